This design comes from an exercise in tuning for small area and a short achievable clock period on the open sky130 flow, not from production work.
Where RTL was checked, it was by simulation tests only, not by an equivalence proof against the original.
Runs are listed by start time; runs that overlapped did not see each other's results, and the first one shown may already differ from the original design.
Not every run is shown, and edits may drop behaviour that the tests do not exercise.
For runs 13, 14 and 27, only the layout was checked, not whether the RTL still works.
Power and IR drop assume default switching activity.

## config.mk

```make
export PLATFORM = sky130hd
export DESIGN_NAME = rename_top
export DESIGN_NICKNAME = rename_top
export VERILOG_FILES = /design/flow/design.v
export SDC_FILE = /design/flow/constraint.sdc
export NUM_CORES = 4
export LEC_CHECK = 0
export CAP_MARGIN = 20
export CELL_PAD_IN_SITES_DETAIL_PLACEMENT = 1
export CELL_PAD_IN_SITES_GLOBAL_PLACEMENT = 2
export CORE_MARGIN = 2
export CORE_UTILIZATION = 25
export PLACE_DENSITY = 0.45
export SLEW_MARGIN = 20
```

## constraint.sdc

```tcl
create_clock -name core_clock -period 6.0 [get_ports {clk}]
set_input_delay 1.2000 -clock core_clock [delete_from_list [all_inputs] [get_ports {clk}]]
set_output_delay 1.2000 -clock core_clock [all_outputs]
set_load 0.01 [all_outputs]
```

## run.sh

```bash
#!/bin/bash
# synth_recipe.tcl (not shown) runs the flow's synth.tcl, then flattens the netlist and writes it again
# the make line also repeats each setting of config.mk as NAME=value (left out here)
make -C /OpenROAD-flow-scripts/flow DESIGN_CONFIG=/design/flow/config.mk WORK_HOME=/design/flow/orfs CLKGATE_MAP_FILE= SYNTH_SCRIPT=/design/flow/synth_recipe.tcl finish
```

## design.v

```verilog
`timescale 1ns/1ps
module front_rat (
    input  logic      clk,
    input  logic      rst,
    input  logic      flush,
    input  logic [$clog2(32)-1:0] rs1_arch,
    input  logic [$clog2(32)-1:0] rs2_arch,
    input  logic [$clog2(32)-1:0] rd_arch,
    input  logic      alloc_fire,
    input  logic [$clog2(64)-1:0]  alloc_phy,
    input  logic [32*$clog2(64)-1:0]  back_map,
    output logic [$clog2(64)-1:0]  rs1_phy,
    output logic [$clog2(64)-1:0]  rs2_phy,
    output logic [$clog2(64)-1:0]  old_phy
);
    logic [$clog2(64)-1:0] map_q [32];
    assign rs1_phy = map_q[rs1_arch];
    assign rs2_phy = map_q[rs2_arch];
    assign old_phy = map_q[rd_arch];
    always_ff @(posedge clk or posedge rst) begin
        if (rst) begin
            for (int i = 0; i < 32; i++) begin
                map_q[i] <= i[$clog2(64)-1:0];
            end
        end else if (flush) begin
            for (int i = 0; i < 32; i++) begin
                map_q[i] <= back_map[i*$clog2(64) +: $clog2(64)];
            end
        end else if (alloc_fire && (rd_arch != '0)) begin
            map_q[rd_arch] <= alloc_phy;
        end
    end
endmodule
`timescale 1ns/1ps
module free_list (
    input  logic     clk,
    input  logic     rst,
    input  logic     flush,
    input  logic     alloc_fire,
    input  logic     release_valid,
    input  logic [$clog2(64)-1:0] release_phy,
    input  logic [32*$clog2(64)-1:0] back_map,
    output logic     free_avail,
    output logic [$clog2(64)-1:0] alloc_phy
);
    logic [64-1:0] free_q;
    logic [64-1:0] held_vec;
    assign free_avail = |free_q;
    always_comb begin
        alloc_phy = '0;
        for (int i = 64-1; i >= 0; i--) begin
            if (free_q[i]) begin
                alloc_phy = i[$clog2(64)-1:0];
            end
        end
    end
    always_comb begin
        held_vec = '0;
        for (int i = 0; i < 32; i++) begin
            held_vec[back_map[i*$clog2(64) +: $clog2(64)]] = 1'b1;
        end
    end
    always_ff @(posedge clk or posedge rst) begin
        if (rst) begin
            free_q <= {{(64-32){1'b1}}, {32{1'b0}}};
        end else if (flush) begin
            free_q <= ~held_vec;
        end else begin
            if (alloc_fire) begin
                free_q[alloc_phy] <= 1'b0;
            end
            if (release_valid) begin
                free_q[release_phy] <= 1'b1;
            end
        end
    end
endmodule
`timescale 1ns/1ps
module reorder_buffer (
    input  logic      clk,
    input  logic      rst,
    input  logic      rename_valid,
    input  logic [$clog2(32)-1:0] rd_arch,
    input  logic      free_avail,
    input  logic [$clog2(64)-1:0]  alloc_phy,
    input  logic [$clog2(64)-1:0]  old_phy,
    input  logic      complete_valid,
    input  logic [$clog2(16)-1:0]   complete_rob_id,
    input  logic      complete_mispredict,
    output logic      rename_ready,
    output logic      alloc_fire,
    output logic [$clog2(64)-1:0]  rd_phy,
    output logic [$clog2(16)-1:0]   rob_id,
    output logic      retire_valid,
    output logic [$clog2(32)-1:0] retire_rd_arch,
    output logic [$clog2(64)-1:0]  retire_rd_phy,
    output logic      release_valid,
    output logic [$clog2(64)-1:0]  release_phy,
    output logic      flush
);
    logic [$clog2(16)-1:0]    head_q;
    logic [$clog2(16)-1:0]    tail_q;
    logic [$clog2(16):0] count_q;
    logic [$clog2(32)-1:0] ent_rd_arch [16];
    logic [$clog2(64)-1:0]  ent_new_phy [16];
    logic [$clog2(64)-1:0]  ent_old_phy [16];
    logic [16-1:0] ent_done;
    logic [16-1:0] ent_misp;
    logic retire_misp;
    logic recovering;
    logic full;
    logic rename_fire;
    logic pop;
    assign recovering = (retire_valid && retire_misp) || flush;
    assign full = (count_q == 16);
    assign rename_ready = !full && (free_avail || (rd_arch == '0)) && !recovering;
    assign rename_fire = rename_valid && rename_ready;
    assign alloc_fire = rename_fire && (rd_arch != '0);
    assign rd_phy = alloc_fire ? alloc_phy : '0;
    assign rob_id = tail_q;
    assign pop = (count_q != '0) && ent_done[head_q] && !recovering;
    assign release_valid = retire_valid && (retire_rd_arch != '0);
    always_ff @(posedge clk or posedge rst) begin
        if (rst) begin
            head_q <= '0;
            tail_q <= '0;
            count_q <= '0;
            ent_done <= '0;
            ent_misp <= '0;
            retire_valid <= 1'b0;
            retire_misp <= 1'b0;
            flush <= 1'b0;
        end else begin
            retire_valid <= pop;
            retire_misp <= pop && ent_misp[head_q];
            flush <= retire_valid && retire_misp;
            if (flush) begin
                head_q <= tail_q;
                count_q <= '0;
            end else begin
                if (pop) begin
                    head_q <= head_q + 1'b1;
                end
                if (rename_fire) begin
                    tail_q <= tail_q + 1'b1;
                end
                case ({rename_fire, pop})
                    2'b10: count_q <= count_q + 1'b1;
                    2'b01: count_q <= count_q - 1'b1;
                    default: count_q <= count_q;
                endcase
            end
            if (complete_valid && !recovering) begin
                ent_done[complete_rob_id] <= 1'b1;
                ent_misp[complete_rob_id] <= complete_mispredict;
            end
            if (rename_fire) begin
                ent_done[tail_q] <= 1'b0;
                ent_misp[tail_q] <= 1'b0;
            end
        end
    end
    always_ff @(posedge clk) begin
        if (rename_fire) begin
            ent_rd_arch[tail_q] <= rd_arch;
            ent_new_phy[tail_q] <= rd_phy;
            ent_old_phy[tail_q] <= old_phy;
        end
        if (pop) begin
            retire_rd_arch <= ent_rd_arch[head_q];
            retire_rd_phy <= ent_new_phy[head_q];
            release_phy <= ent_old_phy[head_q];
        end
    end
endmodule
`timescale 1ns/1ps
module back_rat (
    input  logic      clk,
    input  logic      rst,
    input  logic      retire_valid,
    input  logic [$clog2(32)-1:0] retire_rd_arch,
    input  logic [$clog2(64)-1:0]  retire_rd_phy,
    output logic [32*$clog2(64)-1:0]  back_map
);
    logic [$clog2(64)-1:0] map_q [32];
    always_ff @(posedge clk or posedge rst) begin
        if (rst) begin
            for (int i = 0; i < 32; i++) begin
                map_q[i] <= i[$clog2(64)-1:0];
            end
        end else if (retire_valid && (retire_rd_arch != '0)) begin
            map_q[retire_rd_arch] <= retire_rd_phy;
        end
    end
    always_comb begin
        back_map = '0;
        for (int i = 0; i < 32; i++) begin
            back_map[i*$clog2(64) +: $clog2(64)] = map_q[i];
        end
    end
endmodule
`timescale 1ns/1ps
module rename_top (
    input  logic      clk,
    input  logic      rst,
    input  logic      rename_valid,
    input  logic [$clog2(32)-1:0] rs1_arch,
    input  logic [$clog2(32)-1:0] rs2_arch,
    input  logic [$clog2(32)-1:0] rd_arch,
    input  logic      complete_valid,
    input  logic [$clog2(16)-1:0]   complete_rob_id,
    input  logic      complete_mispredict,
    output logic      rename_ready,
    output logic [$clog2(64)-1:0]  rs1_phy,
    output logic [$clog2(64)-1:0]  rs2_phy,
    output logic [$clog2(64)-1:0]  rd_phy,
    output logic [$clog2(16)-1:0]   rob_id,
    output logic      retire_valid,
    output logic [$clog2(32)-1:0] retire_rd_arch,
    output logic [$clog2(64)-1:0]  retire_rd_phy,
    output logic      flush
);
    logic     alloc_fire;
    logic     free_avail;
    logic [$clog2(64)-1:0] alloc_phy;
    logic [$clog2(64)-1:0] old_phy;
    logic     release_valid;
    logic [$clog2(64)-1:0] release_phy;
    logic [32*$clog2(64)-1:0] back_map;
    front_rat front_rat0 (
        .clk        (clk),
        .rst        (rst),
        .flush      (flush),
        .rs1_arch   (rs1_arch),
        .rs2_arch   (rs2_arch),
        .rd_arch    (rd_arch),
        .alloc_fire (alloc_fire),
        .alloc_phy  (alloc_phy),
        .back_map   (back_map),
        .rs1_phy    (rs1_phy),
        .rs2_phy    (rs2_phy),
        .old_phy    (old_phy)
    );
    free_list free_list0 (
        .clk           (clk),
        .rst           (rst),
        .flush         (flush),
        .alloc_fire    (alloc_fire),
        .release_valid (release_valid),
        .release_phy   (release_phy),
        .back_map      (back_map),
        .free_avail    (free_avail),
        .alloc_phy     (alloc_phy)
    );
    reorder_buffer rob0 (
        .clk                 (clk),
        .rst                 (rst),
        .rename_valid        (rename_valid),
        .rd_arch             (rd_arch),
        .free_avail          (free_avail),
        .alloc_phy           (alloc_phy),
        .old_phy             (old_phy),
        .complete_valid      (complete_valid),
        .complete_rob_id     (complete_rob_id),
        .complete_mispredict (complete_mispredict),
        .rename_ready        (rename_ready),
        .alloc_fire          (alloc_fire),
        .rd_phy              (rd_phy),
        .rob_id              (rob_id),
        .retire_valid        (retire_valid),
        .retire_rd_arch      (retire_rd_arch),
        .retire_rd_phy       (retire_rd_phy),
        .release_valid       (release_valid),
        .release_phy         (release_phy),
        .flush               (flush)
    );
    back_rat back_rat0 (
        .clk            (clk),
        .rst            (rst),
        .retire_valid   (retire_valid),
        .retire_rd_arch (retire_rd_arch),
        .retire_rd_phy  (retire_rd_phy),
        .back_map       (back_map)
    );
endmodule
```

==> impl_metrics.yaml, run 1 <==
clocking:
  cts_num_sinks: 785
  cts_buffers: 93
  htreeDepth: 3
  cts.path.max_buffers: 3
  cts_tree: "done"
  cts_setup_buffers: 0
  root_buffer: "clkbuf_16"
  postCtsHoldBufs: 0
  cts.repair.resized: 0
  clk_pin_slew_ps: 60
  insertion_delay_ps: 800
timing:
  fmax_mhz: 175
  final_hold_viol_count: 0
  fin_crit_sh_pct: 95.1
  fin_crit_ps: 5710
  maxSlewHeadroom_pct: 7.49
  rsz0062_at_grt: "false"
  tightest_slew_ps: 1380
  skew_ps: 68.6
  slew_viol_final: 0
  setup_viol: 0
drt:
  final_antenna_net_count: 0
  drt_iter0_drc: 12200
  drc: 0
  via_per_inst: 7.18
  routed_wl_mm: 629
  dr.pass1.iters: 9
  wl_per_cell_um: 57.1
  vias: 79000
setup_path:
  crit_path_end_kind: "primary output"
  crit_type: "flip-flop to primary output"
  cp-start-kind: "flip-flop"
  cp.required_ps: 4800
  worstPathArrival_ps: 4510
  path_max_fanout: 17
grt:
  grt_pass1_wl_mm: 809
  grt_max_degree: 113
  grt_usage_pct: 49.2
  grt_pass1_vias: 72800
  grt_antenna_before_repair: 163
  grt-ovfl-total: 0
synth:
  synthArstFlopShare_pct: 63.2
  syn_inst: 7336
  netlist_area_um2: 62300
  synth_nets: 7512
  ys_seq_area_share_pct: 34.2
  yosys_warnings: 6
  synth_largest_area_cell: "edfxtp_1"
  synth_area_leaders: "edfxtp_1 14%, dfrtp_1 12%, dfstp_2 8.1%"
  synth_edf_count: 289
  syn_avg_cell_area_um2: 8.50
  ys_ff_latch: 785
  synth_top_area_share_pct: 13.9
  synth.distinct_cells: 97
  ys.flop_type: "dfrtp_1"
placement:
  io_buffers: 59
  gp_congestion: 1.12
  dpl.hpwl_mm: 472
floorplan:
  die-area_um2: 253000
  die_y_um: 503
  rows: 183
  top_level_ports: 60
  initial_core_util_pct: 25.1
  coreArea_um2: 248000
  die_w_um: 503
final_layout:
  fillers: 28800
  most-common-layout-cells: "790 x nand2_1, 729 x o22ai_1, 623 x nor2_1, 511 x buf_4, 507 x o21ai_0"
  final_common_cell: "nand2_1"
  post-route-util_pct: 29.8
  syn_to_final_growth_pct: 18.7
  nets: 7650
  drive_gt1_share_pct: 19.3
run_status:
  outcome: "no timing/DRC/antenna violations"
worst_hold_path:
  hold_path_class: "flip-flop to flip-flop"
run:
  maxCapViolations: 0
==> flip-flops by register name, indices dropped and copies added (netlist names), 4 cells and up <==
name,count
back_rat0.map_q,192
front_rat0.map_q,192
rob0.ent_new_phy,96
rob0.ent_old_phy,96
rob0.ent_rd_arch,80
free_list0.free_q,64
rob0.ent_done,16
rob0.ent_misp,16
rob0.release_phy,6
rob0.retire_rd_phy,6
rob0.count_q,5
rob0.retire_rd_arch,5
rob0.head_q,4
rob0.tail_q,4
==> logic make-up after synthesis <==
kind of cell / after synthesis / synth area share (%)
flip-flops: 785 / 34.2
AND/OR/NAND/NOR: 2592 / 20.4
AO/OA/AOI/OAI: 2531 / 27.0
adder cells (fa/ha/maj): 152 / 3.06
XOR/XNOR: 66 / 0.939
multiplexers: 482 / 10.0
buffers and inverters: 728 / 4.42
==> layout make-up <==
type                       instances  area (µm²)  share of cell area, %
antenna                          126         315                  0.426
clock buffer                     135        2660                   3.59
timing repair buffer             615        5100                   6.90
clock inverter                    40         462                  0.624
tap                             3330        4170                   5.63
multi-input combinational       5823       39400                   53.2
sequential                       785       21300                   28.8
inverter                         156         589                  0.796
==> worst max-delay path, cell delays in order, from the launching register on <==
cell             delay, ps
dfrtp_1                440
nor4_1                 700
nand2_1                370
nor3_1                 340
nand2_1                410
and4_1                 510
and2_1                 400
clkdlybuf4s50_1        570
==> cells in the mapped netlist (all sizes together) (160+ instances only) <==
cell    instances
a21oi         230
clkbuf        528
dfrtp         304
dfstp         192
edfxtp        289
mux2          160
mux2i         224
nand2         800
nand3         160
nor2          628
nor3          183
nor4          194
o21ai         583
o22ai         736
==> through the flow <==
| stage | setup WS [ps] | std cells | hold slack [ps] | setup TNS, ps | cell area [µm²] |
|---|---|---|---|---|---|
| after floorplan | -1770 | 7336 | 451 | -538620 | 62300 |
| after global placement | 528 | 10700 | 463 | 0 | 69600 |
| after detailed placement | 552 | 10700 | 498 | 0 | 69700 |
| after CTS | 297 | 10800 | 515 | 0 | 72900 |
| after global routing | 134 | 10900 | 531 | 0 | 73700 |
| final | 291 | 11000 | 510 | 0 | 74000 |
==> routing by layer <==
| layer | part of all wire (%) | up-vias | GRT usage (%) |
|---|---|---|---|
| met2 | 39 | 6654 | 64.8 |
| met1 | 38 | 40700 | 55.8 |
| met3 | 12 | 2728 | 27.2 |
| met4 | 11 | 78 | 44.0 |
| li1 | - | 28800 | - |
| met5 | 0.18 | - | 4.80 |
==> worst paths after layout <==
check	cells past startpoint	to	from	slack [ps]
min in group asynchronous	2	front_rat0.map_q[12][1]	rst	930
max in group asynchronous	3	free_list0.free_q[22]	rst	3740
worst min register to register	2	rob0.ent_done[0]	rob0.ent_done[0]	510
worst min-delay path	2	rob0.ent_done[0]	rob0.ent_done[0]	510
worst max-delay path	7	rd_phy[2]	free_list0.free_q[3]	290
worst max register to register	11	free_list0.free_q[38]	back_rat0.map_q[2][0]	650
Power of run 1 is left out: the tool's default activity adds up to more than one toggle a clock period on the data nets, which glitch-free logic cannot reach.
==> run 2: changes to the inputs <==
==> design.v (replaced) <==
`timescale 1ns/1ps
module rename_top (
    input  logic      clk,
    input  logic      rst,
    input  logic      rename_valid,
    input  logic [$clog2(32)-1:0] rs1_arch,
    input  logic [$clog2(32)-1:0] rs2_arch,
    input  logic [$clog2(32)-1:0] rd_arch,
    input  logic      complete_valid,
    input  logic [$clog2(16)-1:0]   complete_rob_id,
    input  logic      complete_mispredict,
    output logic      rename_ready,
    output logic [$clog2(64)-1:0]  rs1_phy,
    output logic [$clog2(64)-1:0]  rs2_phy,
    output logic [$clog2(64)-1:0]  rd_phy,
    output logic [$clog2(16)-1:0]   rob_id,
    output logic      retire_valid,
    output logic [$clog2(32)-1:0] retire_rd_arch,
    output logic [$clog2(64)-1:0]  retire_rd_phy,
    output logic      flush
);
    logic [$clog2(64)-1:0] fmap_q [1:32-1];
    logic [$clog2(64)-1:0] bmap_q [1:32-1];
    logic [64-1:1] free_q;
    logic [64-1:1] held_q;
    logic [$clog2(16):0] head_q;
    logic [$clog2(16):0] tail_q;
    logic [$clog2(32)-1:0] ent_rd_arch [16];
    logic [$clog2(64)-1:0]  ent_new_phy [16];
    logic [16-1:0] ent_done;
    logic [16-1:0] ent_misp;
    logic retire_misp;
    logic [$clog2(64)-1:0] fmap [32];
    logic [$clog2(64)-1:0] bmap [32];
    always_comb begin
        fmap[0] = '0;
        bmap[0] = '0;
        for (int i = 1; i < 32; i++) begin
            fmap[i] = fmap_q[i];
            bmap[i] = bmap_q[i];
        end
    end
    assign rs1_phy = fmap[rs1_arch];
    assign rs2_phy = fmap[rs2_arch];
    logic [$clog2(64)-1:0] alloc_phy;
    logic free_avail;
    assign free_avail = |free_q;
    always_comb begin
        alloc_phy = '0;
        for (int i = 64-1; i >= 1; i--) begin
            if (free_q[i]) begin
                alloc_phy = i[$clog2(64)-1:0];
            end
        end
    end
    logic empty, full, recovering, rename_fire, alloc_fire, pop;
    logic rd_nz;
    logic [$clog2(16)-1:0] head_slot, tail_slot, ret_slot;
    assign head_slot = head_q[$clog2(16)-1:0];
    assign tail_slot = tail_q[$clog2(16)-1:0];
    assign empty = (head_q == tail_q);
    assign full  = (head_slot == tail_slot) && (head_q[$clog2(16)] != tail_q[$clog2(16)]);
    assign recovering = (retire_valid && retire_misp) || flush;
    assign rd_nz = (rd_arch != '0);
    assign rename_ready = !full && (free_avail || !rd_nz) && !recovering;
    assign rename_fire  = rename_valid && rename_ready;
    assign alloc_fire   = rename_fire && rd_nz;
    assign rd_phy = alloc_fire ? alloc_phy : '0;
    assign rob_id = tail_slot;
    assign pop = !empty && ent_done[head_slot] && !recovering;
    assign ret_slot = head_slot - 1'b1;
    assign retire_rd_arch = ent_rd_arch[ret_slot];
    assign retire_rd_phy  = ent_new_phy[ret_slot];
    logic release_valid;
    logic [$clog2(64)-1:0] release_phy;
    assign release_valid = retire_valid && (retire_rd_arch != '0);
    assign release_phy = bmap[retire_rd_arch];
    always_ff @(posedge clk or posedge rst) begin
        if (rst) begin
            for (int i = 1; i < 32; i++) begin
                fmap_q[i] <= i[$clog2(64)-1:0];
            end
        end else if (flush) begin
            for (int i = 1; i < 32; i++) begin
                fmap_q[i] <= bmap_q[i];
            end
        end else if (alloc_fire) begin
            fmap_q[rd_arch] <= alloc_phy;
        end
    end
    always_ff @(posedge clk or posedge rst) begin
        if (rst) begin
            for (int i = 1; i < 32; i++) begin
                bmap_q[i] <= i[$clog2(64)-1:0];
            end
        end else if (release_valid) begin
            bmap_q[retire_rd_arch] <= retire_rd_phy;
        end
    end
    always_ff @(posedge clk or posedge rst) begin
        if (rst) begin
            free_q <= {{(64-32){1'b1}}, {(32-1){1'b0}}};
            held_q <= {{(64-32){1'b0}}, {(32-1){1'b1}}};
        end else if (flush) begin
            free_q <= ~held_q;
        end else begin
            if (alloc_fire) begin
                free_q[alloc_phy] <= 1'b0;
            end
            if (release_valid) begin
                free_q[release_phy] <= 1'b1;
                held_q[release_phy] <= 1'b0;
                held_q[retire_rd_phy] <= 1'b1;
            end
        end
    end
    always_ff @(posedge clk or posedge rst) begin
        if (rst) begin
            head_q <= '0;
            tail_q <= '0;
            retire_valid <= 1'b0;
            retire_misp <= 1'b0;
            flush <= 1'b0;
        end else begin
            retire_valid <= pop;
            retire_misp <= pop && ent_misp[head_slot];
            flush <= retire_valid && retire_misp;
            if (flush) begin
                head_q <= tail_q;
            end else begin
                if (pop) begin
                    head_q <= head_q + 1'b1;
                end
                if (rename_fire) begin
                    tail_q <= tail_q + 1'b1;
                end
            end
        end
    end
    always_ff @(posedge clk) begin
        if (complete_valid && !recovering) begin
            ent_done[complete_rob_id] <= 1'b1;
            ent_misp[complete_rob_id] <= complete_mispredict;
        end
        if (rename_fire) begin
            ent_done[tail_slot] <= 1'b0;
        end
    end
    always_ff @(posedge clk) begin
        if (rename_fire) begin
            ent_rd_arch[tail_slot] <= rd_arch;
            ent_new_phy[tail_slot] <= rd_phy;
        end
    end
endmodule
==> run 2 against run 1 <==
Against the previous run:
- now fails the layout checks on negative setup slack
- sequential share of layout area increased by 9.7 points
- fmax fell by 19%
- first-iteration DRC count fell by 76%
- clock-buffer cell count down 5
- worst hold slack worse by 58 ps
- critical path depth grew 27
- via count shrank 56%
- non-clock buffer count is 77 higher
- cell count is 43% lower
- setup slack worse by 1300 ps
- critical path type is now flip-flop to flip-flop
==> impl_metrics.yaml, run 2 <==
run_status:
  outcome: "failed layout checks"
  violations: "negative setup slack"
grt:
  grt_pass1_wl_mm: 313
  grt_antenna_before_repair: 23
  grt_pass1_vias: 35800
  grt_usage_pct: 28.9
  grt_max_degree: 159
  grt-ovfl-total: 0
clocking:
  clk_pin_slew_ps: 60
  htreeDepth: 3
  cts_tree: "done"
  cts.path.max_buffers: 3
  root_buffer: "clkbuf_16"
  postCtsHoldBufs: 0
  cts_buffers: 91
  insertion_delay_ps: 720
  cts_num_sinks: 719
timing:
  fmax_mhz: 142
  fin_crit_ps: 7050
  setup_viol: 126
  fin_ws_ps: -1050
  slew_viol_final: 0
  maxSlewHeadroom_pct: 22.4
  tightest_slew_ps: 1160
  fin_crit_sh_pct: 118
  skew_ps: 49.7
  final_hold_viol_count: 0
  rsz0062_at_grt: "true"
synth:
  ys.flop_type: "dfrtp_1"
  synth_top_area_share_pct: 19.0
  ys_ff_latch: 719
  yosys-top-cells-count: "370 x nand2_1, 295 x o21ai_0, 288 x dfrtp_1, 242 x nor2_1, 223 x dfstp_2"
  syn_inst: 3567
  yosys_warnings: 5
  netlist_area_um2: 38000
  synthArstFlopShare_pct: 71.1
  synth_largest_area_cell: "dfrtp_1"
  ys_seq_area_share_pct: 50.4
  synth_nets: 3633
  synth_area_leaders: "dfrtp_1 19%, dfstp_2 15%, edfxtp_1 15%"
  syn_avg_cell_area_um2: 10.7
  yosysMostFrequentCell: "nand2_1"
  synth.distinct_cells: 94
  synth_edf_count: 192
final_layout:
  fillers: 16700
  most-common-layout-cells: "573 x buf_4, 364 x nand2_1, 286 x dfrtp_1, 282 x o21ai_0, 232 x nor2_1"
  largest_registers: "bmap_q: 186 flops, fmap_q: 186 flops, ent_new_phy: 96 flops"
  post-route-util_pct: 32.8
  drive_gt1_share_pct: 33.7
  final_cell_area_um2: 49700
  final_common_cell: "buf_4"
  nets: 4193
  multiInputGateArea_um2: 18700
  seq_area_um2: 19200
  syn_to_final_growth_pct: 30.9
drt:
  drt_iter0_drc: 2882
  via_per_inst: 5.59
  dr.pass1.iters: 6
  final_antenna_net_count: 0
  drc: 0
  routed_wl_mm: 228
  wl_per_cell_um: 36.6
  vias: 34900
placement:
  gp_congestion: 0.961
  dpl_cell_area_um2: 45300
  io_buffers: 59
  dpl.hpwl_mm: 175
setup_path:
  cp-start-kind: "flip-flop"
  slowest_stage: "or4_4"
  cpPeakStageDelay_ps: 510
  cp.required_ps: 6590
  path_max_fanout: 7
  r2r_setup_slack_ps: -1050
  crit_type: "flip-flop to flip-flop"
  crit_path_end_kind: "flip-flop"
  worstPathArrival_ps: 7640
floorplan:
  die-area_um2: 155000
  initial_core_util_pct: 25.1
  rows: 143
  die_w_um: 394
  top_level_ports: 60
  coreArea_um2: 152000
  die_y_um: 394
run:
  maxCapViolations: 0
worst_hold_path:
  hold_path_class: "flip-flop to flip-flop"
[run 2: cell types whose count changed in the layout (fill, tap and decap cells not counted), sizes merged, moves of 83 or more]
| cell | delta |
|---|---|
| ha | -109 |
| mux2i | -88 |
| o21ai | -284 |
| nor2 | -386 |
| a21oi | -104 |
| nor3 | -84 |
| inv | -83 |
| nand2 | -429 |
| diode | -118 |
| nor4 | -162 |
| o22ai | -714 |
| edfxtp | -97 |
[run 2: final timing paths]
check / end / cells past startpoint / from
max: held_q[55] / 34 / head_q[0]
min: free_q[34] / 1 / held_q[34]
max reg2reg: held_q[55] / 34 / head_q[0]
min reg2reg: free_q[34] / 1 / held_q[34]
max in group asynchronous: held_q[55] / 3 / rst
min in group asynchronous: fmap_q[11][2] / 2 / rst
[run 2: stage by stage]
step	cells	setup TNS, ps	setup WS, ps	hold slack (ps)
2_1_floorplan	3567	-713970	-1960	411
3_3_place_gp	6012	-148820	-1430	438
3_5_place_dp	6012	-142250	-1380	439
4_1_cts	6214	-93770	-996	451
5_1_grt	6233	-121740	-1220	463
6_report	6240	-100440	-1050	452
[run 2: timing repair]
item / in CTS / in global routing
pin swaps: 34 / 35
cloned: 1 / 0
setup endpoints to repair: 127 / 127
resized for setup: 97 / 71
setup buffers: 34 / 17
[run 2: critical path: cells and delay by family, from the launching register on]
family	cells	cell delay, ps
fa+ha+maj	3	690
mux	3	660
buf+inv	11	1300
simple gates	9	2010
flops	1	500
compound gates	8	1730
[run 2: layout make-up]
cell class	instances	area share, %
diodes	8	0.0402
clock inverters	38	1.08
multi-input cells	2549	37.5
clock buffers	130	5.22
inverters	74	0.591
repair buffers	692	11.9
well taps	2030	5.11
flip-flops and latches	719	38.5
[run 2: logic make-up after synthesis]
family	count (synthesis)	synth area share [%]
AOI/OAI and AO/OA	911	16.1
xor gates and xnor gates	31	0.764
adders and majority gates	42	1.38
buffers and inverters	299	3.23
DFF	719	50.4
muxes	376	12.5
and+or+nand+nor	1189	15.6
[run 2: per-layer routing]
layer / global-route usage [%] / share of wire, % / vias up
met1: 41.6 / 47 / 18600
met2: 44.1 / 44 / 1142
met3: 4.48 / 5.3 / 305
li1: - / - / 14800
met5: 0 / 0.0057 / -
met4: 9.13 / 3.7 / 2
Power of run 2 is left out for the same reason.
==> run 3: changes to the inputs <==
==> design.v (replaced) <==
`timescale 1ns/1ps
module rename_top (
    input  logic      clk,
    input  logic      rst,
    input  logic      rename_valid,
    input  logic [$clog2(32)-1:0] rs1_arch,
    input  logic [$clog2(32)-1:0] rs2_arch,
    input  logic [$clog2(32)-1:0] rd_arch,
    input  logic      complete_valid,
    input  logic [$clog2(16)-1:0]   complete_rob_id,
    input  logic      complete_mispredict,
    output logic      rename_ready,
    output logic [$clog2(64)-1:0]  rs1_phy,
    output logic [$clog2(64)-1:0]  rs2_phy,
    output logic [$clog2(64)-1:0]  rd_phy,
    output logic [$clog2(16)-1:0]   rob_id,
    output logic      retire_valid,
    output logic [$clog2(32)-1:0] retire_rd_arch,
    output logic [$clog2(64)-1:0]  retire_rd_phy,
    output logic      flush
);
    wire [$clog2(64)-1:0] fmap_q [32];
    wire [$clog2(64)-1:0] bmap_q [32];
    wire [64-1:0] free_q;
    wire [64-1:0] held_q;
    logic [$clog2(16):0] head_q;
    logic [$clog2(16):0] tail_q;
    logic [$clog2(32)-1:0] ent_rd_arch [16];
    logic [$clog2(64)-1:0]  ent_new_phy [16];
    logic [16-1:0] ent_done;
    logic [16-1:0] ent_misp;
    logic retire_misp;
    assign fmap_q[0] = '0;
    assign bmap_q[0] = '0;
    assign free_q[0] = 1'b0;
    assign held_q[0] = 1'b1;
    assign rs1_phy = fmap_q[rs1_arch];
    assign rs2_phy = fmap_q[rs2_arch];
    logic [$clog2(64)-1:0] alloc_phy;
    logic free_avail;
    logic [7:0] grp_any;
    logic [2:0] grp_idx [8];
    always_comb begin
        for (int g = 0; g < 8; g++) begin
            grp_any[g] = |free_q[g*8 +: 8];
            grp_idx[g] = '0;
            for (int j = 7; j >= 0; j--) begin
                if (free_q[g*8 + j]) grp_idx[g] = j[2:0];
            end
        end
        alloc_phy = '0;
        for (int g = 7; g >= 0; g--) begin
            if (grp_any[g]) alloc_phy = {g[2:0], grp_idx[g]};
        end
    end
    assign free_avail = |grp_any;
    logic [64-1:0] lower_free;
    always_comb begin
        lower_free[0] = 1'b0;
        for (int i = 1; i < 64; i++) begin
            lower_free[i] = lower_free[i-1] | free_q[i-1];
        end
    end
    logic empty, full, recovering, rename_fire, alloc_fire, pop;
    logic rd_nz;
    logic [$clog2(16)-1:0] head_slot, tail_slot;
    assign head_slot = head_q[$clog2(16)-1:0];
    assign tail_slot = tail_q[$clog2(16)-1:0];
    assign empty = (head_q == tail_q);
    assign full  = (head_slot == tail_slot) && (head_q[$clog2(16)] != tail_q[$clog2(16)]);
    assign recovering = (retire_valid && retire_misp) || flush;
    assign rd_nz = (rd_arch != '0);
    assign rename_ready = !full && (free_avail || !rd_nz) && !recovering;
    assign rename_fire  = rename_valid && rename_ready;
    assign alloc_fire   = rename_fire && rd_nz;
    assign rd_phy = alloc_fire ? alloc_phy : '0;
    assign rob_id = tail_slot;
    assign pop = !empty && ent_done[head_slot] && !recovering;
    logic release_valid;
    logic [$clog2(64)-1:0] release_phy;
    assign release_valid = retire_valid && (retire_rd_arch != '0);
    assign release_phy = bmap_q[retire_rd_arch];
    for (genvar i = 1; i < 32; i++) begin : g_map
        logic [$clog2(64)-1:0] f_q, b_q;
        assign fmap_q[i] = f_q;
        assign bmap_q[i] = b_q;
        always_ff @(posedge clk or posedge rst) begin
            if (rst) begin
                f_q <= i[$clog2(64)-1:0];
            end else if (flush) begin
                f_q <= b_q;
            end else if (alloc_fire && (rd_arch == i[$clog2(32)-1:0])) begin
                f_q <= alloc_phy;
            end
        end
        always_ff @(posedge clk or posedge rst) begin
            if (rst) begin
                b_q <= i[$clog2(64)-1:0];
            end else if (release_valid && (retire_rd_arch == i[$clog2(32)-1:0])) begin
                b_q <= retire_rd_phy;
            end
        end
    end
    for (genvar i = 1; i < 64; i++) begin : g_phy
        logic rel_hit, new_hit, fr_q, hd_q;
        assign free_q[i] = fr_q;
        assign held_q[i] = hd_q;
        assign rel_hit = release_valid && (release_phy == i[$clog2(64)-1:0]);
        assign new_hit = release_valid && (retire_rd_phy == i[$clog2(64)-1:0]);
        always_ff @(posedge clk or posedge rst) begin
            if (rst) begin
                fr_q <= (i >= 32);
                hd_q <= (i < 32);
            end else if (flush) begin
                fr_q <= ~hd_q;
            end else begin
                fr_q <= (fr_q && (!alloc_fire || lower_free[i])) || rel_hit;
                hd_q <= (hd_q && !rel_hit) || new_hit;
            end
        end
    end
    always_ff @(posedge clk or posedge rst) begin
        if (rst) begin
            head_q <= '0;
            tail_q <= '0;
            retire_valid <= 1'b0;
            retire_misp <= 1'b0;
            flush <= 1'b0;
        end else begin
            retire_valid <= pop;
            retire_misp <= pop && ent_misp[head_slot];
            flush <= retire_valid && retire_misp;
            if (flush) begin
                head_q <= tail_q;
            end else begin
                if (pop) begin
                    head_q <= head_q + 1'b1;
                end
                if (rename_fire) begin
                    tail_q <= tail_q + 1'b1;
                end
            end
        end
    end
    always_ff @(posedge clk) begin
        if (complete_valid && !recovering) begin
            ent_done[complete_rob_id] <= 1'b1;
            ent_misp[complete_rob_id] <= complete_mispredict;
        end
        if (rename_fire) begin
            ent_done[tail_slot] <= 1'b0;
        end
    end
    always_ff @(posedge clk) begin
        if (rename_fire) begin
            ent_rd_arch[tail_slot] <= rd_arch;
            ent_new_phy[tail_slot] <= rd_phy;
        end
        if (pop) begin
            retire_rd_arch <= ent_rd_arch[head_slot];
            retire_rd_phy <= ent_new_phy[head_slot];
        end
    end
endmodule
==> run 3 against run 2 <==
Against the previous run:
- the run now finishes clean
- wire length is 4.3% lower
- fmax grew 23%
- sequential cell count up 11
- critical endpoint is now rd_phy[1]
==> impl_metrics.yaml, run 3 <==
run_status:
  outcome: "no timing/DRC/antenna violations"
power_and_ir_drop:
  internal-power_mw: 14.5
  powerDensity_nw_per_um2: 652
  combPwrFrac_pct: 42.5
  clock_power_share_pct: 20.6
  switchingPower_mw: 14.1
  seq_power_share_pct: 36.9
  p_leak_nw: 16.0
  ir_drop_v: 0.000959
  switching_share_pct: 49.3
floorplan:
  initial_core_util_pct: 25.2
  coreArea_um2: 146000
  top_level_ports: 60
  die_y_um: 387
  die_w_um: 387
  rows: 140
  die-area_um2: 150000
synth:
  synth.distinct_cells: 91
  yosysMostFrequentCell: "dfrtp_1"
  netlist_area_um2: 36700
  yosys-top-cells-count: "288 x dfrtp_1, 275 x nand2_1, 223 x dfstp_2, 203 x edfxtp_1, 197 x mux2_2"
  synth_top_area_share_pct: 19.6
  ys_ff_latch: 730
  synth_largest_area_cell: "dfrtp_1"
  synth_edf_count: 203
  synth_nets: 3253
  ys_seq_area_share_pct: 53.0
  syn_inst: 3218
  synthArstFlopShare_pct: 70.0
  syn_avg_cell_area_um2: 11.4
  ys.flop_type: "dfrtp_1"
  yosys_warnings: 2
  synth_area_leaders: "dfrtp_1 20%, edfxtp_1 17%, dfstp_2 16%"
final_layout:
  syn_to_final_growth_pct: 19.2
  nets: 3373
  post-route-util_pct: 30.0
  final_cells: 5335
  most-common-layout-cells: "285 x dfrtp_1, 275 x nand2_1, 223 x dfstp_2, 208 x buf_4, 203 x edfxtp_1"
  drive_gt1_share_pct: 27.9
  final_common_cell: "dfrtp_1"
  fillers: 15900
  final_cell_area_um2: 43800
  largest_registers: "g_map.b_q: 186 flops, g_map.f_q: 186 flops, ent_new_phy: 96 flops"
timing:
  fmax_mhz: 174
  rsz0062_at_grt: "false"
  setup_tns_ps: 0
  maxSlewHeadroom_pct: 15.9
  skew_ps: 71.4
  fin_ws_ps: 249
  final_hold_viol_count: 0
  fin_crit_sh_pct: 95.8
  fin_crit_ps: 5750
  slew_viol_final: 0
  tightest_slew_ps: 1250
  setup_viol: 0
clocking:
  insertion_delay_ps: 740
  cts_setup_buffers: 0
  htreeDepth: 3
  cts.path.max_buffers: 3
  postCtsHoldBufs: 0
  cts_num_sinks: 730
  clk_pin_slew_ps: 60
  root_buffer: "clkbuf_16"
  cts_buffers: 90
  cts_tree: "done"
worst_hold_path:
  hold_depth: 2
  hold_path_class: "flip-flop to flip-flop"
placement:
  dp_slack_ps: 340
  gp_congestion: 0.946
  dpl.hpwl_mm: 165
  dpl.cell_count: 5163
  io_buffers: 59
  dpl_cell_area_um2: 40600
setup_path:
  crit_path_end_kind: "primary output"
  cp-start-kind: "flip-flop"
  path_max_fanout: 17
  cp.required_ps: 4800
  worstPathArrival_ps: 4550
  crit_type: "flip-flop to primary output"
  reg2reg_depth: 12
grt:
  grt_antenna_before_repair: 7
  grt_usage_pct: 28.6
  grt_max_degree: 131
  grt_pass1_vias: 32200
  grt-ovfl-total: 0
  grt_pass1_wl_mm: 296
drt:
  drc: 0
  vias: 31000
  wl_per_cell_um: 41.0
  drt_iter0_drc: 2612
  dr.pass1.iters: 5
  final_antenna_net_count: 0
  via_per_inst: 5.81
  routed_wl_mm: 219
run:
  maxCapViolations: 0
-- run 3: layout make-up --
cell class	instances	area (µm²)	share of cell area, %
clock inverter	42	671	1.53
timing repair buffer	276	2330	5.33
sequential	730	19500	44.5
inverter	24	96.3	0.220
clock buffer	124	2490	5.69
multi-input combinational	2216	16300	37.2
tap	1917	2400	5.48
antenna	6	15.0	0.0343
-- run 3: logic make-up (layout without fill, tap and decap cells) --
logic type	after synthesis	in the layout	share of synthesized area [%]
muxes	302	302	11.2
AOI/OAI and AO/OA	899	899	18.4
xor gates and xnor gates	13	13	0.310
other	0	6	0
DFF	730	730	53.0
buffers and inverters	272	466	3.12
adders and majority gates	11	11	0.375
and+or+nand+nor	991	991	13.6
-- run 3: worst paths after layout --
path	start	end	slack (ps)
worst max-delay path	g_phy[16].fr_q	rd_phy[1]	250
worst min-delay path	g_map[22].b_q[4]	g_map[22].f_q[4]	440
worst max register to register	retire_rd_arch[3]	g_phy[46].fr_q	970
worst min register to register	g_map[22].b_q[4]	g_map[22].f_q[4]	440
max in group asynchronous	rst	g_map[29].b_q[1]	3600
min in group asynchronous	rst	g_map[26].f_q[5]	990
-- run 3: layer usage --
metal / vias up / share of wire (%) / routed length (µm) / GRT usage (%)
li1: 12900 / - / - / -
met5: - / 0.021 / 46 / 0
met1: 16800 / 43 / 93300 / 37.1
met3: 308 / 4.3 / 9320 / 3.57
met4: 8 / 6.0 / 13100 / 14.4
met2: 947 / 47 / 103000 / 46.9
-- run 3: per-stage QoR --
| step | total power [mW] | hold slack [ps] |
|---|---|---|
| floorplan | 14.9 | 420 |
| global placement | 22.6 | 440 |
| detailed placement | 22.7 | 443 |
| CTS | 28.7 | 431 |
| global route | 29.5 | 459 |
| finish | 28.5 | 442 |
-- run 3: critical path: stages, from the launching register on --
cell             delay, ps
dfrtp_1                460
or4_4                  620
or4_1                  700
nor4_4                 610
or3_1                  490
nor2_1                 340
clkdlybuf4s50_1        580
-- run 3: repair_timing --
item                                    4_1_cts  5_1_grt
resized for setup                             0        3
endpoints found under the setup margin        0        2
hold endpoints to repair                      0        0
-- run 3: power by group through the flow --
stage,Clock [mW],Sequential (mW),Combinational [mW]
final,5.89,10.5,12.1
after global routing,6.20,10.5,12.8
after CTS,6.02,10.5,12.2
after detailed placement,0,10.6,12.2
after global placement,0,10.6,12.0
after floorplan,0,8.30,6.57
==> run 4: changes to the inputs <==
--- a/config.mk
+++ b/config.mk
@@ -9,6 +9,7 @@
 export CELL_PAD_IN_SITES_DETAIL_PLACEMENT = 1
 export CELL_PAD_IN_SITES_GLOBAL_PLACEMENT = 2
 export CORE_MARGIN = 2
-export CORE_UTILIZATION = 25
-export PLACE_DENSITY = 0.45
+export CORE_UTILIZATION = 45
+export PLACE_DENSITY = 0.6
+export SETUP_SLACK_MARGIN = 2.0
 export SLEW_MARGIN = 20
==> run 4 against run 3 <==
Against the previous run:
- power is 0.83% lower
- area after synthesis is the same
- setup slack improved by 1400 ps
- critical path depth rose by 3
- synthesized cell count unchanged
- sequential power about the same
- fmax rose by 32%
- global-route usage is 16 points higher
==> impl_metrics.yaml, run 4 <==
run:
  maxCapViolations: 0
worst_hold_path:
  min_from: "ent_done[8]"
  holdPathEnd: "ent_done[8]"
  hold_depth: 2
  hold_path_class: "flip-flop to flip-flop"
synth:
  netlist_area_um2: 36700
  syn_avg_cell_area_um2: 11.4
  synth.distinct_cells: 91
  yosysMostFrequentCell: "dfrtp_1"
  synth_area_leaders: "dfrtp_1 20%, edfxtp_1 17%, dfstp_2 16%"
  yosys_warnings: 2
  synth_nets: 3253
  synth_largest_area_cell: "dfrtp_1"
  ys_ff_latch: 730
  ys.flop_type: "dfrtp_1"
  synthArstFlopShare_pct: 70.0
  synth_edf_count: 203
  yosys-top-cells-count: "288 x dfrtp_1, 275 x nand2_1, 223 x dfstp_2, 203 x edfxtp_1, 197 x mux2_2"
  ys_seq_area_share_pct: 53.0
  syn_inst: 3218
  synth_top_area_share_pct: 19.6
clocking:
  htreeDepth: 3
  cts_num_sinks: 730
  insertion_delay_ps: 680
  cts_tree: "done"
  cts_buffers: 81
  root_buffer: "clkbuf_16"
  cts.path.max_buffers: 3
  clk_pin_slew_ps: 60
drt:
  wl_per_cell_um: 41.6
  final_antenna_net_count: 0
  drt_iter0_drc: 4026
  via_per_inst: 7.33
  vias: 33200
  dr.pass1.iters: 6
  routed_wl_mm: 188
  drc: 0
floorplan:
  die_y_um: 290
  top_level_ports: 60
  die_w_um: 290
  coreArea_um2: 80700
  die-area_um2: 83900
  rows: 104
  initial_core_util_pct: 45.5
setup_path:
  slowest_stage: "or4_4"
  worstPathArrival_ps: 3160
  worstPathCellList: "or4_4, or4_4, buf_6, nor4_4, buf_6, or3_4, buf_12, nor2_4, buf_6"
  reg2reg_depth: 11
  r2r-end: "g_phy[60].hd_q"
  crit_path_end_kind: "primary output"
  crit_start: "g_phy[24].fr_q"
  path_max_fanout: 5
  cp.required_ps: 4800
  path_buf_inv: 4
  crit_type: "flip-flop to primary output"
  crit_top_cell: "buf_6"
  cp-start-kind: "flip-flop"
  r2r_setup_slack_ps: 1900
  critPathTopFamily: "simple AND/OR/NAND/NOR gates"
  cpPeakStageDelay_ps: 580
  worstReg2RegStart: "retire_rd_arch[4]"
final_layout:
  final_cell_area_um2: 44000
  fillers: 8248
  nets: 3424
  drive_gt1_share_pct: 34.3
  largest_registers: "g_map.b_q: 186 flops, g_map.f_q: 186 flops, ent_new_phy: 96 flops"
  final_common_cell: "dfrtp_1"
  most-common-layout-cells: "277 x dfrtp_1, 270 x nand2_1, 223 x dfstp_2, 219 x buf_4, 203 x edfxtp_1"
  syn_to_final_growth_pct: 19.9
timing:
  setup_tns_ps: 0
  fmax_mhz: 230
  maxSlewHeadroom_pct: 19.1
  fin_crit_sh_pct: 72.6
  hold_slack_ps: 482
  fin_crit_ps: 4360
  fin_ws_ps: 1640
  rsz0062_at_grt: "true"
  final_hold_viol_count: 0
  skew_ps: 47.4
  tightest_slew_ps: 1210
  slew_viol_final: 0
  setup_viol: 0
run_status:
  outcome: "no timing/DRC/antenna violations"
power_and_ir_drop:
  ir_drop_v: 0.000642
  p_leak_nw: 16.5
  powerDensity_nw_per_um2: 643
placement:
  dpl.hpwl_mm: 130
  gp_congestion: 1.08
  dp_slack_ps: 356
  dpl_cell_area_um2: 38800
  io_buffers: 59
grt:
  grt_antenna_before_repair: 10
  grt_usage_pct: 44.6
  grt_pass1_vias: 33300
  grt_max_degree: 189
  grt-ovfl-total: 0
  grt_pass1_wl_mm: 263
## run 4: logic make-up (layout without fill, tap and decap cells)
logic type,after synthesis,count (layout),synth area share [%]
and+or+nand+nor,991,994,13.6
AOI/OAI and AO/OA,899,899,18.4
DFF,730,730,53.0
muxes,302,302,11.2
buffers and inverters,272,509,3.12
xor gates and xnor gates,13,13,0.310
adders and majority gates,11,11,0.375
other,0,3,0
## run 4: area by class of cell
cell class	count	area (µm²)	area share, %
inverter	24	98.8	0.225
tap	1060	1330	3.01
clock buffer	116	2310	5.25
timing repair buffer	333	3100	7.05
multi-input combinational	2219	17300	39.2
clock inverter	36	420	0.955
sequential	730	19500	44.3
antenna	3	7.51	0.0171
## run 4: how the worst max path moves through the flow
stage	cells after the start	slack [ps]	to
after floorplan	1	-1960	flush
after global placement	6	390	rename_ready
after detailed placement	6	360	rd_phy[1]
after CTS	9	1650	rd_phy[1]
after global routing	9	1600	rd_phy[1]
final	9	1640	rd_phy[1]
## run 4: per-stage QoR
| stage | util [%] | instances | total power [mW] |
|---|---|---|---|
| 6_report | 54.6 | 4521 | 28.3 |
| 5_1_grt | 54.6 | 4519 | 28.7 |
| 4_1_cts | 53.9 | 4482 | 27.2 |
| 3_5_place_dp | 48.1 | 4219 | 21.0 |
| 3_3_place_gp | 48.1 | 4219 | 20.6 |
| 2_1_floorplan | - | 3218 | 14.9 |
## run 4: routing by layer
| layer | track usage [%] | part of all wire, % | vias up |
|---|---|---|---|
| li1 | - | - | 13000 |
| met1 | 54.0 | 36 | 17200 |
| met2 | 67.9 | 45 | 2257 |
| met3 | 10.5 | 9.1 | 678 |
| met4 | 36.9 | 10 | 10 |
| met5 | 0.625 | 0.039 | - |
## run 4: report_power, final
part	switching (mW)	internal [mW]
clock	2.25	2.94
sequential	2.93	7.41
combinational	8.59	4.19
## run 4: worst reg2reg max path: stages, from the launching register on
cell and delay, ps:
edfxtp_1 570, buf_4 310, nor2b_2 270, buf_4 240, and3_1 280, a2111oi_1 630, nand4_1 190, buf_4 200
or3_4 510, buf_4 260, o41ai_1 410, nand3_1 130
## run 4: repair_timing
action	CTS	global route
hold buffers	0	0
setup buffers	109	34
pin swaps	80	59
gates cloned	2	2
resized for setup	389	66
endpoints found under the setup margin	437	120
==> run 5: changes to the inputs <==
--- a/config.mk
+++ b/config.mk
@@ -9,7 +9,7 @@
 export CELL_PAD_IN_SITES_DETAIL_PLACEMENT = 1
 export CELL_PAD_IN_SITES_GLOBAL_PLACEMENT = 2
 export CORE_MARGIN = 2
-export CORE_UTILIZATION = 45
-export PLACE_DENSITY = 0.6
+export CORE_UTILIZATION = 25
+export PLACE_DENSITY = 0.45
 export SETUP_SLACK_MARGIN = 2.0
 export SLEW_MARGIN = 20
==> run 5 against run 4 <==
Against the previous run:
- setup slack got worse by 2.1 ps
- sequential cell count stayed put
- utilization fell by 23 points
- worst hold slack got worse by 15 ps
- critical path depth shrank 2
- fmax hardly changed
- largest cell class unchanged
- largest power group unchanged
- non-clock buffer count grew 35
- wire length increased by 16%
- critical path type unchanged
- clock power is 13% higher
- global-route usage is 16 points lower
==> impl_metrics.yaml, run 5 <==
run_status:
  outcome: "no timing/DRC/antenna violations"
drt:
  drc: 0
  routed_wl_mm: 218
  via_per_inst: 5.76
  drt_iter0_drc: 2656
  dr.pass1.iters: 6
  final_antenna_net_count: 0
  wl_per_cell_um: 40.2
  vias: 31300
synth:
  synth_largest_area_cell: "dfrtp_1"
  synthAdderAreaFrac_pct: 0.375
  ys_seq_area_share_pct: 53.0
  yosys-top-cells-count: "288 x dfrtp_1, 275 x nand2_1, 223 x dfstp_2, 203 x edfxtp_1, 197 x mux2_2"
  ys_ff_latch: 730
  synth-xor-area-share_pct: 0.310
  ys.flop_type: "dfrtp_1"
  synth_area_leaders: "dfrtp_1 20%, edfxtp_1 17%, dfstp_2 16%"
  synth_comb_area_leader: "compound AO/OA/AOI/OAI gates"
  yosys_warnings: 2
  synth_nets: 3253
  syn_inst: 3218
  synth_simple_gate_area_share_pct: 13.6
  synth.distinct_cells: 91
  synth_top_area_share_pct: 19.6
  syn_avg_cell_area_um2: 11.4
  synthMuxAreaShare_pct: 11.2
  synth_edf_count: 203
  netlist_area_um2: 36700
  yosysMostFrequentCell: "dfrtp_1"
  synth_compound_area_share_pct: 18.4
  synthArstFlopShare_pct: 70.0
setup_path:
  worstReg2RegStart: "retire_rd_arch[0]"
  crit_path_end_kind: "primary output"
  cp.required_ps: 4800
  path_max_fanout: 5
  r2r_setup_slack_ps: 1990
  cp-start-kind: "flip-flop"
  worstPathArrival_ps: 3160
  r2r-end: "g_phy[20].fr_q"
  crit_type: "flip-flop to primary output"
  reg2reg_depth: 11
placement:
  dpl.hpwl_mm: 163
  dpl.cell_count: 5131
  gp_congestion: 0.997
  dp_slack_ps: 462
  io_buffers: 59
worst_hold_path:
  min_from: "g_map[25].b_q[4]"
  hold_depth: 2
  holdPathEnd: "g_map[25].f_q[4]"
  hold_path_class: "flip-flop to flip-flop"
timing:
  rsz0062_at_grt: "true"
  fmax_mhz: 230
  tightest_slew_ps: 1320
  fin_ws_ps: 1640
  skew_ps: 71.5
  maxSlewHeadroom_pct: 10.8
  slew_viol_final: 0
  fin_crit_sh_pct: 72.6
  final_hold_viol_count: 0
  fin_crit_ps: 4360
  setup_viol: 0
  setup_tns_ps: 0
run:
  maxCapViolations: 0
final_layout:
  syn_to_final_growth_pct: 24.4
  most-common-layout-cells: "277 x dfrtp_1, 270 x nand2_1, 268 x buf_4, 223 x dfstp_2, 203 x edfxtp_1"
  largest_registers: "g_map.b_q: 186 flops, g_map.f_q: 186 flops, ent_new_phy: 96 flops"
  final_common_cell: "dfrtp_1"
  post-route-util_pct: 31.4
  final_cells: 5436
  nets: 3468
  drive_gt1_share_pct: 35.1
clocking:
  clk_pin_slew_ps: 60
  cts.path.max_buffers: 3
  root_buffer: "clkbuf_16"
  insertion_delay_ps: 760
  htreeDepth: 3
  cts_buffers: 92
  cts_num_sinks: 730
  cts_tree: "done"
floorplan:
  die_y_um: 387
  rows: 140
  die-area_um2: 150000
  coreArea_um2: 146000
  initial_core_util_pct: 25.2
  top_level_ports: 60
  die_w_um: 387
grt:
  grt_usage_pct: 28.5
  grt-ovfl-total: 0
  grt_pass1_wl_mm: 295
  grt_max_degree: 170
  grt_antenna_before_repair: 11
  grt_pass1_vias: 32200
power_and_ir_drop:
  powerDensity_nw_per_um2: 651
  ir_drop_v: 0.000849
  p_leak_nw: 16.8
[run 5: cell types whose count changed in the layout (fill, tap and decap cells not counted), moves of 4 or more]
cell | before | now
clkinv_2 | 19 | 14
a221oi_1 | 13 | 8
nor2_4 | 31 | 22
a221oi_4 | 0 | 4
buf_4 | 219 | 268
buf_12 | 25 | 14
clkbuf_1 | 22 | 32
nor3_1 | 26 | 30
dlygate4sd2_1 | 2 | 6
clkbuf_16 | 83 | 96
nor4_2 | 5 | 1
nor2_2 | 20 | 29
[run 5: cells by family after synthesis]
group                    after synthesis
buffers and inverters                272
adder cells (fa/ha/maj)               11
AO/OA/AOI/OAI                        899
XOR/XNOR                              13
AND/OR/NAND/NOR                      991
flip-flops                           730
multiplexers                         302
[run 5: worst max path at each step]
stage	from	end	slack, ps	cells past startpoint
2_1_floorplan	rst	flush	-1960	1
3_3_place_gp	rs2_arch[0]	rs2_phy[4]	510	9
3_5_place_dp	rd_arch[2]	rd_phy[1]	460	6
4_1_cts	g_phy[21].fr_q	rd_phy[1]	1550	7
5_1_grt	g_phy[20].fr_q	rd_phy[1]	1550	7
6_report	g_phy[21].fr_q	rd_phy[1]	1640	7
[run 5: per-stage QoR]
step	instance area, µm²	power, mW	hold slack, ps
after detailed placement	40300	22.9	448
after global routing	45700	30.7	504
after floorplan	36700	14.9	420
final	45700	29.7	467
after global placement	40300	22.8	449
after CTS	45100	29.7	459
[run 5: cell type report]
cell class	count	area (µm²)
fill	15800	100000
sequential	730	19500
multi-input combinational	2217	17300
timing repair buffer	368	3220
clock buffer	140	2690
tap	1917	2400
clock inverter	34	495
inverter	24	104
antenna	6	15.0
[run 5: worst max-delay path, cell delays in order (launching register included)]
cell and delay [ps]:
dfrtp_1 380, or4_4 540, or4_4 650, nor4_4 180, buf_6 140, or3_4 140, nor2_4 50, dlygate4sd2_1 290
[run 5: report_power, final]
group          internal [mW]  leakage (nW)  switching (mW)
clock network           3.43          1.54            2.43
registers               7.41          8.00            3.23
logic                   4.22          7.24            9.02
[run 5: timing repair]
item / 4_1_cts / 5_1_grt
pin swaps: 63 / 42
hold endpoints to repair: 0 / 0
endpoints found under the setup margin: 145 / 51
hold buffers: 0 / 0
gates resized for setup: 379 / 55
gates cloned: 0 / 1
setup buffers: 91 / 33
[run 5: metal layers]
| metal | vias up | global-route usage (%) | wire length (µm) |
|---|---|---|---|
| met5 | - | 0 | 26 |
| met3 | 269 | 4.31 | 10500 |
| met1 | 16900 | 37.3 | 94000 |
| met2 | 1048 | 46.2 | 102000 |
| met4 | 4 | 13.3 | 12000 |
| li1 | 13100 | - | - |
==> run 6: changes to the inputs <==
==> design.v (replaced) <==
`timescale 1ns/1ps
module rename_top (
    input  logic      clk,
    input  logic      rst,
    input  logic      rename_valid,
    input  logic [$clog2(32)-1:0] rs1_arch,
    input  logic [$clog2(32)-1:0] rs2_arch,
    input  logic [$clog2(32)-1:0] rd_arch,
    input  logic      complete_valid,
    input  logic [$clog2(16)-1:0]   complete_rob_id,
    input  logic      complete_mispredict,
    output logic      rename_ready,
    output logic [$clog2(64)-1:0]  rs1_phy,
    output logic [$clog2(64)-1:0]  rs2_phy,
    output logic [$clog2(64)-1:0]  rd_phy,
    output logic [$clog2(16)-1:0]   rob_id,
    output logic      retire_valid,
    output logic [$clog2(32)-1:0] retire_rd_arch,
    output logic [$clog2(64)-1:0]  retire_rd_phy,
    output logic      flush
);
    wire [$clog2(64)-1:0] fmap_q [32];
    wire [$clog2(64)-1:0] bmap_q [32];
    wire [64-1:0] free_q;
    wire [64-1:0] held_q;
    logic [64-1:0] free_d;
    logic [$clog2(64)-1:0] alloc_q;
    logic avail_q;
    logic ready_q;
    logic [$clog2(16):0] head_q;
    logic [$clog2(16):0] tail_q;
    logic [$clog2(32)-1:0] ent_rd_arch [16];
    logic [$clog2(64)-1:0]  ent_new_phy [16];
    logic [16-1:0] ent_done;
    logic [16-1:0] ent_misp;
    logic retire_misp;
    logic [$clog2(64)-1:0] release_phy;
    assign fmap_q[0] = '0;
    assign bmap_q[0] = '0;
    assign free_q[0] = 1'b0;
    assign held_q[0] = 1'b1;
    assign free_d[0] = 1'b0;
    assign rs1_phy = fmap_q[rs1_arch];
    assign rs2_phy = fmap_q[rs2_arch];
    logic [$clog2(64)-1:0] alloc_d;
    logic [7:0] grp_any;
    logic [2:0] grp_idx [8];
    always_comb begin
        for (int g = 0; g < 8; g++) begin
            grp_any[g] = |free_d[g*8 +: 8];
            grp_idx[g] = '0;
            for (int j = 7; j >= 0; j--) begin
                if (free_d[g*8 + j]) grp_idx[g] = j[2:0];
            end
        end
        alloc_d = '0;
        for (int g = 7; g >= 0; g--) begin
            if (grp_any[g]) alloc_d = {g[2:0], grp_idx[g]};
        end
    end
    logic [64-1:0] lower_free;
    always_comb begin
        lower_free[0] = 1'b0;
        for (int i = 1; i < 64; i++) begin
            lower_free[i] = lower_free[i-1] | free_q[i-1];
        end
    end
    logic recovering, rename_fire, alloc_fire, pop;
    logic rd_nz;
    logic [$clog2(16)-1:0] head_slot, tail_slot;
    logic [$clog2(16):0] head_d, tail_d;
    logic full_d, retire_valid_d, retire_misp_d, flush_d;
    assign head_slot = head_q[$clog2(16)-1:0];
    assign tail_slot = tail_q[$clog2(16)-1:0];
    assign recovering = (retire_valid && retire_misp) || flush;
    assign rd_nz = (rd_arch != '0);
    assign rename_ready = ready_q && (avail_q || !rd_nz);
    assign rename_fire  = rename_valid && rename_ready;
    assign alloc_fire   = rename_valid && ready_q && avail_q && rd_nz;
    assign rd_phy = alloc_fire ? alloc_q : '0;
    assign rob_id = tail_slot;
    assign pop = (head_q != tail_q) && ent_done[head_slot] && !recovering;
    assign retire_valid_d = pop;
    assign retire_misp_d = pop && ent_misp[head_slot];
    assign flush_d = retire_valid && retire_misp;
    always_comb begin
        head_d = head_q;
        tail_d = tail_q;
        if (flush) begin
            head_d = tail_q;
        end else begin
            if (pop) head_d = head_q + 1'b1;
            if (rename_fire) tail_d = tail_q + 1'b1;
        end
    end
    assign full_d = (head_d[$clog2(16)-1:0] == tail_d[$clog2(16)-1:0]) &&
                    (head_d[$clog2(16)] != tail_d[$clog2(16)]);
    logic release_valid;
    assign release_valid = retire_valid && (retire_rd_arch != '0);
    for (genvar i = 1; i < 32; i++) begin : g_map
        logic [$clog2(64)-1:0] f_q, b_q;
        assign fmap_q[i] = f_q;
        assign bmap_q[i] = b_q;
        always_ff @(posedge clk or posedge rst) begin
            if (rst) begin
                f_q <= i[$clog2(64)-1:0];
            end else if (flush) begin
                f_q <= b_q;
            end else if (alloc_fire && (rd_arch == i[$clog2(32)-1:0])) begin
                f_q <= alloc_q;
            end
        end
        always_ff @(posedge clk or posedge rst) begin
            if (rst) begin
                b_q <= i[$clog2(64)-1:0];
            end else if (release_valid && (retire_rd_arch == i[$clog2(32)-1:0])) begin
                b_q <= retire_rd_phy;
            end
        end
    end
    for (genvar i = 1; i < 64; i++) begin : g_phy
        logic rel_hit, new_hit, fr_q, hd_q;
        assign free_q[i] = fr_q;
        assign held_q[i] = hd_q;
        assign rel_hit = release_valid && (release_phy == i[$clog2(64)-1:0]);
        assign new_hit = release_valid && (retire_rd_phy == i[$clog2(64)-1:0]);
        assign free_d[i] = flush ? !hd_q
                                 : ((fr_q && (!alloc_fire || lower_free[i])) || rel_hit);
        always_ff @(posedge clk or posedge rst) begin
            if (rst) begin
                fr_q <= (i >= 32);
                hd_q <= (i < 32);
            end else begin
                fr_q <= free_d[i];
                hd_q <= (hd_q && !rel_hit) || new_hit;
            end
        end
    end
    always_ff @(posedge clk or posedge rst) begin
        if (rst) begin
            head_q <= '0;
            tail_q <= '0;
            retire_valid <= 1'b0;
            retire_misp <= 1'b0;
            flush <= 1'b0;
            ready_q <= 1'b1;
            alloc_q <= 32;
            avail_q <= 1'b1;
        end else begin
            head_q <= head_d;
            tail_q <= tail_d;
            retire_valid <= retire_valid_d;
            retire_misp <= retire_misp_d;
            flush <= flush_d;
            ready_q <= !full_d && !(retire_valid_d && retire_misp_d) && !flush_d;
            alloc_q <= alloc_d;
            avail_q <= |free_d;
        end
    end
    always_ff @(posedge clk) begin
        if (complete_valid && !recovering) begin
            ent_done[complete_rob_id] <= 1'b1;
            ent_misp[complete_rob_id] <= complete_mispredict;
        end
        if (rename_fire) begin
            ent_done[tail_slot] <= 1'b0;
        end
    end
    always_ff @(posedge clk) begin
        if (rename_fire) begin
            ent_rd_arch[tail_slot] <= rd_arch;
            ent_new_phy[tail_slot] <= rd_phy;
        end
    end
    logic [$clog2(32)-1:0] head_arch;
    assign head_arch = ent_rd_arch[head_slot];
    always_ff @(posedge clk) begin
        retire_rd_arch <= head_arch;
        retire_rd_phy <= ent_new_phy[head_slot];
        if (release_valid && (retire_rd_arch == head_arch)) begin
            release_phy <= retire_rd_phy;
        end else begin
            release_phy <= bmap_q[head_arch];
        end
    end
endmodule
==> run 6 against run 5 <==
Against the previous run:
- still clean
- non-clock buffer count is 23 lower
- combinational power is 39% lower
- critical path depth increased by 1
- power shrank 17%
- via count decreased by 1.0%
- fmax increased by 5.3%
- die area is 0.48% higher
==> impl_metrics.yaml, run 6 <==
synth:
  yosys_warnings: 2
  yosysMostFrequentCell: "nand2_1"
  synth_area_leaders: "dfrtp_1 20%, dfstp_2 16%, edfxtp_1 16%"
  synthArstFlopShare_pct: 69.8
  syn_inst: 3269
  netlist_area_um2: 36900
  synth_largest_area_cell: "dfrtp_1"
  syn_avg_cell_area_um2: 11.3
  ys.flop_type: "dfrtp_1"
  ys_seq_area_share_pct: 53.4
  synth_edf_count: 192
  ys_ff_latch: 744
  synth.distinct_cells: 86
  yosys-top-cells-count: "370 x nand2_1, 293 x dfrtp_1, 288 x o21ai_0, 226 x dfstp_2, 226 x nor2_1"
  synth_nets: 3304
  synth_top_area_share_pct: 19.9
clocking:
  insertion_delay_ps: 740
  htreeDepth: 3
  cts.path.max_buffers: 3
  root_buffer: "clkbuf_16"
  cts_buffers: 95
  cts_tree: "done"
  clk_pin_slew_ps: 50
  cts_num_sinks: 744
drt:
  wl_per_cell_um: 38.3
  dr.pass1.iters: 6
  drt_iter0_drc: 2732
  routed_wl_mm: 212
  final_antenna_net_count: 0
  via_per_inst: 5.60
  vias: 31000
  drc: 0
setup_path:
  cp-start-kind: "input port"
  cp.required_ps: 4800
  worstPathArrival_ps: 2940
  path_max_fanout: 8
  crit_type: "input port to primary output"
  crit_path_end_kind: "primary output"
floorplan:
  rows: 140
  top_level_ports: 60
  die-area_um2: 151000
  die_y_um: 388
  coreArea_um2: 146000
  initial_core_util_pct: 25.3
  die_w_um: 388
timing:
  rsz0062_at_grt: "true"
  fmax_mhz: 242
  setup_viol: 0
  hold_slack_ps: 477
  fin_crit_ps: 4140
  fin_crit_sh_pct: 69.0
  tightest_slew_ps: 1190
  skew_ps: 68.3
  slew_viol_final: 0
  final_hold_viol_count: 0
  setup_tns_ps: 0
  maxSlewHeadroom_pct: 20.3
grt:
  grt_pass1_wl_mm: 288
  grt_antenna_before_repair: 14
  grt_usage_pct: 27.7
  grt_util_met3_pct: 4.22
  top_usage_layer: "met2"
  grt_max_degree: 155
  grt-ovfl-total: 0
  grt_pass1_vias: 31900
  grt_use_met1_pct: 41.1
  grt_util_met2_pct: 41.3
power_and_ir_drop:
  powerDensity_nw_per_um2: 534
  ir_drop_v: 0.000283
  combPwrFrac_pct: 32.7
  switchingPower_mw: 10.6
  seq_power_share_pct: 43.5
  internal-power_mw: 14.0
  clock_power_share_pct: 23.8
  p_leak_nw: 17.1
  switching_share_pct: 43.1
run_status:
  outcome: "no timing/DRC/antenna violations"
final_layout:
  nets: 3559
  final_common_cell: "nand2_1"
  drive_gt1_share_pct: 32.4
  most-common-layout-cells: "361 x nand2_1, 288 x o21ai_0, 288 x dfrtp_1, 236 x buf_4, 226 x dfstp_2"
  final_cell_area_um2: 46000
  syn_to_final_growth_pct: 24.6
  largest_registers: "g_map.b_q: 186 flops, g_map.f_q: 186 flops, ent_new_phy: 96 flops"
run:
  maxCapViolations: 0
placement:
  io_buffers: 59
  gp_congestion: 0.975
  dpl.hpwl_mm: 159
  dpl_cell_area_um2: 40700
worst_hold_path:
  hold_path_class: "flip-flop to flip-flop"
==> run 6: cell count changes after synthesis, moves of 34 or more <==
| cell | before | now |
|---|---|---|
| o21ai_0 | 177 | 288 |
| a221o_1 | 43 | 0 |
| nor2_1 | 186 | 226 |
| nand3_1 | 175 | 53 |
| a22oi_1 | 152 | 118 |
| o221ai_1 | 55 | 3 |
| o211ai_1 | 75 | 17 |
| mux2i_1 | 39 | 191 |
| nand2_1 | 275 | 370 |
| o41ai_1 | 57 | 5 |
| a22o_1 | 50 | 102 |
==> run 6: stage by stage <==
| step | instances | setup slack (ps) | util, % | power, mW |
|---|---|---|---|---|
| after floorplan | 3269 | -2070 | - | 13.1 |
| after global placement | 5242 | 458 | 27.8 | 17.9 |
| after detailed placement | 5243 | 569 | 27.8 | 18.0 |
| after CTS | 5481 | 1790 | 31.0 | 24.4 |
| after global routing | 5524 | 1790 | 31.5 | 25.5 |
| final | 5529 | 1860 | 31.5 | 24.6 |
==> run 6: worst paths after layout <==
kind | cells after the start | startpoint | end | slack, ps
setup reg to reg | 10 | head_q[0] | release_phy[4] | 2020
min in group asynchronous | 2 | rst | g_phy[23].fr_q | 880
hold / removal | 1 | g_phy[35].hd_q | g_phy[35].fr_q | 480
setup / recovery | 8 | rs1_arch[2] | rs1_phy[4] | 1860
hold reg to reg | 1 | g_phy[35].hd_q | g_phy[35].fr_q | 480
max in group asynchronous | 3 | rst | g_map[11].f_q[5] | 3670
==> run 6: kinds of logic (layout without fill, tap and decap cells) <==
group	after synthesis	count (layout)	synth area share (%)
and+or+nand+nor	978	978	12.7
AOI/OAI and AO/OA	839	839	15.6
DFF	744	744	53.4
muxes	449	449	15.0
buffers and inverters	224	562	2.42
xor gates and xnor gates	24	24	0.570
adders and majority gates	11	11	0.373
other	0	5	0
==> run 6: final cells by class <==
class / instances / area [µm²]
diodes: 5 / 12.5
clock buffers: 145 / 2730
clock inverters: 35 / 425
fillers: 16000 / 100000
inverters: 37 / 143
multi-input cells: 2301 / 17400
flip-flops and latches: 744 / 19700
well taps: 1917 / 2400
repair buffers: 345 / 3180
==> run 6: critical path: stages <==
cell and delay (ps):
buf_12 110, or3b_4 250, nor2_2 40, buf_6 140, a222oi_1 470, nand4_1 190
or3_4 390, buf_6 140
==> run 6: power by group through the flow <==
stage / registers (mW) / logic [mW] / clock network [mW]
final: 10.7 / 8.03 / 5.84
after global routing: 10.7 / 8.61 / 6.18
after CTS: 10.6 / 7.84 / 6.00
after detailed placement: 10.7 / 7.29 / 0
after floorplan: 8.37 / 4.68 / 0
after global placement: 10.7 / 7.19 / 0
==> run 6: per-layer routing <==
layer | vias to the layer above | share of wire (%)
met5 | - | 0.0066
met4 | 2 | 3.3
met3 | 264 | 5.1
met2 | 940 | 43
met1 | 16800 | 49
li1 | 13000 | -
==> run 6: timing repair <==
| item | in CTS | in global routing |
|---|---|---|
| pin swaps | 60 | 56 |
| endpoints found under the hold margin | 0 | 0 |
| gates cloned | 2 | 0 |
| hold buffers | 0 | 0 |
| gates resized for setup | 351 | 71 |
| setup buffers | 56 | 43 |
| setup endpoints to repair | 51 | 30 |
==> run 7: changes to the inputs <==
--- a/config.mk
+++ b/config.mk
@@ -11,5 +11,5 @@
 export CORE_MARGIN = 2
 export CORE_UTILIZATION = 25
 export PLACE_DENSITY = 0.45
-export SETUP_SLACK_MARGIN = 2.0
+export SETUP_SLACK_MARGIN = 2.6
 export SLEW_MARGIN = 20
==> run 7 against run 6 <==
Against the previous run:
- clock power rose by 1%
- final area rose by 4.0%
- largest cell class unchanged
- global-route usage rose by 0.52 points
- synthesized cell count did not move
- fmax barely moved
- critical path type unchanged
- register-to-register slack improved by 180 ps
- non-clock buffer count rose by 63
- die area did not move
==> impl_metrics.yaml, run 7 <==
clocking:
  cts_buffers: 95
  clk_pin_slew_ps: 60
  cts_num_sinks: 744
  cts_tree: "done"
  cts.path.max_buffers: 3
  root_buffer: "clkbuf_16"
  insertion_delay_ps: 720
  htreeDepth: 3
drt:
  drt_iter0_drc: 2857
  final_antenna_net_count: 0
  drc: 0
  vias: 31200
  routed_wl_mm: 216
  via_per_inst: 5.57
  wl_per_cell_um: 38.6
  dr.pass1.iters: 5
setup_path:
  slowest_stage: "or3_4"
  path_max_fanout: 8
  path_buf_inv: 4
  cp.required_ps: 4800
  worstPathArrival_ps: 2940
  cpPeakStageDelay_ps: 380
  crit_path_end_kind: "primary output"
  critPathTopFamily: "simple AND/OR/NAND/NOR gates"
  crit_type: "input port to primary output"
  cp-start-kind: "input port"
  worstPathCellList: "buf_12, or3b_4, buf_6, nor2_4, buf_12, a22o_1, a221oi_2, nand4_1, or3_4, buf_6"
timing:
  setup_viol: 0
  fmax_mhz: 241
  slew_viol_final: 0
  fin_ws_ps: 1860
  skew_ps: 58.5
  fin_crit_sh_pct: 69.0
  hold_slack_ps: 484
  rsz0062_at_grt: "true"
  maxSlewHeadroom_pct: 20.2
  tightest_slew_ps: 1200
  final_hold_viol_count: 0
  fin_crit_ps: 4140
  setup_tns_ps: 0
worst_hold_path:
  hold_path_class: "flip-flop to flip-flop"
placement:
  dpl.hpwl_mm: 156
  dpl.cell_count: 5215
  gp_congestion: 0.952
  io_buffers: 59
  dp_slack_ps: 415
floorplan:
  die_w_um: 388
  initial_core_util_pct: 25.3
  rows: 140
  coreArea_um2: 146000
  die_y_um: 388
  top_level_ports: 60
  die-area_um2: 151000
grt:
  grt_antenna_before_repair: 12
  grt_usage_pct: 28.2
  grt_pass1_wl_mm: 293
  grt_pass1_vias: 31900
  grt_max_degree: 251
  grt-ovfl-total: 0
final_layout:
  most-common-layout-cells: "358 x nand2_1, 285 x dfrtp_1, 284 x o21ai_0, 258 x buf_4, 226 x dfstp_2"
  syn_to_final_growth_pct: 29.6
  drive_gt1_share_pct: 37.2
  final_cells: 5594
  nets: 3623
  final_common_cell: "nand2_1"
  largest_registers: "g_map.b_q: 186 flops, g_map.f_q: 186 flops, ent_new_phy: 96 flops"
run_status:
  outcome: "no timing/DRC/antenna violations"
run:
  maxCapViolations: 0
synth:
  synth.distinct_cells: 86
  yosysMostFrequentCell: "nand2_1"
  synthArstFlopShare_pct: 69.8
  netlist_area_um2: 36900
  ys.flop_type: "dfrtp_1"
  synth_nets: 3304
  ys_seq_area_share_pct: 53.4
  yosys-top-cells-count: "370 x nand2_1, 293 x dfrtp_1, 288 x o21ai_0, 226 x dfstp_2, 226 x nor2_1"
  synth_top_area_share_pct: 19.9
  syn_avg_cell_area_um2: 11.3
  ys_ff_latch: 744
  synth_area_leaders: "dfrtp_1 20%, dfstp_2 16%, edfxtp_1 16%"
  synth_edf_count: 192
  synth_largest_area_cell: "dfrtp_1"
  yosys_warnings: 2
  syn_inst: 3269
power_and_ir_drop:
  ir_drop_v: 0.000231
  p_leak_nw: 17.7
  powerDensity_nw_per_um2: 534
  power.total_mw: 25.5
==> run 7: timing repair <==
action | in CTS | in global routing
setup buffers | 161 | 29
gates cloned | 3 | 0
pin swaps | 132 | 64
hold buffers | 0 | 0
resized for setup | 465 | 76
endpoints found under the setup margin | 241 | 33
==> run 7: logic make-up after synthesis <==
group,after synthesis,synth area share [%]
muxes,449,15.0
buffers and inverters,224,2.42
AOI/OAI and AO/OA,839,15.6
and+or+nand+nor,978,12.7
xor gates and xnor gates,24,0.570
adders and majority gates,11,0.373
DFF,744,53.4
==> run 7: worst reg2reg max path, delay by kind of cell (launching register included) <==
kind	cells	cell delay, ps
multiplexers	2	1110
buffers and inverters	6	910
AND/OR/NAND/NOR	4	840
flip-flops	1	460
AO/OA/AOI/OAI	2	340
==> run 7: cell type report <==
| class | instances | area [µm²] |
|---|---|---|
| Clock inverter | 33 | 435 |
| Timing Repair Buffer | 408 | 3990 |
| Multi-Input combinational cell | 2302 | 18300 |
| Sequential cell | 744 | 19700 |
| Antenna cell | 9 | 22.5 |
| Tap cell | 1917 | 2400 |
| Inverter | 37 | 146 |
| Fill cell | 15800 | 98300 |
| Clock buffer | 144 | 2760 |
==> run 7: metal layers <==
| metal | wire length, µm | share of wire, % | vias to the layer above | GRT usage, % |
|---|---|---|---|---|
| met5 | 0 | 0 | - | 0 |
| met4 | 5470 | 2.5 | 0 | 6.44 |
| met3 | 14900 | 6.9 | 232 | 6.03 |
| met2 | 91200 | 42 | 979 | 41.2 |
| met1 | 104000 | 48 | 16900 | 42.1 |
| li1 | - | - | 13100 | - |
==> run 7: path summary, 6_finish.rpt <==
kind                                 from               to  slack, ps  depth (start not counted)
max in group asynchronous             rst  g_map[4].b_q[4]       3640                          3
max reg2reg                     head_q[0]   release_phy[4]       2200                         14
min in group asynchronous             rst   g_phy[12].fr_q        990                          2
max                           rs1_arch[2]       rs1_phy[1]       1860                         10
min reg2reg                g_phy[28].hd_q   g_phy[28].hd_q        480                          2
min                        g_phy[28].hd_q   g_phy[28].hd_q        480                          2
==> run 7: power by group <==
| part | leakage (nW) | internal (mW) | total, mW | switching [mW] |
|---|---|---|---|---|
| combinational | 7.98 | 3.71 | 9.06 | 5.35 |
| clock | 1.56 | 3.48 | 5.92 | 2.43 |
| sequential | 8.20 | 7.46 | 10.5 | 3.09 |
==> run 7: metrics by stage <==
| step | util [%] | area [µm²] |
|---|---|---|
| 4_1_cts | 32.3 | 47200 |
| 6_report | 32.7 | 47800 |
| 2_1_floorplan | - | 37700 |
| 5_1_grt | 32.7 | 47800 |
| 3_5_place_dp | 28.1 | 41100 |
| 3_3_place_gp | 28.1 | 41000 |
==> run 8: changes to the inputs <==
--- a/config.mk
+++ b/config.mk
@@ -10,6 +10,8 @@
 export CELL_PAD_IN_SITES_GLOBAL_PLACEMENT = 2
 export CORE_MARGIN = 2
 export CORE_UTILIZATION = 25
+export CTS_BUF_LIST = sky130_fd_sc_hd__clkbuf_8
+export CTS_CLUSTER_SIZE = 30
 export PLACE_DENSITY = 0.45
-export SETUP_SLACK_MARGIN = 2.6
+export SETUP_SLACK_MARGIN = 2.0
 export SLEW_MARGIN = 20
==> run 8 against run 7 <==
Against the previous run:
- still clean
- register-to-register slack got worse by 130 ps
- sequential power about the same
- combinational power decreased by 12%
- worst hold slack got worse by 5.8 ps
- cell count increased by 0.30%
- synthesized cell count unchanged
- setup slack got worse by 42 ps
- first-iteration DRC count increased by 0.81%
- fmax decreased by 1.0%
- area after synthesis unchanged
- non-clock buffer count decreased by 78
- largest power group unchanged
- highest routed layer is now met5
==> impl_metrics.yaml, run 8 <==
run_status:
  outcome: "no timing/DRC/antenna violations"
synth:
  ys_ff_latch: 744
  yosys-top-cells-count: "370 x nand2_1, 293 x dfrtp_1, 288 x o21ai_0, 226 x dfstp_2, 226 x nor2_1"
  yosysMostFrequentCell: "nand2_1"
  netlist_area_um2: 36900
  synth.distinct_cells: 86
  synth_nets: 3304
  synth_top_area_share_pct: 19.9
  synth_edf_count: 192
  synth_area_leaders: "dfrtp_1 20%, dfstp_2 16%, edfxtp_1 16%"
  ys.flop_type: "dfrtp_1"
  synthArstFlopShare_pct: 69.8
  ys_seq_area_share_pct: 53.4
  synth_largest_area_cell: "dfrtp_1"
  syn_inst: 3269
  syn_avg_cell_area_um2: 11.3
  yosys_warnings: 2
drt:
  drt_iter0_drc: 2880
  drc: 0
  final_antenna_net_count: 0
  wl_per_cell_um: 37.9
  via_per_inst: 5.55
  dr.pass1.iters: 6
  routed_wl_mm: 213
  vias: 31200
clocking:
  htreeDepth: 4
  cts_buffers: 148
  clk_pin_slew_ps: 50
  postCtsHoldBufs: 0
  insertion_delay_ps: 900
  cts_tree: "done"
  cts_num_sinks: 744
  root_buffer: "clkbuf_8"
  cts.path.max_buffers: 3
floorplan:
  top_level_ports: 60
  die_y_um: 388
  initial_core_util_pct: 25.3
  coreArea_um2: 146000
  rows: 140
  die_w_um: 388
  die-area_um2: 151000
final_layout:
  fillers: 16000
  multiInputGateArea_um2: 17400
  syn_to_final_growth_pct: 24.2
  largest_registers: "g_map.b_q: 186 flops, g_map.f_q: 186 flops, ent_new_phy: 96 flops"
  nets: 3597
  seq_area_um2: 19700
  drive_gt1_share_pct: 32.9
  post-route-util_pct: 31.4
  most-common-layout-cells: "362 x nand2_1, 288 x dfrtp_1, 287 x o21ai_0, 226 x dfstp_2, 225 x buf_4"
  final_common_cell: "nand2_1"
power_and_ir_drop:
  internal-power_mw: 13.5
  clock_power_share_pct: 22.8
  p_leak_nw: 17.3
  ir_drop_v: 0.000258
  combPwrFrac_pct: 32.9
  switching_share_pct: 44.2
  switchingPower_mw: 10.7
  seq_power_share_pct: 44.3
  powerDensity_nw_per_um2: 527
timing:
  fmax_mhz: 239
  tightest_slew_ps: 1210
  setup_viol: 0
  rsz0062_at_grt: "true"
  final_hold_viol_count: 0
  fin_crit_sh_pct: 69.7
  skew_ps: 80.7
  maxSlewHeadroom_pct: 19.2
  setup_tns_ps: 0
  fin_crit_ps: 4180
  slew_viol_final: 0
grt:
  grt_antenna_before_repair: 17
  grt-ovfl-total: 0
  grt_usage_pct: 27.8
  grt_pass1_wl_mm: 289
  grt_max_degree: 155
  grt_pass1_vias: 32500
setup_path:
  cp.required_ps: 4800
  crit_path_end_kind: "primary output"
  slowest_stage: "a222oi_1"
  crit_top_cell: "buf_6"
  worstPathArrival_ps: 2980
  cpPeakStageDelay_ps: 500
  worstPathCellList: "buf_12, or3b_4, nor2_2, buf_6, a222oi_1, nand4_1, or3_4, buf_6"
  path_max_fanout: 8
  crit_type: "input port to primary output"
  cp-start-kind: "input port"
placement:
  dpl.hpwl_mm: 159
  gp_congestion: 0.975
  io_buffers: 59
run:
  maxCapViolations: 0
worst_hold_path:
  hold_path_class: "flip-flop to flip-flop"
run 8: cell counts after synthesis:
No cell type changed its count.
run 8: final timing paths:
kind | start | end | slack [ps] | cells after the start
min reg2reg | g_phy[35].hd_q | g_phy[35].fr_q | 480 | 1
min in group asynchronous | rst | g_phy[23].fr_q | 740 | 2
min | g_phy[35].hd_q | g_phy[35].fr_q | 480 | 1
max | rs1_arch[2] | rs1_phy[4] | 1820 | 8
max in group asynchronous | rst | g_map[11].f_q[5] | 3920 | 3
max reg2reg | head_q[0] | release_phy[0] | 2070 | 12
run 8: area by class of cell:
cell class,instances,area share (%)
antenna,7,0.0382
clock buffer,174,5.23
clock inverter,101,1.56
inverter,37,0.311
multi-input combinational,2301,38.0
sequential,744,43.0
tap,1917,5.23
timing repair buffer,330,6.62
run 8: per-layer routing:
layer | share of wire [%] | GRT usage [%]
met5 | 0.020 | 0
met4 | 3.1 | 8.22
met3 | 5.5 | 4.83
met2 | 43 | 41.3
met1 | 48 | 41.0
run 8: power groups by stage:
stage | sequential, mW | combinational (mW) | clock, mW
2_1_floorplan | 8.37 | 4.68 | 0
3_3_place_gp | 10.7 | 7.19 | 0
3_5_place_dp | 10.7 | 7.29 | 0
4_1_cts | 10.6 | 7.80 | 5.68
5_1_grt | 10.7 | 8.52 | 5.89
6_report | 10.7 | 7.95 | 5.51
run 8: metrics by stage:
step                setup WS [ps]  std cells  hold slack [ps]  power, mW  instance area, µm²
finish                       1820       5611              478       24.1               45800
global route                 1790       5605              513       25.2               45800
CTS                          1790       5578              477       24.0               45200
detailed placement            569       5243              470       18.0               40700
global placement              458       5242              466       17.9               40700
floorplan                   -2070       3269              418       13.1               36900
run 8: critical path: cells and delay by family:
family / cells / cell delay [ps]
compound gates: 1 / 500
simple gates: 4 / 890
buf+inv: 3 / 390
run 8: logic make-up (layout without fill, tap and decap cells):
| kind of cell | count (synthesis) | count (layout) | synth area share (%) |
|---|---|---|---|
| simple gates | 978 | 978 | 12.7 |
| compound gates | 839 | 839 | 15.6 |
| flops | 744 | 744 | 53.4 |
| mux | 449 | 449 | 15.0 |
| buf+inv | 224 | 642 | 2.42 |
| xor+xnor | 24 | 24 | 0.570 |
| fa+ha+maj | 11 | 11 | 0.373 |
| other cells | 0 | 7 | 0 |
run 8: repair_timing:
item | 4_1_cts | 5_1_grt
pin swaps | 57 | 50
gates resized for setup | 339 | 76
gates cloned | 2 | 0
endpoints found under the setup margin | 32 | 32
setup buffers | 58 | 26
==> run 9: changes to the inputs <==
==> config.mk (replaced) <==
export PLATFORM = sky130hd
export DESIGN_NAME = rename_top
export DESIGN_NICKNAME = rename_top
export VERILOG_FILES = /design/flow/design.v
export SDC_FILE = /design/flow/constraint.sdc
export NUM_CORES = 4
export LEC_CHECK = 0
export ABC_AREA = 1
export CAP_MARGIN = 20
export CELL_PAD_IN_SITES_DETAIL_PLACEMENT = 1
export CELL_PAD_IN_SITES_GLOBAL_PLACEMENT = 2
export CORE_MARGIN = 2
export CORE_UTILIZATION = 25
export PLACE_DENSITY = 0.45
export SETUP_SLACK_MARGIN = 2.0
export SLEW_MARGIN = 20
==> run 9 against run 8 <==
Against the previous run:
- sequential share of layout area down 2.5 points
- wire length is 12% lower
- cell count grew 20%
- synthesized cell count grew 33%
- area after synthesis decreased by 0.27%
- power rose by 4.2%
- clock-buffer cell count is 18 lower
- die area fell by 0.27%
- register-to-register slack worse by 1800 ps
- critical path depth up 40
- utilization increased by 2.0 points
- combinational power is 31% higher
- highest routed layer is now met4
==> impl_metrics.yaml, run 9 <==
timing:
  fmax_mhz: 175
  tightest_slew_ps: 1100
  skew_ps: 26.9
  rsz0062_at_grt: "true"
  hold_slack_ps: 444
  setup_tns_ps: 0
  fin_crit_ps: 5710
  maxSlewHeadroom_pct: 26.6
  fin_crit_sh_pct: 95.2
  setup_viol: 0
  slew_viol_final: 0
  final_hold_viol_count: 0
  fin_ws_ps: 286
synth:
  synth_nets: 4374
  synth_edf_count: 192
  ys.flop_type: "dfrtp_1"
  synthArstFlopShare_pct: 69.8
  synth.distinct_cells: 58
  synth_top_area_share_pct: 19.9
  ys_seq_area_share_pct: 53.5
  yosys_warnings: 2
  ys_ff_latch: 744
  synth_area_leaders: "dfrtp_1 20%, dfstp_2 16%, edfxtp_1 16%"
  syn_avg_cell_area_um2: 8.48
  yosys-top-cells-count: "933 x nand2_1, 629 x inv_1, 472 x nor2_1, 462 x o21ai_0, 293 x dfrtp_1"
  netlist_area_um2: 36800
  syn_inst: 4339
  synth_largest_area_cell: "dfrtp_1"
  yosysMostFrequentCell: "nand2_1"
floorplan:
  die-area_um2: 150000
  initial_core_util_pct: 25.2
  coreArea_um2: 146000
  die_y_um: 388
  die_w_um: 388
  rows: 140
  top_level_ports: 60
run:
  maxCapViolations: 0
drt:
  drt_iter0_drc: 1792
  wl_per_cell_um: 27.9
  drc: 0
  drt-met1-wl_mm: 82.6
  final_antenna_net_count: 0
  routed_wl_mm: 188
  wl_met3_mm: 5.12
  dr.max_layer_used: "met4"
  dr.pass1.iters: 7
  vias: 33300
  via_per_inst: 4.95
  met2_length_mm: 94.3
final_layout:
  largest_registers: "g_map.b_q: 186 flops, g_map.f_q: 186 flops, ent_new_phy: 96 flops"
  seq_area_um2: 19700
  final_cells: 6736
  drive_gt1_share_pct: 26.8
  final_common_cell: "nand2_1"
  fillers: 16800
  post-route-util_pct: 33.3
  syn_to_final_growth_pct: 32.2
  most-common-layout-cells: "863 x nand2_1, 541 x inv_1, 432 x o21ai_0, 357 x nor2_1, 323 x buf_4"
  multiInputGateArea_um2: 16500
  nets: 4764
setup_path:
  path_max_fanout: 4
  worstPathArrival_ps: 6340
  crit_path_end_kind: "flip-flop"
  cp.required_ps: 6630
  cp-start-kind: "flip-flop"
  crit_top_cell: "buf_4"
  crit_type: "flip-flop to flip-flop"
  slowest_stage: "dfrtp_1"
  cpPeakStageDelay_ps: 390
clocking:
  root_buffer: "clkbuf_16"
  clk_pin_slew_ps: 60
  htreeDepth: 3
  cts.path.max_buffers: 3
  cts_buffers: 97
  cts_num_sinks: 744
  insertion_delay_ps: 730
  cts_tree: "done"
  postCtsHoldBufs: 0
run_status:
  outcome: "no timing/DRC/antenna violations"
placement:
  dp_slack_ps: -455
  gp_congestion: 0.867
  io_buffers: 59
  dpl.cell_count: 6318
  dpl.hpwl_mm: 134
grt:
  grt_pass1_vias: 34900
  grt_usage_pct: 24.6
  grt-ovfl-total: 0
  grt_pass1_wl_mm: 267
  grt_antenna_before_repair: 8
  grt_max_degree: 137
worst_hold_path:
  hold_path_class: "flip-flop to flip-flop"
power_and_ir_drop:
  powerDensity_nw_per_um2: 517
  p_leak_nw: 19.1
  ir_drop_v: 0.000259
[run 9: cells by family after synthesis]
logic type / Yosys count / synth area share, %
AO/OA/AOI/OAI: 1043 / 18.2
XOR/XNOR: 15 / 0.357
adder cells (fa/ha/maj): 11 / 0.374
buffers and inverters: 818 / 8.40
flip-flops: 744 / 53.5
multiplexers: 1 / 0.0272
AND/OR/NAND/NOR: 1707 / 19.1
[run 9: repair_timing]
| item | 4_1_cts | 5_1_grt |
|---|---|---|
| cloned | 11 | 1 |
| resized for setup | 544 | 343 |
| setup buffers | 138 | 79 |
| setup endpoints to repair | 51 | 61 |
| pin swaps | 96 | 130 |
[run 9: final timing paths]
check	startpoint	end	slack, ps	cells past startpoint
max in group asynchronous	rst	flush	3620	3
max	g_phy[2].fr_q	alloc_q[0]	290	48
min reg2reg	ent_done[4]	ent_done[4]	440	2
min in group asynchronous	rst	g_map[29].b_q[1]	950	2
max reg2reg	g_phy[2].fr_q	alloc_q[0]	290	48
min	ent_done[4]	ent_done[4]	440	2
[run 9: power breakdown]
| group | switching [mW] | internal (mW) |
|---|---|---|
| sequential | 1.54 | 7.29 |
| combinational | 7.01 | 3.44 |
| clock | 2.51 | 3.38 |
| total | 11.1 | 14.1 |
[run 9: cell type report]
| class | instances | area share [%] |
|---|---|---|
| timing repair inverter | 2 | 0.0463 |
| sequential | 744 | 40.5 |
| tap | 1917 | 4.93 |
| antenna | 7 | 0.0360 |
| multi-input combinational | 2777 | 33.9 |
| clock buffer | 156 | 5.84 |
| inverter | 636 | 5.14 |
| timing repair buffer | 471 | 8.98 |
| clock inverter | 26 | 0.597 |
[run 9: metal layers]
layer,GRT usage (%),vias up
li1,-,15600
met1,31.6,17000
met2,43.3,505
met3,2.70,229
met4,7.01,0
met5,0,-
[run 9: per-stage QoR]
step | power [mW] | instance area [µm²]
3_3_place_gp | 17.6 | 40700
4_1_cts | 24.7 | 46700
2_1_floorplan | 12.8 | 36800
3_5_place_dp | 17.6 | 40700
5_1_grt | 26.7 | 48600
6_report | 25.2 | 48600
[run 9: critical path, delay by kind of cell, from the launching register on]
| kind | cells | cell delay, ps |
|---|---|---|
| simple gates | 21 | 2400 |
| buf+inv | 25 | 2440 |
| compound gates | 2 | 360 |
| flops | 1 | 390 |
==> run 10: changes to the inputs <==
--- a/config.mk
+++ b/config.mk
@@ -5,12 +5,14 @@
 export SDC_FILE = /design/flow/constraint.sdc
 export NUM_CORES = 4
 export LEC_CHECK = 0
-export ABC_AREA = 1
 export CAP_MARGIN = 20
 export CELL_PAD_IN_SITES_DETAIL_PLACEMENT = 1
 export CELL_PAD_IN_SITES_GLOBAL_PLACEMENT = 2
 export CORE_MARGIN = 2
 export CORE_UTILIZATION = 25
+export CTS_BUF_LIST = sky130_fd_sc_hd__clkbuf_8 sky130_fd_sc_hd__clkbuf_16
+export CTS_CLUSTER_DIAMETER = 70
+export CTS_CLUSTER_SIZE = 25
 export PLACE_DENSITY = 0.45
 export SETUP_SLACK_MARGIN = 2.0
 export SLEW_MARGIN = 20
==> run 10 against run 9 <==
Against the previous run:
- clock skew is 27 ps higher
- global-route usage is 3.1 points higher
- sequential cell count stayed put
- clock-buffer cell count is 69 lower
- non-clock buffer count is 129 lower
- worst hold slack better by 31 ps
- area after synthesis is 0.27% higher
- cell count is 18% lower
- fmax is 37% higher
- wire length is 13% higher
==> impl_metrics.yaml, run 10 <==
clocking:
  insertion_delay_ps: 730
  postCtsHoldBufs: 0
  cts_num_sinks: 744
  htreeDepth: 3
  cts.path.max_buffers: 3
  cts_tree: "done"
  clk_pin_slew_ps: 60
  root_buffer: "clkbuf_16"
  cts_buffers: 80
setup_path:
  r2r_setup_slack_ps: 1970
  path_max_fanout: 8
  crit_start: "rs1_arch[2]"
  worstReg2RegStart: "head_q[0]"
  worstPathCellList: "buf_12, or3b_4, nor2_4, buf_6, a222oi_1, nand4_1, or3_4, buf_6"
  critPathTopFamily: "simple AND/OR/NAND/NOR gates"
  crit_type: "input port to primary output"
  crit_path_end_kind: "primary output"
  cp-start-kind: "input port"
  cpPeakStageDelay_ps: 500
  crit_top_cell: "buf_6"
  slowest_stage: "a222oi_1"
  worst-path-stages: 8
  cp.required_ps: 4800
  path_buf_inv: 3
  endpoint: "rs1_phy[4]"
  reg2reg_depth: 13
  worstPathArrival_ps: 2960
  r2r-end: "release_phy[3]"
power_and_ir_drop:
  ir_drop_v: 0.000281
  power.total_mw: 24.3
  powerDensity_nw_per_um2: 531
  seq_power_share_pct: 43.8
  internal-power_mw: 13.6
  switchingPower_mw: 10.7
  switching_share_pct: 44.0
  p_leak_nw: 17.0
  clock_power_share_pct: 23.3
  combPwrFrac_pct: 32.9
synth:
  synth_area_leaders: "dfrtp_1 20%, dfstp_2 16%, edfxtp_1 16%"
  syn_avg_cell_area_um2: 11.3
  synth.distinct_cells: 86
  syn_inst: 3269
  yosysMostFrequentCell: "nand2_1"
  synth_top_area_share_pct: 19.9
  ys_ff_latch: 744
  netlist_area_um2: 36900
  ys.flop_type: "dfrtp_1"
  ys_seq_area_share_pct: 53.4
  yosys_warnings: 2
  yosys-top-cells-count: "370 x nand2_1, 293 x dfrtp_1, 288 x o21ai_0, 226 x dfstp_2, 226 x nor2_1"
  synthArstFlopShare_pct: 69.8
  synth_edf_count: 192
  synth_largest_area_cell: "dfrtp_1"
  synth_nets: 3304
final_layout:
  nets: 3542
  most-common-layout-cells: "361 x nand2_1, 288 x dfrtp_1, 287 x o21ai_0, 233 x buf_4, 226 x dfstp_2"
  final_cell_area_um2: 45800
  drive_gt1_share_pct: 33.0
  syn_to_final_growth_pct: 24.2
  largest_registers: "g_map.b_q: 186 flops, g_map.f_q: 186 flops, ent_new_phy: 96 flops"
  post-route-util_pct: 31.4
  final_common_cell: "nand2_1"
timing:
  maxSlewHeadroom_pct: 20.9
  slew_viol_final: 0
  fmax_mhz: 240
  setup_viol: 0
  hold_slack_ps: 475
  tightest_slew_ps: 1180
  fin_crit_ps: 4160
  skew_ps: 54.3
  fin_ws_ps: 1840
  fin_crit_sh_pct: 69.4
  final_hold_viol_count: 0
  rsz0062_at_grt: "true"
grt:
  grt_usage_pct: 27.6
  grt-ovfl-total: 0
  grt_antenna_before_repair: 12
  grt_max_degree: 155
  grt_pass1_wl_mm: 287
  grt_pass1_vias: 31800
drt:
  dr.pass1.iters: 7
  via_per_inst: 5.62
  drt_iter0_drc: 2781
  routed_wl_mm: 212
  final_antenna_net_count: 0
  vias: 30900
  drc: 0
  wl_per_cell_um: 38.5
floorplan:
  initial_core_util_pct: 25.3
  die_w_um: 388
  top_level_ports: 60
  coreArea_um2: 146000
  rows: 140
  die_y_um: 388
  die-area_um2: 151000
placement:
  dp_slack_ps: 569
  gp_congestion: 0.975
  dpl_cell_area_um2: 40700
  io_buffers: 59
  dpl.hpwl_mm: 159
run:
  maxCapViolations: 0
run_status:
  outcome: "no timing/DRC/antenna violations"
worst_hold_path:
  hold_path_class: "flip-flop to flip-flop"
## run 10: final cells by class
type                       count  area, µm²
inverter                      37        143
sequential                   744      19700
tap                         1917       2400
clock buffer                  87       2120
multi-input combinational   2302      17500
antenna                        6       15.0
fill                       15900     100000
clock inverter                62        817
timing repair buffer         342       3150
## run 10: what timing repair did
action,CTS,global route
setup buffers,63,33
cloned,2,1
hold endpoints to repair,0,0
pin swaps,68,56
gates resized for setup,342,96
endpoints found under the setup margin,55,35
## run 10: worst min-delay path by stage
stage                         from        endpoint  slack, ps  depth (start not counted)
floorplan           g_phy[35].hd_q  g_phy[35].fr_q        420                          1
global placement    g_phy[40].hd_q  g_phy[40].hd_q        470                          2
detailed placement  g_phy[35].hd_q  g_phy[35].fr_q        470                          1
CTS                 g_phy[35].hd_q  g_phy[35].fr_q        480                          1
global route        g_phy[43].hd_q  g_phy[43].fr_q        510                          1
finish              g_phy[35].hd_q  g_phy[35].fr_q        480                          1
## run 10: per-stage QoR
step                setup TNS [ps]  instances
finish                           0       5497
detailed placement               0       5243
floorplan                  -638830       3269
global route                     0       5491
global placement                 0       5242
CTS                              0       5457
## run 10: cells by family after synthesis
| logic type | count (synthesis) | synth area share [%] |
|---|---|---|
| flip-flops | 744 | 53.4 |
| adder cells (fa/ha/maj) | 11 | 0.373 |
| buffers and inverters | 224 | 2.42 |
| AO/OA/AOI/OAI | 839 | 15.6 |
| multiplexers | 449 | 15.0 |
| AND/OR/NAND/NOR | 978 | 12.7 |
| XOR/XNOR | 24 | 0.570 |
## run 10: power groups by stage
stage	Sequential (mW)	Clock, mW	Combinational, mW
2_1_floorplan	8.37	0	4.68
3_3_place_gp	10.7	0	7.19
6_report	10.7	5.67	8.01
5_1_grt	10.7	5.97	8.58
3_5_place_dp	10.7	0	7.29
4_1_cts	10.5	5.81	7.75
## run 10: per-layer routing
layer / GRT usage, % / up-vias / share of wire (%)
met5: 0 / - / 0
met4: 7.75 / 0 / 3.2
met3: 4.09 / 263 / 5.0
met2: 41.2 / 970 / 43
met1: 41.2 / 16700 / 49
li1: - / 12900 / -
==> run 11: changes to the inputs <==
--- a/config.mk
+++ b/config.mk
@@ -10,9 +10,9 @@
 export CELL_PAD_IN_SITES_GLOBAL_PLACEMENT = 2
 export CORE_MARGIN = 2
 export CORE_UTILIZATION = 25
-export CTS_BUF_LIST = sky130_fd_sc_hd__clkbuf_8 sky130_fd_sc_hd__clkbuf_16
-export CTS_CLUSTER_DIAMETER = 70
-export CTS_CLUSTER_SIZE = 25
+export CTS_BUF_LIST = sky130_fd_sc_hd__clkbuf_16
+export CTS_CLUSTER_DIAMETER = 100
+export CTS_CLUSTER_SIZE = 20
 export PLACE_DENSITY = 0.45
 export SETUP_SLACK_MARGIN = 2.0
 export SLEW_MARGIN = 20
==> run 11 against run 10 <==
Against the previous run:
- sequential cell count unchanged
- clock-buffer cell count down 37
- clock skew up 9.4 ps
- highest routed layer unchanged
==> impl_metrics.yaml, run 11 <==
grt:
  grt-ovfl-total: 0
  grt_antenna_before_repair: 12
  grt_pass1_vias: 31500
  grt_max_degree: 155
  grt_usage_pct: 27.4
  grt_pass1_wl_mm: 285
synth:
  ys.flop_type: "dfrtp_1"
  synth_area_leaders: "dfrtp_1 20%, dfstp_2 16%, edfxtp_1 16%"
  synth_simple_gate_area_share_pct: 12.7
  synth_edf_count: 192
  synthMuxAreaShare_pct: 15.0
  ys_ff_latch: 744
  netlist_area_um2: 36900
  syn_avg_cell_area_um2: 11.3
  synth_nets: 3304
  yosys_warnings: 2
  ys_seq_area_share_pct: 53.4
  yosysMostFrequentCell: "nand2_1"
  synth-xor-area-share_pct: 0.570
  synth_largest_area_cell: "dfrtp_1"
  synth_top_area_share_pct: 19.9
  synthArstFlopShare_pct: 69.8
  synth_compound_area_share_pct: 15.6
  synth_comb_area_leader: "compound AO/OA/AOI/OAI gates"
  synthAdderAreaFrac_pct: 0.373
  syn_inst: 3269
  synth.distinct_cells: 86
  yosys-top-cells-count: "370 x nand2_1, 293 x dfrtp_1, 288 x o21ai_0, 226 x dfstp_2, 226 x nor2_1"
timing:
  fmax_mhz: 238
  hold_slack_ps: 483
  skew_ps: 63.6
  fin_crit_sh_pct: 70.0
  final_hold_viol_count: 0
  fin_crit_ps: 4200
  setup_viol: 0
  maxSlewHeadroom_pct: 20.1
  rsz0062_at_grt: "true"
  tightest_slew_ps: 1190
  slew_viol_final: 0
  fin_ws_ps: 1800
placement:
  dpl.hpwl_mm: 159
  dpl.cell_count: 5243
  dp_slack_ps: 569
  gp_congestion: 0.975
  io_buffers: 59
  dpl_cell_area_um2: 40700
final_layout:
  nets: 3514
  most-common-layout-cells: "359 x nand2_1, 288 x o21ai_0, 288 x dfrtp_1, 236 x buf_4, 226 x dfstp_2"
  final_cells: 5442
  syn_to_final_growth_pct: 20.3
  fillers: 16000
  largest_registers: "g_map.b_q: 186 flops, g_map.f_q: 186 flops, ent_new_phy: 96 flops"
  final_common_cell: "nand2_1"
  drive_gt1_share_pct: 31.3
  final_cell_area_um2: 44400
power_and_ir_drop:
  switchingPower_mw: 10.2
  ir_drop_v: 0.000235
  power.total_mw: 22.3
  combPwrFrac_pct: 35.8
  switching_share_pct: 45.5
  seq_power_share_pct: 47.8
  powerDensity_nw_per_um2: 503
  p_leak_nw: 16.4
  internal-power_mw: 12.2
  clock_power_share_pct: 16.3
clocking:
  cts_buffers: 48
  cts_tree: "done"
  cts.path.max_buffers: 3
  cts_num_sinks: 744
  insertion_delay_ps: 720
  postCtsHoldBufs: 0
  root_buffer: "clkbuf_16"
  htreeDepth: 2
  clk_pin_slew_ps: 80
setup_path:
  cpPeakStageDelay_ps: 520
  worstPathCellList: "buf_8, or3b_4, nor2_4, buf_6, a222oi_1, nand4_1, or3_4, buf_6"
  worstReg2RegStart: "head_q[0]"
  r2r_setup_slack_ps: 2060
  worstPathArrival_ps: 3000
  slowest_stage: "a222oi_1"
  crit_path_end_kind: "primary output"
  crit_start: "rs1_arch[2]"
  path_max_fanout: 8
  crit_type: "input port to primary output"
  cp.required_ps: 4800
  cp-start-kind: "input port"
  crit_top_cell: "buf_6"
run:
  maxCapViolations: 0
worst_hold_path:
  hold_path_class: "flip-flop to flip-flop"
  min_from: "g_phy[35].hd_q"
drt:
  final_antenna_net_count: 0
  drt_iter0_drc: 2823
  wl_per_cell_um: 38.7
  via_per_inst: 5.64
  routed_wl_mm: 211
  vias: 30700
  dr.pass1.iters: 6
  drc: 0
floorplan:
  initial_core_util_pct: 25.3
  die_y_um: 388
  top_level_ports: 60
  die-area_um2: 151000
  rows: 140
  die_w_um: 388
  coreArea_um2: 146000
run_status:
  outcome: "no timing/DRC/antenna violations"
-- run 11: cell types whose count changed in the layout (fill, tap and decap cells not counted), moves of 5 or more --
cell	previous run	this run
bufinv_16	8	0
inv_1	37	55
inv_8	9	3
inv_6	13	4
clkbuf_16	82	50
clkbuf_8	5	0
nor2_2	28	23
-- run 11: what timing repair did --
action | CTS | global route
gates resized for setup | 347 | 83
endpoints found under the hold margin | 0 | 0
gates cloned | 2 | 0
pin swaps | 63 | 59
setup buffers | 56 | 45
setup endpoints to repair | 63 | 31
-- run 11: worst paths after layout --
path                       cells after the start          endpoint
setup / recovery                               8        rs1_phy[4]
hold / removal                                 1    g_phy[35].fr_q
setup reg to reg                              13    release_phy[3]
hold reg to reg                                1    g_phy[35].fr_q
max in group asynchronous                      3  g_map[22].f_q[0]
min in group asynchronous                      2    g_phy[23].fr_q
-- run 11: logic make-up after synthesis --
group,after synthesis
simple gates,978
fa+ha+maj,11
mux,449
compound gates,839
xor+xnor,24
buf+inv,224
flops,744
-- run 11: cell type report --
cell class                 instances  area [µm²]  share of cell area, %
sequential                       744       19700                   44.4
multi-input combinational       2301       17400                   39.2
timing repair buffer             347        3190                   7.19
tap                             1917        2400                   5.40
clock buffer                      50        1250                   2.82
clock inverter                    40         268                  0.603
inverter                          37         143                  0.321
antenna                            6        15.0                 0.0338
-- run 11: power by group through the flow --
stage | combinational (mW) | sequential, mW | clock, mW
after floorplan | 4.68 | 8.37 | 0
after global placement | 7.19 | 10.7 | 0
after detailed placement | 7.29 | 10.7 | 0
after CTS | 7.80 | 10.5 | 3.76
after global routing | 8.58 | 10.7 | 3.92
final | 8.00 | 10.7 | 3.64
-- run 11: through the flow --
stage / TNS, ps / utilization, %
final: 0 / 30.4
after global routing: 0 / 30.4
after CTS: 0 / 29.9
after detailed placement: 0 / 27.8
after global placement: 0 / 27.8
after floorplan: -638830 / -
-- run 11: worst max-delay path: cells and delay by family --
kind / cells / cell delay, ps
buf+inv: 3 / 380
simple gates: 4 / 880
compound gates: 1 / 520
-- run 11: per-layer routing --
layer | wire length [µm] | GRT usage, % | share of wire, % | vias to the layer above
met2 | 90200 | 41.0 | 43 | 944
met5 | 0 | 0 | 0 | -
met4 | 6380 | 7.23 | 3.0 | 0
met3 | 10600 | 3.65 | 5.1 | 236
met1 | 103000 | 41.3 | 49 | 16700
li1 | - | - | - | 12800
==> run 12: changes to the inputs <==
--- a/config.mk
+++ b/config.mk
@@ -14,5 +14,5 @@
 export CTS_CLUSTER_DIAMETER = 100
 export CTS_CLUSTER_SIZE = 20
 export PLACE_DENSITY = 0.45
-export SETUP_SLACK_MARGIN = 2.0
+export SETUP_SLACK_MARGIN = 1.6
 export SLEW_MARGIN = 20
==> run 12 against run 11 <==
Against the previous run:
- sequential cell count unchanged
- worst hold slack worse by 6.8 ps
- clock-buffer cell count is the same
- synthesized cell count is the same
- fmax down 5.0%
- largest power group unchanged
- still clean
- first-iteration DRC count increased by 0.71%
- combinational power fell by 6.5%
- die area unchanged
- sequential share of layout area up 1.5 points
- utilization decreased by 0.99 points
- critical path type is now input port to flip-flop
- wire length is 0.62% lower
==> impl_metrics.yaml, run 12 <==
run_status:
  outcome: "no timing/DRC/antenna violations"
final_layout:
  final_common_cell: "nand2_1"
  post-route-util_pct: 29.4
  syn_to_final_growth_pct: 16.4
  drive_gt1_share_pct: 26.8
  nets: 3436
  most-common-layout-cells: "367 x nand2_1, 290 x dfrtp_1, 288 x o21ai_0, 226 x dfstp_2, 208 x nor2_1"
  largest_registers: "g_map.b_q: 186 flops, g_map.f_q: 186 flops, ent_new_phy: 96 flops"
setup_path:
  crit_type: "input port to flip-flop"
  r2r-end: "alloc_q[3]"
  worstReg2RegStart: "g_phy[7].fr_q"
  r2r_setup_slack_ps: 1710
  reg2reg_depth: 10
  crit_path_end_kind: "flip-flop"
  cp.required_ps: 6560
  cp-start-kind: "input port"
  worstPathArrival_ps: 4990
  path_max_fanout: 6
synth:
  synth_nets: 3304
  netlist_area_um2: 36900
  synth.distinct_cells: 86
  synth_edf_count: 192
  ys_ff_latch: 744
  syn_avg_cell_area_um2: 11.3
  syn_inst: 3269
  synth_top_area_share_pct: 19.9
  synthArstFlopShare_pct: 69.8
  synth_area_leaders: "dfrtp_1 20%, dfstp_2 16%, edfxtp_1 16%"
  yosys_warnings: 2
  ys_seq_area_share_pct: 53.4
  yosysMostFrequentCell: "nand2_1"
  synth_largest_area_cell: "dfrtp_1"
  ys.flop_type: "dfrtp_1"
  yosys-top-cells-count: "370 x nand2_1, 293 x dfrtp_1, 288 x o21ai_0, 226 x dfstp_2, 226 x nor2_1"
timing:
  fin_ws_ps: 1580
  setup_tns_ps: 0
  fmax_mhz: 226
  skew_ps: 60.6
  fin_crit_ps: 4420
  final_hold_viol_count: 0
  tightest_slew_ps: 1170
  setup_viol: 0
  maxSlewHeadroom_pct: 21.9
  fin_crit_sh_pct: 73.7
  rsz0062_at_grt: "true"
  slew_viol_final: 0
grt:
  grt_antenna_before_repair: 10
  grt_pass1_wl_mm: 284
  grt-ovfl-total: 0
  grt_max_degree: 155
  grt_usage_pct: 27.3
  grt_pass1_vias: 31100
clocking:
  cts_tree: "done"
  cts.path.max_buffers: 3
  cts_buffers: 48
  root_buffer: "clkbuf_16"
  postCtsHoldBufs: 0
  insertion_delay_ps: 720
  htreeDepth: 2
  clk_pin_slew_ps: 80
  cts_num_sinks: 744
drt:
  final_antenna_net_count: 0
  drt_iter0_drc: 2843
  drc: 0
  vias: 30300
  wl_per_cell_um: 39.0
  via_per_inst: 5.64
  dr.pass1.iters: 7
  routed_wl_mm: 209
run:
  maxCapViolations: 0
worst_hold_path:
  hold_depth: 1
  hold_path_class: "flip-flop to flip-flop"
  min_from: "g_phy[35].hd_q"
  holdPathEnd: "g_phy[35].fr_q"
power_and_ir_drop:
  p_leak_nw: 15.7
  powerDensity_nw_per_um2: 507
  ir_drop_v: 0.000222
placement:
  dpl.hpwl_mm: 159
  dp_slack_ps: 569
  io_buffers: 59
  gp_congestion: 0.975
floorplan:
  die_w_um: 388
  die-area_um2: 151000
  initial_core_util_pct: 25.3
  coreArea_um2: 146000
  die_y_um: 388
  top_level_ports: 60
  rows: 140
[run 12: cell counts after synthesis]
No cell type changed its count.
[run 12: per-layer routing]
metal | track usage, % | wire (µm) | vias up
li1 | - | - | 12700
met1 | 41.1 | 102000 | 16400
met2 | 41.0 | 90300 | 927
met3 | 3.62 | 11600 | 217
met4 | 6.64 | 5650 | 2
met5 | 0 | 14 | -
[run 12: layout make-up]
type	count	area, µm²
Clock inverter	40	268
Timing Repair Buffer	269	2280
Fill cell	16100	103000
Sequential cell	744	19700
Multi-Input combinational cell	2301	16900
Inverter	37	143
Tap cell	1917	2400
Antenna cell	9	22.5
Clock buffer	50	1250
[run 12: critical path, cell delays in order]
cell             delay, ps
clkdlybuf4s50_1        600
nor2_1                 170
buf_4                  200
a211oi_4               240
buf_12                 170
buf_4                  120
nand4_1                200
o311a_1                410
or2_1                  290
nor4_4                 340
o211ai_1               230
a21oi_1                350
o21bai_1               160
a21oi_2                290
[run 12: report_power, final]
part           leakage, nW  total [mW]  internal (mW)  switching, mW
logic                 6.74        7.48           2.83           4.65
clock network        0.801        3.63           1.56           2.07
registers             8.21        10.7           7.44           3.22
total                 15.7        21.8           11.8           9.95
[run 12: through the flow]
step | hold WS, ps | area (µm²) | power [mW] | instances
after CTS | 481 | 42700 | 21.8 | 5353
final | 477 | 42900 | 21.8 | 5367
after global routing | 517 | 42900 | 22.7 | 5358
after detailed placement | 470 | 40700 | 18.0 | 5243
after floorplan | 418 | 36900 | 13.1 | 3269
after global placement | 466 | 40700 | 17.9 | 5242
[run 12: kinds of logic after synthesis]
logic type      after synthesis  share of synthesized area [%]
compound gates              839                           15.6
simple gates                978                           12.7
flops                       744                           53.4
fa+ha+maj                    11                          0.373
mux                         449                           15.0
buf+inv                     224                           2.42
xor+xnor                     24                          0.570
[run 12: worst max path at each step]
stage                       to  cells past startpoint  slack (ps)   startpoint
floorplan           alloc_q[0]                      1       -2070          rst
detailed placement  rs1_phy[4]                      8         570  rs1_arch[3]
CTS                 rs2_phy[5]                     10        1530  rs2_arch[2]
finish              alloc_q[3]                     14        1580   rd_arch[3]
global placement    rs2_phy[2]                      7         460  rs2_arch[1]
global route        alloc_q[3]                     13        1560   rd_arch[3]
[run 12: what timing repair did]
item                                    4_1_cts  5_1_grt
resized for setup                           152       45
setup buffers                                20        5
pin swaps                                    18       13
endpoints found under the setup margin       28       19
==> run 13: changes to the inputs <==
--- a/design.v
+++ b/design.v
@@ -40,8 +40,14 @@
     assign free_q[0] = 1'b0;
     assign held_q[0] = 1'b1;
     assign free_d[0] = 1'b0;
-    assign rs1_phy = fmap_q[rs1_arch];
-    assign rs2_phy = fmap_q[rs2_arch];
+    always_comb begin
+        rs1_phy = '0;
+        rs2_phy = '0;
+        for (int i = 1; i < 32; i++) begin
+            rs1_phy = rs1_phy | (fmap_q[i] & {$clog2(64){rs1_arch == i[$clog2(32)-1:0]}});
+            rs2_phy = rs2_phy | (fmap_q[i] & {$clog2(64){rs2_arch == i[$clog2(32)-1:0]}});
+        end
+    end
     logic [$clog2(64)-1:0] alloc_d;
     logic [7:0] grp_any;
     logic [2:0] grp_idx [8];
--- a/config.mk
+++ b/config.mk
@@ -14,5 +14,5 @@
 export CTS_CLUSTER_DIAMETER = 100
 export CTS_CLUSTER_SIZE = 20
 export PLACE_DENSITY = 0.45
-export SETUP_SLACK_MARGIN = 1.6
+export SETUP_SLACK_MARGIN = 1.9
 export SLEW_MARGIN = 20
==> run 13 against run 12 <==
Against the previous run:
- final area grew 6.0%
- area after synthesis is 1.8% higher
- clock-buffer cell count is 1 lower
- via count increased by 4.7%
- synthesized cell count is 3.7% higher
- sequential cell count stayed put
- sequential share of layout area fell by 2.6 points
- first-iteration DRC count up 22%
- critical path depth fell by 3
- sequential power about the same
- register-to-register slack improved by 120 ps
- clock power down 2%
- critical path type is now input port to primary output
- critical endpoint is now rs1_phy[2]
- largest cell class unchanged
- largest power group unchanged
==> impl_metrics.yaml, run 13 <==
run_status:
  outcome: "no timing/DRC/antenna violations"
floorplan:
  top_level_ports: 60
  rows: 142
  die_y_um: 392
  coreArea_um2: 150000
  die_w_um: 392
  initial_core_util_pct: 25.1
  die-area_um2: 153000
synth:
  synth_nets: 3424
  synthArstFlopShare_pct: 69.8
  yosys-top-cells-count: "383 x nand2_1, 293 x dfrtp_1, 268 x o21ai_0, 226 x dfstp_2, 226 x nor2_1"
  synth.distinct_cells: 88
  syn_avg_cell_area_um2: 11.1
  netlist_area_um2: 37600
  syn_inst: 3389
  ys_ff_latch: 744
  synth_largest_area_cell: "dfrtp_1"
  yosysMostFrequentCell: "nand2_1"
  synth_edf_count: 192
  synth_top_area_share_pct: 19.5
  ys.flop_type: "dfrtp_1"
  yosys_warnings: 2
  ys_seq_area_share_pct: 52.4
  synth_area_leaders: "dfrtp_1 20%, dfstp_2 16%, edfxtp_1 15%"
run:
  maxCapViolations: 0
timing:
  final_hold_viol_count: 0
  rsz0062_at_grt: "true"
  fin_crit_sh_pct: 70.2
  tightest_slew_ps: 1240
  setup_viol: 0
  fin_crit_ps: 4210
  fmax_mhz: 237
  slew_viol_final: 0
  maxSlewHeadroom_pct: 17.1
  skew_ps: 87.5
final_layout:
  seq_area_um2: 19700
  nets: 3625
  largest_registers: "g_map.b_q: 186 flops, g_map.f_q: 186 flops, ent_new_phy: 96 flops"
  final_common_cell: "nand2_1"
  drive_gt1_share_pct: 31.2
  fillers: 16500
  syn_to_final_growth_pct: 21.1
  multiInputGateArea_um2: 18300
  most-common-layout-cells: "374 x nand2_1, 290 x dfrtp_1, 258 x o21ai_0, 239 x buf_4, 226 x dfstp_2"
  post-route-util_pct: 30.4
clocking:
  htreeDepth: 2
  root_buffer: "clkbuf_16"
  insertion_delay_ps: 710
  cts_num_sinks: 744
  cts.path.max_buffers: 3
  clk_pin_slew_ps: 90
  cts_tree: "done"
  cts_buffers: 47
worst_hold_path:
  hold_depth: 2
  hold_path_class: "flip-flop to flip-flop"
  min_from: "ent_done[14]"
  holdPathEnd: "ent_done[14]"
drt:
  drc: 0
  routed_wl_mm: 219
  vias: 31700
  wl_per_cell_um: 38.7
  final_antenna_net_count: 0
  dr.pass1.iters: 5
  via_per_inst: 5.60
  drt_iter0_drc: 3459
grt:
  grt_usage_pct: 28.1
  grt_antenna_before_repair: 27
  grt-ovfl-total: 0
  grt_max_degree: 251
  grt_pass1_vias: 32100
  grt_pass1_wl_mm: 295
power_and_ir_drop:
  combPwrFrac_pct: 39.5
  switchingPower_mw: 11.5
  ir_drop_v: 0.000252
  seq_power_share_pct: 45.6
  switching_share_pct: 47.8
  internal-power_mw: 12.5
  powerDensity_nw_per_um2: 526
  clock_power_share_pct: 14.9
  power.total_mw: 23.9
  p_leak_nw: 16.9
setup_path:
  r2r-end: "release_phy[1]"
  cp.required_ps: 4800
  worstPathArrival_ps: 3010
  cp-start-kind: "input port"
  r2r_setup_slack_ps: 1830
  crit_path_end_kind: "primary output"
  reg2reg_depth: 11
  worstReg2RegStart: "head_q[0]"
  crit_type: "input port to primary output"
  path_max_fanout: 7
placement:
  dpl.hpwl_mm: 162
  gp_congestion: 0.913
  io_buffers: 59
==> run 13: changes by cell type in the layout (fill, tap and decap cells not counted), moves of 20 or more <==
| cell | delta |
|---|---|
| buf_4 | +45 |
| buf_6 | +40 |
| a221oi_1 | -39 |
| nand3_1 | +37 |
| o21ai_0 | -30 |
| a221oi_2 | +20 |
| nor2_1 | -20 |
==> run 13: power by group through the flow <==
stage / Combinational [mW] / Clock (mW) / Sequential, mW
final: 9.45 / 3.57 / 10.9
after detailed placement: 8.58 / 0 / 10.8
after floorplan: 5.09 / 0 / 8.32
after global placement: 8.49 / 0 / 10.8
after CTS: 9.27 / 3.70 / 10.7
after global routing: 10.1 / 3.86 / 11.0
==> run 13: how the worst max path moves through the flow <==
stage	start	depth (start not counted)	slack, ps	to
finish	rs1_arch[0]	11	1790	rs1_phy[2]
global route	rs1_arch[0]	11	1730	rs1_phy[2]
CTS	rs1_arch[0]	9	1770	rs1_phy[2]
detailed placement	rs1_arch[4]	8	400	rs1_phy[2]
global placement	rs1_arch[4]	8	210	rs1_phy[2]
floorplan	rst	1	-2070	alloc_q[0]
==> run 13: cell type report <==
type | count | share of cell area [%]
sequential | 744 | 43.3
inverter | 43 | 0.374
clock buffer | 49 | 2.69
clock inverter | 38 | 0.533
antenna | 8 | 0.0440
multi-input combinational | 2396 | 40.1
timing repair buffer | 358 | 7.34
tap | 2016 | 5.54
==> run 13: per-layer routing <==
metal,GRT usage [%],wire length [µm]
met2,40.7,91300
met1,43.3,106000
met4,5.55,4710
met5,0,27
met3,4.71,16300
==> run 13: logic make-up (layout without fill, tap and decap cells) <==
group,count (synthesis),count (layout),share of synthesized area (%)
other,0,8,0
muxes,464,464,15.1
xor gates and xnor gates,23,23,0.536
buffers and inverters,249,488,2.60
AOI/OAI and AO/OA,858,858,15.8
and+or+nand+nor,1039,1039,13.2
adders and majority gates,12,12,0.393
DFF,744,744,52.4
==> run 13: per-stage QoR <==
| step | instances | instance area, µm² | setup slack [ps] | hold slack [ps] | setup TNS (ps) |
|---|---|---|---|---|---|
| 5_1_grt | 5644 | 45500 | 1730 | 529 | 0 |
| 3_3_place_gp | 5435 | 41400 | 215 | 460 | 0 |
| 4_1_cts | 5615 | 44800 | 1770 | 490 | 0 |
| 6_report | 5652 | 45500 | 1790 | 488 | 0 |
| 2_1_floorplan | 3389 | 37600 | -2070 | 422 | -638830 |
| 3_5_place_dp | 5435 | 41400 | 399 | 469 | 0 |
==> run 13: worst max-delay path, stage by stage <==
cell	delay, ps
buf_8	90
buf_8	120
nand2b_4	150
buf_4	120
nor3_1	80
buf_4	190
a22o_1	190
a221oi_2	200
nand3_1	110
or3_4	420
buf_6	140
==> run 13: timing repair <==
action,4_1_cts,5_1_grt
hold buffers,0,0
pin swaps,71,42
gates resized for setup,424,73
setup endpoints to repair,33,31
endpoints found under the hold margin,0,0
setup buffers,91,27
cloned,2,2
==> run 14: changes to the inputs <==
--- a/design.v
+++ b/design.v
@@ -40,14 +40,13 @@
     assign free_q[0] = 1'b0;
     assign held_q[0] = 1'b1;
     assign free_d[0] = 1'b0;
-    always_comb begin
-        rs1_phy = '0;
-        rs2_phy = '0;
-        for (int i = 1; i < 32; i++) begin
-            rs1_phy = rs1_phy | (fmap_q[i] & {$clog2(64){rs1_arch == i[$clog2(32)-1:0]}});
-            rs2_phy = rs2_phy | (fmap_q[i] & {$clog2(64){rs2_arch == i[$clog2(32)-1:0]}});
-        end
-    end
+    logic [$clog2(64)-1:0] rs1_lo, rs1_hi, rs2_lo, rs2_hi;
+    assign rs1_lo = fmap_q[{1'b0, rs1_arch[3:0]}];
+    assign rs1_hi = fmap_q[{1'b1, rs1_arch[3:0]}];
+    assign rs2_lo = fmap_q[{1'b0, rs2_arch[3:0]}];
+    assign rs2_hi = fmap_q[{1'b1, rs2_arch[3:0]}];
+    assign rs1_phy = rs1_arch[4] ? rs1_hi : rs1_lo;
+    assign rs2_phy = rs2_arch[4] ? rs2_hi : rs2_lo;
     logic [$clog2(64)-1:0] alloc_d;
     logic [7:0] grp_any;
     logic [2:0] grp_idx [8];
==> run 14 against run 13 <==
Against the previous run:
- still clean
- setup slack gained 72 ps
- register-to-register slack better by 80 ps
- clock skew shrank 58 ps
- combinational power down 3.6%
- clock power up 6.4%
- critical endpoint is now rs1_phy[3]
- largest cell class unchanged
- largest power group unchanged
==> impl_metrics.yaml, run 14 <==
synth:
  yosys_warnings: 2
  yosys-top-cells-count: "367 x nand2_1, 293 x dfrtp_1, 274 x o21ai_0, 226 x dfstp_2, 210 x clkbuf_1"
  syn_inst: 3380
  synth_top_area_share_pct: 19.5
  ys.flop_type: "dfrtp_1"
  yosysMostFrequentCell: "nand2_1"
  netlist_area_um2: 37700
  ys_ff_latch: 744
  synth.distinct_cells: 104
  ys_seq_area_share_pct: 52.3
  synth_area_leaders: "dfrtp_1 19%, dfstp_2 16%, edfxtp_1 15%"
  synth_nets: 3413
  syn_avg_cell_area_um2: 11.1
  synthArstFlopShare_pct: 69.8
  synth_largest_area_cell: "dfrtp_1"
  synth_edf_count: 192
drt:
  met2_length_mm: 98.8
  dr.max_layer_used: "met5"
  routed_wl_mm: 202
  final_antenna_net_count: 0
  wl_met3_mm: 7.43
  vias: 30200
  drt-met1-wl_mm: 87.3
  wl_per_cell_um: 36.3
  dr.pass1.iters: 6
  drc: 0
  drt_iter0_drc: 2612
  via_per_inst: 5.43
clocking:
  clk_pin_slew_ps: 90
  insertion_delay_ps: 700
  cts_num_sinks: 744
  root_buffer: "clkbuf_16"
  cts.path.max_buffers: 3
  cts_tree: "done"
  postCtsHoldBufs: 0
  htreeDepth: 2
  cts_buffers: 49
placement:
  gp_congestion: 0.898
  dpl_cell_area_um2: 41400
  io_buffers: 59
  dpl.hpwl_mm: 149
run_status:
  outcome: "no timing/DRC/antenna violations"
worst_hold_path:
  hold_path_class: "flip-flop to flip-flop"
setup_path:
  crit_type: "input port to primary output"
  crit_top_cell: "buf_4"
  cp.required_ps: 4800
  critPathTopFamily: "buffers and inverters"
  path_buf_inv: 4
  slowest_stage: "a222oi_1"
  crit_path_end_kind: "primary output"
  worstPathCellList: "buf_8, nand2b_4, nor3_4, buf_4, buf_4, a222oi_1, nand3_1, nor3_2, a21oi_1, clkbuf_2"
  cp-start-kind: "input port"
  worstPathArrival_ps: 2940
  cpPeakStageDelay_ps: 440
  path_max_fanout: 13
timing:
  slew_viol_final: 0
  fin_crit_sh_pct: 69.0
  rsz0062_at_grt: "true"
  setup_viol: 0
  tightest_slew_ps: 1170
  maxSlewHeadroom_pct: 21.8
  fmax_mhz: 242
  skew_ps: 29.8
  final_hold_viol_count: 0
  fin_crit_ps: 4140
final_layout:
  post-route-util_pct: 29.8
  largest_registers: "g_map.b_q: 186 flops, g_map.f_q: 186 flops, ent_new_phy: 96 flops"
  most-common-layout-cells: "362 x nand2_1, 290 x dfrtp_1, 274 x o21ai_0, 226 x dfstp_2, 213 x buf_4"
  syn_to_final_growth_pct: 18.4
  final_cell_area_um2: 44600
  final_common_cell: "nand2_1"
  fillers: 16300
  nets: 3538
  drive_gt1_share_pct: 29.0
floorplan:
  coreArea_um2: 150000
  rows: 142
  initial_core_util_pct: 25.2
  top_level_ports: 60
  die_y_um: 392
  die-area_um2: 154000
  die_w_um: 392
power_and_ir_drop:
  power.total_mw: 22.8
  ir_drop_v: 0.000273
  powerDensity_nw_per_um2: 511
  p_leak_nw: 17.0
grt:
  grt_max_degree: 219
  grt_antenna_before_repair: 13
  grt_pass1_wl_mm: 277
  grt_pass1_vias: 31800
  grt-ovfl-total: 0
  grt_usage_pct: 25.9
run:
  maxCapViolations: 0
## run 14: cell count changes in the layout (fill, tap and decap cells not counted), moves of 17 or more
cell | previous run | this run
a31oi_1 | 49 | 26
a22o_1 | 117 | 100
buf_6 | 47 | 24
a221oi_2 | 45 | 10
a22oi_1 | 101 | 158
buf_4 | 239 | 213
a21oi_1 | 59 | 97
nor2_1 | 188 | 146
## run 14: area by class of cell
cell class | instances | area (µm²) | share of cell area (%)
multi-input cells | 2348 | 17700 | 39.6
diodes | 2 | 5.00 | 0.0112
inverters | 42 | 164 | 0.368
flip-flops and latches | 744 | 19700 | 44.2
clock inverters | 43 | 399 | 0.895
well taps | 2016 | 2520 | 5.66
clock buffers | 49 | 1230 | 2.75
repair buffers | 320 | 2910 | 6.51
## run 14: worst register-to-register path, stage by stage (launching register included)
cell       delay (ps)
dfrtp_4           530
clkbuf_16         190
mux4_2            420
buf_4             160
nor2_1             40
mux4_2            580
nor2b_2           320
a22o_2            370
a222oi_1          680
nand3_1           230
a2111oi_4         240
buf_4             180
o21ai_1            60
## run 14: per-stage QoR
stage | hold WS, ps | instances | setup WS [ps] | TNS [ps]
after detailed placement | 472 | 5397 | 405 | 0
after global routing | 508 | 5562 | 1800 | 0
after global placement | 470 | 5397 | 590 | 0
final | 488 | 5564 | 1860 | 0
after floorplan | 421 | 3380 | -2070 | -638830
after CTS | 488 | 5531 | 1810 | 0
## run 14: worst paths after layout
path	start	end	slack, ps	cells after the start
worst max-delay path	rs1_arch[2]	rs1_phy[3]	1860	10
max in group asynchronous	rst	g_phy[28].hd_q	3560	4
worst max register to register	head_q[0]	release_phy[5]	1910	12
worst min register to register	g_phy[33].hd_q	g_phy[33].fr_q	490	1
worst min-delay path	g_phy[33].hd_q	g_phy[33].fr_q	490	1
min in group asynchronous	rst	g_map[9].f_q[1]	1070	2
## run 14: routing by layer
metal  global-route usage, %  vias up
met5                       0        -
met4                    8.95        2
met3                    2.79      239
met2                    44.5      798
met1                    33.7    16200
li1                        -    13000
## run 14: cell families (layout without fill, tap and decap cells)
logic type | Yosys count | in the layout | share of synthesized area, %
AO/OA/AOI/OAI | 893 | 893 | 16.2
XOR/XNOR | 26 | 26 | 0.604
adder cells (fa/ha/maj) | 9 | 9 | 0.299
buffers and inverters | 288 | 454 | 3.02
flip-flops | 744 | 744 | 52.3
multiplexers | 466 | 466 | 15.3
other | 0 | 2 | 0
AND/OR/NAND/NOR | 954 | 954 | 12.4
## run 14: where the power goes
part | internal (mW) | switching, mW | leakage [nW]
logic | 3.43 | 5.68 | 7.94
clock network | 1.68 | 2.12 | 0.858
registers | 7.28 | 2.59 | 8.17
total | 12.4 | 10.4 | 17.0
## run 14: what timing repair did
action / 4_1_cts / 5_1_grt
pin swaps: 47 / 56
setup endpoints to repair: 32 / 26
gates resized for setup: 243 / 80
gates cloned: 0 / 4
setup buffers: 42 / 27
==> run 15: changes to the inputs <==
--- a/design.v
+++ b/design.v
@@ -40,13 +40,8 @@
     assign free_q[0] = 1'b0;
     assign held_q[0] = 1'b1;
     assign free_d[0] = 1'b0;
-    logic [$clog2(64)-1:0] rs1_lo, rs1_hi, rs2_lo, rs2_hi;
-    assign rs1_lo = fmap_q[{1'b0, rs1_arch[3:0]}];
-    assign rs1_hi = fmap_q[{1'b1, rs1_arch[3:0]}];
-    assign rs2_lo = fmap_q[{1'b0, rs2_arch[3:0]}];
-    assign rs2_hi = fmap_q[{1'b1, rs2_arch[3:0]}];
-    assign rs1_phy = rs1_arch[4] ? rs1_hi : rs1_lo;
-    assign rs2_phy = rs2_arch[4] ? rs2_hi : rs2_lo;
+    assign rs1_phy = fmap_q[rs1_arch];
+    assign rs2_phy = fmap_q[rs2_arch];
     logic [$clog2(64)-1:0] alloc_d;
     logic [7:0] grp_any;
     logic [2:0] grp_idx [8];
--- a/config.mk
+++ b/config.mk
@@ -14,5 +14,5 @@
 export CTS_CLUSTER_DIAMETER = 100
 export CTS_CLUSTER_SIZE = 20
 export PLACE_DENSITY = 0.45
-export SETUP_SLACK_MARGIN = 1.9
+export SETUP_SLACK_MARGIN = 1.8
 export SLEW_MARGIN = 20
==> run 15 against run 14 <==
Against the previous run:
- wire length increased by 4.0%
- clock skew increased by 35 ps
- worst hold slack got worse by 13 ps
- cell count decreased by 3.1%
- sequential power increased by 8%
- first-iteration DRC count increased by 10%
- highest routed layer is now met4
- largest cell class unchanged
==> impl_metrics.yaml, run 15 <==
floorplan:
  die-area_um2: 151000
  die_y_um: 388
  top_level_ports: 60
  die_w_um: 388
  rows: 140
  coreArea_um2: 146000
  initial_core_util_pct: 25.3
worst_hold_path:
  min_from: "g_phy[35].hd_q"
  holdPathEnd: "g_phy[35].fr_q"
  hold_path_class: "flip-flop to flip-flop"
  hold_depth: 1
synth:
  syn_inst: 3269
  synth_nets: 3304
  yosys_warnings: 2
  synthAdderAreaFrac_pct: 0.373
  synth_edf_count: 192
  synth_compound_area_share_pct: 15.6
  synth-xor-area-share_pct: 0.570
  synth_area_leaders: "dfrtp_1 20%, dfstp_2 16%, edfxtp_1 16%"
  synth_comb_area_leader: "compound AO/OA/AOI/OAI gates"
  yosys-top-cells-count: "370 x nand2_1, 293 x dfrtp_1, 288 x o21ai_0, 226 x dfstp_2, 226 x nor2_1"
  synthMuxAreaShare_pct: 15.0
  ys_ff_latch: 744
  synth_largest_area_cell: "dfrtp_1"
  ys.flop_type: "dfrtp_1"
  ys_seq_area_share_pct: 53.4
  synthArstFlopShare_pct: 69.8
  syn_avg_cell_area_um2: 11.3
  synth_top_area_share_pct: 19.9
  synth.distinct_cells: 86
  netlist_area_um2: 36900
  yosysMostFrequentCell: "nand2_1"
  synth_simple_gate_area_share_pct: 12.7
final_layout:
  final_common_cell: "nand2_1"
  nets: 3458
  largest_registers: "g_map.b_q: 186 flops, g_map.f_q: 186 flops, ent_new_phy: 96 flops"
  syn_to_final_growth_pct: 17.4
  drive_gt1_share_pct: 28.2
  most-common-layout-cells: "365 x nand2_1, 289 x dfrtp_1, 288 x o21ai_0, 226 x dfstp_2, 204 x buf_4"
clocking:
  postCtsHoldBufs: 0
  cts_buffers: 48
  insertion_delay_ps: 720
  clk_pin_slew_ps: 90
  htreeDepth: 2
  root_buffer: "clkbuf_16"
  cts.path.max_buffers: 3
  cts_num_sinks: 744
  cts_tree: "done"
timing:
  fmax_mhz: 238
  fin_crit_ps: 4210
  maxSlewHeadroom_pct: 18.4
  setup_viol: 0
  skew_ps: 65.2
  fin_ws_ps: 1790
  setup_tns_ps: 0
  tightest_slew_ps: 1220
  slew_viol_final: 0
  rsz0062_at_grt: "true"
  fin_crit_sh_pct: 70.1
  final_hold_viol_count: 0
setup_path:
  r2r_setup_slack_ps: 1850
  cp-start-kind: "input port"
  worst-path-stages: 8
  slowest_stage: "a222oi_1"
  crit_type: "input port to primary output"
  worstPathArrival_ps: 3010
  critPathTopFamily: "simple AND/OR/NAND/NOR gates"
  r2r-end: "release_phy[3]"
  cp.required_ps: 4800
  worstPathCellList: "buf_6, or3b_4, nor2_2, buf_6, a222oi_1, nand4_1, or3_4, buf_6"
  worstReg2RegStart: "head_q[1]"
  cpPeakStageDelay_ps: 510
  reg2reg_depth: 10
  crit_top_cell: "buf_6"
  path_max_fanout: 8
  path_buf_inv: 3
  crit_path_end_kind: "primary output"
power_and_ir_drop:
  p_leak_nw: 15.9
  ir_drop_v: 0.000224
  powerDensity_nw_per_um2: 504
run:
  maxCapViolations: 0
drt:
  met2_length_mm: 90.7
  wl_met3_mm: 10.2
  dr.pass1.iters: 7
  drt_iter0_drc: 2883
  via_per_inst: 5.65
  routed_wl_mm: 210
  vias: 30400
  dr.max_layer_used: "met4"
  drc: 0
  drt-met1-wl_mm: 103
  wl_per_cell_um: 38.9
  final_antenna_net_count: 0
placement:
  dpl.hpwl_mm: 159
  io_buffers: 59
  gp_congestion: 0.975
  dp_slack_ps: 569
run_status:
  outcome: "no timing/DRC/antenna violations"
grt:
  grt_usage_pct: 27.3
  grt_max_degree: 155
  grt_pass1_wl_mm: 284
  grt_antenna_before_repair: 12
  grt-ovfl-total: 0
  grt_pass1_vias: 31200
[run 15: cell type report]
cell class,count,area [µm²]
clock inverters,40,268
inverters,37,143
diodes,9,22.5
flip-flops and latches,744,19700
repair buffers,291,2540
multi-input cells,2301,17000
clock buffers,50,1250
well taps,1917,2400
fillers,16100,103000
[run 15: power by group]
part	switching [mW]	total (mW)	leakage [nW]	internal, mW
logic	4.69	7.57	6.91	2.88
clock network	2.07	3.63	0.801	1.56
registers	3.22	10.7	8.21	7.44
[run 15: cells by family (layout without fill, tap and decap cells)]
kind of cell / after synthesis / after routing
flops: 744 / 744
other cells: 0 / 9
xor+xnor: 24 / 24
compound gates: 839 / 839
fa+ha+maj: 11 / 11
buf+inv: 224 / 418
mux: 449 / 449
simple gates: 978 / 978
[run 15: how the worst max path moves through the flow]
stage	startpoint	to	slack (ps)
floorplan	rst	alloc_q[0]	-2070
global route	rs2_arch[2]	rs2_phy[4]	1750
global placement	rs2_arch[1]	rs2_phy[2]	460
CTS	rs2_arch[2]	rs2_phy[2]	1770
finish	rs1_arch[2]	rs1_phy[4]	1790
detailed placement	rs1_arch[3]	rs1_phy[4]	570
[run 15: repair_timing]
action	in CTS	in global routing
setup buffers	29	17
endpoints found under the setup margin	33	27
cloned	1	0
resized for setup	227	57
pin swaps	35	28
[run 15: worst register-to-register path, cell delays in order, from the launching register on]
cell	delay, ps
dfrtp_4	650
buf_12	240
mux4_2	350
mux4_2	630
nand3b_1	380
nor2_1	720
a22oi_1	420
nand4_1	310
nor3_1	90
buf_4	160
o21ai_0	140
[run 15: stage by stage]
step                      std cells  total power, mW  util, %  hold slack (ps)  cell area (µm²)
after floorplan                3269             13.1        -              418            36900
after global placement         5242             17.9     27.8              466            40700
after detailed placement       5243             18.0     27.8              470            40700
after CTS                      5363             21.8     29.4              481            43000
after global routing           5380             22.8     29.6              517            43300
final                          5389             21.9     29.6              475            43300
[run 15: metal layers]
metal	vias up	global-route usage (%)
met5	-	0
met4	0	6.73
met3	232	3.67
met2	926	41.0
met1	16600	41.2
li1	12700	-
==> run 16: changes to the inputs <==
--- a/config.mk
+++ b/config.mk
@@ -13,6 +13,7 @@
 export CTS_BUF_LIST = sky130_fd_sc_hd__clkbuf_16
 export CTS_CLUSTER_DIAMETER = 100
 export CTS_CLUSTER_SIZE = 20
+export GPL_ROUTABILITY_DRIVEN = 0
 export PLACE_DENSITY = 0.45
 export SETUP_SLACK_MARGIN = 1.8
 export SLEW_MARGIN = 20
==> run 16 against run 15 <==
Against the previous run:
- via count is 0.71% lower
- die area stayed put
- sequential power hardly changed
- critical path type unchanged
- sequential share of layout area is 0.13 points higher
- register-to-register slack worse by 60 ps
- sequential cell count stayed put
- setup slack worse by 21 ps
- wire length is 5.5% lower
- utilization is 0.086 points lower
- clock-buffer cell count is 1 higher
==> impl_metrics.yaml, run 16 <==
run_status:
  outcome: "no timing/DRC/antenna violations"
final_layout:
  multiInputGateArea_um2: 17200
  seq_area_um2: 19700
  most-common-layout-cells: "364 x nand2_1, 289 x dfrtp_1, 288 x o21ai_0, 226 x dfstp_2, 193 x mux2_2"
  final_cell_area_um2: 43200
  drive_gt1_share_pct: 28.1
  nets: 3412
  largest_registers: "g_map.b_q: 186 flops, g_map.f_q: 186 flops, ent_new_phy: 96 flops"
  fillers: 16100
  syn_to_final_growth_pct: 17.0
  final_common_cell: "nand2_1"
drt:
  wl_per_cell_um: 37.1
  via_per_inst: 5.66
  drc: 0
  final_antenna_net_count: 0
  dr.pass1.iters: 6
  drt_iter0_drc: 3043
  routed_wl_mm: 198
  vias: 30200
placement:
  dp_slack_ps: 491
  io_buffers: 59
  dpl.hpwl_mm: 145
  dpl_cell_area_um2: 40300
setup_path:
  crit_top_cell: "buf_4"
  slowest_stage: "or3_1"
  crit_path_end_kind: "primary output"
  crit_type: "input port to primary output"
  critPathTopFamily: "simple AND/OR/NAND/NOR gates"
  worstPathCellList: "buf_4, nand2b_4, buf_4, nor2_4, a22o_1, a221oi_2, nand4_1, or3_1, clkdlybuf4s15_1"
  path_buf_inv: 3
  cp.required_ps: 4800
  cpPeakStageDelay_ps: 360
  path_max_fanout: 8
  worstPathArrival_ps: 3030
  cp-start-kind: "input port"
worst_hold_path:
  hold_path_class: "flip-flop to flip-flop"
timing:
  final_hold_viol_count: 0
  tightest_slew_ps: 1240
  fmax_mhz: 236
  skew_ps: 31.7
  fin_ws_ps: 1770
  rsz0062_at_grt: "true"
  hold_slack_ps: 487
  setup_viol: 0
  fin_crit_sh_pct: 70.5
  maxSlewHeadroom_pct: 16.9
  fin_crit_ps: 4230
  slew_viol_final: 0
power_and_ir_drop:
  p_leak_nw: 15.7
  powerDensity_nw_per_um2: 504
  ir_drop_v: 0.000197
floorplan:
  top_level_ports: 60
  die_y_um: 388
  die-area_um2: 151000
  die_w_um: 388
  initial_core_util_pct: 25.3
  rows: 140
  coreArea_um2: 146000
synth:
  synth_area_leaders: "dfrtp_1 20%, dfstp_2 16%, edfxtp_1 16%"
  syn_avg_cell_area_um2: 11.3
  synth_top_area_share_pct: 19.9
  syn_inst: 3269
  ys.flop_type: "dfrtp_1"
  yosys-top-cells-count: "370 x nand2_1, 293 x dfrtp_1, 288 x o21ai_0, 226 x dfstp_2, 226 x nor2_1"
  synthArstFlopShare_pct: 69.8
  synth_edf_count: 192
  netlist_area_um2: 36900
  synth_nets: 3304
  synth_largest_area_cell: "dfrtp_1"
  ys_seq_area_share_pct: 53.4
  ys_ff_latch: 744
  yosysMostFrequentCell: "nand2_1"
  synth.distinct_cells: 86
  yosys_warnings: 2
grt:
  grt_pass1_wl_mm: 272
  grt-ovfl-total: 0
  grt_antenna_before_repair: 10
  grt_usage_pct: 25.8
  grt_pass1_vias: 30900
  grt_max_degree: 175
clocking:
  cts_buffers: 49
  clk_pin_slew_ps: 100
  insertion_delay_ps: 690
  cts.path.max_buffers: 3
  cts_num_sinks: 744
  postCtsHoldBufs: 0
  root_buffer: "clkbuf_16"
  htreeDepth: 2
  cts_tree: "done"
run:
  maxCapViolations: 0
## run 16: area by class of cell
type                    count  area share [%]
clock inverters            41           0.779
inverters                  37           0.330
clock buffers              51            2.95
well taps                1917            5.55
multi-input cells        2301            39.8
repair buffers            244            4.94
diodes                      5          0.0290
flip-flops and latches    744            45.7
## run 16: worst register-to-register path: cells and delay by family (launching register included)
family	cells	cell delay, ps
compound gates	2	380
flops	1	440
buf+inv	3	620
simple gates	4	1530
mux	2	1170
## run 16: path summary, 6_finish.rpt
kind / from / end / slack (ps) / cells after the start
setup / recovery: rs2_arch[3] / rs2_phy[1] / 1770 / 9
hold / removal: g_phy[21].hd_q / g_phy[21].hd_q / 490 / 2
setup reg to reg: head_q[0] / release_phy[5] / 1790 / 11
hold reg to reg: g_phy[21].hd_q / g_phy[21].hd_q / 490 / 2
max in group asynchronous: rst / g_map[4].f_q[3] / 3680 / 3
min in group asynchronous: rst / g_phy[14].fr_q / 980 / 2
## run 16: repair_timing
| item | 4_1_cts | 5_1_grt |
|---|---|---|
| resized for setup | 271 | 50 |
| endpoints found under the setup margin | 32 | 22 |
| pin swaps | 16 | 28 |
| gates cloned | 0 | 0 |
| setup buffers | 44 | 12 |
## run 16: power breakdown
part           switching (mW)  total, mW  internal (mW)
Combinational            4.74       7.61           2.86
Sequential               2.94       10.4           7.44
Clock                    2.09       3.77           1.69
Total                    9.77       21.7           12.0
## run 16: kinds of logic after synthesis
logic type	count (synthesis)	synth area share, %
adders and majority gates	11	0.373
and+or+nand+nor	978	12.7
xor gates and xnor gates	24	0.570
AOI/OAI and AO/OA	839	15.6
muxes	449	15.0
DFF	744	53.4
buffers and inverters	224	2.42
## run 16: routing by layer
layer / vias up / GRT usage (%) / share of wire, %
met5: - / 0 / 0
met4: 0 / 7.36 / 3.4
met3: 340 / 6.08 / 7.4
met2: 1118 / 37.2 / 42
met1: 16200 / 37.9 / 48
li1: 12600 / - / -
## run 16: stage by stage
step | setup TNS, ps | cells | utilization, % | power [mW]
final | 0 | 5340 | 29.6 | 21.7
after global placement | 0 | 5186 | 27.6 | 17.5
after detailed placement | 0 | 5187 | 27.6 | 17.6
after CTS | 0 | 5323 | 29.4 | 21.7
after floorplan | -638830 | 3269 | - | 13.1
after global routing | 0 | 5335 | 29.6 | 22.7
==> run 17: changes to the inputs <==
--- a/config.mk
+++ b/config.mk
@@ -13,7 +13,6 @@
 export CTS_BUF_LIST = sky130_fd_sc_hd__clkbuf_16
 export CTS_CLUSTER_DIAMETER = 100
 export CTS_CLUSTER_SIZE = 20
-export GPL_ROUTABILITY_DRIVEN = 0
-export PLACE_DENSITY = 0.45
+export PLACE_DENSITY = 0.7
 export SETUP_SLACK_MARGIN = 1.8
 export SLEW_MARGIN = 20
==> run 17 against run 16 <==
Against the previous run:
- clock skew up 19 ps
- critical path depth unchanged
- non-clock buffer count shrank 21
- register-to-register slack gained 150 ps
- global-route usage fell by 3.0 points
- fmax increased by 0.43%
- first-iteration DRC count increased by 18%
- clock-buffer cell count is 3 lower
==> impl_metrics.yaml, run 17 <==
synth:
  ys_seq_area_share_pct: 53.4
  synth_edf_count: 192
  netlist_area_um2: 36900
  synth_area_leaders: "dfrtp_1 20%, dfstp_2 16%, edfxtp_1 16%"
  synthArstFlopShare_pct: 69.8
  yosys_warnings: 2
  synth_nets: 3304
  ys_ff_latch: 744
  yosysMostFrequentCell: "nand2_1"
  syn_inst: 3269
  synth_top_area_share_pct: 19.9
  synth_largest_area_cell: "dfrtp_1"
  yosys-top-cells-count: "370 x nand2_1, 293 x dfrtp_1, 288 x o21ai_0, 226 x dfstp_2, 226 x nor2_1"
  synth.distinct_cells: 86
  syn_avg_cell_area_um2: 11.3
  ys.flop_type: "dfrtp_1"
clocking:
  cts_tree: "done"
  postCtsHoldBufs: 0
  htreeDepth: 2
  clk_pin_slew_ps: 90
  insertion_delay_ps: 680
  cts_num_sinks: 744
  root_buffer: "clkbuf_16"
  cts.path.max_buffers: 3
  cts_buffers: 46
grt:
  grt_usage_pct: 22.7
  grt_antenna_before_repair: 7
  grt_max_degree: 205
  grt_pass1_vias: 30300
  grt-ovfl-total: 0
  grt_pass1_wl_mm: 245
drt:
  routed_wl_mm: 176
  via_per_inst: 5.67
  dr.pass1.iters: 6
  drt_iter0_drc: 3595
  final_antenna_net_count: 0
  vias: 30100
  wl_per_cell_um: 33.1
  drc: 0
final_layout:
  most-common-layout-cells: "366 x nand2_1, 290 x dfrtp_1, 288 x o21ai_0, 226 x dfstp_2, 206 x nor2_1"
  syn_to_final_growth_pct: 15.3
  largest_registers: "g_map.b_q: 186 flops, g_map.f_q: 186 flops, ent_new_phy: 96 flops"
  final_common_cell: "nand2_1"
  drive_gt1_share_pct: 25.9
  nets: 3388
setup_path:
  crit_type: "input port to primary output"
  cp.required_ps: 4800
  crit_start: "rs1_arch[0]"
  cp-start-kind: "input port"
  worstPathArrival_ps: 3010
  path_max_fanout: 6
  worstReg2RegStart: "g_phy[7].fr_q"
  crit_path_end_kind: "primary output"
worst_hold_path:
  hold_path_class: "flip-flop to flip-flop"
  min_from: "g_map[17].b_q[4]"
run_status:
  outcome: "no timing/DRC/antenna violations"
floorplan:
  initial_core_util_pct: 25.3
  die-area_um2: 151000
  coreArea_um2: 146000
  rows: 140
  die_y_um: 388
  top_level_ports: 60
  die_w_um: 388
power_and_ir_drop:
  p_leak_nw: 15.5
  powerDensity_nw_per_um2: 487
  power.total_mw: 20.7
  ir_drop_v: 0.000228
placement:
  dpl.hpwl_mm: 129
  gp_congestion: 1.06
  io_buffers: 59
timing:
  tightest_slew_ps: 1100
  final_hold_viol_count: 0
  maxSlewHeadroom_pct: 26.5
  hold_slack_ps: 475
  skew_ps: 51.1
  setup_viol: 0
  slew_viol_final: 0
  rsz0062_at_grt: "true"
  fin_crit_ps: 4210
  fmax_mhz: 237
  fin_crit_sh_pct: 70.2
run:
  maxCapViolations: 0
## run 17: report_power, final
part           leakage (nW)  switching (mW)  internal (mW)
logic                  6.52            4.32           2.71
clock network         0.796            1.93           1.54
registers              8.21            2.78           7.44
## run 17: cells by family (layout without fill, tap and decap cells)
| group | after synthesis | count (layout) | synth area share (%) |
|---|---|---|---|
| other | 0 | 4 | 0 |
| muxes | 449 | 449 | 15.0 |
| adders and majority gates | 11 | 11 | 0.373 |
| xor gates and xnor gates | 24 | 24 | 0.570 |
| AOI/OAI and AO/OA | 839 | 839 | 15.6 |
| DFF | 744 | 744 | 53.4 |
| buffers and inverters | 224 | 344 | 2.42 |
| and+or+nand+nor | 978 | 978 | 12.7 |
## run 17: area by class of cell
type / instances / area [µm²]
multi-input cells: 2301 / 16900
fillers: 16300 / 104000
flip-flops and latches: 744 / 19700
well taps: 1917 / 2400
repair buffers: 223 / 1950
diodes: 4 / 10.0
inverters: 37 / 143
clock buffers: 48 / 1200
clock inverters: 36 / 264
## run 17: metrics by stage
step	setup WS (ps)	utilization [%]	cell area, µm²	std cells	setup TNS, ps
finish	1790	29.1	42600	5310	0
global route	1730	29.1	42500	5306	0
CTS	1740	28.9	42300	5292	0
detailed placement	648	27.5	40200	5186	0
global placement	661	27.5	40200	5186	0
floorplan	-2070	-	36900	3269	-638830
## run 17: path summary, 6_finish.rpt
kind | to | slack, ps | cells past startpoint
max in group asynchronous | g_map[13].f_q[1] | 3620 | 3
min in group asynchronous | g_phy[11].fr_q | 1060 | 2
hold reg to reg | g_map[17].f_q[4] | 470 | 2
setup reg to reg | alloc_q[0] | 1940 | 10
setup / recovery | rs1_phy[3] | 1790 | 9
hold / removal | g_map[17].f_q[4] | 470 | 2
## run 17: what timing repair did
action	CTS	global route
gates resized for setup	205	39
pin swaps	25	18
setup buffers	22	14
gates cloned	0	0
endpoints found under the setup margin	87	21
## run 17: layer usage
metal | up-vias | track usage (%) | part of all wire, %
met1 | 16000 | 31.5 | 44
met5 | - | 0 | 0
li1 | 12600 | - | -
met4 | 0 | 9.76 | 4.8
met2 | 1241 | 35.1 | 45
met3 | 304 | 3.38 | 6.6
## run 17: critical path: stages
cell and delay [ps]:
buf_4 140, or2_4 270, buf_4 150, nor2_1 540, a22o_1 220, a221oi_1 60
nand4_1 160, or3_4 170, buf_6 100
==> run 18: changes to the inputs <==
--- a/config.mk
+++ b/config.mk
@@ -9,10 +9,10 @@
 export CELL_PAD_IN_SITES_DETAIL_PLACEMENT = 1
 export CELL_PAD_IN_SITES_GLOBAL_PLACEMENT = 2
 export CORE_MARGIN = 2
-export CORE_UTILIZATION = 25
+export CORE_UTILIZATION = 45
 export CTS_BUF_LIST = sky130_fd_sc_hd__clkbuf_16
 export CTS_CLUSTER_DIAMETER = 100
 export CTS_CLUSTER_SIZE = 20
-export PLACE_DENSITY = 0.7
+export PLACE_DENSITY = 0.8
 export SETUP_SLACK_MARGIN = 1.8
 export SLEW_MARGIN = 20
==> run 18 against run 17 <==
Against the previous run:
- still clean
- clock-buffer cell count shrank 4
- sequential share of layout area up 1.0 points
- cell count decreased by 16%
- clock power fell by 6.9%
- worst hold slack better by 2.1 ps
- combinational power rose by 3.7%
- clock skew increased by 1.6 ps
- first-iteration DRC count grew 20%
- area after synthesis unchanged
- critical path depth shrank 1
- critical endpoint is now rs1_phy[5]
==> impl_metrics.yaml, run 18 <==
timing:
  skew_ps: 52.7
  hold_slack_ps: 477
  tightest_slew_ps: 1180
  maxSlewHeadroom_pct: 20.9
  rsz0062_at_grt: "true"
  final_hold_viol_count: 0
  fmax_mhz: 235
  setup_viol: 0
  fin_crit_sh_pct: 70.9
  slew_viol_final: 0
  fin_crit_ps: 4250
synth:
  synth_nets: 3304
  synth_area_leaders: "dfrtp_1 20%, dfstp_2 16%, edfxtp_1 16%"
  syn_inst: 3269
  synth_largest_area_cell: "dfrtp_1"
  syn_avg_cell_area_um2: 11.3
  ys.flop_type: "dfrtp_1"
  synthArstFlopShare_pct: 69.8
  synth.distinct_cells: 86
  ys_seq_area_share_pct: 53.4
  synth_top_area_share_pct: 19.9
  yosysMostFrequentCell: "nand2_1"
  yosys-top-cells-count: "370 x nand2_1, 293 x dfrtp_1, 288 x o21ai_0, 226 x dfstp_2, 226 x nor2_1"
  netlist_area_um2: 36900
  ys_ff_latch: 744
  synth_edf_count: 192
  yosys_warnings: 2
clocking:
  clk_pin_slew_ps: 90
  cts.path.max_buffers: 3
  cts_num_sinks: 744
  cts_buffers: 44
  cts_tree: "done"
  postCtsHoldBufs: 0
  htreeDepth: 2
  insertion_delay_ps: 660
  root_buffer: "clkbuf_16"
floorplan:
  die_y_um: 290
  rows: 105
  die_w_um: 290
  coreArea_um2: 81600
  die-area_um2: 84300
  initial_core_util_pct: 45.2
  top_level_ports: 60
final_layout:
  most-common-layout-cells: "366 x nand2_1, 288 x dfrtp_1, 285 x o21ai_0, 226 x dfstp_2, 193 x mux2_2"
  largest_registers: "g_map.b_q: 186 flops, g_map.f_q: 186 flops, ent_new_phy: 96 flops"
  final_cell_area_um2: 41600
  drive_gt1_share_pct: 26.9
  post-route-util_pct: 51.0
  final_common_cell: "nand2_1"
  nets: 3393
  syn_to_final_growth_pct: 12.8
drt:
  wl_per_cell_um: 38.8
  dr.pass1.iters: 6
  routed_wl_mm: 174
  via_per_inst: 7.01
  final_antenna_net_count: 0
  drc: 0
  vias: 31300
  drt_iter0_drc: 4297
placement:
  dpl.hpwl_mm: 129
  gp_congestion: 1.07
  io_buffers: 59
  dpl_cell_area_um2: 39100
grt:
  grt_max_degree: 183
  grt-ovfl-total: 0
  grt_usage_pct: 40.5
  grt_antenna_before_repair: 13
  grt_pass1_wl_mm: 243
  grt_pass1_vias: 31100
setup_path:
  crit_type: "input port to primary output"
  cp.required_ps: 4800
  path_max_fanout: 8
  crit_path_end_kind: "primary output"
  worstPathArrival_ps: 3050
  cp-start-kind: "input port"
power_and_ir_drop:
  ir_drop_v: 0.000356
  powerDensity_nw_per_um2: 505
  p_leak_nw: 15.6
run_status:
  outcome: "no timing/DRC/antenna violations"
run:
  maxCapViolations: 0
worst_hold_path:
  hold_path_class: "flip-flop to flip-flop"
==> run 18: cell counts after synthesis <==
Identical to the previous run, type by type.
==> run 18: cells by family after synthesis <==
group,synth area share [%]
adder cells (fa/ha/maj),0.373
XOR/XNOR,0.570
AO/OA/AOI/OAI,15.6
flip-flops,53.4
AND/OR/NAND/NOR,12.7
multiplexers,15.0
buffers and inverters,2.42
==> run 18: area by class of cell <==
| type | instances | area [µm²] |
|---|---|---|
| Antenna cell | 6 | 15.0 |
| Inverter | 37 | 143 |
| Multi-Input combinational cell | 2301 | 17000 |
| Tap cell | 1070 | 1340 |
| Sequential cell | 744 | 19700 |
| Clock buffer | 44 | 1100 |
| Clock inverter | 38 | 249 |
| Fill cell | 8525 | 40000 |
| Timing Repair Buffer | 230 | 2040 |
==> run 18: per-stage QoR <==
step	setup WS [ps]	TNS, ps	power (mW)	cells
6_report	1750	0	21.0	4470
3_3_place_gp	377	0	16.8	4328
3_5_place_dp	325	0	17.1	4328
5_1_grt	1730	0	21.6	4465
4_1_cts	1700	0	20.5	4444
2_1_floorplan	-2070	-638830	13.1	3269
==> run 18: path summary, 6_finish.rpt <==
kind | from | endpoint | slack, ps | cells after the start
min in group asynchronous | rst | g_phy[7].fr_q | 1030 | 2
worst max-delay path | rs1_arch[4] | rs1_phy[5] | 1750 | 8
worst max register to register | head_q[0] | release_phy[0] | 1820 | 10
worst min register to register | g_phy[44].hd_q | g_phy[44].fr_q | 480 | 1
max in group asynchronous | rst | g_map[3].b_q[2] | 3570 | 3
worst min-delay path | g_phy[44].hd_q | g_phy[44].fr_q | 480 | 1
==> run 18: power breakdown <==
part / switching (mW) / internal (mW) / total [mW]
Clock: 1.85 / 1.38 / 3.23
Sequential: 3.05 / 7.44 / 10.5
Combinational: 4.51 / 2.78 / 7.29
Total: 9.41 / 11.6 / 21.0
==> run 18: timing repair <==
item | 4_1_cts | 5_1_grt
resized for setup | 235 | 66
cloned | 0 | 0
setup buffers | 34 | 20
pin swaps | 26 | 33
endpoints found under the setup margin | 107 | 24
==> run 18: metal layers <==
metal  vias to the layer above  share of wire (%)  wire (µm)  track usage, %
met5                         -              0.050         87               0
met4                        12                4.6       8070            15.7
met3                       410                 11      19500            11.8
met2                      1949                 43      74300            59.6
met1                     16400                 41      71700            56.5
li1                      12500                  -          -               -
==> run 18: critical path, stage by stage <==
cell             delay [ps]
buf_6                   130
nand3b_1                240
nor2_2                  170
a22o_1                  240
a221oi_4                300
nand4_1                 180
or3_1                   350
clkdlybuf4s15_1         240
==> run 19: changes to the inputs <==
--- a/config.mk
+++ b/config.mk
@@ -9,10 +9,10 @@
 export CELL_PAD_IN_SITES_DETAIL_PLACEMENT = 1
 export CELL_PAD_IN_SITES_GLOBAL_PLACEMENT = 2
 export CORE_MARGIN = 2
-export CORE_UTILIZATION = 45
+export CORE_UTILIZATION = 25
 export CTS_BUF_LIST = sky130_fd_sc_hd__clkbuf_16
 export CTS_CLUSTER_DIAMETER = 100
 export CTS_CLUSTER_SIZE = 20
-export PLACE_DENSITY = 0.8
+export PLACE_DENSITY = 0.85
 export SETUP_SLACK_MARGIN = 1.8
 export SLEW_MARGIN = 20
==> run 19 against run 18 <==
Against the previous run:
- wire length is 0.48% higher
- setup slack gained 61 ps
- final area increased by 2.1%
- clock power up 4%
- largest power group unchanged
- utilization down 22 points
- power decreased by 1.1%
==> impl_metrics.yaml, run 19 <==
run_status:
  outcome: "no timing/DRC/antenna violations"
final_layout:
  final_cells: 5308
  syn_to_final_growth_pct: 15.2
  seq_area_um2: 19700
  post-route-util_pct: 29.1
  nets: 3389
  fillers: 16300
  antennaDiodeCount: 0
  drive_gt1_share_pct: 26.4
  largest_registers: "g_map.b_q: 186 flops, g_map.f_q: 186 flops, ent_new_phy: 96 flops"
  final_common_cell: "nand2_1"
  multiInputGateArea_um2: 16900
  most-common-layout-cells: "365 x nand2_1, 288 x o21ai_0, 288 x dfrtp_1, 226 x dfstp_2, 201 x nor2_1"
power_and_ir_drop:
  switchingPower_mw: 9.16
  switching_share_pct: 44.1
  internal-power_mw: 11.6
  seq_power_share_pct: 50.6
  ir_drop_v: 0.000242
  combPwrFrac_pct: 33.3
  p_leak_nw: 15.5
  clock_power_share_pct: 16.1
  powerDensity_nw_per_um2: 489
grt:
  grt_antenna_before_repair: 7
  grt_pass1_vias: 30600
  grt_pass1_wl_mm: 244
  grt_usage_pct: 22.5
  grt-ovfl-total: 0
  grt_max_degree: 148
clocking:
  cts_num_sinks: 744
  root_buffer: "clkbuf_16"
  postCtsHoldBufs: 0
  insertion_delay_ps: 650
  cts_buffers: 45
  cts_tree: "done"
  cts.path.max_buffers: 3
  htreeDepth: 2
  clk_pin_slew_ps: 90
floorplan:
  rows: 140
  coreArea_um2: 146000
  die_y_um: 388
  die_w_um: 388
  top_level_ports: 60
  initial_core_util_pct: 25.3
  die-area_um2: 151000
setup_path:
  worstReg2RegStart: "head_q[1]"
  worstPathArrival_ps: 2990
  path_max_fanout: 8
  crit_type: "input port to primary output"
  cp.required_ps: 4800
  crit_path_end_kind: "primary output"
  crit_start: "rs1_arch[3]"
  cp-start-kind: "input port"
placement:
  dpl.cell_count: 5186
  dp_slack_ps: 595
  io_buffers: 59
  dpl.hpwl_mm: 130
  gp_congestion: 1.01
timing:
  slew_viol_final: 0
  fmax_mhz: 238
  tightest_slew_ps: 1240
  rsz0062_at_grt: "true"
  maxSlewHeadroom_pct: 17.1
  setup_viol: 0
  setup_tns_ps: 0
  skew_ps: 32.5
  final_hold_viol_count: 0
  fin_crit_ps: 4190
  fin_ws_ps: 1810
  fin_crit_sh_pct: 69.9
  hold_slack_ps: 481
drt:
  via_per_inst: 5.69
  drc: 0
  dr.pass1.iters: 6
  routed_wl_mm: 174
  drt_iter0_drc: 3493
  vias: 30200
  final_antenna_net_count: 0
  wl_per_cell_um: 32.9
synth:
  yosys_warnings: 2
  ys_seq_area_share_pct: 53.4
  syn_inst: 3269
  synth_area_leaders: "dfrtp_1 20%, dfstp_2 16%, edfxtp_1 16%"
  synth_top_area_share_pct: 19.9
  yosys-top-cells-count: "370 x nand2_1, 293 x dfrtp_1, 288 x o21ai_0, 226 x dfstp_2, 226 x nor2_1"
  synth_largest_area_cell: "dfrtp_1"
  synthArstFlopShare_pct: 69.8
  synth.distinct_cells: 86
  ys_ff_latch: 744
  syn_avg_cell_area_um2: 11.3
  netlist_area_um2: 36900
  synth_edf_count: 192
  ys.flop_type: "dfrtp_1"
  synth_nets: 3304
  yosysMostFrequentCell: "nand2_1"
run:
  maxCapViolations: 0
worst_hold_path:
  hold_path_class: "flip-flop to flip-flop"
  min_from: "g_phy[35].hd_q"
-- run 19: cell counts after synthesis --
No cell type changed its count.
-- run 19: final timing paths --
path	endpoint	slack, ps	cells past startpoint
hold reg to reg	g_phy[35].fr_q	480	1
setup reg to reg	release_phy[3]	1920	9
max in group asynchronous	g_map[21].f_q[3]	3740	3
hold / removal	g_phy[35].fr_q	480	1
min in group asynchronous	g_phy[16].fr_q	1000	2
setup / recovery	rs1_phy[3]	1810	9
-- run 19: critical path, stage by stage --
cell and delay [ps]:
buf_8 90, nand3b_1 220, buf_4 160, nor2_2 40, buf_4 170, a221oi_2 290
nand4_1 250, or3_4 430, buf_6 130
-- run 19: cell type report --
type                       instances  share of cell area, %
clock buffer                      46                   2.71
clock inverter                    38                  0.565
multi-input combinational       2301                   39.8
tap                             1917                   5.64
timing repair buffer             225                   4.59
inverter                          37                  0.335
sequential                       744                   46.4
-- run 19: power by group through the flow --
stage / sequential [mW] / clock, mW / combinational [mW]
6_report: 10.5 / 3.35 / 6.93
5_1_grt: 10.5 / 3.56 / 7.41
4_1_cts: 10.4 / 3.40 / 6.75
3_5_place_dp: 10.5 / 0 / 6.60
3_3_place_gp: 10.4 / 0 / 6.38
2_1_floorplan: 8.37 / 0 / 4.68
-- run 19: cell families (layout without fill, tap and decap cells) --
| kind of cell | Yosys count | in the layout | synth area share, % |
|---|---|---|---|
| simple gates | 978 | 978 | 12.7 |
| buf+inv | 224 | 346 | 2.42 |
| xor+xnor | 24 | 24 | 0.570 |
| flops | 744 | 744 | 53.4 |
| mux | 449 | 449 | 15.0 |
| compound gates | 839 | 839 | 15.6 |
| fa+ha+maj | 11 | 11 | 0.373 |
-- run 19: metal layers --
| metal | vias up | track usage (%) | routed length [µm] |
|---|---|---|---|
| met4 | 10 | 12.2 | 11000 |
| met5 | - | 0 | 72 |
| met1 | 15900 | 29.5 | 72000 |
| li1 | 12500 | - | - |
| met3 | 368 | 4.73 | 13400 |
| met2 | 1379 | 34.9 | 77900 |
-- run 19: what timing repair did --
item,CTS,global route
endpoints found under the setup margin,42,28
endpoints found under the hold margin,0,0
setup buffers,19,18
pin swaps,16,27
gates resized for setup,208,62
gates cloned,0,0
-- run 19: stage by stage --
step | power (mW) | instance area (µm²)
finish | 20.8 | 42500
global route | 21.5 | 42500
CTS | 20.5 | 42100
detailed placement | 17.1 | 40200
global placement | 16.8 | 40200
floorplan | 13.1 | 36900
==> run 20: changes to the inputs <==
--- a/config.mk
+++ b/config.mk
@@ -13,6 +13,6 @@
 export CTS_BUF_LIST = sky130_fd_sc_hd__clkbuf_16
 export CTS_CLUSTER_DIAMETER = 100
 export CTS_CLUSTER_SIZE = 20
-export PLACE_DENSITY = 0.85
+export PLACE_DENSITY = 0.95
 export SETUP_SLACK_MARGIN = 1.8
 export SLEW_MARGIN = 20
==> run 20 against run 19 <==
Against the previous run:
- still clean
- clock-buffer cell count decreased by 2
- wire length increased by 0.15%
- clock power decreased by 3%
- clock skew increased by 16 ps
- critical endpoint is now rs2_phy[3]
- largest cell class unchanged
- largest power group unchanged
==> impl_metrics.yaml, run 20 <==
drt:
  drt_iter0_drc: 4033
  drc: 0
  routed_wl_mm: 175
  wl_per_cell_um: 32.7
  dr.pass1.iters: 6
  via_per_inst: 5.77
  vias: 30800
  final_antenna_net_count: 0
final_layout:
  drive_gt1_share_pct: 28.0
  final_common_cell: "nand2_1"
  post-route-util_pct: 29.4
  syn_to_final_growth_pct: 16.6
  fillers: 16200
  seq_area_um2: 19700
  multiInputGateArea_um2: 17100
  largest_registers: "g_map.b_q: 186 flops, g_map.f_q: 186 flops, ent_new_phy: 96 flops"
  nets: 3429
  most-common-layout-cells: "364 x nand2_1, 288 x o21ai_0, 287 x dfrtp_1, 226 x dfstp_2, 193 x mux2_2"
  final_cells: 5350
clocking:
  cts.path.max_buffers: 3
  cts_tree: "done"
  htreeDepth: 2
  insertion_delay_ps: 660
  root_buffer: "clkbuf_16"
  clk_pin_slew_ps: 80
  postCtsHoldBufs: 0
  cts_num_sinks: 744
  cts_buffers: 44
grt:
  grt_pass1_vias: 31100
  grt_antenna_before_repair: 10
  grt_pass1_wl_mm: 244
  grt_max_degree: 182
  grt-ovfl-total: 0
  grt_usage_pct: 22.5
floorplan:
  die-area_um2: 151000
  rows: 140
  initial_core_util_pct: 25.3
  top_level_ports: 60
  die_w_um: 388
  die_y_um: 388
  coreArea_um2: 146000
synth:
  synth_largest_area_cell: "dfrtp_1"
  ys_ff_latch: 744
  synth_compound_area_share_pct: 15.6
  yosysMostFrequentCell: "nand2_1"
  yosys_warnings: 2
  synth.distinct_cells: 86
  syn_avg_cell_area_um2: 11.3
  synth_comb_area_leader: "compound AO/OA/AOI/OAI gates"
  synthMuxAreaShare_pct: 15.0
  synth_area_leaders: "dfrtp_1 20%, dfstp_2 16%, edfxtp_1 16%"
  synth_simple_gate_area_share_pct: 12.7
  synthArstFlopShare_pct: 69.8
  yosys-top-cells-count: "370 x nand2_1, 293 x dfrtp_1, 288 x o21ai_0, 226 x dfstp_2, 226 x nor2_1"
  ys_seq_area_share_pct: 53.4
  synth-xor-area-share_pct: 0.570
  syn_inst: 3269
  synthAdderAreaFrac_pct: 0.373
  synth_edf_count: 192
  netlist_area_um2: 36900
  synth_nets: 3304
  synth_top_area_share_pct: 19.9
  ys.flop_type: "dfrtp_1"
timing:
  rsz0062_at_grt: "true"
  skew_ps: 48.6
  fmax_mhz: 237
  fin_crit_sh_pct: 70.3
  fin_crit_ps: 4220
  final_hold_viol_count: 0
  maxSlewHeadroom_pct: 12.8
  tightest_slew_ps: 1300
  setup_viol: 0
  slew_viol_final: 0
  fin_ws_ps: 1780
placement:
  dp_slack_ps: 438
  dpl.hpwl_mm: 131
  gp_congestion: 1.03
  dpl.cell_count: 5190
  io_buffers: 59
setup_path:
  cpPeakStageDelay_ps: 350
  path_max_fanout: 6
  cp.required_ps: 4800
  worstPathArrival_ps: 3020
  slowest_stage: "or3_4"
  cp-start-kind: "input port"
  worstPathCellList: "buf_6, nand2b_4, buf_6, buf_6, nor2_4, buf_6, buf_12, a22o_1, a221oi_2, nand4_1, or3_4, buf_2"
  crit_top_cell: "buf_6"
  crit_type: "input port to primary output"
  path_buf_inv: 6
  crit_path_end_kind: "primary output"
  critPathTopFamily: "buffers and inverters"
run_status:
  outcome: "no timing/DRC/antenna violations"
worst_hold_path:
  hold_path_class: "flip-flop to flip-flop"
power_and_ir_drop:
  ir_drop_v: 0.000239
  p_leak_nw: 15.8
  powerDensity_nw_per_um2: 479
run:
  maxCapViolations: 0
## run 20: kinds of logic after synthesis
family,count (synthesis)
adders and majority gates,11
DFF,744
xor gates and xnor gates,24
muxes,449
buffers and inverters,224
AOI/OAI and AO/OA,839
and+or+nand+nor,978
## run 20: metal layers
metal	part of all wire, %	global-route usage, %	up-vias	routed length (µm)
met2	45	35.1	1561	78400
met4	6.6	12.1	10	11500
met1	40	29.1	16200	69800
li1	-	-	12600	-
met5	0.042	0	-	74
met3	8.6	4.87	413	15000
## run 20: metrics by stage
stage	power [mW]	cell area [µm²]	hold slack (ps)	setup TNS, ps
2_1_floorplan	13.1	36900	418	-638830
3_3_place_gp	16.6	40300	445	0
3_5_place_dp	16.9	40300	463	0
4_1_cts	20.2	42400	478	0
5_1_grt	21.3	43000	508	0
6_report	20.6	43000	477	0
## run 20: worst reg2reg max path: stages, from the launching register on
cell,delay [ps]
dfrtp_4,430
buf_12,190
buf_4,160
mux4_2,500
mux4_2,620
nand3b_1,240
nor2_1,210
buf_4,240
a22o_1,240
a221oi_1,560
nand4_1,190
nor3_1,330
o21ai_0,120
## run 20: cell type report
class                           count  share of cell area [%]
Tap cell                         1917                    5.58
Sequential cell                   744                    45.8
Clock inverter                     37                   0.515
Timing Repair Buffer              266                    5.52
Clock buffer                       44                    2.56
Inverter                           37                   0.332
Multi-Input combinational cell   2301                    39.6
Antenna cell                        4                  0.0233
## run 20: report_power, final
| part | switching [mW] | internal [mW] |
|---|---|---|
| clock | 1.84 | 1.41 |
| combinational | 4.20 | 2.75 |
| sequential | 2.99 | 7.43 |
## run 20: timing repair
action / CTS / global route
pin swaps: 39 / 32
gates resized for setup: 254 / 69
setup endpoints to repair: 56 / 29
setup buffers: 40 / 34
## run 20: path summary, 6_finish.rpt
check / slack [ps] / to / from / cells past startpoint
min in group asynchronous: 1080 / g_phy[13].fr_q / rst / 2
worst min register to register: 480 / g_phy[43].fr_q / g_phy[43].hd_q / 1
max in group asynchronous: 3660 / g_map[22].f_q[0] / rst / 3
worst min-delay path: 480 / g_phy[43].fr_q / g_phy[43].hd_q / 1
worst max register to register: 1890 / release_phy[2] / head_q[0] / 12
worst max-delay path: 1780 / rs2_phy[3] / rs2_arch[3] / 12
==> run 21: changes to the inputs <==
==> config.mk (replaced) <==
export PLATFORM = sky130hd
export DESIGN_NAME = rename_top
export DESIGN_NICKNAME = rename_top
export VERILOG_FILES = /design/flow/design.v
export SDC_FILE = /design/flow/constraint.sdc
export NUM_CORES = 4
export LEC_CHECK = 0
export CAP_MARGIN = 20
export CELL_PAD_IN_SITES_DETAIL_PLACEMENT = 0
export CELL_PAD_IN_SITES_GLOBAL_PLACEMENT = 0
export CORE_MARGIN = 2
export CORE_UTILIZATION = 25
export CTS_BUF_LIST = sky130_fd_sc_hd__clkbuf_16
export CTS_CLUSTER_DIAMETER = 100
export CTS_CLUSTER_SIZE = 20
export PLACE_DENSITY = 0.85
export SETUP_SLACK_MARGIN = 1.8
export SLEW_MARGIN = 20
==> run 21 against run 20 <==
Against the previous run:
- sequential power about the same
- via count about the same
- power decreased by 1.7%
- critical path type is now flip-flop to flip-flop
- setup slack got worse by 89 ps
- critical path depth decreased by 2
- clock power increased by 1%
- clock skew about the same
- register-to-register slack got worse by 200 ps
- final area decreased by 0.96%
- area after synthesis unchanged
- wire length decreased by 9.0%
==> impl_metrics.yaml, run 21 <==
drt:
  routed_wl_mm: 159
  via_per_inst: 5.80
  final_antenna_net_count: 0
  vias: 30800
  dr.pass1.iters: 6
  drt_iter0_drc: 5064
  wl_per_cell_um: 29.9
  drc: 0
floorplan:
  die_w_um: 388
  die_y_um: 388
  rows: 140
  die-area_um2: 151000
  initial_core_util_pct: 25.3
  top_level_ports: 60
  coreArea_um2: 146000
clocking:
  cts_tree: "done"
  cts_num_sinks: 744
  clk_pin_slew_ps: 100
  cts.path.max_buffers: 3
  root_buffer: "clkbuf_16"
  cts_buffers: 46
  htreeDepth: 2
  insertion_delay_ps: 680
synth:
  synth_largest_area_cell: "dfrtp_1"
  ys_ff_latch: 744
  yosysMostFrequentCell: "nand2_1"
  yosys_warnings: 2
  synth_area_leaders: "dfrtp_1 20%, dfstp_2 16%, edfxtp_1 16%"
  netlist_area_um2: 36900
  syn_avg_cell_area_um2: 11.3
  ys_seq_area_share_pct: 53.4
  synthArstFlopShare_pct: 69.8
  synth_top_area_share_pct: 19.9
  syn_inst: 3269
  yosys-top-cells-count: "370 x nand2_1, 293 x dfrtp_1, 288 x o21ai_0, 226 x dfstp_2, 226 x nor2_1"
  synth.distinct_cells: 86
  ys.flop_type: "dfrtp_1"
  synth_edf_count: 192
  synth_nets: 3304
grt:
  grt_antenna_before_repair: 8
  grt-ovfl-total: 0
  grt_pass1_wl_mm: 223
  grt_max_degree: 171
  grt_pass1_vias: 29500
  grt_usage_pct: 20.4
timing:
  maxSlewHeadroom_pct: 21.4
  fin_crit_ps: 4310
  fmax_mhz: 232
  skew_ps: 49.0
  tightest_slew_ps: 1170
  setup_viol: 0
  final_hold_viol_count: 0
  rsz0062_at_grt: "true"
  setup_tns_ps: 0
  fin_crit_sh_pct: 71.8
  slew_viol_final: 0
placement:
  gp_congestion: 1.11
  io_buffers: 59
  dpl.hpwl_mm: 117
  dpl.cell_count: 5179
setup_path:
  r2r-end: "alloc_q[0]"
  crit_start: "g_phy[7].fr_q"
  path_max_fanout: 8
  crit_type: "flip-flop to flip-flop"
  worstReg2RegStart: "g_phy[7].fr_q"
  endpoint: "alloc_q[0]"
  worstPathArrival_ps: 4870
  cp-start-kind: "flip-flop"
  crit_path_end_kind: "flip-flop"
  reg2reg_depth: 10
  r2r_setup_slack_ps: 1690
  cp.required_ps: 6560
final_layout:
  drive_gt1_share_pct: 26.3
  fillers: 14900
  final_cells: 5314
  syn_to_final_growth_pct: 15.5
  post-route-util_pct: 29.2
  nets: 3394
  final_common_cell: "nand2_1"
  most-common-layout-cells: "366 x nand2_1, 288 x o21ai_0, 286 x dfrtp_1, 226 x dfstp_2, 206 x nor2_1"
  antennaDiodeCount: 0
  largest_registers: "g_map.b_q: 186 flops, g_map.f_q: 186 flops, ent_new_phy: 96 flops"
run_status:
  outcome: "no timing/DRC/antenna violations"
run:
  maxCapViolations: 0
power_and_ir_drop:
  power.total_mw: 20.3
  ir_drop_v: 0.000275
  p_leak_nw: 15.6
  powerDensity_nw_per_um2: 476
worst_hold_path:
  min_from: "g_map[9].b_q[3]"
  hold_path_class: "flip-flop to flip-flop"
-- run 21: cell counts after synthesis --
No cell type changed its count.
-- run 21: per-layer routing --
layer | up-vias | share of wire [%] | track usage, %
met5 | - | 0.065 | 0
met4 | 12 | 7.0 | 11.8
met3 | 492 | 11 | 6.06
met2 | 2224 | 44 | 31.2
met1 | 15600 | 38 | 25.5
li1 | 12500 | - | -
-- run 21: worst max-delay path, stage by stage, from the launching register on --
cell,delay (ps)
dfrtp_1,450
or4_1,760
nor4_2,400
nand3_1,370
or3b_2,660
o41ai_1,500
a221oi_1,160
a211oi_1,390
nor3_1,100
o21ai_1,260
a31oi_1,120
-- run 21: worst min-delay path by stage --
| stage | to | slack [ps] | cells past startpoint |
|---|---|---|---|
| floorplan | g_phy[35].fr_q | 420 | 1 |
| global placement | g_phy[35].fr_q | 450 | 1 |
| detailed placement | g_phy[35].fr_q | 460 | 1 |
| CTS | g_map[9].f_q[3] | 480 | 2 |
| global route | g_map[31].f_q[2] | 510 | 2 |
| finish | g_map[9].f_q[3] | 490 | 2 |
-- run 21: logic make-up after synthesis --
family / count (synthesis) / synth area share, %
buffers and inverters: 224 / 2.42
AOI/OAI and AO/OA: 839 / 15.6
adders and majority gates: 11 / 0.373
DFF: 744 / 53.4
and+or+nand+nor: 978 / 12.7
muxes: 449 / 15.0
xor gates and xnor gates: 24 / 0.570
-- run 21: stage by stage --
step	setup WS [ps]	instance area [µm²]	hold WS, ps
after floorplan	-2070	36900	418
after global placement	440	40200	452
after detailed placement	416	40200	459
after CTS	1800	42300	485
after global routing	1680	42600	507
final	1690	42600	495
-- run 21: timing repair --
item / CTS / global route
hold buffers: 0 / 0
setup buffers: 26 / 21
pin swaps: 33 / 27
gates resized for setup: 263 / 40
cloned: 2 / 0
setup endpoints to repair: 41 / 30
-- run 21: where the power goes --
| part | leakage (nW) | total, mW | internal [mW] | switching (mW) |
|---|---|---|---|---|
| Sequential | 8.20 | 10.3 | 7.43 | 2.88 |
| Combinational | 6.61 | 6.68 | 2.69 | 4.00 |
| Clock | 0.787 | 3.29 | 1.44 | 1.85 |
| Total | 15.6 | 20.3 | 11.6 | 8.73 |
-- run 21: final cells by class --
type | instances | area, µm² | area share [%]
clock buffer | 46 | 1150 | 2.70
clock inverter | 40 | 239 | 0.561
inverter | 37 | 143 | 0.335
multi-input combinational | 2301 | 16900 | 39.7
sequential | 744 | 19700 | 46.3
tap | 1917 | 2400 | 5.63
timing repair buffer | 229 | 2050 | 4.81
==> run 22: changes to the inputs <==
==> config.mk (replaced) <==
export PLATFORM = sky130hd
export DESIGN_NAME = rename_top
export DESIGN_NICKNAME = rename_top
export VERILOG_FILES = /design/flow/design.v
export SDC_FILE = /design/flow/constraint.sdc
export NUM_CORES = 4
export LEC_CHECK = 0
export CAP_MARGIN = 20
export CELL_PAD_IN_SITES_DETAIL_PLACEMENT = 1
export CELL_PAD_IN_SITES_GLOBAL_PLACEMENT = 2
export CORE_MARGIN = 2
export CORE_UTILIZATION = 25
export CTS_BUF_LIST = sky130_fd_sc_hd__clkbuf_16
export CTS_CLUSTER_DIAMETER = 60
export CTS_CLUSTER_SIZE = 30
export PLACE_DENSITY = 0.85
export SETUP_SLACK_MARGIN = 1.8
export SLEW_MARGIN = 20
==> run 22 against run 21 <==
Against the previous run:
- still clean on timing, DRC and antenna
- critical path depth down 1
- die area unchanged
- global-route usage increased by 2.4 points
- via count decreased by 1.2%
- synthesized cell count unchanged
- non-clock buffer count fell by 8
- worst hold slack worse by 16 ps
- cell count rose by 0.66%
- critical path type is now input port to primary output
- highest routed layer unchanged
==> impl_metrics.yaml, run 22 <==
synth:
  synth_area_leaders: "dfrtp_1 20%, dfstp_2 16%, edfxtp_1 16%"
  synth_top_area_share_pct: 19.9
  synth_edf_count: 192
  yosys_warnings: 2
  synth_largest_area_cell: "dfrtp_1"
  ys.flop_type: "dfrtp_1"
  ys_seq_area_share_pct: 53.4
  netlist_area_um2: 36900
  synthArstFlopShare_pct: 69.8
  ys_ff_latch: 744
  yosys-top-cells-count: "370 x nand2_1, 293 x dfrtp_1, 288 x o21ai_0, 226 x dfstp_2, 226 x nor2_1"
  synth.distinct_cells: 86
  syn_avg_cell_area_um2: 11.3
  syn_inst: 3269
  synth_nets: 3304
  yosysMostFrequentCell: "nand2_1"
final_layout:
  nets: 3409
  drive_gt1_share_pct: 27.9
  largest_registers: "g_map.b_q: 186 flops, g_map.f_q: 186 flops, ent_new_phy: 96 flops"
  final_common_cell: "nand2_1"
  syn_to_final_growth_pct: 17.8
  fillers: 16200
  most-common-layout-cells: "365 x nand2_1, 288 x o21ai_0, 288 x dfrtp_1, 226 x dfstp_2, 205 x nor2_1"
  final_cell_area_um2: 43500
  final_cells: 5349
clocking:
  cts_tree: "done"
  cts.path.max_buffers: 3
  cts_num_sinks: 744
  postCtsHoldBufs: 0
  root_buffer: "clkbuf_16"
  insertion_delay_ps: 680
  cts_buffers: 69
  htreeDepth: 3
  clk_pin_slew_ps: 60
floorplan:
  initial_core_util_pct: 25.3
  coreArea_um2: 146000
  die-area_um2: 151000
  rows: 140
  die_w_um: 388
  top_level_ports: 60
  die_y_um: 388
setup_path:
  crit_path_end_kind: "primary output"
  crit_type: "input port to primary output"
  cpPeakStageDelay_ps: 420
  worstPathArrival_ps: 2990
  slowest_stage: "or3_4"
  cp-start-kind: "input port"
  path_max_fanout: 8
  worstPathCellList: "buf_4, nand2b_4, buf_4, nor2_1, buf_4, a221oi_2, nand4_1, or3_4, buf_6"
  crit_top_cell: "buf_4"
  cp.required_ps: 4800
timing:
  hold_slack_ps: 479
  final_hold_viol_count: 0
  tightest_slew_ps: 1250
  skew_ps: 44.5
  setup_viol: 0
  slew_viol_final: 0
  fin_crit_ps: 4190
  fmax_mhz: 239
  fin_crit_sh_pct: 69.8
  maxSlewHeadroom_pct: 16.1
  setup_tns_ps: 0
  rsz0062_at_grt: "true"
drt:
  drc: 0
  via_per_inst: 5.69
  dr.pass1.iters: 6
  wl_per_cell_um: 32.8
  final_antenna_net_count: 0
  vias: 30500
  drt_iter0_drc: 3359
  routed_wl_mm: 175
grt:
  grt_pass1_wl_mm: 246
  grt_max_degree: 148
  grt-ovfl-total: 0
  grt_pass1_vias: 31100
  grt_usage_pct: 22.8
  grt_antenna_before_repair: 6
placement:
  io_buffers: 59
  dpl_cell_area_um2: 40200
  dpl.cell_count: 5186
  gp_congestion: 1.01
  dpl.hpwl_mm: 130
power_and_ir_drop:
  power.total_mw: 22.2
  switching_share_pct: 43.6
  p_leak_nw: 15.9
  ir_drop_v: 0.000223
  internal-power_mw: 12.5
  switchingPower_mw: 9.68
  powerDensity_nw_per_um2: 511
  clock_power_share_pct: 21.6
  seq_power_share_pct: 47.3
  combPwrFrac_pct: 31.1
worst_hold_path:
  hold_path_class: "flip-flop to flip-flop"
run:
  maxCapViolations: 0
run_status:
  outcome: "no timing/DRC/antenna violations"
==> run 22: kinds of logic (layout without fill, tap and decap cells) <==
logic type | after synthesis | after routing | synth area share [%]
AOI/OAI and AO/OA | 839 | 839 | 15.6
and+or+nand+nor | 978 | 978 | 12.7
other | 0 | 1 | 0
muxes | 449 | 449 | 15.0
DFF | 744 | 744 | 53.4
adders and majority gates | 11 | 11 | 0.373
xor gates and xnor gates | 24 | 24 | 0.570
buffers and inverters | 224 | 386 | 2.42
==> run 22: layout make-up <==
| type | instances | area (µm²) | share of cell area (%) |
|---|---|---|---|
| Clock inverter | 58 | 677 | 1.56 |
| Sequential cell | 744 | 19700 | 45.3 |
| Timing Repair Buffer | 221 | 1890 | 4.35 |
| Tap cell | 1917 | 2400 | 5.51 |
| Clock buffer | 70 | 1750 | 4.03 |
| Inverter | 37 | 143 | 0.328 |
| Antenna cell | 1 | 2.50 | 0.00575 |
| Multi-Input combinational cell | 2301 | 16900 | 38.9 |
==> run 22: per-layer routing <==
layer	vias up	global-route usage (%)	routed length [µm]
li1	12600	-	-
met1	16000	29.4	71000
met2	1453	35.1	78100
met3	412	5.40	14700
met4	6	12.3	11400
met5	-	0	46
==> run 22: power groups by stage <==
| stage | registers (mW) | logic, mW | clock network [mW] |
|---|---|---|---|
| floorplan | 8.37 | 4.68 | 0 |
| finish | 10.5 | 6.92 | 4.80 |
| global route | 10.5 | 7.39 | 5.02 |
| detailed placement | 10.5 | 6.60 | 0 |
| CTS | 10.4 | 6.77 | 4.85 |
| global placement | 10.4 | 6.38 | 0 |
==> run 22: stage by stage <==
| step | utilization (%) | setup slack [ps] |
|---|---|---|
| after global routing | 29.8 | 1700 |
| after CTS | 29.6 | 1740 |
| final | 29.8 | 1810 |
| after global placement | 27.5 | 635 |
| after detailed placement | 27.5 | 595 |
| after floorplan | - | -2070 |
==> run 22: what timing repair did <==
item,CTS,global route
pin swaps,17,29
setup buffers,19,14
endpoints found under the setup margin,40,26
gates resized for setup,210,61
==> run 22: critical path, delay by kind of cell <==
family	cells	cell delay, ps
and+or+nand+nor	4	900
buffers and inverters	4	580
AOI/OAI and AO/OA	1	290
==> run 22: worst paths after layout <==
check                                    from                to  cells after the start  slack (ps)
min in group asynchronous                 rst     g_phy[3].fr_q                      2        1020
worst min-delay path            g_phy[8].hd_q     g_phy[8].hd_q                      2         480
worst max register to register  g_phy[7].fr_q        alloc_q[0]                     10        1820
worst max-delay path              rs1_arch[0]        rs1_phy[3]                      9        1810
worst min register to register  g_phy[8].hd_q     g_phy[8].hd_q                      2         480
max in group asynchronous                 rst  g_map[21].f_q[3]                      3        3720
==> run 23: changes to the inputs <==
==> config.mk (replaced) <==
export PLATFORM = sky130hd
export DESIGN_NAME = rename_top
export DESIGN_NICKNAME = rename_top
export VERILOG_FILES = /design/flow/design.v
export SDC_FILE = /design/flow/constraint.sdc
export NUM_CORES = 4
export LEC_CHECK = 0
export CAP_MARGIN = 5
export CELL_PAD_IN_SITES_DETAIL_PLACEMENT = 1
export CELL_PAD_IN_SITES_GLOBAL_PLACEMENT = 2
export CORE_MARGIN = 2
export CORE_UTILIZATION = 25
export CTS_BUF_LIST = sky130_fd_sc_hd__clkbuf_16
export CTS_CLUSTER_DIAMETER = 100
export CTS_CLUSTER_SIZE = 20
export PLACE_DENSITY = 0.85
export SETUP_SLACK_MARGIN = 1.8
export SLEW_MARGIN = 5
==> run 23 against run 22 <==
Against the previous run:
- clock power is about 30% lower
- setup slack got worse by 0.62 ps
- utilization decreased by 0.69 points
- first-iteration DRC count increased by 0.89%
- wire length fell by 0.55%
- global-route usage decreased by 0.22 points
- largest power group unchanged
- highest routed layer unchanged
==> impl_metrics.yaml, run 23 <==
final_layout:
  final_cells: 5308
  fillers: 16300
  syn_to_final_growth_pct: 15.1
  drive_gt1_share_pct: 26.3
  final_cell_area_um2: 42500
  largest_registers: "g_map.b_q: 186 flops, g_map.f_q: 186 flops, ent_new_phy: 96 flops"
  nets: 3388
  final_common_cell: "nand2_1"
  most-common-layout-cells: "365 x nand2_1, 288 x o21ai_0, 288 x dfrtp_1, 226 x dfstp_2, 202 x nor2_1"
  post-route-util_pct: 29.1
clocking:
  cts.path.max_buffers: 3
  insertion_delay_ps: 650
  postCtsHoldBufs: 0
  cts_tree: "done"
  clk_pin_slew_ps: 90
  root_buffer: "clkbuf_16"
  htreeDepth: 2
  cts_buffers: 45
  cts_num_sinks: 744
drt:
  dr.max_layer_used: "met5"
  final_antenna_net_count: 0
  wl_per_cell_um: 32.8
  routed_wl_mm: 174
  dr.pass1.iters: 6
  vias: 30400
  drt-met1-wl_mm: 71.7
  via_per_inst: 5.72
  drt_iter0_drc: 3389
  drc: 0
  wl_met3_mm: 13.7
  met2_length_mm: 77.8
floorplan:
  initial_core_util_pct: 25.3
  die_w_um: 388
  top_level_ports: 60
  coreArea_um2: 146000
  die-area_um2: 151000
  die_y_um: 388
  rows: 140
synth:
  syn_avg_cell_area_um2: 11.3
  synth.distinct_cells: 86
  ys.flop_type: "dfrtp_1"
  netlist_area_um2: 36900
  yosys_warnings: 2
  yosys-top-cells-count: "370 x nand2_1, 293 x dfrtp_1, 288 x o21ai_0, 226 x dfstp_2, 226 x nor2_1"
  synthArstFlopShare_pct: 69.8
  synth_nets: 3304
  ys_seq_area_share_pct: 53.4
  synth_top_area_share_pct: 19.9
  synth_area_leaders: "dfrtp_1 20%, dfstp_2 16%, edfxtp_1 16%"
  syn_inst: 3269
  yosysMostFrequentCell: "nand2_1"
  ys_ff_latch: 744
  synth_largest_area_cell: "dfrtp_1"
  synth_edf_count: 192
power_and_ir_drop:
  powerDensity_nw_per_um2: 489
  p_leak_nw: 15.5
  ir_drop_v: 0.000245
  power.total_mw: 20.8
placement:
  io_buffers: 59
  gp_congestion: 1.01
  dpl.cell_count: 5186
  dpl_cell_area_um2: 40200
  dpl.hpwl_mm: 130
  dp_slack_ps: 595
grt:
  grt_pass1_vias: 30600
  grt_usage_pct: 22.5
  grt_antenna_before_repair: 7
  grt_max_degree: 148
  grt_pass1_wl_mm: 244
  grt-ovfl-total: 0
timing:
  hold_slack_ps: 483
  fmax_mhz: 239
  final_hold_viol_count: 0
  skew_ps: 31.3
  tightest_slew_ps: 1280
  setup_tns_ps: 0
  fin_ws_ps: 1810
  slew_viol_final: 0
  maxSlewHeadroom_pct: 14.0
  fin_crit_sh_pct: 69.8
  rsz0062_at_grt: "true"
  setup_viol: 0
  fin_crit_ps: 4190
setup_path:
  crit_type: "input port to primary output"
  r2r_setup_slack_ps: 1900
  crit_path_end_kind: "primary output"
  cp-start-kind: "input port"
  path_max_fanout: 8
  worstPathArrival_ps: 2990
  cp.required_ps: 4800
run_status:
  outcome: "no timing/DRC/antenna violations"
run:
  maxCapViolations: 0
worst_hold_path:
  hold_path_class: "flip-flop to flip-flop"
run 23: changes by cell type in the layout (fill, tap and decap cells not counted), sizes merged:
cell	delta
buf	+2
bufinv	-1
clkbuf	-24
clkdlybuf4s15	+1
clkinv	-20
clkinvlp	-4
inv	+5
run 23: what timing repair did:
item,in CTS,in global routing
setup buffers,19,18
pin swaps,16,27
setup endpoints to repair,42,28
resized for setup,208,63
run 23: logic make-up (layout without fill, tap and decap cells):
kind of cell | Yosys count | after routing | share of synthesized area (%)
adder cells (fa/ha/maj) | 11 | 11 | 0.373
other | 0 | 1 | 0
AO/OA/AOI/OAI | 839 | 839 | 15.6
AND/OR/NAND/NOR | 978 | 978 | 12.7
multiplexers | 449 | 449 | 15.0
buffers and inverters | 224 | 345 | 2.42
XOR/XNOR | 24 | 24 | 0.570
flip-flops | 744 | 744 | 53.4
run 23: worst max-delay path, stage by stage:
cell and delay, ps:
buf_8 90, nand3b_1 220, buf_4 160, nor2_2 40
buf_4 170, a221oi_2 290, nand4_1 250, or3_4 430
buf_6 130
run 23: report_power, final:
part / switching, mW / internal, mW / leakage, nW
Sequential: 3.07 / 7.44 / 8.20
Clock: 1.89 / 1.47 / 0.785
Combinational: 4.21 / 2.71 / 6.52
run 23: final cells by class:
cell class,count,area (µm²),share of cell area [%]
antenna,1,2.50,0.00589
clock buffer,46,1150,2.71
clock inverter,38,240,0.565
inverter,37,143,0.336
multi-input combinational,2301,16900,39.8
sequential,744,19700,46.4
tap,1917,2400,5.65
timing repair buffer,224,1930,4.53
run 23: final timing paths:
kind                          startpoint               end  depth (start not counted)
setup / recovery             rs1_arch[3]        rs1_phy[3]                          9
hold / removal             g_phy[8].hd_q     g_phy[8].hd_q                          2
setup reg to reg               head_q[1]    release_phy[3]                          9
hold reg to reg            g_phy[8].hd_q     g_phy[8].hd_q                          2
max in group asynchronous            rst  g_map[21].f_q[3]                          3
min in group asynchronous            rst    g_phy[17].fr_q                          2
run 23: metal layers:
metal / vias to the layer above / GRT usage, %
met2: 1481 / 34.9
met3: 379 / 4.73
li1: 12600 / -
met4: 10 / 12.2
met5: - / 0
met1: 15900 / 29.5
==> run 24: changes to the inputs <==
--- a/config.mk
+++ b/config.mk
@@ -5,7 +5,7 @@
 export SDC_FILE = /design/flow/constraint.sdc
 export NUM_CORES = 4
 export LEC_CHECK = 0
-export CAP_MARGIN = 5
+export CAP_MARGIN = 20
 export CELL_PAD_IN_SITES_DETAIL_PLACEMENT = 1
 export CELL_PAD_IN_SITES_GLOBAL_PLACEMENT = 2
 export CORE_MARGIN = 2
@@ -14,5 +14,5 @@
 export CTS_CLUSTER_DIAMETER = 100
 export CTS_CLUSTER_SIZE = 20
 export PLACE_DENSITY = 0.85
-export SETUP_SLACK_MARGIN = 1.8
-export SLEW_MARGIN = 5
+export SETUP_SLACK_MARGIN = 1.7
+export SLEW_MARGIN = 20
==> run 24 against run 23 <==
Against the previous run:
- still clean
- fmax fell by 2.3%
- register-to-register slack got worse by 70 ps
- via count fell by 0.57%
- setup slack got worse by 99 ps
- area after synthesis did not move
- die area did not move
- utilization fell by 0.13 points
- combinational power fell by 0.9%
- worst hold slack got worse by 5.0 ps
- critical endpoint is now rs1_phy[0]
- largest power group unchanged
==> impl_metrics.yaml, run 24 <==
clocking:
  clk_pin_slew_ps: 90
  postCtsHoldBufs: 0
  cts_tree: "done"
  root_buffer: "clkbuf_16"
  cts_num_sinks: 744
  cts_buffers: 45
  insertion_delay_ps: 650
  htreeDepth: 2
  cts.path.max_buffers: 3
grt:
  grt_pass1_wl_mm: 243
  grt_pass1_vias: 30600
  grt_usage_pct: 22.5
  grt-ovfl-total: 0
  grt_antenna_before_repair: 6
  grt_max_degree: 148
placement:
  dpl.hpwl_mm: 130
  dpl.cell_count: 5186
  dp_slack_ps: 595
  gp_congestion: 1.01
  io_buffers: 59
run_status:
  outcome: "no timing/DRC/antenna violations"
drt:
  via_per_inst: 5.70
  wl_per_cell_um: 32.9
  drt_iter0_drc: 3416
  routed_wl_mm: 174
  drc: 0
  dr.pass1.iters: 8
  vias: 30200
  final_antenna_net_count: 0
synth:
  synth.distinct_cells: 86
  synthArstFlopShare_pct: 69.8
  yosys-top-cells-count: "370 x nand2_1, 293 x dfrtp_1, 288 x o21ai_0, 226 x dfstp_2, 226 x nor2_1"
  ys.flop_type: "dfrtp_1"
  synth_largest_area_cell: "dfrtp_1"
  synth_top_area_share_pct: 19.9
  synth_comb_area_leader: "compound AO/OA/AOI/OAI gates"
  synth_area_leaders: "dfrtp_1 20%, dfstp_2 16%, edfxtp_1 16%"
  syn_avg_cell_area_um2: 11.3
  synth_edf_count: 192
  netlist_area_um2: 36900
  synth_compound_area_share_pct: 15.6
  syn_inst: 3269
  synth-xor-area-share_pct: 0.570
  ys_ff_latch: 744
  synthMuxAreaShare_pct: 15.0
  ys_seq_area_share_pct: 53.4
  synth_nets: 3304
  synthAdderAreaFrac_pct: 0.373
  yosys_warnings: 2
  synth_simple_gate_area_share_pct: 12.7
  yosysMostFrequentCell: "nand2_1"
timing:
  fmax_mhz: 233
  slew_viol_final: 0
  hold_slack_ps: 478
  fin_crit_sh_pct: 71.5
  final_hold_viol_count: 0
  tightest_slew_ps: 1240
  skew_ps: 32.8
  setup_viol: 0
  fin_crit_ps: 4290
  fin_ws_ps: 1710
  maxSlewHeadroom_pct: 17.1
  rsz0062_at_grt: "true"
run:
  maxCapViolations: 0
final_layout:
  syn_to_final_growth_pct: 14.6
  fillers: 16300
  final_common_cell: "nand2_1"
  final_cells: 5294
  largest_registers: "g_map.b_q: 186 flops, g_map.f_q: 186 flops, ent_new_phy: 96 flops"
  drive_gt1_share_pct: 25.6
  seq_area_um2: 19700
  nets: 3375
  multiInputGateArea_um2: 16900
  antennaDiodeCount: 0
  most-common-layout-cells: "365 x nand2_1, 288 x o21ai_0, 288 x dfrtp_1, 226 x dfstp_2, 204 x nor2_1"
worst_hold_path:
  hold_path_class: "flip-flop to flip-flop"
  hold_depth: 1
  holdPathEnd: "g_phy[35].fr_q"
  min_from: "g_phy[35].hd_q"
setup_path:
  reg2reg_depth: 8
  path_max_fanout: 8
  cp-start-kind: "input port"
  worstPathArrival_ps: 3090
  crit_type: "input port to primary output"
  cp.required_ps: 4800
  crit_path_end_kind: "primary output"
  r2r_setup_slack_ps: 1830
  worstReg2RegStart: "head_q[1]"
  r2r-end: "release_phy[0]"
floorplan:
  die_w_um: 388
  die_y_um: 388
  top_level_ports: 60
  rows: 140
  coreArea_um2: 146000
  die-area_um2: 151000
  initial_core_util_pct: 25.3
power_and_ir_drop:
  p_leak_nw: 15.4
  powerDensity_nw_per_um2: 490
  ir_drop_v: 0.000241
[run 24: cell counts after synthesis]
Identical to the previous run, type by type.
[run 24: report_power, final]
group / switching [mW] / internal, mW / leakage [nW]
clock network: 1.88 / 1.47 / 0.785
logic: 4.18 / 2.69 / 6.44
registers: 3.07 / 7.43 / 8.20
[run 24: repair_timing]
action | 4_1_cts | 5_1_grt
pin swaps | 16 | 21
endpoints found under the setup margin | 32 | 27
gates resized for setup | 173 | 49
setup buffers | 12 | 11
gates cloned | 0 | 0
[run 24: critical path, stage by stage]
cell             delay (ps)
buf_4                   140
or3b_4                  260
nor2_1                   40
buf_4                   180
a22o_1                  180
a221oi_1                260
nand4_1                 160
or3_4                   400
clkdlybuf4s15_1         250
[run 24: through the flow]
step | area [µm²] | TNS, ps | power [mW] | utilization (%)
floorplan | 36900 | -638830 | 13.1 | -
global placement | 40200 | 0 | 16.8 | 27.5
detailed placement | 40200 | 0 | 17.1 | 27.5
CTS | 42000 | 0 | 20.5 | 28.7
global route | 42300 | 0 | 21.4 | 29.0
finish | 42300 | 0 | 20.7 | 29.0
[run 24: how the worst max path moves through the flow]
| stage | startpoint | endpoint | slack (ps) | cells past startpoint |
|---|---|---|---|---|
| 5_1_grt | rs1_arch[2] | rs1_phy[0] | 1670 | 9 |
| 6_report | rs1_arch[2] | rs1_phy[0] | 1710 | 9 |
| 3_3_place_gp | rs2_arch[0] | rs2_phy[2] | 630 | 9 |
| 2_1_floorplan | rst | alloc_q[0] | -2070 | 1 |
| 3_5_place_dp | rename_valid | alloc_q[3] | 600 | 12 |
| 4_1_cts | rs2_arch[2] | rs2_phy[2] | 1670 | 9 |
[run 24: cell type report]
class | count | area share, %
Clock buffer | 46 | 2.72
Clock inverter | 38 | 0.568
Inverter | 37 | 0.337
Sequential cell | 744 | 46.6
Timing Repair Buffer | 211 | 4.24
Tap cell | 1917 | 5.67
Multi-Input combinational cell | 2301 | 39.9
[run 24: metal layers]
layer / vias to the layer above / wire, µm / GRT usage (%)
met5: - / 55 / 0
met1: 15800 / 71900 / 29.4
met2: 1485 / 77700 / 34.8
li1: 12500 / - / -
met4: 8 / 11000 / 12.2
met3: 387 / 13400 / 4.71
[run 24: kinds of logic (layout without fill, tap and decap cells)]
logic type,after synthesis,count (layout)
AOI/OAI and AO/OA,839,839
xor gates and xnor gates,24,24
adders and majority gates,11,11
buffers and inverters,224,332
DFF,744,744
muxes,449,449
and+or+nand+nor,978,978
==> run 25: changes to the inputs <==
--- a/config.mk
+++ b/config.mk
@@ -13,6 +13,7 @@
 export CTS_BUF_LIST = sky130_fd_sc_hd__clkbuf_16
 export CTS_CLUSTER_DIAMETER = 100
 export CTS_CLUSTER_SIZE = 20
+export GPL_TIMING_DRIVEN = 0
 export PLACE_DENSITY = 0.85
-export SETUP_SLACK_MARGIN = 1.7
+export SETUP_SLACK_MARGIN = 1.8
 export SLEW_MARGIN = 20
==> run 25 against run 24 <==
Against the previous run:
- non-clock buffer count up 126
- clock power is 4% higher
- via count rose by 4.7%
- critical path depth grew 4
- critical endpoint is now release_phy[2]
- register-to-register slack worse by 110 ps
- global-route usage rose by 0.66 points
- die area stayed put
- fmax about the same
- wire length is 3.0% higher
- worst hold slack got worse by 9.1 ps
- setup slack improved by 2.9 ps
- sequential cell count unchanged
==> impl_metrics.yaml, run 25 <==
timing:
  skew_ps: 52.8
  setup_viol: 0
  tightest_slew_ps: 1200
  slew_viol_final: 0
  setup_tns_ps: 0
  fin_crit_ps: 4280
  final_hold_viol_count: 0
  maxSlewHeadroom_pct: 19.7
  fmax_mhz: 233
  rsz0062_at_grt: "true"
  fin_crit_sh_pct: 71.4
drt:
  dr.pass1.iters: 6
  via_per_inst: 5.83
  final_antenna_net_count: 0
  wl_per_cell_um: 33.1
  drt_iter0_drc: 4196
  vias: 31600
  routed_wl_mm: 179
  drc: 0
clocking:
  postCtsHoldBufs: 0
  cts_buffers: 46
  htreeDepth: 2
  cts.path.max_buffers: 3
  root_buffer: "clkbuf_16"
  cts_num_sinks: 744
  insertion_delay_ps: 680
  clk_pin_slew_ps: 90
  cts_tree: "done"
run_status:
  outcome: "no timing/DRC/antenna violations"
floorplan:
  die-area_um2: 151000
  coreArea_um2: 146000
  die_y_um: 388
  initial_core_util_pct: 25.3
  die_w_um: 388
  rows: 140
  top_level_ports: 60
final_layout:
  fillers: 16200
  final_common_cell: "nand2_1"
  nets: 3502
  multiInputGateArea_um2: 17500
  largest_registers: "g_map.b_q: 186 flops, g_map.f_q: 186 flops, ent_new_phy: 96 flops"
  drive_gt1_share_pct: 27.6
  seq_area_um2: 19700
  most-common-layout-cells: "363 x nand2_1, 293 x dfrtp_1, 288 x o21ai_0, 226 x dfstp_2, 193 x mux2_2"
  syn_to_final_growth_pct: 18.8
setup_path:
  worstPathArrival_ps: 4840
  cp-start-kind: "flip-flop"
  cp.required_ps: 6550
  crit_path_end_kind: "flip-flop"
  critPathTopFamily: "simple AND/OR/NAND/NOR gates"
  r2r_setup_slack_ps: 1720
  slowest_stage: "mux4_2"
  worstPathCellList: "buf_6, buf_6, mux4_2, mux4_2, clkbuf_2, nor2b_1, nand2b_1, nor2_1, a22o_1, a221oi_1, nand4_1, nor3_4, o21ai_0"
  crit_type: "flip-flop to flip-flop"
  cpPeakStageDelay_ps: 530
  path_max_fanout: 10
  path_buf_inv: 3
synth:
  synth_area_leaders: "dfrtp_1 20%, dfstp_2 16%, edfxtp_1 16%"
  ys.flop_type: "dfrtp_1"
  ys_ff_latch: 744
  synth_nets: 3304
  yosysMostFrequentCell: "nand2_1"
  yosys_warnings: 2
  synth.distinct_cells: 86
  yosys-top-cells-count: "370 x nand2_1, 293 x dfrtp_1, 288 x o21ai_0, 226 x dfstp_2, 226 x nor2_1"
  syn_inst: 3269
  synth_largest_area_cell: "dfrtp_1"
  synth_edf_count: 192
  ys_seq_area_share_pct: 53.4
  netlist_area_um2: 36900
  synth_top_area_share_pct: 19.9
  syn_avg_cell_area_um2: 11.3
  synthArstFlopShare_pct: 69.8
grt:
  grt_pass1_vias: 31400
  grt_antenna_before_repair: 5
  grt_pass1_wl_mm: 251
  grt_max_degree: 36
  grt-ovfl-total: 0
  grt_usage_pct: 23.2
power_and_ir_drop:
  switchingPower_mw: 9.44
  combPwrFrac_pct: 36.8
  p_leak_nw: 15.8
  power.total_mw: 21.3
  internal-power_mw: 11.9
  seq_power_share_pct: 46.8
  switching_share_pct: 44.3
  ir_drop_v: 0.000208
  powerDensity_nw_per_um2: 486
  clock_power_share_pct: 16.4
run:
  maxCapViolations: 0
placement:
  io_buffers: 56
  gp_congestion: 1.04
  dpl.hpwl_mm: 136
worst_hold_path:
  hold_path_class: "flip-flop to flip-flop"
## run 25: cell types whose count changed in the layout (fill, tap and decap cells not counted), moves of 15 or more
cell / before / now
buf_2: 4 / 19
buf_4: 149 / 65
clkbuf_2: 5 / 25
nor2_2: 21 / 41
buf_6: 4 / 25
nor2_1: 204 / 139
clkbuf_1: 0 / 112
nor2_4: 1 / 46
## run 25: power by group through the flow
stage	Combinational [mW]	Clock (mW)	Sequential (mW)
after floorplan	4.68	0	8.37
after global placement	7.04	0	9.74
after detailed placement	7.31	0	9.78
after CTS	7.58	3.50	9.71
after global routing	8.32	3.66	9.97
final	7.85	3.49	9.97
## run 25: area by class of cell
class	instances	share of cell area (%)
antenna	2	0.0114
buffer	187	2.27
clock buffer	48	2.74
clock inverter	35	0.537
inverter	37	0.325
multi-input combinational	2301	39.9
sequential	744	44.9
tap	1917	5.47
timing repair buffer	150	3.77
## run 25: path summary, 6_finish.rpt
check	startpoint	end	depth (start not counted)
min in group asynchronous	rst	g_phy[46].hd_q	2
max in group asynchronous	rst	g_map[21].f_q[0]	9
worst max-delay path	head_q[0]	release_phy[2]	13
worst max register to register	head_q[0]	release_phy[2]	13
worst min register to register	g_phy[35].hd_q	g_phy[35].fr_q	1
worst min-delay path	g_phy[35].hd_q	g_phy[35].fr_q	1
## run 25: logic make-up after synthesis
| family | Yosys count | synth area share (%) |
|---|---|---|
| AO/OA/AOI/OAI | 839 | 15.6 |
| buffers and inverters | 224 | 2.42 |
| flip-flops | 744 | 53.4 |
| XOR/XNOR | 24 | 0.570 |
| adder cells (fa/ha/maj) | 11 | 0.373 |
| multiplexers | 449 | 15.0 |
| AND/OR/NAND/NOR | 978 | 12.7 |
## run 25: repair_timing
action | 4_1_cts | 5_1_grt
setup buffers | 43 | 15
gates cloned | 1 | 0
gates resized for setup | 407 | 90
setup endpoints to repair | 428 | 88
pin swaps | 45 | 39
## run 25: per-layer routing
layer / track usage [%] / routed length (µm) / vias to the layer above
met3: 4.73 / 17300 / 426
met5: 0 / 27 / -
met4: 11.4 / 10600 / 4
met1: 31.9 / 74300 / 16500
li1: - / - / 12800
met2: 34.5 / 77000 / 1826
## run 25: per-stage QoR
stage,cell area (µm²),instances,util [%],setup slack (ps),hold WS (ps)
after floorplan,36900,3269,-,-2070,418
after global placement,39900,5242,27.3,-5800,448
after detailed placement,40500,5276,27.7,-519,446
after CTS,43400,5403,29.7,1780,461
after global routing,43800,5419,30.0,1650,512
final,43800,5421,30.0,1720,469
==> run 26: changes to the inputs <==
--- a/design.v
+++ b/design.v
@@ -19,7 +19,6 @@
     output logic [$clog2(64)-1:0]  retire_rd_phy,
     output logic      flush
 );
-    wire [$clog2(64)-1:0] fmap_q [32];
     wire [$clog2(64)-1:0] bmap_q [32];
     wire [64-1:0] free_q;
     wire [64-1:0] held_q;
@@ -35,13 +34,25 @@
     logic [16-1:0] ent_misp;
     logic retire_misp;
     logic [$clog2(64)-1:0] release_phy;
-    assign fmap_q[0] = '0;
     assign bmap_q[0] = '0;
     assign free_q[0] = 1'b0;
     assign held_q[0] = 1'b1;
     assign free_d[0] = 1'b0;
-    assign rs1_phy = fmap_q[rs1_arch];
-    assign rs2_phy = fmap_q[rs2_arch];
+    logic [16-1:0] latest_q;
+    logic [16-1:0] rs1_hit, rs2_hit;
+    logic [$clog2(64)-1:0] rs1_spec, rs2_spec;
+    always_comb begin
+        rs1_spec = '0;
+        rs2_spec = '0;
+        for (int j = 0; j < 16; j++) begin
+            rs1_hit[j] = latest_q[j] && (ent_rd_arch[j] == rs1_arch);
+            rs2_hit[j] = latest_q[j] && (ent_rd_arch[j] == rs2_arch);
+            rs1_spec = rs1_spec | (ent_new_phy[j] & {$clog2(64){rs1_hit[j]}});
+            rs2_spec = rs2_spec | (ent_new_phy[j] & {$clog2(64){rs2_hit[j]}});
+        end
+    end
+    assign rs1_phy = (|rs1_hit) ? rs1_spec : bmap_q[rs1_arch];
+    assign rs2_phy = (|rs2_hit) ? rs2_spec : bmap_q[rs2_arch];
     logic [$clog2(64)-1:0] alloc_d;
     logic [7:0] grp_any;
     logic [2:0] grp_idx [8];
@@ -98,23 +109,26 @@
     logic release_valid;
     assign release_valid = retire_valid && (retire_rd_arch != '0);
     for (genvar i = 1; i < 32; i++) begin : g_map
-        logic [$clog2(64)-1:0] f_q, b_q;
-        assign fmap_q[i] = f_q;
+        logic [$clog2(64)-1:0] b_q;
         assign bmap_q[i] = b_q;
-        always_ff @(posedge clk or posedge rst) begin
-            if (rst) begin
-                f_q <= i[$clog2(64)-1:0];
-            end else if (flush) begin
-                f_q <= b_q;
-            end else if (alloc_fire && (rd_arch == i[$clog2(32)-1:0])) begin
-                f_q <= alloc_q;
-            end
-        end
         always_ff @(posedge clk or posedge rst) begin
             if (rst) begin
                 b_q <= i[$clog2(64)-1:0];
             end else if (release_valid && (retire_rd_arch == i[$clog2(32)-1:0])) begin
                 b_q <= retire_rd_phy;
+            end
+        end
+    end
+    for (genvar j = 0; j < 16; j++) begin : g_latest
+        always_ff @(posedge clk or posedge rst) begin
+            if (rst) begin
+                latest_q[j] <= 1'b0;
+            end else if (flush) begin
+                latest_q[j] <= 1'b0;
+            end else if (rename_fire && (tail_slot == j[$clog2(16)-1:0])) begin
+                latest_q[j] <= rd_nz;
+            end else if (alloc_fire && (ent_rd_arch[j] == rd_arch)) begin
+                latest_q[j] <= 1'b0;
             end
         end
     end
--- a/config.mk
+++ b/config.mk
@@ -13,7 +13,6 @@
 export CTS_BUF_LIST = sky130_fd_sc_hd__clkbuf_16
 export CTS_CLUSTER_DIAMETER = 100
 export CTS_CLUSTER_SIZE = 20
-export GPL_TIMING_DRIVEN = 0
 export PLACE_DENSITY = 0.85
 export SETUP_SLACK_MARGIN = 1.8
 export SLEW_MARGIN = 20
==> run 26 against run 25 <==
Against the previous run:
- cell count fell by 5.5%
- worst hold slack better by 10 ps
- power down 18%
- critical endpoint is now rs2_phy[0]
- area after synthesis down 8.9%
- critical path depth rose by 1
- non-clock buffer count grew 8
- combinational power down 7.3%
- sequential power is 26% lower
- clock skew fell by 23 ps
- clock-buffer cell count is 10 lower
- still clean
==> impl_metrics.yaml, run 26 <==
synth:
  yosys-top-cells-count: "231 x nand2_1, 222 x nor2_1, 220 x mux2_2, 203 x dfrtp_1, 192 x edfxtp_1"
  synth_nets: 3208
  yosysMostFrequentCell: "nand2_1"
  netlist_area_um2: 33600
  synth_largest_area_cell: "edfxtp_1"
  synthArstFlopShare_pct: 60.8
  yosys_warnings: 2
  synth_edf_count: 192
  ys_seq_area_share_pct: 45.6
  ys_ff_latch: 574
  syn_avg_cell_area_um2: 10.6
  ys.flop_type: "dfrtp_1"
  synth_top_area_share_pct: 17.2
  synth_area_leaders: "edfxtp_1 17%, dfrtp_1 15%, dfstp_2 11%"
  syn_inst: 3173
  synth.distinct_cells: 94
timing:
  slew_viol_final: 0
  hold_slack_ps: 479
  final_hold_viol_count: 0
  setup_viol: 0
  fin_crit_ps: 4830
  fin_ws_ps: 1170
  fmax_mhz: 207
  tightest_slew_ps: 1230
  setup_tns_ps: 0
  skew_ps: 30.0
  rsz0062_at_grt: "true"
  maxSlewHeadroom_pct: 17.6
  fin_crit_sh_pct: 80.5
final_layout:
  drive_gt1_share_pct: 30.2
  final_common_cell: "nand2_1"
  most-common-layout-cells: "227 x nand2_1, 219 x mux2_2, 216 x buf_4, 200 x dfrtp_1, 199 x nor2_1"
  syn_to_final_growth_pct: 21.0
  nets: 3361
  post-route-util_pct: 30.5
  top_register: "g_map.b_q"
  final_cells: 5123
  largest_registers: "g_map.b_q: 186 flops, ent_new_phy: 96 flops, ent_rd_arch: 80 flops"
  largest_reg_flops: 186
  final_cell_area_um2: 40700
grt:
  grt_usage_pct: 22.8
  grt_pass1_wl_mm: 229
  grt_max_degree: 138
  grt_antenna_before_repair: 5
  grt_pass1_vias: 29800
  grt-ovfl-total: 0
setup_path:
  crit_type: "input port to primary output"
  cp-start-kind: "input port"
  crit_path_end_kind: "primary output"
  worstPathCellList: "buf_12, buf_16, buf_16, buf_6, xor2_1, nor4_1, and3_2, nor4_2, nand4_1, or4_4, buf_12, a31oi_4, or3_4, buf_6"
  worstPathArrival_ps: 3630
  cpPeakStageDelay_ps: 450
  cp.required_ps: 4800
  path_max_fanout: 6
  slowest_stage: "or4_4"
placement:
  dp_slack_ps: 448
  io_buffers: 59
  gp_congestion: 1.04
  dpl_cell_area_um2: 37300
  dpl.hpwl_mm: 114
  dpl.cell_count: 4954
clocking:
  htreeDepth: 2
  cts_buffers: 37
  insertion_delay_ps: 630
  cts_num_sinks: 574
  clk_pin_slew_ps: 80
  root_buffer: "clkbuf_16"
  postCtsHoldBufs: 0
  cts_tree: "done"
  cts.path.max_buffers: 3
drt:
  vias: 30200
  drc: 0
  drt_iter0_drc: 3713
  via_per_inst: 5.90
  routed_wl_mm: 163
  final_antenna_net_count: 0
  dr.pass1.iters: 6
  wl_per_cell_um: 31.7
floorplan:
  initial_core_util_pct: 25.2
  rows: 134
  coreArea_um2: 133000
  die_y_um: 371
  die_w_um: 371
  top_level_ports: 60
  die-area_um2: 137000
power_and_ir_drop:
  power.total_mw: 17.4
  combPwrFrac_pct: 41.9
  switching_share_pct: 44.1
  ir_drop_v: 0.000306
  powerDensity_nw_per_um2: 428
  seq_power_share_pct: 42.4
  clock_power_share_pct: 15.8
  switchingPower_mw: 7.67
  p_leak_nw: 14.9
  internal-power_mw: 9.73
run_status:
  outcome: "no timing/DRC/antenna violations"
worst_hold_path:
  hold_path_class: "flip-flop to flip-flop"
run:
  maxCapViolations: 0
run 26: cell types whose count changed in the layout (fill, tap and decap cells not counted), moves of 40 or more:
cell and delta:
mux2i_1 -161, o21ai_0 -175, nand3_1 +40, nor2_1 +60
xnor2_1 +83, nand2_1 -136, xor2_1 +150, dfrtp_1 -93
dfstp_2 -80, buf_4 +151, clkbuf_1 -112, a22oi_1 +41
run 26: metal layers:
| metal | vias to the layer above | part of all wire [%] | track usage [%] |
|---|---|---|---|
| li1 | 12400 | - | - |
| met1 | 15700 | 41 | 30.4 |
| met2 | 1683 | 44 | 34.8 |
| met3 | 419 | 9.3 | 5.36 |
| met4 | 6 | 5.6 | 10.6 |
| met5 | - | 0.020 | 0 |
run 26: power groups by stage:
stage,sequential (mW),combinational [mW],clock [mW]
final,7.37,7.28,2.74
after global routing,7.46,7.70,2.91
after CTS,7.31,6.95,2.79
after detailed placement,7.38,6.68,0
after global placement,7.38,6.52,0
after floorplan,6.35,4.50,0
run 26: what timing repair did:
action / CTS / global route
endpoints found under the setup margin: 33 / 32
pin swaps: 37 / 51
gates cloned: 7 / 4
resized for setup: 260 / 108
setup buffers: 50 / 40
run 26: path summary, 6_finish.rpt:
kind / start / endpoint / slack [ps] / cells after the start
setup / recovery: rs2_arch[4] / rs2_phy[0] / 1170 / 14
hold / removal: g_phy[49].hd_q / g_phy[49].fr_q / 480 / 1
setup reg to reg: head_q[1] / release_phy[3] / 1760 / 9
hold reg to reg: g_phy[49].hd_q / g_phy[49].fr_q / 480 / 1
max in group asynchronous: rst / head_q[1] / 3730 / 3
min in group asynchronous: rst / g_phy[3].fr_q / 990 / 2
run 26: kinds of logic (layout without fill, tap and decap cells):
logic type / Yosys count / in the layout / share of synthesized area, %
xor+xnor: 266 / 266 / 6.93
flops: 574 / 574 / 45.6
other cells: 0 / 1 / 0
mux: 317 / 317 / 12.8
compound gates: 811 / 811 / 17.4
simple gates: 924 / 924 / 13.7
fa+ha+maj: 11 / 11 / 0.409
buf+inv: 270 / 451 / 3.12
run 26: critical path: cells and delay by family:
kind / cells / cell delay (ps)
AOI/OAI and AO/OA: 1 / 150
xor gates and xnor gates: 1 / 120
buffers and inverters: 6 / 830
and+or+nand+nor: 6 / 1290
run 26: area by class of cell:
class	instances	area, µm²
fill	14900	92800
multi-input combinational	2329	18300
sequential	574	15400
timing repair buffer	345	3550
tap	1768	2210
clock buffer	38	951
clock inverter	29	181
inverter	39	158
antenna	1	2.50
==> run 27: changes to the inputs <==
==> design.v: back to that of run 14 <==
==> run 27 against run 26 <==
Against the previous run:
- cell count up 6.6%
- highest routed layer unchanged
- critical endpoint is now rs2_phy[2]
- final area up 6.2%
- utilization down 1.6 points
- clock power up 19%
- setup slack better by 630 ps
- largest power group unchanged
- critical path depth down 5
- fmax up 15%
- sequential cell count up 170
- power up 20%
- clock-buffer cell count up 6
- clock skew up 28 ps
- first-iteration DRC count up 3.5%
- largest cell class is now sequential cells
==> impl_metrics.yaml, run 27 <==
final_layout:
  fillers: 16600
  most-common-layout-cells: "363 x nand2_1, 290 x dfrtp_1, 274 x o21ai_0, 226 x dfstp_2, 201 x mux2_2"
  post-route-util_pct: 28.8
  final_common_cell: "nand2_1"
  nets: 3444
  drive_gt1_share_pct: 25.3
  largest_registers: "g_map.b_q: 186 flops, g_map.f_q: 186 flops, ent_new_phy: 96 flops"
  antennaDiodeCount: 0
  syn_to_final_growth_pct: 14.6
  final_cells: 5460
clocking:
  htreeDepth: 2
  postCtsHoldBufs: 0
  root_buffer: "clkbuf_16"
  cts.path.max_buffers: 3
  cts_buffers: 44
  cts_num_sinks: 744
  insertion_delay_ps: 680
  cts_tree: "done"
  clk_pin_slew_ps: 100
grt:
  grt_pass1_vias: 30800
  grt_max_degree: 165
  grt_antenna_before_repair: 9
  grt_pass1_wl_mm: 230
  grt_usage_pct: 20.5
  grt-ovfl-total: 0
timing:
  maxSlewHeadroom_pct: 23.5
  tightest_slew_ps: 1150
  skew_ps: 58.3
  fin_crit_sh_pct: 70.0
  fin_crit_ps: 4200
  setup_viol: 0
  final_hold_viol_count: 0
  rsz0062_at_grt: "true"
  fmax_mhz: 238
  slew_viol_final: 0
setup_path:
  worst-path-stages: 9
  reg2reg_depth: 12
  cp.required_ps: 4800
  crit_type: "input port to primary output"
  critPathTopFamily: "simple AND/OR/NAND/NOR gates"
  slowest_stage: "a222oi_1"
  r2r-end: "release_phy[3]"
  crit_top_cell: "buf_4"
  worstPathCellList: "buf_4, nand2b_4, nor2_1, buf_4, a222oi_1, nand3_1, nor3_4, a41oi_2, buf_2"
  cp-start-kind: "input port"
  path_max_fanout: 11
  crit_path_end_kind: "primary output"
  path_buf_inv: 3
  r2r_setup_slack_ps: 1820
  cpPeakStageDelay_ps: 400
  worstPathArrival_ps: 3000
  worstReg2RegStart: "head_q[0]"
placement:
  dpl.hpwl_mm: 116
  io_buffers: 59
  dpl.cell_count: 5338
  gp_congestion: 0.979
synth:
  synth_largest_area_cell: "dfrtp_1"
  synthArstFlopShare_pct: 69.8
  syn_inst: 3380
  synth.distinct_cells: 104
  synth_edf_count: 192
  ys_ff_latch: 744
  ys.flop_type: "dfrtp_1"
  netlist_area_um2: 37700
  synth_area_leaders: "dfrtp_1 19%, dfstp_2 16%, edfxtp_1 15%"
  yosys-top-cells-count: "367 x nand2_1, 293 x dfrtp_1, 274 x o21ai_0, 226 x dfstp_2, 210 x clkbuf_1"
  synth_nets: 3413
  synth_top_area_share_pct: 19.5
  ys_seq_area_share_pct: 52.3
  yosys_warnings: 2
  yosysMostFrequentCell: "nand2_1"
  syn_avg_cell_area_um2: 11.1
worst_hold_path:
  hold_depth: 2
  hold_path_class: "flip-flop to flip-flop"
  min_from: "g_map[22].b_q[4]"
  holdPathEnd: "g_map[22].f_q[4]"
power_and_ir_drop:
  powerDensity_nw_per_um2: 485
  p_leak_nw: 16.3
  ir_drop_v: 0.000263
floorplan:
  top_level_ports: 60
  die_w_um: 392
  die_y_um: 392
  initial_core_util_pct: 25.2
  coreArea_um2: 150000
  rows: 142
  die-area_um2: 154000
run_status:
  outcome: "no timing/DRC/antenna violations"
drt:
  drc: 0
  final_antenna_net_count: 0
  vias: 30500
  via_per_inst: 5.59
  routed_wl_mm: 161
  dr.pass1.iters: 6
  drt_iter0_drc: 3844
  wl_per_cell_um: 29.6
run:
  maxCapViolations: 0
-- run 27: cell types whose count changed after synthesis, sizes merged, moves of 34 or more --
cell,previous run,this run
and3,49,15
a221oi,67,29
nor4,64,28
xor2,167,12
xnor2,99,14
dfstp,146,226
nor2,223,162
clkbuf,176,210
mux2i,30,194
nand2,233,368
o21ai,139,290
dfrtp,203,293
-- run 27: logic make-up after synthesis --
group | Yosys count | synth area share (%)
compound gates | 893 | 16.2
xor+xnor | 26 | 0.604
fa+ha+maj | 9 | 0.299
buf+inv | 288 | 3.02
flops | 744 | 52.3
mux | 466 | 15.3
simple gates | 954 | 12.4
-- run 27: worst register-to-register path, cell delays in order, from the launching register on --
cell,delay (ps)
dfrtp_4,500
buf_12,160
buf_4,160
mux4_2,520
mux4_2,660
buf_4,260
mux2_1,380
a22o_1,220
a22oi_1,330
nand4_1,180
a2111oi_2,450
buf_4,200
o21ai_1,60
-- run 27: routing by layer --
metal	global-route usage, %	share of wire (%)	up-vias
met4	8.41	4.8	6
li1	-	-	12800
met1	27.3	42	15900
met5	0	0.026	-
met3	4.98	8.8	355
met2	31.8	45	1442
-- run 27: worst max path at each step --
stage,end,from
after floorplan,alloc_q[0],rst
after global placement,rs2_phy[2],rs2_arch[0]
after detailed placement,rs2_phy[2],rs2_arch[0]
after CTS,rs1_phy[3],rs1_arch[3]
after global routing,release_phy[3],head_q[2]
final,rs2_phy[2],rs2_arch[0]
-- run 27: report_power, final --
| group | internal [mW] | switching (mW) |
|---|---|---|
| clock network | 1.38 | 1.87 |
| logic | 3.02 | 4.97 |
| registers | 7.27 | 2.45 |
| total | 11.7 | 9.29 |
-- run 27: through the flow --
| step | setup TNS, ps | cell area [µm²] | power, mW | hold WS, ps | worst slack, ps |
|---|---|---|---|---|---|
| 2_1_floorplan | -638830 | 37700 | 13.2 | 421 | -2070 |
| 3_3_place_gp | 0 | 40900 | 16.9 | 463 | 600 |
| 3_5_place_dp | 0 | 40900 | 17.2 | 472 | 531 |
| 4_1_cts | 0 | 42900 | 20.7 | 470 | 1800 |
| 5_1_grt | 0 | 43200 | 21.7 | 504 | 1780 |
| 6_report | 0 | 43200 | 21.0 | 470 | 1800 |
-- run 27: what timing repair did --
action / CTS / global route
endpoints found under the setup margin: 32 / 24
pin swaps: 23 / 25
setup buffers: 28 / 12
resized for setup: 195 / 41
cloned: 2 / 0
-- run 27: area by class of cell --
class                           instances  area (µm²)  share of cell area (%)
Inverter                               42         161                   0.374
Clock buffer                           44        1100                    2.55
Tap cell                             2016        2520                    5.84
Clock inverter                         35         240                   0.556
Timing Repair Buffer                  230        1990                    4.62
Sequential cell                       744       19700                    45.7
Multi-Input combinational cell       2349       17400                    40.4
==> run 28: changes to the inputs <==
--- a/design.v
+++ b/design.v
@@ -40,13 +40,8 @@
     assign free_q[0] = 1'b0;
     assign held_q[0] = 1'b1;
     assign free_d[0] = 1'b0;
-    logic [$clog2(64)-1:0] rs1_lo, rs1_hi, rs2_lo, rs2_hi;
-    assign rs1_lo = fmap_q[{1'b0, rs1_arch[3:0]}];
-    assign rs1_hi = fmap_q[{1'b1, rs1_arch[3:0]}];
-    assign rs2_lo = fmap_q[{1'b0, rs2_arch[3:0]}];
-    assign rs2_hi = fmap_q[{1'b1, rs2_arch[3:0]}];
-    assign rs1_phy = rs1_arch[4] ? rs1_hi : rs1_lo;
-    assign rs2_phy = rs2_arch[4] ? rs2_hi : rs2_lo;
+    assign rs1_phy = fmap_q[rs1_arch];
+    assign rs2_phy = fmap_q[rs2_arch];
     logic [$clog2(64)-1:0] alloc_d;
     logic [7:0] grp_any;
     logic [2:0] grp_idx [8];
--- a/config.mk
+++ b/config.mk
@@ -14,5 +14,5 @@
 export CTS_CLUSTER_DIAMETER = 100
 export CTS_CLUSTER_SIZE = 20
 export PLACE_DENSITY = 0.85
-export SETUP_SLACK_MARGIN = 1.8
+export SETUP_SLACK_MARGIN = 1.9
 export SLEW_MARGIN = 20
==> run 28 against run 27 <==
Against the previous run:
- fmax grew 1.2%
- synthesized cell count shrank 3.3%
- power shrank 0.59%
- worst hold slack gained 9.0 ps
- setup slack gained 48 ps
- sequential cell count is the same
- sequential power grew 8%
- critical endpoint is now rs1_phy[3]
- clock power grew 3%
- sequential share of layout area grew 0.27 points
- utilization grew 0.56 points
==> impl_metrics.yaml, run 28 <==
run_status:
  outcome: "no timing/DRC/antenna violations"
drt:
  wl_per_cell_um: 32.8
  drc: 0
  final_antenna_net_count: 0
  drt_iter0_drc: 3550
  routed_wl_mm: 175
  via_per_inst: 5.72
  dr.pass1.iters: 6
  vias: 30500
placement:
  io_buffers: 59
  dpl_cell_area_um2: 40200
  dpl.hpwl_mm: 130
  gp_congestion: 1.01
timing:
  fin_crit_sh_pct: 69.2
  setup_viol: 0
  rsz0062_at_grt: "true"
  tightest_slew_ps: 1270
  skew_ps: 31.5
  slew_viol_final: 0
  setup_tns_ps: 0
  maxSlewHeadroom_pct: 14.8
  fin_crit_ps: 4150
  fmax_mhz: 241
  final_hold_viol_count: 0
grt:
  grt_pass1_vias: 30700
  grt_antenna_before_repair: 5
  grt_max_degree: 148
  grt_usage_pct: 22.6
  grt-ovfl-total: 0
  grt_pass1_wl_mm: 244
floorplan:
  top_level_ports: 60
  initial_core_util_pct: 25.3
  die-area_um2: 151000
  die_w_um: 388
  die_y_um: 388
  coreArea_um2: 146000
  rows: 140
final_layout:
  drive_gt1_share_pct: 27.5
  fillers: 16300
  most-common-layout-cells: "363 x nand2_1, 288 x o21ai_0, 288 x dfrtp_1, 226 x dfstp_2, 193 x mux2_2"
  syn_to_final_growth_pct: 16.3
  final_common_cell: "nand2_1"
  nets: 3414
  final_cell_area_um2: 42900
  largest_registers: "g_map.b_q: 186 flops, g_map.f_q: 186 flops, ent_new_phy: 96 flops"
worst_hold_path:
  hold_depth: 1
  holdPathEnd: "g_phy[35].fr_q"
  hold_path_class: "flip-flop to flip-flop"
  min_from: "g_phy[35].hd_q"
power_and_ir_drop:
  powerDensity_nw_per_um2: 485
  ir_drop_v: 0.000240
  p_leak_nw: 15.7
clocking:
  cts_buffers: 45
  insertion_delay_ps: 660
  root_buffer: "clkbuf_16"
  clk_pin_slew_ps: 90
  cts_num_sinks: 744
  cts_tree: "done"
  htreeDepth: 2
  cts.path.max_buffers: 3
synth:
  synth_largest_area_cell: "dfrtp_1"
  synth_nets: 3304
  synth_edf_count: 192
  syn_avg_cell_area_um2: 11.3
  synth_top_area_share_pct: 19.9
  ys_seq_area_share_pct: 53.4
  netlist_area_um2: 36900
  ys.flop_type: "dfrtp_1"
  yosysMostFrequentCell: "nand2_1"
  yosys-top-cells-count: "370 x nand2_1, 293 x dfrtp_1, 288 x o21ai_0, 226 x dfstp_2, 226 x nor2_1"
  synthArstFlopShare_pct: 69.8
  syn_inst: 3269
  yosys_warnings: 2
  synth_area_leaders: "dfrtp_1 20%, dfstp_2 16%, edfxtp_1 16%"
  synth.distinct_cells: 86
  ys_ff_latch: 744
setup_path:
  r2r_setup_slack_ps: 1980
  reg2reg_depth: 8
  cp-start-kind: "input port"
  worstReg2RegStart: "head_q[1]"
  crit_path_end_kind: "primary output"
  cp.required_ps: 4800
  crit_type: "input port to primary output"
  path_max_fanout: 8
  worstPathArrival_ps: 2950
  r2r-end: "release_phy[2]"
run:
  maxCapViolations: 0
run 28: cell count changes after synthesis, sizes merged, moves of 19 or more:
cell	change
a21oi	-48
a22oi	-50
nand3	-31
or3	+19
clkbuf	-60
nor2b	-21
a221oi	+50
nor2	+64
nand2b	+19
and2	-22
run 28: how the worst max path moves through the flow:
stage / start / to / slack, ps / cells past startpoint
after floorplan: rst / alloc_q[0] / -2070 / 1
after global placement: rs2_arch[0] / rs2_phy[2] / 630 / 9
after detailed placement: rename_valid / alloc_q[3] / 600 / 12
after CTS: rs1_arch[2] / rs1_phy[3] / 1790 / 9
after global routing: rs1_arch[4] / rs1_phy[3] / 1820 / 8
final: rs1_arch[2] / rs1_phy[3] / 1850 / 9
run 28: kinds of logic after synthesis:
group	after synthesis	synth area share, %
and+or+nand+nor	978	12.7
DFF	744	53.4
muxes	449	15.0
xor gates and xnor gates	24	0.570
AOI/OAI and AO/OA	839	15.6
buffers and inverters	224	2.42
adders and majority gates	11	0.373
run 28: cell type report:
cell class / count / area, µm² / share of cell area [%]
sequential: 744 / 19700 / 45.9
multi-input combinational: 2301 / 17100 / 39.7
tap: 1917 / 2400 / 5.59
timing repair buffer: 250 / 2220 / 5.17
clock buffer: 46 / 1150 / 2.68
clock inverter: 38 / 240 / 0.560
inverter: 37 / 143 / 0.332
antenna: 2 / 5.00 / 0.0117
run 28: power by group:
group	internal [mW]	switching, mW	leakage [nW]	total, mW
Sequential	7.43	3.08	8.20	10.5
Combinational	2.74	4.23	6.71	6.97
Clock	1.47	1.88	0.785	3.36
Total	11.6	9.19	15.7	20.8
run 28: what timing repair did:
item                       CTS  global route
hold buffers                 0             0
setup endpoints to repair   47            31
pin swaps                   28            51
resized for setup          255            91
setup buffers               29            32
run 28: critical path, stage by stage:
cell      delay, ps
buf_8           110
or3b_4          260
nor2_2           40
buf_6           140
a22o_1          180
a221oi_2        190
nand4_1         250
or3_4           430
buf_6           130
run 28: per-layer routing:
| metal | global-route usage (%) | part of all wire [%] |
|---|---|---|
| met2 | 35.2 | 45 |
| met4 | 11.8 | 6.1 |
| met5 | 0 | 0.023 |
| met3 | 4.75 | 8.0 |
| met1 | 29.5 | 41 |
run 28: per-stage QoR:
step | hold slack [ps] | setup WS, ps | util (%) | total power [mW] | cells
2_1_floorplan | 418 | -2070 | - | 13.1 | 3269
3_3_place_gp | 457 | 635 | 27.5 | 16.8 | 5186
3_5_place_dp | 458 | 595 | 27.5 | 17.1 | 5186
4_1_cts | 476 | 1790 | 29.0 | 20.5 | 5299
5_1_grt | 520 | 1820 | 29.4 | 21.5 | 5333
6_report | 479 | 1850 | 29.4 | 20.8 | 5335
==> run 29: changes to the inputs <==
--- a/config.mk
+++ b/config.mk
@@ -9,10 +9,10 @@
 export CELL_PAD_IN_SITES_DETAIL_PLACEMENT = 1
 export CELL_PAD_IN_SITES_GLOBAL_PLACEMENT = 2
 export CORE_MARGIN = 2
-export CORE_UTILIZATION = 25
+export CORE_UTILIZATION = 35
 export CTS_BUF_LIST = sky130_fd_sc_hd__clkbuf_16
 export CTS_CLUSTER_DIAMETER = 100
 export CTS_CLUSTER_SIZE = 20
 export PLACE_DENSITY = 0.85
-export SETUP_SLACK_MARGIN = 1.9
+export SETUP_SLACK_MARGIN = 1.8
 export SLEW_MARGIN = 20
==> run 29 against run 28 <==
Against the previous run:
- still clean on timing, DRC and antenna
- clock skew grew 6.3 ps
- clock-buffer cell count unchanged
- cell count down 10%
- die area down 28%
- sequential share of layout area is 1.1 points higher
- global-route usage grew 7.6 points
- synthesized cell count unchanged
- setup slack got worse by 39 ps
- wire length down 5.5%
- final area fell by 2.3%
- clock power decreased by 4%
- via count decreased by 0.69%
- largest power group unchanged
==> impl_metrics.yaml, run 29 <==
timing:
  tightest_slew_ps: 1080
  fin_crit_ps: 4190
  rsz0062_at_grt: "true"
  setup_viol: 0
  fin_crit_sh_pct: 69.9
  fmax_mhz: 239
  maxSlewHeadroom_pct: 27.6
  skew_ps: 37.8
  hold_slack_ps: 486
  final_hold_viol_count: 0
  slew_viol_final: 0
drt:
  vias: 30300
  drc: 0
  dr.pass1.iters: 6
  final_antenna_net_count: 0
  routed_wl_mm: 165
  drt_iter0_drc: 3481
  wl_per_cell_um: 34.4
  via_per_inst: 6.31
synth:
  ys.flop_type: "dfrtp_1"
  synth_largest_area_cell: "dfrtp_1"
  synth_area_leaders: "dfrtp_1 20%, dfstp_2 16%, edfxtp_1 16%"
  syn_avg_cell_area_um2: 11.3
  yosysMostFrequentCell: "nand2_1"
  synth_edf_count: 192
  netlist_area_um2: 36900
  ys_ff_latch: 744
  ys_seq_area_share_pct: 53.4
  syn_inst: 3269
  synth_nets: 3304
  synth.distinct_cells: 86
  yosys_warnings: 2
  yosys-top-cells-count: "370 x nand2_1, 293 x dfrtp_1, 288 x o21ai_0, 226 x dfstp_2, 226 x nor2_1"
  synthArstFlopShare_pct: 69.8
  synth_top_area_share_pct: 19.9
power_and_ir_drop:
  p_leak_nw: 15.6
  ir_drop_v: 0.000264
  powerDensity_nw_per_um2: 485
  power.total_mw: 20.3
grt:
  grt_max_degree: 149
  grt_pass1_wl_mm: 233
  grt_antenna_before_repair: 5
  grt_pass1_vias: 30300
  grt-ovfl-total: 0
  grt_usage_pct: 30.2
final_layout:
  final_common_cell: "nand2_1"
  most-common-layout-cells: "365 x nand2_1, 289 x dfrtp_1, 288 x o21ai_0, 226 x dfstp_2, 215 x nor2_1"
  syn_to_final_growth_pct: 13.6
  largest_registers: "g_map.b_q: 186 flops, g_map.f_q: 186 flops, ent_new_phy: 96 flops"
  nets: 3409
  fillers: 11300
  drive_gt1_share_pct: 26.1
setup_path:
  crit_type: "input port to primary output"
  crit_path_end_kind: "primary output"
  worstPathArrival_ps: 2990
  path_max_fanout: 8
  cp.required_ps: 4800
  cp-start-kind: "input port"
floorplan:
  coreArea_um2: 105000
  die-area_um2: 108000
  rows: 119
  die_y_um: 329
  top_level_ports: 60
  initial_core_util_pct: 35.2
  die_w_um: 329
run:
  maxCapViolations: 0
placement:
  io_buffers: 59
  dpl.hpwl_mm: 120
  gp_congestion: 1.04
clocking:
  cts.path.max_buffers: 3
  htreeDepth: 2
  root_buffer: "clkbuf_16"
  cts_buffers: 44
  clk_pin_slew_ps: 100
  cts_num_sinks: 744
  cts_tree: "done"
  insertion_delay_ps: 650
run_status:
  outcome: "no timing/DRC/antenna violations"
worst_hold_path:
  hold_path_class: "flip-flop to flip-flop"
==> run 29: metrics by stage <==
step,cell area (µm²),TNS (ps),setup slack [ps],cells,util [%]
2_1_floorplan,36900,-638830,-2070,3269,-
3_3_place_gp,39700,0,710,4680,37.8
3_5_place_dp,39700,0,629,4680,37.9
4_1_cts,41700,0,1740,4789,39.7
5_1_grt,41900,0,1750,4801,39.9
6_report,41900,0,1810,4803,39.9
==> run 29: path summary, 6_finish.rpt <==
| kind | start | to | slack, ps | cells past startpoint |
|---|---|---|---|---|
| worst min register to register | g_phy[35].hd_q | g_phy[35].fr_q | 490 | 1 |
| worst max-delay path | rs1_arch[3] | rs1_phy[0] | 1810 | 9 |
| min in group asynchronous | rst | alloc_q[3] | 1170 | 2 |
| worst max register to register | g_phy[7].fr_q | alloc_q[0] | 1830 | 10 |
| worst min-delay path | g_phy[35].hd_q | g_phy[35].fr_q | 490 | 1 |
| max in group asynchronous | rst | g_map[14].f_q[0] | 3500 | 3 |
==> run 29: per-layer routing <==
| metal | track usage [%] | up-vias | routed length (µm) |
|---|---|---|---|
| li1 | - | 12600 | - |
| met1 | 41.3 | 15800 | 68400 |
| met2 | 44.7 | 1512 | 71200 |
| met3 | 7.95 | 384 | 16500 |
| met4 | 13.7 | 2 | 9010 |
| met5 | 0 | - | 13 |
==> run 29: worst max-delay path, stage by stage <==
cell and delay [ps]:
buf_12 110, nand3b_1 210, nor2_1 70, buf_4 200, a22o_1 250, a221oi_2 210
nand4_1 150, or3_4 450, buf_6 140
==> run 29: where the power goes <==
part,total [mW],leakage (nW),switching (mW),internal [mW]
Clock,3.24,0.764,1.83,1.42
Combinational,7.02,6.66,4.27,2.75
Sequential,10.1,8.20,2.63,7.43
==> run 29: area by class of cell <==
| class | instances | area, µm² | share of cell area [%] |
|---|---|---|---|
| multi-input cells | 2301 | 16800 | 40.2 |
| clock buffers | 46 | 1150 | 2.75 |
| well taps | 1391 | 1740 | 4.15 |
| inverters | 37 | 143 | 0.340 |
| flip-flops and latches | 744 | 19700 | 47.0 |
| repair buffers | 246 | 2130 | 5.09 |
| diodes | 2 | 5.00 | 0.0119 |
| clock inverters | 36 | 196 | 0.469 |
==> run 29: cell families after synthesis <==
kind of cell	after synthesis	synth area share, %
DFF	744	53.4
muxes	449	15.0
AOI/OAI and AO/OA	839	15.6
buffers and inverters	224	2.42
adders and majority gates	11	0.373
xor gates and xnor gates	24	0.570
and+or+nand+nor	978	12.7
==> run 29: what timing repair did <==
item	in CTS	in global routing
gates resized for setup	199	52
endpoints found under the setup margin	43	21
cloned	0	0
hold buffers	0	0
pin swaps	25	19
setup buffers	27	12
==> run 30: changes to the inputs <==
--- a/config.mk
+++ b/config.mk
@@ -9,10 +9,10 @@
 export CELL_PAD_IN_SITES_DETAIL_PLACEMENT = 1
 export CELL_PAD_IN_SITES_GLOBAL_PLACEMENT = 2
 export CORE_MARGIN = 2
-export CORE_UTILIZATION = 35
-export CTS_BUF_LIST = sky130_fd_sc_hd__clkbuf_16
-export CTS_CLUSTER_DIAMETER = 100
-export CTS_CLUSTER_SIZE = 20
+export CORE_UTILIZATION = 25
+export CTS_BUF_LIST = sky130_fd_sc_hd__clkbuf_8
+export CTS_CLUSTER_DIAMETER = 60
+export CTS_CLUSTER_SIZE = 12
 export PLACE_DENSITY = 0.85
 export SETUP_SLACK_MARGIN = 1.8
 export SLEW_MARGIN = 20
==> run 30 against run 29 <==
Against the previous run:
- die area increased by 39%
- fmax increased by 0.36%
- clock power increased by 13%
- sequential share of layout area decreased by 1.0 points
- highest routed layer unchanged
- utilization decreased by 11 points
- setup slack improved by 15 ps
- global-route usage decreased by 7.5 points
- first-iteration DRC count decreased by 1.7%
==> impl_metrics.yaml, run 30 <==
synth:
  ys_seq_area_share_pct: 53.4
  synth_area_leaders: "dfrtp_1 20%, dfstp_2 16%, edfxtp_1 16%"
  synthArstFlopShare_pct: 69.8
  yosys-top-cells-count: "370 x nand2_1, 293 x dfrtp_1, 288 x o21ai_0, 226 x dfstp_2, 226 x nor2_1"
  synth.distinct_cells: 86
  syn_avg_cell_area_um2: 11.3
  synth_nets: 3304
  netlist_area_um2: 36900
  synth_edf_count: 192
  yosys_warnings: 2
  yosysMostFrequentCell: "nand2_1"
  syn_inst: 3269
  synth_top_area_share_pct: 19.9
  ys_ff_latch: 744
  ys.flop_type: "dfrtp_1"
  synth_largest_area_cell: "dfrtp_1"
placement:
  io_buffers: 59
  dpl.hpwl_mm: 130
  dpl_cell_area_um2: 40200
  gp_congestion: 1.01
drt:
  final_antenna_net_count: 0
  wl_per_cell_um: 32.5
  dr.pass1.iters: 6
  drc: 0
  vias: 30600
  via_per_inst: 5.69
  routed_wl_mm: 175
  drt_iter0_drc: 3423
final_layout:
  largest_registers: "g_map.b_q: 186 flops, g_map.f_q: 186 flops, ent_new_phy: 96 flops"
  nets: 3422
  final_common_cell: "nand2_1"
  final_cell_area_um2: 42800
  syn_to_final_growth_pct: 16.1
  drive_gt1_share_pct: 27.6
  most-common-layout-cells: "365 x nand2_1, 288 x o21ai_0, 288 x dfrtp_1, 226 x dfstp_2, 202 x nor2_1"
setup_path:
  slowest_stage: "or3_4"
  cpPeakStageDelay_ps: 420
  worstPathCellList: "buf_8, nand3b_1, buf_4, nor2_2, buf_6, a22o_1, a221oi_2, nand4_1, or3_4, clkbuf_2"
  cp.required_ps: 4800
  crit_type: "input port to primary output"
  crit_path_end_kind: "primary output"
  cp-start-kind: "input port"
  worstPathArrival_ps: 2980
  path_max_fanout: 8
floorplan:
  coreArea_um2: 146000
  initial_core_util_pct: 25.3
  die_y_um: 388
  rows: 140
  die_w_um: 388
  die-area_um2: 151000
  top_level_ports: 60
clocking:
  cts_num_sinks: 744
  insertion_delay_ps: 780
  postCtsHoldBufs: 0
  clk_pin_slew_ps: 70
  root_buffer: "clkbuf_8"
  cts_tree: "done"
  cts.path.max_buffers: 3
  cts_buffers: 80
  htreeDepth: 3
power_and_ir_drop:
  powerDensity_nw_per_um2: 491
  p_leak_nw: 15.7
  power.total_mw: 21.1
  ir_drop_v: 0.000185
grt:
  grt_usage_pct: 22.7
  grt_pass1_wl_mm: 245
  grt_pass1_vias: 31000
  grt-ovfl-total: 0
  grt_antenna_before_repair: 5
  grt_max_degree: 148
timing:
  maxSlewHeadroom_pct: 13.5
  slew_viol_final: 0
  rsz0062_at_grt: "true"
  tightest_slew_ps: 1290
  setup_tns_ps: 0
  final_hold_viol_count: 0
  fin_crit_ps: 4180
  fin_crit_sh_pct: 69.6
  fmax_mhz: 239
  skew_ps: 61.2
  setup_viol: 0
run:
  maxCapViolations: 0
worst_hold_path:
  hold_path_class: "flip-flop to flip-flop"
run_status:
  outcome: "no timing/DRC/antenna violations"
run 30: cell counts after synthesis:
No cell type changed its count.
run 30: metrics by stage:
stage          utilization, %  cells  hold slack (ps)  worst slack (ps)
2_1_floorplan               -   3269              418             -2070
3_3_place_gp             27.5   5186              457               635
3_5_place_dp             27.5   5186              458               595
4_1_cts                  29.0   5355              486              1710
5_1_grt                  29.3   5373              506              1740
6_report                 29.3   5373              482              1820
run 30: worst max-delay path, delay by kind of cell:
| family | cells | cell delay [ps] |
|---|---|---|
| compound gates | 2 | 440 |
| buf+inv | 4 | 530 |
| simple gates | 4 | 800 |
run 30: routing by layer:
metal,share of wire [%],wire (µm),vias to the layer above,global-route usage [%]
met5,0.017,30,-,0
met4,5.9,10200,4,11.4
met2,45,78200,1494,35.2
met3,8.0,13900,378,4.80
met1,41,72300,16100,29.8
li1,-,-,12600,-
run 30: logic make-up after synthesis:
group / count (synthesis) / synth area share (%)
flip-flops: 744 / 53.4
XOR/XNOR: 24 / 0.570
adder cells (fa/ha/maj): 11 / 0.373
AO/OA/AOI/OAI: 839 / 15.6
multiplexers: 449 / 15.0
AND/OR/NAND/NOR: 978 / 12.7
buffers and inverters: 224 / 2.42
run 30: power by group:
| part | leakage (nW) | total (mW) | internal, mW | switching [mW] |
|---|---|---|---|---|
| Clock | 0.985 | 3.66 | 1.62 | 2.04 |
| Sequential | 8.20 | 10.5 | 7.44 | 3.08 |
| Combinational | 6.54 | 6.87 | 2.70 | 4.17 |
| Total | 15.7 | 21.1 | 11.8 | 9.30 |
run 30: layout make-up:
cell class / count / area [µm²]
antenna: 1 / 2.50
clock buffer: 88 / 1210
clock inverter: 62 / 479
fill: 16300 / 103000
inverter: 37 / 143
multi-input combinational: 2301 / 17000
sequential: 744 / 19700
tap: 1917 / 2400
timing repair buffer: 223 / 1930
run 30: worst paths after layout:
| kind | from | endpoint | slack, ps | cells past startpoint |
|---|---|---|---|---|
| setup / recovery | rs1_arch[3] | rs1_phy[2] | 1820 | 10 |
| hold / removal | g_phy[8].hd_q | g_phy[8].hd_q | 480 | 2 |
| setup reg to reg | head_q[0] | release_phy[4] | 1900 | 10 |
| hold reg to reg | g_phy[8].hd_q | g_phy[8].hd_q | 480 | 2 |
| max in group asynchronous | rst | g_map[21].f_q[3] | 3790 | 3 |
| min in group asynchronous | rst | g_phy[3].fr_q | 880 | 2 |
run 30: timing repair:
item                       CTS  global route
setup buffers               19            17
pin swaps                   16            30
setup endpoints to repair   33            25
resized for setup          208            78
==> run 31: changes to the inputs <==
--- a/config.mk
+++ b/config.mk
@@ -11,8 +11,8 @@
 export CORE_MARGIN = 2
 export CORE_UTILIZATION = 25
 export CTS_BUF_LIST = sky130_fd_sc_hd__clkbuf_8
-export CTS_CLUSTER_DIAMETER = 60
-export CTS_CLUSTER_SIZE = 12
+export CTS_CLUSTER_DIAMETER = 80
+export CTS_CLUSTER_SIZE = 15
 export PLACE_DENSITY = 0.85
 export SETUP_SLACK_MARGIN = 1.8
 export SLEW_MARGIN = 20
==> run 31 against run 30 <==
Against the previous run:
- still clean on timing, DRC and antenna
- via count decreased by 1.0%
- combinational power rose by 0.7%
- synthesized cell count stayed put
- area after synthesis is the same
- largest cell class unchanged
==> impl_metrics.yaml, run 31 <==
synth:
  synth_area_leaders: "dfrtp_1 20%, dfstp_2 16%, edfxtp_1 16%"
  ys_seq_area_share_pct: 53.4
  synthArstFlopShare_pct: 69.8
  ys.flop_type: "dfrtp_1"
  syn_inst: 3269
  syn_avg_cell_area_um2: 11.3
  netlist_area_um2: 36900
  synth_edf_count: 192
  yosysMostFrequentCell: "nand2_1"
  ys_ff_latch: 744
  yosys_warnings: 2
  synth_top_area_share_pct: 19.9
  synth.distinct_cells: 86
  yosys-top-cells-count: "370 x nand2_1, 293 x dfrtp_1, 288 x o21ai_0, 226 x dfstp_2, 226 x nor2_1"
  synth_largest_area_cell: "dfrtp_1"
  synth_nets: 3304
timing:
  rsz0062_at_grt: "true"
  setup_viol: 0
  slew_viol_final: 0
  final_hold_viol_count: 0
  maxSlewHeadroom_pct: 14.2
  fin_crit_sh_pct: 70.0
  tightest_slew_ps: 1280
  fmax_mhz: 238
  skew_ps: 41.4
  fin_crit_ps: 4200
run_status:
  outcome: "no timing/DRC/antenna violations"
setup_path:
  cp.required_ps: 4800
  worstPathCellList: "buf_6, or3b_4, nor2_1, buf_4, a22o_1, a221oi_2, nand4_1, or3_4, buf_6"
  crit_path_end_kind: "primary output"
  worstPathArrival_ps: 3000
  critPathTopFamily: "simple AND/OR/NAND/NOR gates"
  cpPeakStageDelay_ps: 430
  crit_top_cell: "buf_6"
  cp-start-kind: "input port"
  crit_type: "input port to primary output"
  slowest_stage: "or3_4"
  path_buf_inv: 3
  path_max_fanout: 8
grt:
  grt_max_degree: 148
  grt_pass1_vias: 30800
  grt-ovfl-total: 0
  grt_usage_pct: 22.4
  grt_pass1_wl_mm: 243
  grt_antenna_before_repair: 7
drt:
  via_per_inst: 5.67
  drt_iter0_drc: 3572
  dr.pass1.iters: 6
  drc: 0
  routed_wl_mm: 174
  wl_per_cell_um: 32.5
  final_antenna_net_count: 0
  vias: 30300
placement:
  dpl_cell_area_um2: 40200
  dpl.cell_count: 5186
  io_buffers: 59
  gp_congestion: 1.01
  dpl.hpwl_mm: 130
floorplan:
  rows: 140
  initial_core_util_pct: 25.3
  die_w_um: 388
  top_level_ports: 60
  die_y_um: 388
  die-area_um2: 151000
  coreArea_um2: 146000
final_layout:
  most-common-layout-cells: "364 x nand2_1, 288 x o21ai_0, 288 x dfrtp_1, 226 x dfstp_2, 202 x nor2_1"
  drive_gt1_share_pct: 26.7
  syn_to_final_growth_pct: 14.3
  post-route-util_pct: 28.9
  largest_registers: "g_map.b_q: 186 flops, g_map.f_q: 186 flops, ent_new_phy: 96 flops"
  nets: 3404
  final_cell_area_um2: 42200
  final_common_cell: "nand2_1"
  final_cells: 5338
  fillers: 16400
clocking:
  root_buffer: "clkbuf_8"
  insertion_delay_ps: 780
  cts_tree: "done"
  clk_pin_slew_ps: 110
  cts_buffers: 58
  cts.path.max_buffers: 3
  htreeDepth: 2
  cts_num_sinks: 744
power_and_ir_drop:
  powerDensity_nw_per_um2: 478
  p_leak_nw: 15.4
  ir_drop_v: 0.000182
run:
  maxCapViolations: 0
worst_hold_path:
  hold_path_class: "flip-flop to flip-flop"
[run 31: cell counts after synthesis]
Identical to the previous run, type by type.
[run 31: worst register-to-register path: cells and delay by family, from the launching register on]
| kind | cells | cell delay, ps |
|---|---|---|
| and+or+nand+nor | 4 | 1600 |
| muxes | 2 | 1160 |
| DFF | 1 | 620 |
| AOI/OAI and AO/OA | 3 | 470 |
| buffers and inverters | 1 | 230 |
[run 31: final timing paths]
kind	from	end	slack, ps	depth (start not counted)
max in group asynchronous	rst	g_map[17].f_q[3]	3800	3
min in group asynchronous	rst	g_phy[3].fr_q	870	2
worst min-delay path	g_phy[35].hd_q	g_phy[35].fr_q	480	1
worst min register to register	g_phy[35].hd_q	g_phy[35].fr_q	480	1
worst max-delay path	rs1_arch[2]	rs1_phy[3]	1800	9
worst max register to register	head_q[0]	release_phy[3]	1870	10
[run 31: cell families (layout without fill, tap and decap cells)]
logic type               after synthesis  in the layout  synth area share, %
AO/OA/AOI/OAI                        839            839                 15.6
XOR/XNOR                              24             24                0.570
adder cells (fa/ha/maj)               11             11                0.373
buffers and inverters                224            374                 2.42
flip-flops                           744            744                 53.4
multiplexers                         449            449                 15.0
other                                  0              2                    0
AND/OR/NAND/NOR                      978            978                 12.7
[run 31: power by group]
| part | leakage [nW] | internal (mW) | switching [mW] |
|---|---|---|---|
| Sequential | 8.20 | 7.43 | 3.05 |
| Combinational | 6.54 | 2.71 | 4.21 |
| Clock | 0.695 | 0.937 | 1.83 |
| Total | 15.4 | 11.1 | 9.08 |
[run 31: final cells by class]
class / instances / area, µm² / area share (%)
inverters: 37 / 143 / 0.338
repair buffers: 227 / 1930 / 4.56
diodes: 2 / 5.00 / 0.0119
well taps: 1917 / 2400 / 5.69
multi-input cells: 2301 / 16900 / 40.1
clock buffers: 58 / 798 / 1.89
clock inverters: 52 / 267 / 0.632
flip-flops and latches: 744 / 19700 / 46.7
[run 31: metal layers]
layer / GRT usage [%] / share of wire (%)
met5: 0 / 0.026
met4: 11.8 / 6.3
met2: 34.7 / 45
met1: 29.4 / 41
met3: 4.82 / 8.0
[run 31: metrics by stage]
step	worst slack [ps]	hold WS, ps	power [mW]	TNS [ps]
floorplan	-2070	418	13.1	-638830
global placement	635	457	16.8	0
detailed placement	595	458	17.1	0
CTS	1710	478	19.9	0
global route	1750	522	20.9	0
finish	1800	483	20.2	0
[run 31: what timing repair did]
action	CTS	global route
endpoints found under the setup margin	33	27
setup buffers	19	20
pin swaps	16	27
resized for setup	209	68
hold buffers	0	0
==> run 32: changes to the inputs <==
--- a/config.mk
+++ b/config.mk
@@ -14,5 +14,5 @@
 export CTS_CLUSTER_DIAMETER = 80
 export CTS_CLUSTER_SIZE = 15
 export PLACE_DENSITY = 0.85
-export SETUP_SLACK_MARGIN = 1.8
+export SETUP_SLACK_MARGIN = 1.9
 export SLEW_MARGIN = 20
==> run 32 against run 31 <==
Against the previous run:
- non-clock buffer count grew 26
- wire length is 0.52% higher
- register-to-register slack improved by 100 ps
- utilization rose by 0.36 points
- cell count rose by 0.51%
- still clean on timing, DRC and antenna
- largest power group unchanged
- highest routed layer unchanged
==> impl_metrics.yaml, run 32 <==
setup_path:
  path_max_fanout: 8
  r2r_setup_slack_ps: 1970
  r2r-end: "release_phy[3]"
  worstPathArrival_ps: 2980
  slowest_stage: "or3_4"
  cpPeakStageDelay_ps: 430
  crit_type: "input port to primary output"
  reg2reg_depth: 10
  cp-start-kind: "input port"
  critPathTopFamily: "simple AND/OR/NAND/NOR gates"
  cp.required_ps: 4800
  worstPathCellList: "buf_6, nand2b_4, buf_4, nor2_1, buf_4, a221oi_2, nand4_1, or3_4, buf_6"
  worstReg2RegStart: "head_q[0]"
  path_buf_inv: 4
  crit_path_end_kind: "primary output"
clocking:
  htreeDepth: 2
  root_buffer: "clkbuf_8"
  postCtsHoldBufs: 0
  clk_pin_slew_ps: 110
  cts_tree: "done"
  cts_num_sinks: 744
  cts_buffers: 58
  cts.path.max_buffers: 3
  insertion_delay_ps: 780
timing:
  setup_viol: 0
  tightest_slew_ps: 1260
  final_hold_viol_count: 0
  skew_ps: 33.8
  fin_ws_ps: 1820
  maxSlewHeadroom_pct: 15.1
  slew_viol_final: 0
  fmax_mhz: 239
  fin_crit_sh_pct: 69.7
  fin_crit_ps: 4180
  rsz0062_at_grt: "true"
  setup_tns_ps: 0
synth:
  synth_edf_count: 192
  syn_inst: 3269
  yosys_warnings: 2
  ys_seq_area_share_pct: 53.4
  yosys-top-cells-count: "370 x nand2_1, 293 x dfrtp_1, 288 x o21ai_0, 226 x dfstp_2, 226 x nor2_1"
  synthArstFlopShare_pct: 69.8
  yosysMostFrequentCell: "nand2_1"
  synth_nets: 3304
  netlist_area_um2: 36900
  synth_top_area_share_pct: 19.9
  ys.flop_type: "dfrtp_1"
  syn_avg_cell_area_um2: 11.3
  ys_ff_latch: 744
  synth_largest_area_cell: "dfrtp_1"
  synth.distinct_cells: 86
  synth_area_leaders: "dfrtp_1 20%, dfstp_2 16%, edfxtp_1 16%"
run:
  maxCapViolations: 0
worst_hold_path:
  hold_path_class: "flip-flop to flip-flop"
  holdPathEnd: "g_phy[35].fr_q"
  hold_depth: 1
  min_from: "g_phy[35].hd_q"
final_layout:
  nets: 3430
  final_common_cell: "nand2_1"
  seq_area_um2: 19700
  post-route-util_pct: 29.2
  largest_registers: "g_map.b_q: 186 flops, g_map.f_q: 186 flops, ent_new_phy: 96 flops"
  most-common-layout-cells: "365 x nand2_1, 288 x o21ai_0, 288 x dfrtp_1, 226 x dfstp_2, 193 x mux2_2"
  drive_gt1_share_pct: 27.8
  syn_to_final_growth_pct: 15.7
  fillers: 16300
  multiInputGateArea_um2: 17100
placement:
  dp_slack_ps: 595
  dpl.hpwl_mm: 130
  io_buffers: 59
  gp_congestion: 1.01
drt:
  final_antenna_net_count: 0
  wl_per_cell_um: 32.5
  dr.pass1.iters: 6
  routed_wl_mm: 175
  via_per_inst: 5.68
  drt_iter0_drc: 3418
  vias: 30500
  drc: 0
floorplan:
  die_y_um: 388
  die_w_um: 388
  coreArea_um2: 146000
  initial_core_util_pct: 25.3
  top_level_ports: 60
  rows: 140
  die-area_um2: 151000
power_and_ir_drop:
  ir_drop_v: 0.000183
  p_leak_nw: 15.7
  power.total_mw: 20.2
  powerDensity_nw_per_um2: 474
grt:
  grt-ovfl-total: 0
  grt_max_degree: 148
  grt_pass1_vias: 30700
  grt_usage_pct: 22.5
  grt_pass1_wl_mm: 244
  grt_antenna_before_repair: 5
run_status:
  outcome: "no timing/DRC/antenna violations"
-- run 32: cells by family (layout without fill, tap and decap cells) --
family / count (synthesis) / count (layout) / share of synthesized area, %
fa+ha+maj: 11 / 11 / 0.373
compound gates: 839 / 839 / 15.6
simple gates: 978 / 978 / 12.7
mux: 449 / 449 / 15.0
flops: 744 / 744 / 53.4
other cells: 0 / 3 / 0
xor+xnor: 24 / 24 / 0.570
buf+inv: 224 / 400 / 2.42
-- run 32: cell type report --
class / instances / area share, %
clock buffers: 58 / 1.87
clock inverters: 52 / 0.624
multi-input cells: 2301 / 39.9
flip-flops and latches: 744 / 46.2
well taps: 1917 / 5.61
repair buffers: 253 / 5.46
diodes: 3 / 0.0176
inverters: 37 / 0.334
-- run 32: worst max path at each step --
stage / endpoint / from / slack [ps] / cells past startpoint
after detailed placement: alloc_q[3] / rename_valid / 600 / 12
final: rs1_phy[3] / rs1_arch[0] / 1820 / 9
after global routing: rs1_phy[2] / rs1_arch[1] / 1800 / 9
after CTS: rs1_phy[3] / rs1_arch[2] / 1790 / 9
after global placement: rs2_phy[2] / rs2_arch[0] / 630 / 9
after floorplan: alloc_q[0] / rst / -2070 / 1
-- run 32: worst register-to-register path, delay by kind of cell, from the launching register on --
kind	cells	cell delay (ps)
and+or+nand+nor	4	1620
AOI/OAI and AO/OA	3	470
buffers and inverters	1	200
muxes	2	1140
DFF	1	530
-- run 32: power breakdown --
group / internal, mW / switching (mW) / leakage, nW
logic: 2.76 / 4.23 / 6.77
registers: 7.43 / 3.05 / 8.20
clock network: 0.936 / 1.83 / 0.695
-- run 32: timing repair --
action | CTS | global route
pin swaps | 31 | 52
gates cloned | 0 | 2
setup endpoints to repair | 33 | 31
gates resized for setup | 258 | 87
setup buffers | 31 | 32
-- run 32: through the flow --
step	cell area, µm²	hold WS [ps]	instances
2_1_floorplan	36900	418	3269
3_3_place_gp	40200	457	5186
3_5_place_dp	40200	458	5186
4_1_cts	42000	478	5327
5_1_grt	42700	522	5363
6_report	42700	482	5365
-- run 32: metal layers --
layer | track usage, % | wire, µm
met1 | 29.3 | 71100
met2 | 35.0 | 77900
met3 | 4.96 | 14600
met4 | 11.6 | 10900
met5 | 0 | 13

[port drivers added, routing unchanged]
How much do the figures lean on ideal ports? The routed layouts below were timed once more, with nothing changed but the port constraints.
Step 1 sets driving cells, clkbuf_16 on the clock port and buf_2 on the other inputs (assumed; they add their load-dependent delay and slew).
Step 2, shift: input delay + t, output delay - t, t = (earliest + latest rising clock arrival at the registers) / 2. This alone moves slack from input paths to output paths.
Three values: no drivers, after step 1, after step 2; two values: the first two.
| run | t (ns) | setup slack, ns | clock arrival spread, ns | slew at the worst register clock pin (ns) | worst slew at a driven data input, ns |
|---|---|---|---|---|---|
| run 1 | 0.862 | 0.291 / 0.194 / 0.487 | 0.071 / 0.070 | 0.09 / 0.09 | 0.04 |
| run 2 | 0.778 | -1.052 / -1.052 / -1.052 | 0.055 / 0.055 | 0.07 / 0.07 | 0.06 |
| run 3 | 0.794 | 0.249 / 0.165 / 0.432 | 0.072 / 0.072 | 0.07 / 0.07 | 0.05 |
| run 4 | 0.722 | 1.645 / 1.575 / 1.692 | 0.050 / 0.051 | 0.07 / 0.07 | 0.09 |
| run 5 | 0.802 | 1.643 / 1.561 / 1.719 | 0.071 / 0.072 | 0.07 / 0.07 | 0.10 |
| run 6 | 0.776 | 1.861 / 1.807 / 1.320 | 0.072 / 0.071 | 0.06 / 0.06 | 0.07 |
| run 7 | 0.776 | 1.858 / 1.805 / 1.505 | 0.062 / 0.062 | 0.06 / 0.06 | 0.12 |
| run 8 | 0.930 | 1.816 / 1.762 / 1.231 | 0.082 / 0.082 | 0.07 / 0.07 | 0.07 |
| run 9 | 0.795 | 0.286 / 0.286 / -0.378 | 0.028 / 0.028 | 0.07 / 0.07 | 0.09 |
| run 10 | 0.778 | 1.835 / 1.781 / 1.277 | 0.058 / 0.058 | 0.09 / 0.09 | 0.07 |
| run 11 | 0.768 | 1.800 / 1.753 / 1.382 | 0.069 / 0.069 | 0.11 / 0.11 | 0.07 |
| run 12 | 0.770 | 1.579 / 1.588 / 0.870 | 0.067 / 0.067 | 0.10 / 0.10 | 0.08 |
| run 13 | 0.750 | 1.787 / 1.728 / 1.108 | 0.088 / 0.088 | 0.11 / 0.11 | 0.16 |
| run 14 | 0.758 | 1.860 / 1.800 / 1.380 | 0.036 / 0.037 | 0.10 / 0.10 | 0.08 |
| run 15 | 0.766 | 1.792 / 1.735 / 1.081 | 0.072 / 0.073 | 0.11 / 0.11 | 0.07 |
| run 16 | 0.748 | 1.771 / 1.744 / 1.285 | 0.033 / 0.032 | 0.11 / 0.11 | 0.12 |
| run 17 | 0.726 | 1.789 / 1.755 / 1.145 | 0.056 / 0.057 | 0.10 / 0.10 | 0.20 |
| run 18 | 0.706 | 1.746 / 1.695 / 1.155 | 0.056 / 0.056 | 0.10 / 0.10 | 0.11 |
| run 19 | 0.708 | 1.807 / 1.746 / 1.266 | 0.036 / 0.037 | 0.10 / 0.10 | 0.09 |
| run 20 | 0.710 | 1.782 / 1.736 / 1.193 | 0.051 / 0.051 | 0.10 / 0.10 | 0.11 |
| run 21 | 0.714 | 1.693 / 1.693 / 1.230 | 0.052 / 0.051 | 0.10 / 0.10 | 0.08 |
| run 22 | 0.728 | 1.813 / 1.768 / 1.209 | 0.046 / 0.046 | 0.10 / 0.10 | 0.10 |
| run 23 | 0.707 | 1.812 / 1.752 / 1.269 | 0.036 / 0.036 | 0.10 / 0.10 | 0.09 |
| run 24 | 0.707 | 1.713 / 1.672 / 1.225 | 0.041 / 0.040 | 0.10 / 0.10 | 0.10 |
| run 25 | 0.734 | 1.716 / 1.716 / 1.024 | 0.060 / 0.060 | 0.10 / 0.10 | 0.16 |
| run 26 | 0.676 | 1.167 / 1.106 / 1.106 | 0.038 / 0.038 | 0.10 / 0.10 | 0.29 |
| run 27 | 0.722 | 1.798 / 1.745 / 1.053 | 0.059 / 0.059 | 0.10 / 0.10 | 0.20 |
| run 28 | 0.714 | 1.846 / 1.789 / 1.391 | 0.037 / 0.038 | 0.10 / 0.10 | 0.09 |
| run 29 | 0.703 | 1.807 / 1.716 / 1.297 | 0.039 / 0.039 | 0.10 / 0.10 | 0.09 |
| run 30 | 0.819 | 1.822 / 1.762 / 1.213 | 0.063 / 0.063 | 0.10 / 0.10 | 0.09 |
| run 31 | 0.826 | 1.802 / 1.762 / 1.283 | 0.042 / 0.043 | 0.11 / 0.11 | 0.09 |
| run 32 | 0.830 | 1.818 / 1.763 / 1.245 | 0.039 / 0.039 | 0.12 / 0.12 | 0.12 |
Met with ideal ports but missed after step 2: setup timing in run 9. The setup slack of run 27, which loses most, moves by -0.053 ns with the drivers and by -0.745 ns with both steps.
